Source: an optimization exercise on an open RTL-to-GDS flow (aim: small area). Production flows keep margins and buffers that such runs may drop. Where RTL was checked, it was by simulation tests only, not by an equivalence proof against the original. Runs are listed by start time; runs that overlapped did not see each other's results, and the first one shown may already differ from the original design. Not every run is shown, and edits may drop behaviour that the tests do not exercise. No functional check of the RTL was part of runs 4 to 6.

### run.sh
#!/bin/bash
# synth_recipe.tcl (not shown) runs the flow's synth.tcl, then flattens the netlist and writes it again
# the make line also repeats each setting of config.mk as NAME=value (left out here)
make -C /OpenROAD-flow-scripts/flow DESIGN_CONFIG=/design/flow/config.mk WORK_HOME=/design/flow/orfs CLKGATE_MAP_FILE= SYNTH_SCRIPT=/design/flow/synth_recipe.tcl finish
### config.mk
export PLATFORM = sky130hd
export DESIGN_NAME = tcpStream
export DESIGN_NICKNAME = tcpStream
export VERILOG_FILES = /design/flow/design.v
export SDC_FILE = /design/flow/constraint.sdc
export NUM_CORES = 4
export LEC_CHECK = 0
export CAP_MARGIN = 20
export CORE_MARGIN = 2
export CORE_UTILIZATION = 40
export PLACE_DENSITY = 0.6
export SLEW_MARGIN = 20
### constraint.sdc
create_clock -name core_clock -period 6.0 [get_ports {CLOCK}]
set_input_delay 1.2000 -clock core_clock [delete_from_list [all_inputs] [get_ports {CLOCK}]]
set_output_delay 1.2000 -clock core_clock [all_outputs]
set_load 0.01 [all_outputs]
### design.v
`default_nettype none
package tcpStreamPkg;
	typedef logic [7:0]  byteT;
	typedef logic [31:0] ipAddrT;
	typedef logic [15:0] portT;
	typedef logic [31:0] seqNumT;
	typedef logic [15:0] lenT;
	typedef logic [5:0]  cntT;
	localparam byteT ETH_TYPE_IPV4_HI = 8'h08;
	localparam byteT ETH_TYPE_IPV4_LO = 8'h00;
	localparam byteT ETH_TYPE_VLAN_HI = 8'h81;
	localparam lenT        IP_TCP_MIN_HDR = 16'd40;	 
	localparam logic [3:0] MIN_HDR_WORDS  = 4'd5;	 
	localparam cntT MAC_BYTES      = 6'd12;	 
	localparam cntT VLAN_BYTES     = 6'd3;	 
	localparam cntT IP_FIXED_BYTES = 6'd20;
	localparam cntT TCP_PORT_BYTES = 6'd4;
	localparam cntT TCP_SEQ_BYTES  = 6'd4;
	localparam cntT TCP_ACK_BYTES  = 6'd4;
	localparam cntT TCP_REST_BYTES = 6'd6;	 
	localparam cntT IP_LEN_HI_POS = 6'd2;
	localparam cntT IP_LEN_LO_POS = 6'd3;
	localparam cntT IP_PROTO_POS  = 6'd9;
	localparam cntT IP_SRC_POS    = 6'd12;
	localparam cntT IP_DST_POS    = 6'd16;
	typedef enum logic [7:0] {
		protoTcp   = 8'd6,
		protoOther = 8'hff	 
	} ipProtoT;
	typedef enum logic [5:0] {
		stIdle,
		stMac,
		stEthTypeHi,
		stEthTypeLo,
		stVlan,
		stIpFixed,
		stIpOpt,
		stTcpPorts,
		stTcpSeq,
		stTcpAck,
		stTcpOffset,
		stTcpFlags,
		stTcpRest,
		stTcpOpt,
		stPayload
	} parseStateT;
endpackage
`default_nettype wire
`timescale 1ns/1ps
`default_nettype none
import tcpStreamPkg::*;
module frameParser (
	input  wire                  CLOCK,
	input  wire                  rst,
	input  wire                  newPkt,
	input  wire                  dataValid,
	input  wire tcpStreamPkg::byteT   data,
	input  wire tcpStreamPkg::ipAddrT srcIp,
	input  wire tcpStreamPkg::ipAddrT dstIp,
	input  wire tcpStreamPkg::portT   srcPort,
	input  wire tcpStreamPkg::portT   dstPort,
	output logic                 payValid,
	output tcpStreamPkg::byteT   payData,
	output logic                 payFirst,
	output logic                 segValid,
	output tcpStreamPkg::seqNumT segSeq,
	output logic                 segSyn,
	output tcpStreamPkg::lenT    segLen
);
	tcpStreamPkg::parseStateT state;
	tcpStreamPkg::cntT        byteCnt;
	tcpStreamPkg::cntT        fieldLen;
	logic       fieldLast;
	logic       hdrDone;
	logic [3:0] ihl;
	logic [3:0] dataOff;
	tcpStreamPkg::lenT        totalLen;
	tcpStreamPkg::ipProtoT    ipProto;
	tcpStreamPkg::seqNumT     seqReg;
	logic       synFlag;
	logic       match;		 
	logic       firstFlag;
	tcpStreamPkg::lenT        payLeft;
	tcpStreamPkg::lenT        ipOptLen;
	tcpStreamPkg::lenT        tcpOptLen;
	tcpStreamPkg::lenT        payLen;
	tcpStreamPkg::ipAddrT     addrWord;
	tcpStreamPkg::byteT       addrByte;
	tcpStreamPkg::portT       portWord;
	tcpStreamPkg::byteT       portByte;
	assign ipOptLen  = {10'd0, 4'(ihl - MIN_HDR_WORDS), 2'b00};
	assign tcpOptLen = {10'd0, 4'(dataOff - MIN_HDR_WORDS), 2'b00};
	assign payLen    = totalLen - IP_TCP_MIN_HDR - ipOptLen - tcpOptLen;
	always_comb begin
		case (state)
			stMac:      fieldLen = MAC_BYTES;
			stVlan:     fieldLen = VLAN_BYTES;
			stIpFixed:  fieldLen = IP_FIXED_BYTES;
			stIpOpt:    fieldLen = ipOptLen[5:0];
			stTcpPorts: fieldLen = TCP_PORT_BYTES;
			stTcpSeq:   fieldLen = TCP_SEQ_BYTES;
			stTcpAck:   fieldLen = TCP_ACK_BYTES;
			stTcpRest:  fieldLen = TCP_REST_BYTES;
			stTcpOpt:   fieldLen = tcpOptLen[5:0];
			default:    fieldLen = 6'd1;	 
		endcase
	end
	assign fieldLast = byteCnt == fieldLen - 1'b1;
	assign hdrDone = dataValid && !newPkt && fieldLast &&
		((state == stTcpRest && dataOff == MIN_HDR_WORDS) || state == stTcpOpt);
	assign addrWord = (byteCnt < IP_DST_POS) ? srcIp : dstIp;
	assign addrByte = addrWord[{~byteCnt[1:0], 3'b000} +: 8];
	assign portWord = byteCnt[1] ? dstPort : srcPort;
	assign portByte = portWord[{~byteCnt[0], 3'b000} +: 8];
	always_ff @(posedge CLOCK) begin
		if (rst) begin
			state     <= stIdle;
			byteCnt   <= '0;
			match     <= 1'b0;
			firstFlag <= 1'b0;
			payLeft   <= '0;
			payValid  <= 1'b0;
			segValid  <= 1'b0;
		end else begin
			payValid <= 1'b0;
			segValid <= 1'b0;
			if (newPkt) begin
				state   <= stMac;
				byteCnt <= '0;
				match   <= 1'b1;
			end else if (dataValid && state != stIdle) begin
				byteCnt <= fieldLast ? '0 : byteCnt + 1'b1;
				case (state)
					stMac:       if (fieldLast) state <= stEthTypeHi;
					stEthTypeHi: begin
						if (data == ETH_TYPE_VLAN_HI)
							state <= stVlan;
						else if (data == ETH_TYPE_IPV4_HI)
							state <= stEthTypeLo;
						else
							state <= stIdle;
					end
					stEthTypeLo: state <= (data == ETH_TYPE_IPV4_LO) ? stIpFixed : stIdle;
					stVlan:      if (fieldLast) state <= stEthTypeHi;	 
					stIpFixed: begin
						if (byteCnt >= IP_SRC_POS && data != addrByte)
							match <= 1'b0;
						if (fieldLast) begin
							if (ihl < MIN_HDR_WORDS)
								state <= stIdle;	 
							else if (ihl != MIN_HDR_WORDS)
								state <= stIpOpt;
							else
								state <= (ipProto == protoTcp) ? stTcpPorts : stIdle;
						end
					end
					stIpOpt: begin
						if (fieldLast)
							state <= (ipProto == protoTcp) ? stTcpPorts : stIdle;
					end
					stTcpPorts: begin
						if (data != portByte)
							match <= 1'b0;
						if (fieldLast) state <= stTcpSeq;
					end
					stTcpSeq:    if (fieldLast) state <= stTcpAck;
					stTcpAck:    if (fieldLast) state <= stTcpOffset;
					stTcpOffset: state <= stTcpFlags;
					stTcpFlags:  state <= stTcpRest;
					stTcpRest: begin
						if (fieldLast)
							state <= (dataOff > MIN_HDR_WORDS) ? stTcpOpt : stIdle;
					end
					stTcpOpt: ;	 
					stPayload: begin
						payValid  <= match;
						firstFlag <= 1'b0;
						payLeft   <= payLeft - 1'b1;
						if (payLeft == 16'd1) state <= stIdle;
					end
					default: state <= stIdle;
				endcase
				if (hdrDone) begin
					segValid <= match;
					if (match && payLen != '0) begin
						state     <= stPayload;
						payLeft   <= payLen;
						firstFlag <= 1'b1;
					end else begin
						state <= stIdle;
					end
				end
			end
		end
	end
	always_ff @(posedge CLOCK) begin
		if (dataValid && !newPkt) begin
			case (state)
				stIpFixed: begin
					if (byteCnt == '0) ihl <= data[3:0];
					if (byteCnt == IP_LEN_HI_POS) totalLen[15:8] <= data;
					if (byteCnt == IP_LEN_LO_POS) totalLen[7:0] <= data;
					if (byteCnt == IP_PROTO_POS)
						ipProto <= (data == 8'(protoTcp)) ? protoTcp : protoOther;
				end
				stTcpSeq:    seqReg <= {seqReg[23:0], data};	 
				stTcpOffset: dataOff <= data[7:4];
				stTcpFlags:  synFlag <= data[1];
				default: ;
			endcase
		end
		payData  <= data;
		payFirst <= firstFlag;
		if (hdrDone) begin
			segSeq <= seqReg;
			segSyn <= synFlag;
			segLen <= payLen;
		end
	end
endmodule
`default_nettype wire
`timescale 1ns/1ps
`default_nettype none
module payloadFifo #(
	parameter int fifoDepth = 64
) (
	input  wire                CLOCK,
	input  wire                rst,
	input  wire                payValid,
	input  wire tcpStreamPkg::byteT payData,
	input  wire                payFirst,
	input  wire                outReady,
	output logic               outValid,
	output tcpStreamPkg::byteT outData,
	output logic               outFirst,
	output logic               dropped
);
	localparam int ptrWidth = $clog2(fifoDepth);
	logic [8:0]          mem [fifoDepth];
	logic [ptrWidth-1:0] wrPtr;
	logic [ptrWidth-1:0] rdPtr;
	logic [ptrWidth:0]   count;
	logic full;
	logic doWrite;
	logic doRead;
	assign full    = count == (ptrWidth + 1)'(fifoDepth);
	assign doWrite = payValid && !full;
	assign outValid = count != '0;
	assign doRead  = outValid && outReady;
	assign {outFirst, outData} = mem[rdPtr];
	always_ff @(posedge CLOCK) begin
		if (doWrite)
			mem[wrPtr] <= {payFirst, payData};
	end
	always_ff @(posedge CLOCK) begin
		if (rst) begin
			wrPtr   <= '0;
			rdPtr   <= '0;
			count   <= '0;
			dropped <= 1'b0;
		end else begin
			if (doWrite) wrPtr <= wrPtr + 1'b1;	 
			if (doRead)  rdPtr <= rdPtr + 1'b1;
			case ({doWrite, doRead})
				2'b10:   count <= count + 1'b1;
				2'b01:   count <= count - 1'b1;
				default: count <= count;
			endcase
			if (payValid && full)
				dropped <= 1'b1;
		end
	end
endmodule
`default_nettype wire
`timescale 1ns/1ps
`default_nettype none
import tcpStreamPkg::*;
module seqTracker (
	input  wire                 CLOCK,
	input  wire                 rst,
	input  wire                 segValid,
	input  wire tcpStreamPkg::seqNumT segSeq,
	input  wire                 segSyn,
	input  wire tcpStreamPkg::lenT    segLen,
	output logic                gapped
);
	tcpStreamPkg::seqNumT expSeq;		 
	logic   synSeen;
	logic   seqMiss;
	assign seqMiss = segSeq != expSeq;
	always_ff @(posedge CLOCK) begin
		if (segValid) begin
			if (segSyn)
				expSeq <= segSeq + 32'd1;	 
			else
				expSeq <= segSeq + 32'(segLen);	 
		end
	end
	always_ff @(posedge CLOCK) begin
		if (rst) begin
			synSeen <= 1'b0;
			gapped  <= 1'b0;
		end else if (segValid) begin
			if (segSyn) begin
				synSeen <= 1'b1;
				gapped  <= 1'b0;
			end else begin
				gapped <= synSeen && seqMiss;
			end
		end
	end
endmodule
`default_nettype wire
`timescale 1ns/1ps
`default_nettype none
import tcpStreamPkg::*;
module tcpStream #(
	parameter int fifoDepth = 64
) (
	input  wire                  CLOCK,
	input  wire                  rst,
	input  wire                  newPkt,
	input  wire                  dataValid,
	input  wire tcpStreamPkg::byteT   data,
	input  wire tcpStreamPkg::ipAddrT srcIp,
	input  wire tcpStreamPkg::portT   srcPort,
	input  wire tcpStreamPkg::ipAddrT dstIp,
	input  wire tcpStreamPkg::portT   dstPort,
	input  wire                  outReady,
	output logic                 outValid,
	output tcpStreamPkg::byteT   outData,
	output logic                 outFirst,
	output logic                 dropped,
	output logic                 gapped
);
	logic   payValid;
	tcpStreamPkg::byteT   payData;
	logic   payFirst;
	logic   segValid;
	tcpStreamPkg::seqNumT segSeq;
	logic   segSyn;
	tcpStreamPkg::lenT    segLen;
	frameParser frameParser_i (
		.CLOCK(CLOCK), .rst(rst),
		.newPkt(newPkt), .dataValid(dataValid), .data(data),
		.srcIp(srcIp), .dstIp(dstIp), .srcPort(srcPort), .dstPort(dstPort),
		.payValid(payValid), .payData(payData), .payFirst(payFirst),
		.segValid(segValid), .segSeq(segSeq), .segSyn(segSyn), .segLen(segLen)
	);
	payloadFifo #(.fifoDepth(fifoDepth)) payloadFifo_i (
		.CLOCK(CLOCK), .rst(rst),
		.payValid(payValid), .payData(payData), .payFirst(payFirst),
		.outReady(outReady), .outValid(outValid), .outData(outData),
		.outFirst(outFirst), .dropped(dropped)
	);
	seqTracker seqTracker_i (
		.CLOCK(CLOCK), .rst(rst),
		.segValid(segValid), .segSeq(segSeq), .segSyn(segSyn), .segLen(segLen),
		.gapped(gapped)
	);
endmodule
`default_nettype wire
==> results of run 1 <==
[cells by family after synthesis]
logic type / count (synthesis) / share of synthesized area, %
buffers and inverters: 139 / 1.63
XOR/XNOR: 108 / 2.84
adder cells (fa/ha/maj): 52 / 2.09
AO/OA/AOI/OAI: 186 / 3.71
AND/OR/NAND/NOR: 419 / 6.41
flip-flops: 782 / 68.5
multiplexers: 228 / 14.9
[through the flow]
| step | worst slack, ps | instance area [um2] | instances | utilization (%) | hold slack (ps) |
|---|---|---|---|---|---|
| 6_report | 880 | 38600 | 3205 | 47.0 | 360 |
| 4_1_cts | 768 | 38600 | 3204 | 47.0 | 363 |
| 3_5_place_dp | 986 | 35900 | 3055 | 43.7 | 354 |
| 5_1_grt | 719 | 38600 | 3205 | 47.0 | 361 |
| 2_1_floorplan | 1000 | 33300 | 1914 | - | 331 |
| 3_3_place_gp | 1130 | 35900 | 3055 | 43.7 | 357 |
[layout make-up]
cell class                 instances  area [um2]
multi-input combinational        993        9990
tap                             1070        1340
clock buffer                     108        2210
inverter                          49         184
sequential                       782       22800
fill                            6933       43600
clock inverter                    41         483
timing repair buffer             162        1590
[worst paths after layout]
kind	start	cells past startpoint	slack, ps	to
max	flip-flop	5	880	outData[2]
min	frameParser_i.firstFlag	0	360	frameParser_i.payFirst
max reg2reg	frameParser_i.dataOff[0]	17	1180	frameParser_i.payLeft[13]
min reg2reg	frameParser_i.firstFlag	0	360	frameParser_i.payFirst
[flip-flops by register name (all words and copies together), names as in the netlist, 6 cells and up, named ones only]
name,count
payloadFifo_i.mem,576
frameParser_i.segSeq,32
frameParser_i.seqReg,32
seqTracker_i.expSeq,32
frameParser_i.payLeft,16
frameParser_i.segLen,16
frameParser_i.totalLen,16
frameParser_i.payData,8
payloadFifo_i.count,7
frameParser_i.byteCnt,6
payloadFifo_i.rdPtr,6
payloadFifo_i.wrPtr,6
[cell usage in the layout (no fill, tap or decap), drive strengths merged, types with 11 or more instances in the layout]
cell,count
edfxtp,715
mux4,213
nor2,137
clkdlybuf4s50,119
clkbuf,108
dfxtp,67
xor2,66
nand2,64
a21oi,60
inv,51
ha,46
buf,43
xnor2,42
nand3,33
o21ai,33
nor3,31
clkinv,29
nor2b,27
nand4,21
nor4,21
mux2i,13
or3,13
a31oi,12
and3,11
[per-layer routing]
metal | vias to the layer above | wire, um
li1 | 7952 | -
met1 | 9497 | 32400
met2 | 598 | 38100
met3 | 110 | 4460
met4 | 0 | 1760
met5 | - | 0
==> qor.csv, run 1 <==
stage,metric,value,unit
yosys,Post-synth top flop,edfxtp_1,
clocking,hold buffers post-CTS,0,
yosys,mapped cell area,33300,um2
clocking,Root Buffer,clkbuf_16,
yosys,ys async rst share,0,%
clocking,H-tree level count,3,
global_route,vias in the first global route,18600,
yosys,"Seq/Total Area, Yosys",68.5,%
yosys,"top cells by count, synth","edfxtp_1 (715), mux4_2 (213), nor2_1 (137)",
die,Die Ht,293,um
timing,Final period util,85.3,%
critical_path,Crit Path Max Fanout,36,
routing,DR WL/cell,23.9,um
timing,Final Hold Vio Count,0,
placement,Port Buf Inserts,120,
global_route,GRT Max-Usage Layer,met2,
global_route,initial antenna violation count,1,
global_route,met1 Use GR,24.4,%
die,CORE AREA,82200,um2
yosys,Synth area leader,edfxtp_1,
critical_path,CP Launch Type,flip-flop,
yosys,Mean Syn Cell Area,17.4,um2
timing,worst clock skew,45.0,ps
min_path,Hold/Removal Path Class,flip-flop to flip-flop,
yosys,Yosys reg bits,782,
placement,DP Wirelength,48500,um
critical_path,Worst Path Buf+Inv,2,
yosys,top-area cell type share of the netlist area,64.4,%
timing,Slew @ Worst Pin,1100,ps
clocking,"Clk pin slew, worst setup/hold paths",60,ps
global_route,met2 usage,30.1,%
routing,Pre-Repair DR Iteration Count,5,
die,num rows,105,
timing,Final Critical Period,5120,ps
critical_path,"Max stage delay cell, worst path",dfxtp_4,
global_route,first-pass GRT wire length,116000,um
run,max-cap viol count,0,
routing,overall routed net length,76700,um
die,effective utilization at floorplan,40.5,%
yosys,Mapped Cells,1914,
die,Die W,293,um
routing,first-iteration detailed-routing DRC count,1729,
die,I/O Pins,121,
global_route,largest net degree at the start of global routing,65,
critical_path,worst-path cell chain,buf_12 -> mux4_2 -> mux4_2 -> mux4_2 -> clkdlybuf4s50_1,
routing,via count,18200,
timing,fmax,0.195,GHz
placement,GP Congestion,0.877,
critical_path,kind of critical path,flip-flop to output port,
clocking,total setup buffers inserted after CTS,0,
critical_path,crit path DAT,3920,ps
layout,fraction of layout cells with a size suffix above 1,19.2,%
clocking,CTS tree,done,
clocking,Max clock buf depth,3,
global_route,met3 usage in global routing,2.99,%
timing,Final setup viols,0,
yosys,top-count cell post-synth,edfxtp_1,
clocking,Clock Latency Late Sink,650,ps
yosys,Post-synth EDFFs,715,
die,Die ar.,85600,um2
timing,Sum Neg Setup Slack,0,ps
routing,routed vias/inst,5.67,
critical_path,"most used cell, CP",mux4_2,
layout,Layout Nets,2230,
yosys,Synth Warn #,3,
yosys,Yosys cell types,75,
yosys,cells taking the most area after synthesis,"edfxtp_1 (64%), mux4_2 (14%), dfxtp_1 (4.0%)",
timing,Max-slew headroom,26.4,%
global_route,grt ovf,0,
critical_path,CP required,4800,ps
clocking,post_cts resized,0,
layout,n_diodes,0,
yosys,syn nets,2075,
layout,Area growth syn-to-layout,16.0,%
routing,post-route DRC violation count,0,
routing,number of routed nets with antenna violations,0,
critical_path,"CP delay by family, top",multiplexers,
status,status,"complete, no violations",
critical_path,CP peak stage delay,690,ps
clocking,CTS Sinks,782,
critical_path,CP endpoint kind,output port,
global_route,Total GRT Usage,18.0,%
clocking,number of CTS-inserted buffers,81,
timing,Final Max Slew Viols,0,
timing,unrepaired setup endpoints after global routing,false,
Power of run 1 is not shown: the default activity estimate is doubtful for this run.
==> run 2, diff against run 1 <==
==> design.v (replaced) <==
`default_nettype none
package tcpStreamPkg;
	typedef logic [7:0]  byteT;
	typedef logic [31:0] ipAddrT;
	typedef logic [15:0] portT;
	typedef logic [31:0] seqNumT;
	typedef logic [15:0] lenT;
	typedef enum logic [2:0] {
		stIdle,
		stMac,		 
		stEthHi,
		stEthLo,
		stIp,		 
		stTcp,		 
		stPayload
	} parseStateT;
endpackage
`default_nettype wire
`timescale 1ns/1ps
`default_nettype none
import tcpStreamPkg::*;
module frameParser (
	input  wire                  CLOCK,
	input  wire                  rst,
	input  wire                  newPkt,
	input  wire                  dataValid,
	input  wire tcpStreamPkg::byteT   data,
	input  wire tcpStreamPkg::ipAddrT srcIp,
	input  wire tcpStreamPkg::ipAddrT dstIp,
	input  wire tcpStreamPkg::portT   srcPort,
	input  wire tcpStreamPkg::portT   dstPort,
	output logic                 payValid,
	output tcpStreamPkg::byteT   payData,
	output logic                 payFirst,
	output logic                 segValid,	 
	output tcpStreamPkg::seqNumT segSeq,	 
	output logic                 segSyn,
	output tcpStreamPkg::lenT    segLen
);
	tcpStreamPkg::parseStateT state;
	logic [5:0] pos;		 
	logic [3:0] hdrWords;	 
	logic       firstFlag;
	tcpStreamPkg::lenT cnt;
	logic       take;
	logic       hdrEnd;
	logic       wordEnd;
	logic       lenLoad;
	logic       cmpOn;
	tcpStreamPkg::byteT   cmpByte;
	tcpStreamPkg::ipAddrT addrWord;
	tcpStreamPkg::portT   portWord;
	tcpStreamPkg::lenT    cntIn;
	tcpStreamPkg::lenT    cntDec;
	assign take = dataValid && !newPkt;
	assign wordEnd = pos[1:0] == 2'b11;
	assign hdrEnd  = wordEnd && (pos[5:2] == hdrWords - 4'd1);
	assign addrWord = pos[4] ? dstIp : srcIp;
	assign portWord = pos[1] ? dstPort : srcPort;
	always_comb begin
		if (state == stTcp)
			cmpByte = portWord[{~pos[0], 3'b000} +: 8];
		else
			cmpByte = addrWord[{~pos[1:0], 3'b000} +: 8];
	end
	assign cmpOn = (state == stIp && (pos[5:2] == 4'd3 || pos[5:2] == 4'd4)) ||
		(state == stTcp && pos[5:2] == 4'd0);
	assign lenLoad = state == stIp && pos == 6'd3;
	assign cntIn   = lenLoad ? {cnt[15:8], data} : cnt;
	always_comb begin
		if (state == stPayload)
			cntDec = cntIn - 16'd1;
		else
			cntDec = {cntIn[15:2] - 14'd1, cntIn[1:0]};
	end
	always_ff @(posedge CLOCK) begin
		if (rst) begin
			state    <= stIdle;
			payValid <= 1'b0;
			segValid <= 1'b0;
		end else begin
			payValid <= 1'b0;
			segValid <= 1'b0;
			if (newPkt) begin
				state <= stMac;
				pos   <= '0;
			end else if (dataValid) begin
				pos <= pos + 1'b1;
				case (state)
					stMac: begin
						if (pos == 6'd11) begin
							state <= stEthHi;
							pos   <= '0;
						end
					end
					stEthHi: begin
						pos <= '0;
						if (data == 8'h81) begin
							state <= stMac;	 
							pos   <= 6'd9;
						end else if (data == 8'h08)
							state <= stEthLo;
						else
							state <= stIdle;
					end
					stEthLo: begin
						pos   <= '0;
						state <= (data == 8'h00) ? stIp : stIdle;
					end
					stIp: begin
						if (hdrEnd) begin
							state <= stTcp;
							pos   <= '0;
						end
						if (pos == 6'd0 && data[3:0] < 4'd5)
							state <= stIdle;
						if (pos == 6'd9 && data != 8'd6)
							state <= stIdle;
						if (cmpOn && data != cmpByte)
							state <= stIdle;
					end
					stTcp: begin
						if (hdrEnd) begin
							segValid <= 1'b1;
							if (cnt != 16'd4) begin	 
								state     <= stPayload;
								firstFlag <= 1'b1;
							end else
								state <= stIdle;
						end
						if (pos == 6'd12 && data[7:4] < 4'd5)
							state <= stIdle;
						if (cmpOn && data != cmpByte)
							state <= stIdle;
					end
					stPayload: begin
						payValid  <= 1'b1;
						firstFlag <= 1'b0;
						if (cnt == 16'd1) state <= stIdle;
					end
					default: ;
				endcase
			end
		end
	end
	always_ff @(posedge CLOCK) begin
		if (take) begin
			if (state == stIp && pos == 6'd0) hdrWords <= data[3:0];
			if (state == stTcp && pos == 6'd12) hdrWords <= data[7:4];
			if (state == stIp && pos == 6'd2) cnt[15:8] <= data;
			if (((state == stIp || state == stTcp) && wordEnd) || state == stPayload)
				cnt <= cntDec;
			if (state == stTcp && pos[5:2] == 4'd1) segSeq <= {segSeq[23:0], data};	 
			if (state == stTcp && pos == 6'd13) segSyn <= data[1];
		end
		payData  <= data;
		payFirst <= firstFlag;
	end
	assign segLen = cnt;
endmodule
`default_nettype wire
`timescale 1ns/1ps
`default_nettype none
module payloadFifo (
	input  wire                CLOCK,
	input  wire                rst,
	input  wire                payValid,
	input  wire tcpStreamPkg::byteT payData,
	input  wire                payFirst,
	input  wire                outReady,
	output logic               outValid,
	output tcpStreamPkg::byteT outData,
	output logic               outFirst,
	output logic               dropped
);
	logic [63:0][8:0] mem;
	logic [6:0] wrPtr;
	logic [6:0] rdPtr;
	logic sameSlot;
	logic full;
	logic doWrite;
	logic doRead;
	logic [63:0] wrSel;
	logic [63:0] rdSel;
	logic [8:0]  head;
	assign sameSlot = wrPtr[5:0] == rdPtr[5:0];
	assign full     = sameSlot && (wrPtr[6] != rdPtr[6]);
	assign outValid = !(sameSlot && (wrPtr[6] == rdPtr[6]));
	assign doWrite  = payValid && !full;
	assign doRead   = outValid && outReady;
	always_comb begin
		for (int i = 0; i < 64; i++) begin
			wrSel[i] = wrPtr[5:0] == 6'(i);
			rdSel[i] = rdPtr[5:0] == 6'(i);
		end
	end
	always_comb begin
		head = '0;
		for (int i = 0; i < 64; i++)
			head = head | ({9{rdSel[i]}} & mem[i]);
	end
	assign {outFirst, outData} = head;
	always_ff @(posedge CLOCK) begin
		for (int i = 0; i < 64; i++)
			if (doWrite && wrSel[i])
				mem[i] <= {payFirst, payData};
	end
	always_ff @(posedge CLOCK) begin
		if (rst) begin
			wrPtr   <= '0;
			rdPtr   <= '0;
			dropped <= 1'b0;
		end else begin
			if (doWrite) wrPtr <= wrPtr + 1'b1;
			if (doRead)  rdPtr <= rdPtr + 1'b1;
			if (payValid && full)
				dropped <= 1'b1;
		end
	end
endmodule
`default_nettype wire
`timescale 1ns/1ps
`default_nettype none
module seqTracker (
	input  wire                 CLOCK,
	input  wire                 rst,
	input  wire                 segValid,
	input  wire tcpStreamPkg::seqNumT segSeq,
	input  wire                 segSyn,
	input  wire tcpStreamPkg::lenT    segLen,
	output logic                gapped
);
	tcpStreamPkg::seqNumT expSeq;		 
	logic   synSeen;
	always_ff @(posedge CLOCK) begin
		if (segValid)
			expSeq <= segSeq + (segSyn ? 32'd1 : {16'd0, segLen});
	end
	always_ff @(posedge CLOCK) begin
		if (rst) begin
			synSeen <= 1'b0;
			gapped  <= 1'b0;
		end else if (segValid) begin
			if (segSyn) begin
				synSeen <= 1'b1;
				gapped  <= 1'b0;
			end else begin
				gapped <= synSeen && (segSeq != expSeq);
			end
		end
	end
endmodule
`default_nettype wire
`timescale 1ns/1ps
`default_nettype none
module tcpStream #(
	parameter int fifoDepth = 64
) (
	input  wire                  CLOCK,
	input  wire                  rst,
	input  wire                  newPkt,
	input  wire                  dataValid,
	input  wire tcpStreamPkg::byteT   data,
	input  wire tcpStreamPkg::ipAddrT srcIp,
	input  wire tcpStreamPkg::portT   srcPort,
	input  wire tcpStreamPkg::ipAddrT dstIp,
	input  wire tcpStreamPkg::portT   dstPort,
	input  wire                  outReady,
	output logic                 outValid,
	output tcpStreamPkg::byteT   outData,
	output logic                 outFirst,
	output logic                 dropped,
	output logic                 gapped
);
	logic   payValid;
	tcpStreamPkg::byteT   payData;
	logic   payFirst;
	logic   segValid;
	tcpStreamPkg::seqNumT segSeq;
	logic   segSyn;
	tcpStreamPkg::lenT    segLen;
	frameParser frameParser_i (
		.CLOCK(CLOCK), .rst(rst),
		.newPkt(newPkt), .dataValid(dataValid), .data(data),
		.srcIp(srcIp), .dstIp(dstIp), .srcPort(srcPort), .dstPort(dstPort),
		.payValid(payValid), .payData(payData), .payFirst(payFirst),
		.segValid(segValid), .segSeq(segSeq), .segSyn(segSyn), .segLen(segLen)
	);
	payloadFifo payloadFifo_i (
		.CLOCK(CLOCK), .rst(rst),
		.payValid(payValid), .payData(payData), .payFirst(payFirst),
		.outReady(outReady), .outValid(outValid), .outData(outData),
		.outFirst(outFirst), .dropped(dropped)
	);
	seqTracker seqTracker_i (
		.CLOCK(CLOCK), .rst(rst),
		.segValid(segValid), .segSeq(segSeq), .segSyn(segSyn), .segLen(segLen),
		.gapped(gapped)
	);
endmodule
`default_nettype wire
==> qor.csv, run 2 <==
stage,metric,value,unit,change
timing,unrepaired setup endpoints after global routing,false,,
clocking,"Clk pin slew, worst setup/hold paths",70,ps,about the same
timing,Max-slew headroom,17.9,%,-8.4 points
routing,first-iteration detailed-routing DRC count,3329,,+93%
clocking,CTS Sinks,699,,-11%
global_route,largest net degree at the start of global routing,65,,unchanged
placement,Port Buf Inserts,120,,unchanged
yosys,"top cells by count, synth","edfxtp_1 (668), nor2_1 (201), a221oi_1 (145), a22o_1 (145), xor2_1 (81)",,
layout,Area growth syn-to-layout,19.0,%,
die,I/O Pins,121,,unchanged
global_route,grt ovf,0,,unchanged
clocking,Root Buffer,clkbuf_16,,
timing,Slew @ Worst Pin,1230,ps,+129 ps
clocking,H-tree level count,3,,unchanged
routing,Pre-Repair DR Iteration Count,7,,+2
timing,worst clock skew,51.7,ps,+6.72 ps
critical_path,kind of critical path,flip-flop to output port,,
yosys,fraction of the mapped netlist area in compound gates,11.3,%,+7.6 points
critical_path,"CP delay by family, top",simple AND/OR/NAND/NOR gates,,
timing,PnR worst setup slack,-76.1,ps,-956 ps
timing,Final Hold Vio Count,0,,unchanged
global_route,first-pass GRT wire length,143000,um,+23%
layout,Layout Nets,2208,,-0.99%
status,SO Viols,negative setup slack,,
timing,fmax,0.165,GHz,-16%
placement,GP Congestion,1.04,,+18%
yosys,xor/xnor share of the synthesized area,3.67,%,+0.84 points
critical_path,CP Launch Type,flip-flop,,
layout,most frequent cells in the layout,"edfxtp_1 (668), a22o_1 (145), a221oi_1 (145), nor2_1 (142), clkdlybuf4s50_1 (120)",,
min_path,Hold/Removal Path Class,flip-flop to flip-flop,,
yosys,cells taking the most area after synthesis,"edfxtp_1 (70%), a221oi_1 (4.4%), a22o_1 (4.4%)",,
critical_path,worst reg2reg setup slack,2150,ps,+970 ps
critical_path,Worst Path Buf+Inv,1,,-1
yosys,Synth area leader,edfxtp_1,,
yosys,Yosys reg bits,699,,-11%
routing,number of routed nets with antenna violations,0,,unchanged
yosys,simple-gate share of the synthesized area,7.64,%,+1.2 points
timing,Final period util,101,%,+16 points
routing,DR WL/cell,33.8,um,+41%
clocking,total setup buffers inserted after CTS,0,,unchanged
critical_path,crit path DAT,4880,ps,+960 ps
yosys,Post-synth top flop,edfxtp_1,,
placement,DP Wirelength,68900,um,+42%
die,num rows,98,,-6.7%
timing,Final Critical Period,6080,ps,+956 ps
yosys,syn nets,1963,,-5.4%
clocking,Max clock buf depth,3,,unchanged
global_route,initial antenna violation count,3,,+2
layout,Largest regs,"payloadFifo_i.mem (576), frameParser_i.segSeq (32), seqTracker_i.expSeq (32)",,
yosys,ys async rst share,0,%,unchanged
yosys,Yosys cell types,74,,-1.3%
timing,Final setup viols,1,,+1
clocking,CTS tree,done,,
die,Die W,271,um,-7.2%
yosys,post-synthesis mux area share,2.55,%,-12 points
yosys,top-count cell post-synth,edfxtp_1,,
yosys,adder-cell share of the synthesized area,1.43,%,-0.66 points
die,CORE AREA,71100,um2,-14%
critical_path,"Max stage delay cell, worst path",a221oi_1,,
clocking,Clock Latency Late Sink,650,ps,about the same
yosys,Mean Syn Cell Area,15.7,um2,-9.8%
yosys,top-area cell type share of the netlist area,70.1,%,+5.7 points
global_route,Total GRT Usage,27.8,%,+9.8 points
yosys,Mapped Cells,1822,,-4.8%
status,status,finished with violations,,
die,Die Ht,271,um,-7.2%
timing,Sum Neg Setup Slack,-76.1,ps,-76.1 ps
die,effective utilization at floorplan,40.2,%,-0.29 points
clocking,number of CTS-inserted buffers,71,,-12%
yosys,main combinational cell family by area after synthesis,compound AO/OA/AOI/OAI gates,,
critical_path,CP peak stage delay,830,ps,+140 ps
layout,Reg with most FFs,payloadFifo_i.mem,,
layout,fraction of layout cells with a size suffix above 1,14.7,%,-4.6 points
yosys,Post-synth EDFFs,668,,-6.6%
layout,max reg flops,576,,unchanged
routing,overall routed net length,104000,um,+35%
routing,post-route DRC violation count,0,,unchanged
yosys,mapped cell area,28600,um2,-14%
routing,routed vias/inst,6.33,,+12%
timing,Final Max Slew Viols,0,,unchanged
clocking,post_cts resized,0,,unchanged
global_route,vias in the first global route,18600,,+0.016%
run,max-cap viol count,0,,unchanged
critical_path,CP endpoint kind,output port,,
routing,via count,19400,,+6.9%
critical_path,worst-path cell chain,nand2b_1 -> nor2_1 -> a22o_1 -> a221oi_1 -> nand4_1 -> or4_1 -> clkdlybuf4s50_1,,
yosys,Synth Warn #,3,,unchanged
layout,"commonest non-fill, non-tap cell in the layout",edfxtp_1,,
critical_path,CP required,4800,ps,about the same
critical_path,Crit Path Max Fanout,11,,-69%
die,Die ar.,73700,um2,-14%
yosys,"Seq/Total Area, Yosys",72.3,%,+3.8 points
clocking,hold buffers post-CTS,0,,unchanged
## run 2: path summary, 6_finish.rpt
path | cells after the start | end | start
max reg2reg | 11 | seqTracker_i.expSeq[31] | frameParser_i.segSyn
min | 0 | frameParser_i.payFirst | frameParser_i.firstFlag
min reg2reg | 0 | frameParser_i.payFirst | frameParser_i.firstFlag
max | 7 | outData[7] | payloadFifo_i.rdPtr[4]
## run 2: stage by stage
| stage | hold WS, ps | utilization, % | std cells | setup slack [ps] | cell area (um2) |
|---|---|---|---|---|---|
| global placement | 326 | 44.5 | 2941 | 797 | 31600 |
| floorplan | 323 | - | 1822 | 2630 | 28600 |
| CTS | 364 | 47.8 | 3064 | 86.3 | 34000 |
| global route | 365 | 47.9 | 3066 | 53.5 | 34100 |
| finish | 354 | 47.9 | 3067 | -76.1 | 34100 |
| detailed placement | 338 | 44.6 | 2942 | 758 | 31700 |
## run 2: kinds of logic (layout without fill, tap and decap cells)
group / after synthesis / after routing
DFF: 699 / 699
and+or+nand+nor: 448 / 448
AOI/OAI and AO/OA: 392 / 392
xor gates and xnor gates: 120 / 120
buffers and inverters: 73 / 367
muxes: 58 / 58
adders and majority gates: 32 / 32
other: 0 / 1
## run 2: worst reg2reg max path, cell delays in order, from the launching register on
cell and delay [ps]:
edfxtp_1 730, nand2b_1 230, inv_1 60, ha_1 290, a211oi_1 370, o21ai_0 190
a41oi_1 410, o21ai_0 280, a311o_1 490, nand2_1 270, nor2_1 110, xor2_1 150
## run 2: routing by layer
metal	track usage [%]	wire, um	vias to the layer above
li1	-	-	7844
met3	8.83	14400	295
met2	41.2	44800	1606
met4	13.5	5700	8
met5	1.03	150	-
met1	36.9	38700	9663
## run 2: area by class of cell
class	instances	area, um2
repair buffers	222	1970
clock buffers	78	1800
multi-input cells	1050	7780
well taps	950	1190
clock inverters	44	533
diodes	1	2.50
inverters	23	86.3
fillers	6114	37100
flip-flops and latches	699	20700
Power of run 2 is not shown: the default activity estimate is doubtful for this run.
==> run 3, diff against run 2 <==
--- a/config.mk
+++ b/config.mk
@@ -8,5 +8,6 @@
 export CAP_MARGIN = 20
 export CORE_MARGIN = 2
 export CORE_UTILIZATION = 40
+export CTS_BUF_LIST = sky130_fd_sc_hd__clkbuf_4
 export PLACE_DENSITY = 0.6
 export SLEW_MARGIN = 20
==> qor.csv, run 3 <==
stage,metric,value,unit,change
status,status,"complete, no violations",,
routing,Pre-Repair DR Iteration Count,8,,+1
global_route,first-pass GRT wire length,145000,um,+1.2%
run,max-cap viol count,0,,unchanged
critical_path,CP endpoint kind,output port,,
critical_path,Crit Path Max Fanout,11,,unchanged
clocking,Root Buffer,clkbuf_4,,
yosys,Yosys reg bits,699,,unchanged
layout,most frequent cells in the layout,"edfxtp_1 (668), clkbuf_4 (240), a22o_1 (145), a221oi_1 (143), nor2_1 (141)",,
clocking,number of CTS-inserted buffers,169,,+140%
critical_path,CP Launch Type,flip-flop,,
timing,Final period util,99.5,%,-1.8 points
die,Die Ht,271,um,unchanged
yosys,simple-gate share of the synthesized area,7.64,%,unchanged
placement,GP Congestion,1.04,,unchanged
global_route,largest net degree at the start of global routing,65,,unchanged
routing,overall routed net length,105000,um,+1.2%
clocking,"Clk pin slew, worst setup/hold paths",70,ps,about the same
yosys,syn nets,1963,,unchanged
layout,"commonest non-fill, non-tap cell in the layout",edfxtp_1,,
yosys,Post-synth top flop,edfxtp_1,,
yosys,mapped cell area,28600,um2,unchanged
layout,Largest regs,"payloadFifo_i.mem (576), frameParser_i.segSeq (32), seqTracker_i.expSeq (32)",,
routing,number of routed nets with antenna violations,0,,unchanged
global_route,vias in the first global route,19400,,+4.3%
layout,Area growth syn-to-layout,18.5,%,
timing,Final setup viols,0,,-1
placement,DP Wirelength,68900,um,unchanged
yosys,Post-synth EDFFs,668,,unchanged
layout,Layout Nets,2306,,+4.4%
yosys,top-area cell type share of the netlist area,70.1,%,unchanged
die,Die W,271,um,unchanged
clocking,H-tree level count,4,,+1
timing,Slew @ Worst Pin,1250,ps,+17.2 ps
global_route,grt ovf,0,,unchanged
routing,via count,20100,,+3.4%
critical_path,CP required,4800,ps,about the same
yosys,post-synthesis mux area share,2.55,%,unchanged
yosys,Synth area leader,edfxtp_1,,
placement,Port Buf Inserts,120,,unchanged
min_path,Hold/Removal Path Class,flip-flop to flip-flop,,
yosys,"Seq/Total Area, Yosys",72.3,%,unchanged
routing,post-route DRC violation count,0,,unchanged
clocking,CTS tree,done,,
timing,worst clock skew,103,ps,+51.1 ps
die,CORE AREA,71100,um2,unchanged
timing,unrepaired setup endpoints after global routing,false,,
die,I/O Pins,121,,unchanged
yosys,cells taking the most area after synthesis,"edfxtp_1 (70%), a221oi_1 (4.4%), a22o_1 (4.4%)",,
yosys,ys async rst share,0,%,unchanged
timing,Final Critical Period,5970,ps,-107 ps
timing,Max-slew headroom,16.8,%,-1.1 points
die,num rows,98,,unchanged
critical_path,kind of critical path,flip-flop to output port,,
yosys,top-count cell post-synth,edfxtp_1,,
critical_path,worst-path cell chain,nor2b_1 -> nand2_1 -> nor2_1 -> buf_4 -> a22o_1 -> a221oi_1 -> nand4_1 -> or4_1 -> clkdlybuf4s50_1,,
global_route,Total GRT Usage,28.3,%,+0.49 points
critical_path,crit path DAT,4770,ps,-110 ps
layout,Fill cells,6244,,+2.1%
routing,first-iteration detailed-routing DRC count,3475,,+4.4%
critical_path,worst reg2reg setup slack,2140,ps,about the same
layout,max reg flops,576,,unchanged
timing,Final Hold Vio Count,0,,unchanged
yosys,Yosys cell types,74,,unchanged
die,Die ar.,73700,um2,unchanged
critical_path,CP peak stage delay,740,ps,-90 ps
clocking,Max clock buf depth,3,,unchanged
yosys,xor/xnor share of the synthesized area,3.67,%,unchanged
clocking,Clock Latency Late Sink,1090,ps,+440 ps
die,effective utilization at floorplan,40.2,%,unchanged
layout,fraction of layout cells with a size suffix above 1,20.8,%,+6.2 points
yosys,fraction of the mapped netlist area in compound gates,11.3,%,unchanged
yosys,Synth Warn #,3,,unchanged
critical_path,"Max stage delay cell, worst path",a221oi_1,,
global_route,initial antenna violation count,5,,+2
clocking,CTS Sinks,699,,unchanged
yosys,"top cells by count, synth","edfxtp_1 (668), nor2_1 (201), a221oi_1 (145), a22o_1 (145), xor2_1 (81)",,
layout,Reg with most FFs,payloadFifo_i.mem,,
yosys,main combinational cell family by area after synthesis,compound AO/OA/AOI/OAI gates,,
yosys,adder-cell share of the synthesized area,1.43,%,unchanged
yosys,Mean Syn Cell Area,15.7,um2,unchanged
timing,Final Max Slew Viols,0,,unchanged
layout,Final Core Density,47.7,%,-0.22 points
routing,DR WL/cell,32.4,um,-4.3%
timing,Sum Neg Setup Slack,0,ps,+76.1 ps
yosys,Mapped Cells,1822,,unchanged
timing,fmax,0.168,GHz,+1.8%
routing,routed vias/inst,6.19,,-2.2%
==> run 3: cell counts after synthesis <==
No cell type changed its count.
==> run 3: worst paths after layout <==
path                                   to                    start  cells past startpoint
setup / recovery               outData[4]   payloadFifo_i.rdPtr[2]                      9
hold / removal     frameParser_i.payFirst  frameParser_i.firstFlag                      0
setup reg to reg  seqTracker_i.expSeq[31]     frameParser_i.segSyn                     11
hold reg to reg    frameParser_i.payFirst  frameParser_i.firstFlag                      0
==> run 3: worst max-delay path, delay by kind of cell, from the launching register on <==
| family | cells | cell delay, ps |
|---|---|---|
| AO/OA/AOI/OAI | 2 | 1000 |
| AND/OR/NAND/NOR | 5 | 1340 |
| flip-flops | 1 | 590 |
| buffers and inverters | 2 | 800 |
==> run 3: stage by stage <==
| step | hold WS [ps] | cell area (um2) | worst slack (ps) | instances |
|---|---|---|---|---|
| after CTS | 361 | 33800 | 1.65 | 3240 |
| after global routing | 361 | 33900 | 27.5 | 3243 |
| after floorplan | 323 | 28600 | 2630 | 1822 |
| final | 360 | 33900 | 31.2 | 3244 |
| after global placement | 326 | 31600 | 797 | 2941 |
| after detailed placement | 338 | 31700 | 758 | 2942 |
==> run 3: what timing repair did <==
item                                    in CTS  in global routing
pin swaps                                    0                  1
setup buffers                                0                  0
resized for setup                            3                  4
hold endpoints to repair                     0                  0
hold buffers                                 0                  0
endpoints found under the setup margin       2                  3
==> run 3: routing by layer <==
metal / vias to the layer above / wire (um) / track usage, %
li1: 8155 / - / -
met1: 9870 / 38100 / 36.4
met2: 1720 / 45400 / 41.2
met3: 333 / 15900 / 11.5
met4: 6 / 5580 / 14.3
met5: - / 56 / 0
==> run 3: layout make-up <==
cell class              instances  area (um2)  share of cell area (%)
diodes                          2        5.00                  0.0148
clock buffers                 240        1800                    5.32
clock inverters                58         340                    1.00
inverters                      23        86.3                   0.255
multi-input cells            1050        7810                    23.0
flip-flops and latches        699       20700                    61.0
well taps                     950        1190                    3.51
repair buffers                222        1970                    5.82
==> run 3: cell families (layout without fill, tap and decap cells) <==
kind of cell	Yosys count	count (layout)
and+or+nand+nor	448	448
DFF	699	699
AOI/OAI and AO/OA	392	392
other	0	2
buffers and inverters	73	543
adders and majority gates	32	32
muxes	58	58
xor gates and xnor gates	120	120
Power of run 3 is not shown: the default activity estimate is doubtful for this run.
==> run 4, diff against run 3 <==
--- a/design.v
+++ b/design.v
@@ -35,7 +35,9 @@
 	output logic                 segValid,	 
 	output tcpStreamPkg::seqNumT segSeq,	 
 	output logic                 segSyn,
-	output tcpStreamPkg::lenT    segLen
+	output tcpStreamPkg::lenT    segLen,
+	output logic                 segMiss,	 
+	input  wire tcpStreamPkg::seqNumT expSeq
 );
 	tcpStreamPkg::parseStateT state;
 	logic [5:0] pos;		 
@@ -50,6 +52,7 @@
 	tcpStreamPkg::byteT   cmpByte;
 	tcpStreamPkg::ipAddrT addrWord;
 	tcpStreamPkg::portT   portWord;
+	logic       cmpNe;
 	tcpStreamPkg::lenT    cntIn;
 	tcpStreamPkg::lenT    cntDec;
 	assign take = dataValid && !newPkt;
@@ -58,13 +61,16 @@
 	assign addrWord = pos[4] ? dstIp : srcIp;
 	assign portWord = pos[1] ? dstPort : srcPort;
 	always_comb begin
-		if (state == stTcp)
+		if (state == stTcp && pos[2])
+			cmpByte = expSeq[{~pos[1:0], 3'b000} +: 8];
+		else if (state == stTcp)
 			cmpByte = portWord[{~pos[0], 3'b000} +: 8];
 		else
 			cmpByte = addrWord[{~pos[1:0], 3'b000} +: 8];
 	end
 	assign cmpOn = (state == stIp && (pos[5:2] == 4'd3 || pos[5:2] == 4'd4)) ||
 		(state == stTcp && pos[5:2] == 4'd0);
+	assign cmpNe = data != cmpByte;
 	assign lenLoad = state == stIp && pos == 6'd3;
 	assign cntIn   = lenLoad ? {cnt[15:8], data} : cnt;
 	always_comb begin
@@ -116,7 +122,7 @@
 							state <= stIdle;
 						if (pos == 6'd9 && data != 8'd6)
 							state <= stIdle;
-						if (cmpOn && data != cmpByte)
+						if (cmpOn && cmpNe)
 							state <= stIdle;
 					end
 					stTcp: begin
@@ -130,7 +136,7 @@
 						end
 						if (pos == 6'd12 && data[7:4] < 4'd5)
 							state <= stIdle;
-						if (cmpOn && data != cmpByte)
+						if (cmpOn && cmpNe)
 							state <= stIdle;
 					end
 					stPayload: begin
@@ -150,7 +156,10 @@
 			if (state == stIp && pos == 6'd2) cnt[15:8] <= data;
 			if (((state == stIp || state == stTcp) && wordEnd) || state == stPayload)
 				cnt <= cntDec;
-			if (state == stTcp && pos[5:2] == 4'd1) segSeq <= {segSeq[23:0], data};	 
+			if (state == stTcp && pos[5:2] == 4'd1) begin	 
+				segSeq  <= {segSeq[23:0], data};
+				segMiss <= (segMiss && pos[1:0] != 2'd0) || cmpNe;
+			end
 			if (state == stTcp && pos == 6'd13) segSyn <= data[1];
 		end
 		payData  <= data;
@@ -228,9 +237,10 @@
 	input  wire tcpStreamPkg::seqNumT segSeq,
 	input  wire                 segSyn,
 	input  wire tcpStreamPkg::lenT    segLen,
+	input  wire                 segMiss,	 
+	output tcpStreamPkg::seqNumT expSeq,	 
 	output logic                gapped
 );
-	tcpStreamPkg::seqNumT expSeq;		 
 	logic   synSeen;
 	always_ff @(posedge CLOCK) begin
 		if (segValid)
@@ -245,7 +255,7 @@
 				synSeen <= 1'b1;
 				gapped  <= 1'b0;
 			end else begin
-				gapped <= synSeen && (segSeq != expSeq);
+				gapped <= synSeen && segMiss;
 			end
 		end
 	end
@@ -279,12 +289,15 @@
 	tcpStreamPkg::seqNumT segSeq;
 	logic   segSyn;
 	tcpStreamPkg::lenT    segLen;
+	logic   segMiss;
+	tcpStreamPkg::seqNumT expSeq;
 	frameParser frameParser_i (
 		.CLOCK(CLOCK), .rst(rst),
 		.newPkt(newPkt), .dataValid(dataValid), .data(data),
 		.srcIp(srcIp), .dstIp(dstIp), .srcPort(srcPort), .dstPort(dstPort),
 		.payValid(payValid), .payData(payData), .payFirst(payFirst),
-		.segValid(segValid), .segSeq(segSeq), .segSyn(segSyn), .segLen(segLen)
+		.segValid(segValid), .segSeq(segSeq), .segSyn(segSyn), .segLen(segLen),
+		.segMiss(segMiss), .expSeq(expSeq)
 	);
 	payloadFifo payloadFifo_i (
 		.CLOCK(CLOCK), .rst(rst),
@@ -295,7 +308,7 @@
 	seqTracker seqTracker_i (
 		.CLOCK(CLOCK), .rst(rst),
 		.segValid(segValid), .segSeq(segSeq), .segSyn(segSyn), .segLen(segLen),
-		.gapped(gapped)
+		.segMiss(segMiss), .expSeq(expSeq), .gapped(gapped)
 	);
 endmodule
 `default_nettype wire
==> flow/run.sh (new file) <==
#!/bin/bash
set -o pipefail
export BUFFER_PORTS_ARGS="-buffer_cell sky130_fd_sc_hd__buf_1"
bash standard.sh > standard.log 2>&1
==> standard.sh (new file) <==
#!/bin/bash
# synth_recipe.tcl (not shown) runs the flow's synth.tcl, then flattens the netlist and writes it again
# the make line also repeats each setting of config.mk as NAME=value (left out here)
make -C /OpenROAD-flow-scripts/flow DESIGN_CONFIG=/design/flow/config.mk WORK_HOME=/design/flow/orfs CLKGATE_MAP_FILE= SYNTH_SCRIPT=/design/flow/synth_recipe.tcl "${@:-finish}"
removed: run.sh
==> qor.csv, run 4 <==
stage,metric,value,unit,change
critical_path,worst reg2reg setup slack,2030,ps,-110 ps
routing,DR WL/cell,33.3,um,+2.9%
yosys,Post-synth EDFFs,669,,+0.15%
placement,GP Congestion,1.10,,+6.1%
layout,Reg with most FFs,payloadFifo_i.mem,,
layout,area of the multi-input gates,8030,um2,+2.9%
layout,most frequent cells in the layout,"edfxtp_1 (669), clkbuf_4 (259), nor2_1 (153), a22o_1 (135), a221oi_1 (130)",,
yosys,mapped cell area,28900,um2,+1.1%
min_path,Hold Crit Start,frameParser_i.firstFlag,,
yosys,Mean Syn Cell Area,15.8,um2,+0.34%
routing,post-route DRC violation count,0,,unchanged
die,num rows,98,,unchanged
layout,max reg flops,576,,unchanged
critical_path,CP peak stage delay,970,ps,+230 ps
routing,first-iteration detailed-routing DRC count,3410,,-1.9%
yosys,Synth Warn #,3,,unchanged
timing,fmax,0.169,GHz,+1.1%
die,Die ar.,74400,um2,+1.0%
timing,unrepaired setup endpoints after global routing,false,,
min_path,WHS Path Cells,0,,unchanged
timing,Max-slew headroom,12.0,%,-4.8 points
timing,worst clock skew,88.8,ps,-14.0 ps
critical_path,worst-path cell chain,inv_1 -> ha_1 -> nand2_1 -> nor2_2 -> buf_4 -> a22o_1 -> a221oi_1 -> nand4_1 -> or4_1 -> buf_1,,
timing,Sum Neg Setup Slack,0,ps,unchanged
clocking,"Clk pin slew, worst setup/hold paths",70,ps,about the same
critical_path,CP required,4800,ps,about the same
layout,Largest regs,"payloadFifo_i.mem (576), frameParser_i.segSeq (32), seqTracker_i.expSeq (32)",,
global_route,met2 usage,41.3,%,+0.091 points
critical_path,CP endpoint kind,output port,,
min_path,WHS Endpoint,frameParser_i.payFirst,,
run,max-cap viol count,0,,unchanged
clocking,Clock Latency Late Sink,1080,ps,about the same
global_route,Total GRT Usage,29.1,%,+0.88 points
timing,Final Max Slew Viols,0,,unchanged
routing,via count,20700,,+3.1%
critical_path,"Max stage delay cell, worst path",a221oi_1,,
clocking,post_cts resized,0,,-3
placement,Port Buf Inserts,120,,unchanged
die,Die W,273,um,+0.52%
clocking,hold buffers post-CTS,0,,unchanged
clocking,Root Buffer,clkbuf_4,,
critical_path,Crit Path Max Fanout,7,,-4
clocking,CTS Sinks,700,,+0.14%
die,effective utilization at floorplan,40.4,%,+0.22 points
critical_path,R2R depth,9,,-2
routing,routed vias/inst,6.33,,+2.2%
clocking,H-tree level count,4,,unchanged
layout,Final Core Density,47.0,%,-0.67 points
yosys,Yosys reg bits,700,,+0.14%
yosys,syn nets,1976,,+0.66%
yosys,"top cells by count, synth","edfxtp_1 (669), nor2_1 (210), a22o_1 (135)",,
global_route,first-pass GRT wire length,150000,um,+3.2%
yosys,top-area cell type share of the netlist area,69.5,%,-0.63 points
yosys,Post-synth top flop,edfxtp_1,,
timing,Slew @ Worst Pin,1320,ps,+69.1 ps
layout,Area growth syn-to-layout,16.2,%,
die,I/O Pins,121,,unchanged
clocking,total setup buffers inserted after CTS,0,,unchanged
yosys,"Seq/Total Area, Yosys",71.6,%,-0.65 points
routing,Pre-Repair DR Iteration Count,6,,-2
global_route,met3 usage in global routing,12.9,%,+1.4 points
layout,Seq. cell area,20700,um2,+0.14%
routing,overall routed net length,109000,um,+3.8%
timing,Final Hold Vio Count,0,,unchanged
layout,fraction of layout cells with a size suffix above 1,21.8,%,+1.0 points
timing,Final period util,98.4,%,-1.0 points
global_route,grt ovf,0,,unchanged
global_route,initial antenna violation count,14,,+9
global_route,largest net degree at the start of global routing,65,,unchanged
critical_path,kind of critical path,flip-flop to output port,,
layout,Layout Nets,2318,,+0.52%
global_route,met1 Use GR,37.4,%,+1.0 points
routing,number of routed nets with antenna violations,0,,unchanged
yosys,ys async rst share,0,%,unchanged
die,Die Ht,273,um,+0.52%
yosys,cells taking the most area after synthesis,"edfxtp_1 (69%), a22o_1 (4.1%), a221oi_1 (4.0%)",,
global_route,vias in the first global route,19800,,+2.1%
critical_path,worst reg2reg path endpoint,frameParser_i.state[0],,
yosys,Synth area leader,edfxtp_1,,
critical_path,RR Startpoint,frameParser_i.pos[0],,
critical_path,"CP delay by family, top",compound AO/OA/AOI/OAI gates,,
critical_path,CP Launch Type,flip-flop,,
clocking,CTS tree,done,,
critical_path,Setup crit start,payloadFifo_i.rdPtr[0],,
min_path,Hold/Removal Path Class,flip-flop to flip-flop,,
placement,DP Wirelength,72100,um,+4.6%
yosys,Yosys cell types,82,,+11%
critical_path,Worst Path Buf+Inv,3,,+1
timing,Final setup viols,0,,unchanged
timing,Final Critical Period,5910,ps,-62.1 ps
yosys,top-count cell post-synth,edfxtp_1,,
die,CORE AREA,71500,um2,+0.52%
yosys,Mapped Cells,1835,,+0.71%
status,status,"complete, no violations",,
critical_path,crit path DAT,4710,ps,-60 ps
layout,Fill cells,6222,,-0.35%
clocking,number of CTS-inserted buffers,177,,+4.7%
clocking,Max clock buf depth,3,,unchanged
layout,"commonest non-fill, non-tap cell in the layout",edfxtp_1,,
global_route,GRT Max-Usage Layer,met2,,
==> run 4: changes by cell type in the layout (fill, tap and decap cells not counted), sizes merged, moves of 10 or more <==
cell	change
mux2	+11
clkdlybuf4s50	-120
clkbuf	+19
mux4	+16
xor2	-54
a22o	-10
a22oi	+18
a221oi	-13
nand3	+25
buf	+118
nor4	-10
mux2i	-15
==> run 4: area by class of cell <==
cell class	count	area share (%)
sequential	700	61.7
multi-input combinational	1056	23.9
clock buffer	258	5.77
timing repair buffer	221	3.68
tap	950	3.54
clock inverter	61	1.15
inverter	21	0.235
antenna	6	0.0447
==> run 4: worst max-delay path by stage <==
stage                     slack, ps                    end  cells past startpoint
after global routing             30             outData[0]                     10
final                            90             outData[0]                     10
after floorplan                 450  frameParser_i.segMiss                      4
after global placement         1230             outData[1]                      8
after CTS                       170             outData[1]                      8
after detailed placement       1290             outData[1]                      8
==> run 4: kinds of logic after synthesis <==
| group | Yosys count | synth area share, % |
|---|---|---|
| and+or+nand+nor | 471 | 8.00 |
| buffers and inverters | 79 | 1.20 |
| xor gates and xnor gates | 73 | 2.21 |
| muxes | 70 | 3.89 |
| AOI/OAI and AO/OA | 410 | 11.7 |
| adders and majority gates | 32 | 1.41 |
| DFF | 700 | 71.6 |
==> run 4: worst register-to-register path: stages (launching register included) <==
cell       delay [ps]
edfxtp_1          800
buf_4             450
mux2_1            420
a22o_1            270
or3_1             370
a2111oi_2         590
a22oi_1           230
nor4b_4           360
a21oi_1           160
o221a_1           230
==> run 4: per-layer routing <==
metal,part of all wire [%],vias up,wire (um)
met3,15,371,16400
met5,0.20,-,216
li1,-,8341,-
met2,42,1723,45900
met4,5.8,22,6350
met1,37,10300,40200
==> run 4: through the flow <==
step | hold slack (ps) | cells | setup slack, ps | area [um2]
global placement | 339 | 2942 | 1230 | 31100
floorplan | 323 | 1835 | 445 | 28900
finish | 337 | 3273 | 93.3 | 33600
CTS | 341 | 3266 | 166 | 33500
global route | 342 | 3272 | 30.2 | 33600
detailed placement | 339 | 2947 | 1290 | 31200
Power of run 4 is not shown: the default activity estimate is doubtful for this run.
==> run 5, diff against run 4 <==
==> flow/run.sh (replaced) <==
#!/bin/bash
set -o pipefail
export BUFFER_PORTS_ARGS="-buffer_cell sky130_fd_sc_hd__buf_1"
export CTS_ARGS="-sink_clustering_enable -repair_clock_nets -dont_use_dummy_load -root_buf sky130_fd_sc_hd__clkbuf_16 -buf_list sky130_fd_sc_hd__clkbuf_4"
bash standard.sh > standard.log 2>&1
==> qor.csv, run 5 <==
stage,metric,value,unit,change
run,max-cap viol count,0,,unchanged
die,effective utilization at floorplan,40.4,%,unchanged
clocking,CTS Sinks,700,,unchanged
die,Die W,273,um,unchanged
routing,Metal-1 WL,40100,um,-0.32%
yosys,Post-synth top flop,edfxtp_1,,
yosys,Mapped Cells,1835,,unchanged
critical_path,CP required,4800,ps,about the same
global_route,vias in the first global route,19500,,-1.3%
routing,wire length on met2,46100,um,+0.33%
routing,first-iteration detailed-routing DRC count,3485,,+2.2%
timing,Sum Neg Setup Slack,0,ps,unchanged
yosys,cells taking the most area after synthesis,"edfxtp_1 (69%), a22o_1 (4.1%), a221oi_1 (4.0%)",,
global_route,grt ovf,0,,unchanged
yosys,Synth Warn #,3,,unchanged
timing,Final period util,96.1,%,-2.3 points
die,num rows,98,,unchanged
clocking,CTS tree,done,,
critical_path,kind of critical path,flip-flop to output port,,
critical_path,Worst Path Buf+Inv,2,,-1
critical_path,"Max stage delay cell, worst path",a221oi_1,,
layout,Fill cells,6273,,+0.82%
yosys,Synth area leader,edfxtp_1,,
yosys,"Seq/Total Area, Yosys",71.6,%,unchanged
critical_path,Crit Path Max Fanout,16,,+9
yosys,top-area cell type share of the netlist area,69.5,%,unchanged
critical_path,CP Launch Type,flip-flop,,
clocking,number of CTS-inserted buffers,177,,unchanged
clocking,"Clk pin slew, worst setup/hold paths",60,ps,about the same
die,CORE AREA,71500,um2,unchanged
global_route,first-pass GRT wire length,149000,um,-0.53%
timing,fmax,0.173,GHz,+2.4%
routing,number of routed nets with antenna violations,0,,unchanged
clocking,post_cts resized,0,,unchanged
die,Die ar.,74400,um2,unchanged
timing,unrepaired setup endpoints after global routing,false,,
die,Die Ht,273,um,unchanged
routing,highest metal used,met5,,
placement,DP Wirelength,72100,um,unchanged
timing,Max-slew headroom,9.20,%,-2.8 points
timing,Final Hold Vio Count,0,,unchanged
yosys,"top cells by count, synth","edfxtp_1 (669), nor2_1 (210), a22o_1 (135)",,
yosys,Yosys reg bits,700,,unchanged
layout,max reg flops,576,,unchanged
routing,DR WL/cell,34.6,um,+3.9%
min_path,Hold/Removal Path Class,flip-flop to flip-flop,,
clocking,total setup buffers inserted after CTS,0,,unchanged
critical_path,worst-path cell chain,nand2_1 -> nor2_1 -> buf_4 -> a22o_1 -> a221oi_1 -> nand4_1 -> or4_1 -> buf_1,,
routing,met3 wire length,16400,um,about the same
yosys,syn nets,1976,,unchanged
timing,worst clock skew,142,ps,+53.4 ps
global_route,initial antenna violation count,10,,-4
placement,GP Congestion,1.10,,unchanged
placement,Port Buf Inserts,120,,unchanged
clocking,Root Buffer,clkbuf_16,,
clocking,H-tree level count,4,,unchanged
timing,Final Critical Period,5770,ps,-139 ps
routing,routed vias/inst,6.54,,+3.4%
layout,area of the multi-input gates,8010,um2,-0.30%
routing,post-route DRC violation count,0,,unchanged
timing,Final setup viols,0,,unchanged
critical_path,CP endpoint kind,output port,,
clocking,hold buffers post-CTS,0,,unchanged
critical_path,CP peak stage delay,1040,ps,+70 ps
die,I/O Pins,121,,unchanged
yosys,Post-synth EDFFs,669,,unchanged
layout,Largest regs,"payloadFifo_i.mem (576), frameParser_i.segSeq (32), seqTracker_i.expSeq (32)",,
routing,Pre-Repair DR Iteration Count,8,,+2
global_route,largest net degree at the start of global routing,65,,unchanged
clocking,Max clock buf depth,3,,unchanged
layout,"commonest non-fill, non-tap cell in the layout",edfxtp_1,,
layout,Layout Nets,2319,,+0.043%
layout,most frequent cells in the layout,"edfxtp_1 (669), clkbuf_4 (177), nor2_1 (153), a22o_1 (135), a221oi_1 (133)",,
yosys,ys async rst share,0,%,unchanged
critical_path,crit path DAT,4570,ps,-140 ps
layout,Seq. cell area,20700,um2,unchanged
layout,fraction of layout cells with a size suffix above 1,18.2,%,-3.7 points
global_route,Total GRT Usage,29.0,%,-0.11 points
routing,overall routed net length,108000,um,-0.61%
layout,Area growth syn-to-layout,12.8,%,
yosys,mapped cell area,28900,um2,unchanged
routing,via count,20500,,-1.1%
status,status,"complete, no violations",,
yosys,Yosys cell types,82,,unchanged
timing,Final Max Slew Viols,0,,unchanged
yosys,Mean Syn Cell Area,15.8,um2,unchanged
clocking,Clock Latency Late Sink,780,ps,-300 ps
timing,Slew @ Worst Pin,1360,ps,+46.2 ps
critical_path,"CP delay by family, top",simple AND/OR/NAND/NOR gates,,
layout,Reg with most FFs,payloadFifo_i.mem,,
yosys,top-count cell post-synth,edfxtp_1,,
==> run 5: changes by cell type in the layout (fill, tap and decap cells not counted), moves of 3 or more <==
cell       previous run  this run
a221oi_1            130       133
a221oi_2              3         0
bufinv_16             3         0
clkbuf_4            259       177
clkinv_1             33         0
clkinv_2             12         0
inv_2                 5         2
inv_6                 4         0
inv_8                 3         0
==> run 5: metrics by stage <==
step	hold slack (ps)	cells	cell area (um2)	util, %	setup WS (ps)
detailed placement	339	2947	31200	43.7	1290
finish	343	3130	32600	45.6	232
floorplan	323	1835	28900	-	445
CTS	348	3124	32600	45.6	546
global route	349	3126	32600	45.6	282
global placement	339	2942	31100	43.5	1230
==> run 5: cells by family (layout without fill, tap and decap cells) <==
logic type	count (synthesis)	count (layout)	share of synthesized area, %
other	0	4	0
AND/OR/NAND/NOR	471	471	8.00
XOR/XNOR	73	73	2.21
AO/OA/AOI/OAI	410	410	11.7
flip-flops	700	700	71.6
multiplexers	70	70	3.89
buffers and inverters	79	420	1.20
adder cells (fa/ha/maj)	32	32	1.41
==> run 5: worst reg2reg max path, cell delays in order (launching register included) <==
cell and delay [ps]:
edfxtp_1 790, buf_4 450, mux2_1 420, a22o_1 270
or3_1 370, a2111oi_2 630, a22oi_1 240, nor4b_4 350
a21oi_1 160, o221a_1 230
==> run 5: per-layer routing <==
| metal | track usage (%) | vias up |
|---|---|---|
| met1 | 37.7 | 10100 |
| met4 | 14.8 | 12 |
| li1 | - | 8193 |
| met5 | 0.385 | - |
| met2 | 41.3 | 1795 |
| met3 | 12.5 | 338 |
==> run 5: final cells by class <==
| type | count | share of cell area (%) |
|---|---|---|
| antenna | 4 | 0.0307 |
| clock buffer | 177 | 4.13 |
| inverter | 21 | 0.242 |
| multi-input combinational | 1056 | 24.6 |
| sequential | 700 | 63.6 |
| tap | 950 | 3.65 |
| timing repair buffer | 222 | 3.83 |
==> run 5: path summary, 6_finish.rpt <==
| path | startpoint | endpoint | slack (ps) | cells past startpoint |
|---|---|---|---|---|
| worst max-delay path | payloadFifo_i.rdPtr[4] | outData[0] | 230 | 8 |
| worst min-delay path | frameParser_i.firstFlag | frameParser_i.payFirst | 340 | 0 |
| worst max register to register | frameParser_i.pos[0] | frameParser_i.state[0] | 1970 | 9 |
| worst min register to register | frameParser_i.firstFlag | frameParser_i.payFirst | 340 | 0 |
Power of run 5 is not shown: the default activity estimate is doubtful for this run.
==> run 6, diff against run 5 <==
--- a/config.mk
+++ b/config.mk
@@ -7,7 +7,7 @@
 export LEC_CHECK = 0
 export CAP_MARGIN = 20
 export CORE_MARGIN = 2
-export CORE_UTILIZATION = 40
+export CORE_UTILIZATION = 55
 export CTS_BUF_LIST = sky130_fd_sc_hd__clkbuf_4
-export PLACE_DENSITY = 0.6
+export PLACE_DENSITY = 0.7
 export SLEW_MARGIN = 20
==> qor.csv, run 6 <==
stage,metric,value,unit,change
status,status,"complete, no violations",,
layout,most frequent cells in the layout,"edfxtp_1 (669), clkbuf_4 (173), nor2_1 (154), a22o_1 (135), a221oi_1 (133)",,
layout,"commonest non-fill, non-tap cell in the layout",edfxtp_1,,
layout,Reg with most FFs,payloadFifo_i.mem,,
yosys,Yosys reg bits,700,,unchanged
global_route,Total GRT Usage,38.4,%,+9.4 points
routing,overall routed net length,103000,um,-5.0%
clocking,CTS tree,done,,
yosys,mapped cell area,28900,um2,unchanged
layout,final std cells w/o fill,2859,,-8.7%
clocking,"Clk pin slew, worst setup/hold paths",60,ps,about the same
run,max-cap viol count,0,,unchanged
die,CORE AREA,52200,um2,-27%
yosys,Yosys cell types,82,,unchanged
yosys,cells taking the most area after synthesis,"edfxtp_1 (69%), a22o_1 (4.1%), a221oi_1 (4.0%)",,
die,Die W,233,um,-15%
timing,Final Critical Period,5640,ps,-130 ps
critical_path,worst reg2reg setup slack,2120,ps,+150 ps
critical_path,CP endpoint kind,output port,,
routing,via count,20500,,+0.044%
layout,Area growth syn-to-layout,11.4,%,
die,I/O Pins,121,,unchanged
clocking,number of CTS-inserted buffers,174,,-1.7%
placement,Port Buf Inserts,120,,unchanged
critical_path,CP required,4800,ps,about the same
layout,Fill cells,3964,,-37%
critical_path,CP Launch Type,flip-flop,,
routing,first-iteration detailed-routing DRC count,3661,,+5.1%
die,Die Ht,233,um,-15%
critical_path,kind of critical path,flip-flop to output port,,
yosys,Mean Syn Cell Area,15.8,um2,unchanged
clocking,CTS Sinks,700,,unchanged
timing,Sum Neg Setup Slack,0,ps,unchanged
routing,post-route DRC violation count,0,,unchanged
global_route,met3 usage in global routing,17.3,%,+4.8 points
critical_path,Setup crit start,payloadFifo_i.rdPtr[5],,
layout,fraction of layout cells with a size suffix above 1,17.8,%,-0.31 points
yosys,Post-synth EDFFs,669,,unchanged
clocking,Root Buffer,clkbuf_16,,
yosys,Synth area leader,edfxtp_1,,
layout,max reg flops,576,,unchanged
timing,Final Hold Vio Count,0,,unchanged
global_route,largest net degree at the start of global routing,65,,unchanged
global_route,vias in the first global route,19400,,-0.81%
timing,fmax,0.177,GHz,+2.3%
die,effective utilization at floorplan,55.3,%,+15 points
global_route,GRT Max-Usage Layer,met2,,
timing,Final period util,94.0,%,-2.2 points
placement,DP Cell Count,2683,,-9.0%
critical_path,RR Startpoint,frameParser_i.pos[0],,
global_route,grt ovf,0,,unchanged
layout,Largest regs,"payloadFifo_i.mem (576), frameParser_i.segSeq (32), seqTracker_i.expSeq (32)",,
clocking,Clock Latency Late Sink,720,ps,-60 ps
placement,GP Congestion,1.02,,-7.4%
clocking,Max clock buf depth,3,,unchanged
critical_path,crit path DAT,4440,ps,-130 ps
yosys,"top cells by count, synth","edfxtp_1 (669), nor2_1 (210), a22o_1 (135)",,
routing,number of routed nets with antenna violations,0,,unchanged
yosys,top-area cell type share of the netlist area,69.5,%,unchanged
global_route,met2 usage,51.9,%,+11 points
routing,Pre-Repair DR Iteration Count,8,,unchanged
die,num rows,84,,-14%
global_route,met1 Use GR,51.7,%,+14 points
yosys,Synth Warn #,3,,unchanged
global_route,initial antenna violation count,4,,-6
critical_path,worst setup path end,outData[1],,
routing,routed vias/inst,7.17,,+9.5%
min_path,WHS Path Cells,0,,unchanged
timing,Final setup viols,0,,unchanged
timing,Max-slew headroom,14.9,%,+5.7 points
yosys,Mapped Cells,1835,,unchanged
timing,worst clock skew,78.5,ps,-63.6 ps
placement,DP Wirelength,68600,um,-4.8%
yosys,syn nets,1976,,unchanged
critical_path,Crit Path Max Fanout,13,,-3
routing,DR WL/cell,36.0,um,+4.0%
yosys,Post-synth top flop,edfxtp_1,,
yosys,"Seq/Total Area, Yosys",71.6,%,unchanged
timing,Slew @ Worst Pin,1270,ps,-89.9 ps
yosys,ys async rst share,0,%,unchanged
layout,Layout Nets,2312,,-0.30%
yosys,top-count cell post-synth,edfxtp_1,,
min_path,Hold/Removal Path Class,flip-flop to flip-flop,,
clocking,post_cts resized,0,,unchanged
critical_path,R2R depth,11,,+2
timing,unrepaired setup endpoints after global routing,false,,
clocking,H-tree level count,4,,unchanged
critical_path,worst reg2reg path endpoint,frameParser_i.cnt[14],,
global_route,first-pass GRT wire length,142000,um,-4.7%
clocking,hold buffers post-CTS,0,,unchanged
timing,Final Max Slew Viols,0,,unchanged
clocking,total setup buffers inserted after CTS,0,,unchanged
die,Die ar.,54400,um2,-27%
-- run 6: cell counts after synthesis --
No cell type changed its count.
-- run 6: stage by stage --
stage	area, um2	setup slack, ps	utilization (%)	hold slack, ps
6_report	32200	362	61.6	344
5_1_grt	32200	374	61.6	361
4_1_cts	32200	578	61.6	362
3_5_place_dp	30900	1360	59.1	327
3_3_place_gp	30800	1310	58.9	326
2_1_floorplan	28900	445	-	323
-- run 6: worst min path at each step --
stage / to / slack (ps) / startpoint
3_5_place_dp: frameParser_i.payFirst / 330 / frameParser_i.firstFlag
6_report: frameParser_i.payFirst / 340 / frameParser_i.firstFlag
3_3_place_gp: frameParser_i.payFirst / 330 / frameParser_i.firstFlag
4_1_cts: frameParser_i.payFirst / 360 / frameParser_i.firstFlag
5_1_grt: frameParser_i.payFirst / 360 / frameParser_i.firstFlag
2_1_floorplan: frameParser_i.payFirst / 320 / frameParser_i.firstFlag
-- run 6: cells by family after synthesis --
family	share of synthesized area, %
adder cells (fa/ha/maj)	1.41
AND/OR/NAND/NOR	8.00
AO/OA/AOI/OAI	11.7
flip-flops	71.6
buffers and inverters	1.20
multiplexers	3.89
XOR/XNOR	2.21
-- run 6: cell type report --
| class | instances | area (um2) | area share, % |
|---|---|---|---|
| clock buffers | 174 | 1320 | 4.11 |
| multi-input cells | 1056 | 8010 | 24.9 |
| repair buffers | 218 | 1200 | 3.72 |
| inverters | 21 | 78.8 | 0.245 |
| diodes | 2 | 5.00 | 0.0155 |
| flip-flops and latches | 700 | 20700 | 64.4 |
| well taps | 688 | 861 | 2.67 |
-- run 6: worst max-delay path: stages (launching register included) --
cell,delay [ps]
dfxtp_1,460
nand2b_1,560
nor2_1,450
a22o_1,360
a221oi_1,920
nand4_1,160
or4_1,620
buf_1,160
-- run 6: routing by layer --
metal,share of wire (%),wire length [um]
met1,36,36600
met2,41,41800
met3,18,18300
met4,5.9,6050
met5,0.12,119
Power of run 6 is not shown: the default activity estimate is doubtful for this run.
==> run 7, diff against run 6 <==
--- a/design.v
+++ b/design.v
@@ -50,26 +50,37 @@
 	logic       lenLoad;
 	logic       cmpOn;
 	tcpStreamPkg::byteT   cmpByte;
-	tcpStreamPkg::ipAddrT addrWord;
-	tcpStreamPkg::portT   portWord;
 	logic       cmpNe;
 	tcpStreamPkg::lenT    cntIn;
 	tcpStreamPkg::lenT    cntDec;
 	assign take = dataValid && !newPkt;
 	assign wordEnd = pos[1:0] == 2'b11;
 	assign hdrEnd  = wordEnd && (pos[5:2] == hdrWords - 4'd1);
-	assign addrWord = pos[4] ? dstIp : srcIp;
-	assign portWord = pos[1] ? dstPort : srcPort;
-	always_comb begin
-		if (state == stTcp && pos[2])
-			cmpByte = expSeq[{~pos[1:0], 3'b000} +: 8];
-		else if (state == stTcp)
-			cmpByte = portWord[{~pos[0], 3'b000} +: 8];
-		else
-			cmpByte = addrWord[{~pos[1:0], 3'b000} +: 8];
-	end
 	assign cmpOn = (state == stIp && (pos[5:2] == 4'd3 || pos[5:2] == 4'd4)) ||
 		(state == stTcp && pos[5:2] == 4'd0);
+	logic [3:0]       grpSel;
+	logic [3:0]       byteSel;
+	logic [3:0][31:0] cmpWords;
+	tcpStreamPkg::byteT cmpInner [4];
+	assign grpSel[0] = state == stIp && pos[5:2] == 4'd3;
+	assign grpSel[1] = state == stIp && pos[5:2] == 4'd4;
+	assign grpSel[2] = state == stTcp && pos[5:2] == 4'd0;
+	assign grpSel[3] = state == stTcp && pos[5:2] == 4'd1;
+	assign cmpWords[0] = srcIp;
+	assign cmpWords[1] = dstIp;
+	assign cmpWords[2] = {srcPort, dstPort};
+	assign cmpWords[3] = expSeq;
+	always_comb begin
+		for (int b = 0; b < 4; b++)
+			byteSel[b] = pos[1:0] == 2'(b);
+		cmpByte = '0;
+		for (int g = 0; g < 4; g++) begin
+			cmpInner[g] = '0;
+			for (int b = 0; b < 4; b++)
+				cmpInner[g] = cmpInner[g] | ({8{byteSel[b]}} & cmpWords[g][8*(3-b) +: 8]);
+			cmpByte = cmpByte | ({8{grpSel[g]}} & cmpInner[g]);
+		end
+	end
 	assign cmpNe = data != cmpByte;
 	assign lenLoad = state == stIp && pos == 6'd3;
 	assign cntIn   = lenLoad ? {cnt[15:8], data} : cnt;
@@ -190,7 +201,6 @@
 	logic doWrite;
 	logic doRead;
 	logic [63:0] wrSel;
-	logic [63:0] rdSel;
 	logic [8:0]  head;
 	assign sameSlot = wrPtr[5:0] == rdPtr[5:0];
 	assign full     = sameSlot && (wrPtr[6] != rdPtr[6]);
@@ -200,13 +210,23 @@
 	always_comb begin
 		for (int i = 0; i < 64; i++) begin
 			wrSel[i] = wrPtr[5:0] == 6'(i);
-			rdSel[i] = rdPtr[5:0] == 6'(i);
 		end
 	end
+	logic [7:0] hiSel, loSel;
+	logic [7:0][8:0] grp;
 	always_comb begin
+		for (int i = 0; i < 8; i++) begin
+			hiSel[i] = rdPtr[5:3] == 3'(i);
+			loSel[i] = rdPtr[2:0] == 3'(i);
+		end
+		for (int g = 0; g < 8; g++) begin
+			grp[g] = '0;
+			for (int j = 0; j < 8; j++)
+				grp[g] = grp[g] | ({9{loSel[j]}} & mem[8*g+j]);
+		end
 		head = '0;
-		for (int i = 0; i < 64; i++)
-			head = head | ({9{rdSel[i]}} & mem[i]);
+		for (int g = 0; g < 8; g++)
+			head = head | ({9{hiSel[g]}} & grp[g]);
 	end
 	assign {outFirst, outData} = head;
 	always_ff @(posedge CLOCK) begin
==> flow/run.sh (replaced) <==
#!/bin/bash
set -o pipefail
export BUFFER_PORTS_ARGS="-buffer_cell sky130_fd_sc_hd__buf_1"
export CTS_ARGS="-sink_clustering_enable -repair_clock_nets -dont_use_dummy_load -root_buf sky130_fd_sc_hd__clkbuf_16 -buf_list sky130_fd_sc_hd__clkbuf_8 -sink_clustering_size 16 -sink_clustering_max_diameter 50"
bash standard.sh > standard.log 2>&1
--- a/config.mk
+++ b/config.mk
@@ -8,6 +8,5 @@
 export CAP_MARGIN = 20
 export CORE_MARGIN = 2
 export CORE_UTILIZATION = 55
-export CTS_BUF_LIST = sky130_fd_sc_hd__clkbuf_4
 export PLACE_DENSITY = 0.7
 export SLEW_MARGIN = 20
==> qor.csv, run 7 <==
stage,metric,value,unit,change
yosys,Synth area leader,edfxtp_1,,
critical_path,worst reg2reg setup slack,2100,ps,-20 ps
routing,Pre-Repair DR Iteration Count,10,,+2
layout,most frequent cells in the layout,"edfxtp_1 (669), a222oi_1 (158), nor2_1 (133), buf_1 (120), nand2_1 (83)",,
yosys,ys async rst share,0,%,unchanged
timing,fmax,0.194,GHz,+9.4%
clocking,hold buffers post-CTS,0,,unchanged
min_path,WHS Path Cells,0,,unchanged
timing,Final Critical Period,5150,ps,-485 ps
placement,DP Wirelength,46300,um,-32%
critical_path,kind of critical path,flip-flop to output port,,
clocking,Root Buffer,clkbuf_16,,
critical_path,CP endpoint kind,output port,,
clocking,Max clock buf depth,3,,unchanged
clocking,CTS Sinks,700,,unchanged
yosys,syn nets,2050,,+3.7%
run,max-cap viol count,0,,unchanged
critical_path,RR Startpoint,frameParser_i.pos[0],,
yosys,Mapped Cells,1907,,+3.9%
die,Die ar.,54100,um2,-0.62%
critical_path,Crit Path Max Fanout,60,,+47
critical_path,Setup crit start,payloadFifo_i.rdPtr[1],,
timing,Final period util,85.9,%,-8.1 points
critical_path,worst reg2reg path endpoint,frameParser_i.state[0],,
routing,post-route DRC violation count,0,,unchanged
timing,Slew @ Worst Pin,1160,ps,-108 ps
timing,hold slack final,344,ps,+0.197 ps
global_route,initial antenna violation count,0,,-4
timing,Sum Neg Setup Slack,0,ps,unchanged
yosys,Post-synth top flop,edfxtp_1,,
yosys,Mean Syn Cell Area,15.1,um2,-4.4%
die,Die Ht,233,um,-0.31%
critical_path,CP required,4800,ps,about the same
clocking,"Clk pin slew, worst setup/hold paths",70,ps,about the same
critical_path,crit path DAT,3950,ps,-490 ps
min_path,Hold Crit Start,frameParser_i.firstFlag,,
die,I/O Pins,121,,unchanged
critical_path,R2R depth,11,,unchanged
placement,Port Buf Inserts,120,,unchanged
clocking,post_cts resized,0,,unchanged
timing,Final Max Slew Viols,0,,unchanged
clocking,Clock Latency Late Sink,600,ps,-120 ps
timing,Final setup viols,0,,unchanged
routing,DR WL/cell,27.8,um,-23%
clocking,CTS tree,done,,
layout,Area growth syn-to-layout,7.19,%,
routing,routed vias/inst,6.88,,-3.9%
clocking,H-tree level count,3,,-1
timing,Final Hold Vio Count,0,,unchanged
yosys,"top cells by count, synth","edfxtp_1 (669), a222oi_1 (158), nor2_1 (135)",,
placement,GP Congestion,0.909,,-11%
clocking,total setup buffers inserted after CTS,0,,unchanged
clocking,number of CTS-inserted buffers,66,,-62%
global_route,largest net degree at the start of global routing,70,,+7.7%
min_path,WHS Endpoint,frameParser_i.payFirst,,
routing,number of routed nets with antenna violations,0,,unchanged
status,status,"complete, no violations",,
timing,worst clock skew,62.5,ps,-16.0 ps
layout,Reg with most FFs,payloadFifo_i.mem,,
layout,"commonest non-fill, non-tap cell in the layout",edfxtp_1,,
timing,unrepaired setup endpoints after global routing,false,,
yosys,cells taking the most area after synthesis,"edfxtp_1 (70%), a222oi_1 (5.5%), dfxtp_1 (2.2%)",,
global_route,grt ovf,0,,unchanged
die,num rows,83,,-1.2%
yosys,Post-synth EDFFs,669,,unchanged
layout,Fill cells,3979,,+0.38%
routing,first-iteration detailed-routing DRC count,3112,,-15%
yosys,Synth Warn #,4,,+1
yosys,top-count cell post-synth,edfxtp_1,,
die,Die W,233,um,-0.31%
routing,overall routed net length,74000,um,-28%
yosys,Yosys reg bits,700,,unchanged
yosys,"Seq/Total Area, Yosys",72.1,%,+0.45 points
layout,Layout Nets,2126,,-8.0%
die,effective utilization at floorplan,55.8,%,+0.43 points
layout,max reg flops,576,,unchanged
die,CORE AREA,51500,um2,-1.4%
yosys,Yosys cell types,72,,-12%
layout,fraction of layout cells with a size suffix above 1,7.17,%,-11 points
critical_path,CP Launch Type,flip-flop,,
yosys,top-area cell type share of the netlist area,69.9,%,+0.44 points
global_route,first-pass GRT wire length,110000,um,-22%
timing,Max-slew headroom,20.4,%,+5.5 points
min_path,Hold/Removal Path Class,flip-flop to flip-flop,,
global_route,vias in the first global route,17500,,-9.9%
routing,via count,18300,,-11%
global_route,Total GRT Usage,27.6,%,-11 points
yosys,mapped cell area,28700,um2,-0.62%
layout,n_diodes,0,,-2
layout,Largest regs,"payloadFifo_i.mem (576), frameParser_i.segSeq (32), seqTracker_i.expSeq (32)",,
## run 7: changes by cell type after synthesis, moves of 36 or more
cell | before | now
nor2_1 | 210 | 135
clkbuf_1 | 39 | 99
a211oi_1 | 1 | 37
a22o_1 | 135 | 11
a221oi_1 | 133 | 49
a21oi_1 | 28 | 72
nand4_1 | 41 | 3
a222oi_1 | 0 | 158
## run 7: kinds of logic after synthesis
logic type	count (synthesis)	share of synthesized area, %
simple gates	392	6.73
compound gates	512	14.2
mux	21	0.753
fa+ha+maj	34	1.51
flops	700	72.1
xor+xnor	76	2.32
buf+inv	172	2.40
## run 7: how the worst max path moves through the flow
stage	endpoint	slack, ps	depth (start not counted)
2_1_floorplan	outData[4]	1730	15
3_3_place_gp	outFirst	1560	9
3_5_place_dp	outData[0]	1510	10
4_1_cts	outData[0]	890	10
5_1_grt	outData[0]	610	10
6_report	outData[0]	850	10
## run 7: final cells by class
type | count | area [um2] | area share (%)
timing repair buffer | 151 | 696 | 2.26
tap | 680 | 851 | 2.76
sequential | 700 | 20700 | 67.3
inverter | 29 | 109 | 0.353
multi-input combinational | 1035 | 7400 | 24.0
clock buffer | 66 | 1010 | 3.28
## run 7: per-stage QoR
| stage | instances | cell area, um2 | utilization, % | setup WS (ps) |
|---|---|---|---|---|
| 2_1_floorplan | 1907 | 28700 | - | 1730 |
| 3_3_place_gp | 2594 | 29800 | 57.8 | 1560 |
| 3_5_place_dp | 2594 | 29800 | 57.8 | 1510 |
| 4_1_cts | 2660 | 30800 | 59.7 | 888 |
| 5_1_grt | 2661 | 30800 | 59.8 | 605 |
| 6_report | 2661 | 30800 | 59.8 | 848 |
## run 7: metal layers
metal	wire [um]	up-vias	global-route usage (%)
met1	29200	9097	39.8
met5	0	-	0
li1	-	7869	-
met4	1960	0	8.58
met2	34600	1199	42.9
met3	8280	151	5.09
## run 7: critical path, stage by stage, from the launching register on
cell and delay (ps):
dfxtp_1 440, inv_1 160, ha_4 430, buf_4 400, a222oi_1 420, nand2_1 100
a222oi_1 390, o22ai_1 230, nor4_1 310, o21ai_0 250, buf_1 210
Power of run 7 is not shown: the default activity estimate is doubtful for this run.
==> run 8, diff against run 7 <==
==> flow/run.sh (replaced) <==
#!/bin/bash
set -o pipefail
export BUFFER_PORTS_ARGS="-buffer_cell sky130_fd_sc_hd__buf_1"
export CTS_ARGS="-sink_clustering_enable -repair_clock_nets -dont_use_dummy_load -root_buf sky130_fd_sc_hd__clkbuf_16 -buf_list sky130_fd_sc_hd__clkbuf_4 -sink_clustering_size 10 -sink_clustering_max_diameter 40"
bash standard.sh > standard.log 2>&1
==> qor.csv, run 8 <==
stage,metric,value,unit,change
critical_path,crit path DAT,3960,ps,about the same
timing,worst clock skew,67.5,ps,+5.00 ps
die,CORE AREA,51500,um2,unchanged
critical_path,Crit Path Max Fanout,60,,unchanged
clocking,Root Buffer,clkbuf_16,,
clocking,number of CTS-inserted buffers,95,,+44%
global_route,initial antenna violation count,0,,unchanged
global_route,vias in the first global route,17700,,+1.4%
routing,number of routed nets with antenna violations,0,,unchanged
routing,overall routed net length,74300,um,+0.39%
yosys,Post-synth EDFFs,669,,unchanged
critical_path,CP required,4800,ps,about the same
timing,unrepaired setup endpoints after global routing,false,,
timing,Final Critical Period,5160,ps,+8.10 ps
critical_path,"CP delay by family, top",compound AO/OA/AOI/OAI gates,,
yosys,syn nets,2050,,unchanged
layout,Largest regs,"payloadFifo_i.mem (576), frameParser_i.segSeq (32), seqTracker_i.expSeq (32)",,
yosys,ys async rst share,0,%,unchanged
routing,routed vias/inst,6.83,,-0.73%
global_route,Total GRT Usage,27.7,%,+0.10 points
yosys,cells taking the most area after synthesis,"edfxtp_1 (70%), a222oi_1 (5.5%), dfxtp_1 (2.2%)",,
clocking,post_cts resized,0,,unchanged
layout,Final Core Density,59.5,%,-0.29 points
die,effective utilization at floorplan,55.8,%,unchanged
timing,Final Max Slew Viols,0,,unchanged
clocking,CTS tree,done,,
yosys,"top cells by count, synth","edfxtp_1 (669), a222oi_1 (158), nor2_1 (135)",,
layout,fraction of layout cells with a size suffix above 1,8.51,%,+1.3 points
yosys,top-count cell post-synth,edfxtp_1,,
clocking,hold buffers post-CTS,0,,unchanged
status,status,"complete, no violations",,
timing,Final period util,86.0,%,+0.13 points
die,Die ar.,54100,um2,unchanged
yosys,Synth Warn #,4,,unchanged
placement,Port Buf Inserts,120,,unchanged
yosys,Yosys reg bits,700,,unchanged
critical_path,worst reg2reg setup slack,2010,ps,-90 ps
timing,Final Hold Vio Count,0,,unchanged
yosys,Synth area leader,edfxtp_1,,
clocking,CTS Sinks,700,,unchanged
min_path,WHS Endpoint,frameParser_i.payFirst,,
timing,Sum Neg Setup Slack,0,ps,unchanged
layout,Reg with most FFs,payloadFifo_i.mem,,
yosys,Mean Syn Cell Area,15.1,um2,unchanged
critical_path,worst-path cell chain,inv_1 -> ha_4 -> buf_4 -> a222oi_1 -> nand2_1 -> a222oi_1 -> o22ai_1 -> nor4_1 -> o21ai_0 -> buf_1,,
critical_path,"most used cell, CP",a222oi_1,,
yosys,top-area cell type share of the netlist area,69.9,%,unchanged
placement,GP Congestion,0.909,,unchanged
min_path,Hold/Removal Path Class,flip-flop to flip-flop,,
min_path,WHS Path Cells,0,,unchanged
die,num rows,83,,unchanged
clocking,Clock Latency Late Sink,590,ps,about the same
layout,"commonest non-fill, non-tap cell in the layout",edfxtp_1,,
timing,fmax,0.194,GHz,-0.16%
routing,post-route DRC violation count,0,,unchanged
timing,Max-slew headroom,21.1,%,+0.79 points
critical_path,worst reg2reg path endpoint,frameParser_i.state[0],,
clocking,"Clk pin slew, worst setup/hold paths",90,ps,+20 ps
min_path,Hold Crit Start,frameParser_i.firstFlag,,
clocking,Max clock buf depth,3,,unchanged
layout,Layout Nets,2155,,+1.4%
critical_path,kind of critical path,flip-flop to output port,,
critical_path,CP peak stage delay,450,ps,about the same
layout,Area growth syn-to-layout,6.67,%,
clocking,H-tree level count,3,,unchanged
routing,DR WL/cell,27.6,um,-0.69%
die,Die W,233,um,unchanged
critical_path,Worst Path Buf+Inv,3,,unchanged
global_route,first-pass GRT wire length,111000,um,+0.75%
die,Die Ht,233,um,unchanged
critical_path,RR Startpoint,frameParser_i.pos[0],,
yosys,"Seq/Total Area, Yosys",72.1,%,unchanged
global_route,grt ovf,0,,unchanged
placement,DP Wirelength,46300,um,unchanged
timing,Final setup viols,0,,unchanged
critical_path,CP Launch Type,flip-flop,,
critical_path,"Max stage delay cell, worst path",dfxtp_1,,
die,I/O Pins,121,,unchanged
critical_path,CP endpoint kind,output port,,
layout,n_diodes,0,,unchanged
routing,via count,18400,,+0.35%
global_route,largest net degree at the start of global routing,70,,unchanged
layout,most frequent cells in the layout,"edfxtp_1 (669), a222oi_1 (158), nor2_1 (133), buf_1 (120), clkbuf_4 (86)",,
yosys,mapped cell area,28700,um2,unchanged
yosys,Yosys cell types,72,,unchanged
layout,max reg flops,576,,unchanged
yosys,Mapped Cells,1907,,unchanged
clocking,total setup buffers inserted after CTS,0,,unchanged
run,max-cap viol count,0,,unchanged
routing,first-iteration detailed-routing DRC count,3073,,-1.3%
routing,Pre-Repair DR Iteration Count,9,,-1
yosys,Post-synth top flop,edfxtp_1,,
timing,Slew @ Worst Pin,1180,ps,+18.3 ps
critical_path,R2R depth,11,,unchanged
[run 8: worst max path at each step]
stage | from | endpoint | slack, ps | cells after the start
after floorplan | payloadFifo_i.rdPtr[2] | outData[4] | 1730 | 15
after global placement | payloadFifo_i.rdPtr[1] | outFirst | 1560 | 9
after detailed placement | payloadFifo_i.rdPtr[0] | outData[0] | 1510 | 10
after CTS | payloadFifo_i.rdPtr[1] | outData[0] | 850 | 10
after global routing | payloadFifo_i.rdPtr[0] | outData[0] | 580 | 10
final | payloadFifo_i.rdPtr[1] | outData[0] | 840 | 10
[run 8: routing by layer]
layer	vias to the layer above	part of all wire (%)	global-route usage (%)	wire length, um
met5	-	0	0	0
met4	0	2.5	7.86	1880
met3	141	12	6.12	8620
met2	1214	47	42.9	34700
met1	9066	39	39.7	29200
li1	7959	-	-	-
[run 8: worst register-to-register path: stages (launching register included)]
cell and delay [ps]:
edfxtp_1 460, inv_1 120, ha_1 650, buf_4 360, a22oi_1 180, a211oi_1 640, nor4_1 250, xor2_1 200
nand4_1 220, o31a_1 400, o41ai_1 270, a31oi_1 90
[run 8: per-stage QoR]
| step | cells | hold WS, ps | instance area [um2] | worst slack, ps |
|---|---|---|---|---|
| 6_report | 2690 | 353 | 30600 | 840 |
| 5_1_grt | 2690 | 355 | 30600 | 578 |
| 4_1_cts | 2689 | 347 | 30600 | 849 |
| 3_5_place_dp | 2594 | 329 | 29800 | 1510 |
| 3_3_place_gp | 2594 | 329 | 29800 | 1560 |
| 2_1_floorplan | 1907 | 323 | 28700 | 1730 |
[run 8: cell families (layout without fill, tap and decap cells)]
| kind of cell | after synthesis | in the layout | synth area share (%) |
|---|---|---|---|
| adder cells (fa/ha/maj) | 34 | 34 | 1.51 |
| XOR/XNOR | 76 | 76 | 2.32 |
| AND/OR/NAND/NOR | 392 | 392 | 6.73 |
| multiplexers | 21 | 21 | 0.753 |
| flip-flops | 700 | 700 | 72.1 |
| buffers and inverters | 172 | 275 | 2.40 |
| AO/OA/AOI/OAI | 512 | 512 | 14.2 |
[run 8: cell type report]
cell class	instances	area, um2
fill	4009	20900
sequential	700	20700
multi-input combinational	1035	7390
clock buffer	95	871
tap	680	851
timing repair buffer	151	696
inverter	29	109
Power of run 8 is not shown: the default activity estimate is doubtful for this run.
==> run 9, diff against run 8 <==
--- a/design.v
+++ b/design.v
@@ -196,6 +196,11 @@
 	logic [63:0][8:0] mem;
 	logic [6:0] wrPtr;
 	logic [6:0] rdPtr;
+	function automatic logic [6:0] nextPtr(input logic [6:0] p);
+		logic fb;
+		fb = p[5] ^ p[4] ^ (p[4:0] == 5'd0);
+		nextPtr = {p[6] ^ (p[5:0] == 6'b100000), p[4:0], fb};
+	endfunction
 	logic sameSlot;
 	logic full;
 	logic doWrite;
@@ -240,8 +245,8 @@
 			rdPtr   <= '0;
 			dropped <= 1'b0;
 		end else begin
-			if (doWrite) wrPtr <= wrPtr + 1'b1;
-			if (doRead)  rdPtr <= rdPtr + 1'b1;
+			if (doWrite) wrPtr <= nextPtr(wrPtr);
+			if (doRead)  rdPtr <= nextPtr(rdPtr);
 			if (payValid && full)
 				dropped <= 1'b1;
 		end
==> flow/run.sh (replaced) <==
#!/bin/bash
set -o pipefail
export BUFFER_PORTS_ARGS="-buffer_cell sky130_fd_sc_hd__buf_1"
export CTS_ARGS="-sink_clustering_enable -repair_clock_nets -dont_use_dummy_load -buf_list sky130_fd_sc_hd__clkbuf_4 -sink_clustering_size 10 -sink_clustering_max_diameter 40"
bash standard.sh > standard.log 2>&1
==> qor.csv, run 9 <==
stage,metric,value,unit,change
status,status,"complete, no violations",,
routing,DR WL/cell,27.1,um,-1.9%
global_route,grt ovf,0,,unchanged
die,Die Ht,233,um,about the same
yosys,Yosys cell types,77,,+6.9%
yosys,Mapped Cells,1930,,+1.2%
clocking,H-tree level count,3,,unchanged
yosys,Mean Syn Cell Area,14.9,um2,-1.0%
timing,Final Hold Vio Count,0,,unchanged
clocking,Max clock buf depth,3,,unchanged
critical_path,R2R depth,10,,-1
routing,first-iteration detailed-routing DRC count,2360,,-23%
die,effective utilization at floorplan,55.9,%,+0.11 points
routing,via count,18200,,-0.83%
yosys,top-count cell post-synth,edfxtp_1,,
timing,Max-slew headroom,22.8,%,+1.7 points
global_route,initial antenna violation count,4,,+4
layout,fraction of layout cells with a size suffix above 1,8.76,%,+0.25 points
timing,unrepaired setup endpoints after global routing,false,,
die,Die W,233,um,about the same
routing,Pre-Repair DR Iteration Count,6,,-3
critical_path,RR Startpoint,frameParser_i.pos[0],,
critical_path,Crit Path Max Fanout,40,,-33%
run,max-cap viol count,0,,unchanged
layout,most frequent cells in the layout,"edfxtp_1 (669), a22oi_1 (280), nor2_1 (132), buf_1 (119), clkbuf_4 (91)",,
clocking,CTS tree,done,,
layout,Fill cells,3998,,-0.27%
routing,post-route DRC violation count,0,,unchanged
yosys,Yosys reg bits,700,,unchanged
yosys,mapped cell area,28800,um2,+0.19%
yosys,Synth Warn #,4,,unchanged
yosys,"Seq/Total Area, Yosys",71.9,%,-0.14 points
timing,Final setup viols,0,,unchanged
layout,Seq. cell area,20700,um2,about the same
layout,area of the multi-input gates,7450,um2,+0.73%
yosys,Post-synth top flop,edfxtp_1,,
timing,Final Critical Period,5490,ps,+326 ps
routing,number of routed nets with antenna violations,0,,unchanged
global_route,vias in the first global route,17700,,+0.21%
layout,Largest regs,"payloadFifo_i.mem (576), frameParser_i.segSeq (32), seqTracker_i.expSeq (32)",,
yosys,syn nets,2068,,+0.88%
critical_path,CP endpoint kind,output port,,
critical_path,worst reg2reg setup slack,1660,ps,-350 ps
min_path,WHS Endpoint,frameParser_i.payFirst,,
layout,final std cells w/o fill,2726,,+1.3%
clocking,total setup buffers inserted after CTS,0,,unchanged
critical_path,CP Launch Type,flip-flop,,
layout,"commonest non-fill, non-tap cell in the layout",edfxtp_1,,
routing,routed vias/inst,6.69,,-2.1%
min_path,WHS Path Cells,0,,unchanged
critical_path,worst reg2reg path endpoint,frameParser_i.cnt[10],,
clocking,Root Buffer,clkbuf_4,,
critical_path,"Max stage delay cell, worst path",and3b_2,,
clocking,Clock Latency Late Sink,890,ps,+300 ps
layout,Area growth syn-to-layout,6.15,%,
placement,DP Cell Count,2631,,+1.4%
min_path,Hold Crit Start,frameParser_i.firstFlag,,
yosys,"top cells by count, synth","edfxtp_1 (669), a22oi_1 (280), nor2_1 (138)",,
clocking,"Clk pin slew, worst setup/hold paths",90,ps,about the same
die,num rows,83,,unchanged
clocking,hold buffers post-CTS,0,,unchanged
yosys,cells taking the most area after synthesis,"edfxtp_1 (70%), a22oi_1 (7.3%), dfxtp_1 (2.2%)",,
critical_path,kind of critical path,flip-flop to output port,,
critical_path,crit path DAT,4290,ps,+330 ps
layout,Layout Nets,2183,,+1.3%
timing,Final period util,91.4,%,+5.4 points
clocking,number of CTS-inserted buffers,91,,-4.2%
global_route,largest net degree at the start of global routing,73,,+4.3%
placement,Port Buf Inserts,120,,unchanged
clocking,post_cts resized,0,,unchanged
layout,Reg with most FFs,payloadFifo_i.mem,,
layout,Final Core Density,59.3,%,-0.17 points
timing,worst clock skew,158,ps,+90.0 ps
placement,DP Wirelength,45400,um,-2.0%
die,CORE AREA,51500,um2,unchanged
timing,Slew @ Worst Pin,1150,ps,-29.5 ps
min_path,Hold/Removal Path Class,flip-flop to flip-flop,,
critical_path,worst-path cell chain,and3b_2 -> buf_4 -> a22oi_1 -> a311oi_1 -> a31oi_1 -> a21o_1 -> o221ai_1 -> buf_1,,
global_route,Total GRT Usage,27.4,%,-0.27 points
critical_path,CP required,4800,ps,about the same
routing,overall routed net length,73900,um,-0.63%
die,I/O Pins,121,,unchanged
layout,max reg flops,576,,unchanged
yosys,top-area cell type share of the netlist area,69.8,%,-0.13 points
global_route,first-pass GRT wire length,110000,um,-0.56%
die,Die ar.,54200,um2,+0.19%
timing,Sum Neg Setup Slack,0,ps,unchanged
placement,GP Congestion,0.910,,+0.12%
critical_path,CP peak stage delay,790,ps,+340 ps
yosys,ys async rst share,0,%,unchanged
yosys,Post-synth EDFFs,669,,unchanged
yosys,Synth area leader,edfxtp_1,,
clocking,CTS Sinks,700,,unchanged
timing,Final Max Slew Viols,0,,unchanged
timing,fmax,0.182,GHz,-5.9%
run 9: cell type report:
type | count | share of cell area [%]
multi-input cells | 1077 | 24.4
inverters | 20 | 0.246
well taps | 680 | 2.78
repair buffers | 155 | 2.51
diodes | 3 | 0.0246
flip-flops and latches | 700 | 67.8
clock buffers | 91 | 2.24
run 9: cells by family (layout without fill, tap and decap cells):
group	count (synthesis)	in the layout	share of synthesized area, %
flip-flops	700	700	71.9
other	0	3	0
XOR/XNOR	70	70	2.13
adder cells (fa/ha/maj)	29	29	1.29
AND/OR/NAND/NOR	384	384	6.82
AO/OA/AOI/OAI	573	573	14.6
buffers and inverters	153	266	2.40
multiplexers	21	21	0.808
run 9: worst max-delay path: cells and delay by family, from the launching register on:
kind	cells	cell delay [ps]
buf+inv	2	780
simple gates	1	790
compound gates	5	1240
flops	1	620
run 9: through the flow:
stage          setup WS, ps  instance area (um2)  hold WS (ps)
6_report                513                30600           341
5_1_grt                 392                30600           359
4_1_cts                 505                30500           339
3_5_place_dp           1440                29800           328
3_3_place_gp           1510                29800           329
2_1_floorplan          1670                28800           323
run 9: how the worst max path moves through the flow:
stage,start,to,slack [ps],cells after the start
CTS,payloadFifo_i.rdPtr[0],outData[6],500,8
global placement,payloadFifo_i.rdPtr[1],outData[6],1510,8
global route,payloadFifo_i.rdPtr[0],outData[6],390,8
floorplan,newPkt,frameParser_i.segMiss,1670,4
detailed placement,payloadFifo_i.rdPtr[0],outData[6],1440,8
finish,payloadFifo_i.rdPtr[0],outData[6],510,8
run 9: layer usage:
metal  global-route usage (%)  vias to the layer above  wire length (um)
met2                     43.4                      954             35300
met4                     9.16                        2              2320
met5                        0                        -                 8
met3                     5.10                      158              6640
met1                     38.6                     9132             29600
li1                         -                     7981                 -
Power of run 9 is not shown: the default activity estimate is doubtful for this run.
==> run 10, diff against run 9 <==
--- a/config.mk
+++ b/config.mk
@@ -5,8 +5,8 @@
 export SDC_FILE = /design/flow/constraint.sdc
 export NUM_CORES = 4
 export LEC_CHECK = 0
-export CAP_MARGIN = 20
+export CAP_MARGIN = 10
 export CORE_MARGIN = 2
 export CORE_UTILIZATION = 55
 export PLACE_DENSITY = 0.7
-export SLEW_MARGIN = 20
+export SLEW_MARGIN = 10
==> qor.csv, run 10 <==
stage,metric,value,unit,change
timing,Slew @ Worst Pin,1250,ps,+95.0 ps
yosys,Mapped Cells,1930,,unchanged
critical_path,worst reg2reg path endpoint,frameParser_i.cnt[12],,
critical_path,kind of critical path,flip-flop to output port,,
placement,GP Congestion,0.910,,unchanged
global_route,first-pass GRT wire length,111000,um,+0.12%
clocking,post_cts resized,0,,unchanged
critical_path,Crit Path Max Fanout,40,,unchanged
timing,worst clock skew,137,ps,-20.4 ps
clocking,hold buffers post-CTS,0,,unchanged
die,effective utilization at floorplan,55.9,%,unchanged
global_route,met1 Use GR,38.1,%,-0.56 points
global_route,met3 usage in global routing,5.60,%,+0.50 points
global_route,GRT Max-Usage Layer,met2,,
routing,post-route DRC violation count,0,,unchanged
layout,fraction of layout cells with a size suffix above 1,8.28,%,-0.48 points
timing,Final Max Slew Viols,0,,unchanged
yosys,ys async rst share,0,%,unchanged
routing,via count,18300,,+0.29%
placement,DP Wirelength,45400,um,about the same
global_route,vias in the first global route,18000,,+1.5%
timing,fmax,0.181,GHz,-0.69%
routing,DR WL/cell,27.1,um,+0.21%
global_route,met2 usage,43.9,%,+0.49 points
yosys,Yosys reg bits,700,,unchanged
layout,Fill cells,3965,,-0.83%
critical_path,CP endpoint kind,output port,,
yosys,Yosys cell types,77,,unchanged
yosys,cells taking the most area after synthesis,"edfxtp_1 (70%), a22oi_1 (7.3%), dfxtp_1 (2.2%)",,
timing,Max-slew headroom,16.5,%,-6.4 points
status,status,"complete, no violations",,
yosys,Mean Syn Cell Area,14.9,um2,unchanged
clocking,total setup buffers inserted after CTS,0,,unchanged
die,I/O Pins,121,,unchanged
layout,Reg with most FFs,payloadFifo_i.mem,,
die,num rows,83,,unchanged
clocking,number of CTS-inserted buffers,91,,unchanged
timing,Final Hold Vio Count,0,,unchanged
timing,Final period util,92.1,%,+0.64 points
routing,Pre-Repair DR Iteration Count,6,,unchanged
timing,Sum Neg Setup Slack,0,ps,unchanged
critical_path,R2R depth,10,,unchanged
clocking,CTS tree,done,,
die,Die Ht,233,um,unchanged
global_route,largest net degree at the start of global routing,73,,unchanged
die,CORE AREA,51500,um2,unchanged
placement,Port Buf Inserts,120,,unchanged
timing,unrepaired setup endpoints after global routing,false,,
yosys,"top cells by count, synth","edfxtp_1 (669), a22oi_1 (280), nor2_1 (138)",,
layout,Largest regs,"payloadFifo_i.mem (576), frameParser_i.segSeq (32), seqTracker_i.expSeq (32)",,
global_route,Total GRT Usage,27.5,%,+0.10 points
yosys,Synth Warn #,4,,unchanged
layout,"commonest non-fill, non-tap cell in the layout",edfxtp_1,,
clocking,Root Buffer,clkbuf_4,,
clocking,H-tree level count,3,,unchanged
global_route,grt ovf,0,,unchanged
routing,routed vias/inst,6.71,,+0.29%
layout,Seq. cell area,20700,um2,about the same
run,max-cap viol count,0,,unchanged
yosys,top-count cell post-synth,edfxtp_1,,
layout,Layout Nets,2181,,-0.092%
critical_path,CP Launch Type,flip-flop,,
critical_path,worst reg2reg setup slack,1690,ps,+30 ps
die,Die ar.,54200,um2,unchanged
critical_path,RR Startpoint,frameParser_i.pos[1],,
critical_path,CP required,4800,ps,about the same
yosys,Post-synth top flop,edfxtp_1,,
global_route,initial antenna violation count,4,,unchanged
die,Die W,233,um,unchanged
timing,Final Critical Period,5520,ps,+38.2 ps
yosys,Synth area leader,edfxtp_1,,
yosys,Post-synth EDFFs,669,,unchanged
min_path,Hold Crit Start,frameParser_i.firstFlag,,
layout,Area growth syn-to-layout,6.01,%,
clocking,Clock Latency Late Sink,920,ps,+30 ps
critical_path,crit path DAT,4320,ps,+30 ps
routing,first-iteration detailed-routing DRC count,2395,,+1.5%
layout,most frequent cells in the layout,"edfxtp_1 (669), a22oi_1 (280), nor2_1 (138), buf_1 (120), clkbuf_4 (91)",,
clocking,"Clk pin slew, worst setup/hold paths",90,ps,about the same
routing,overall routed net length,74000,um,+0.21%
critical_path,Setup crit start,payloadFifo_i.rdPtr[1],,
routing,number of routed nets with antenna violations,0,,unchanged
yosys,mapped cell area,28800,um2,unchanged
critical_path,worst setup path end,outData[6],,
yosys,"Seq/Total Area, Yosys",71.9,%,unchanged
yosys,syn nets,2068,,unchanged
min_path,Hold/Removal Path Class,flip-flop to flip-flop,,
clocking,Max clock buf depth,3,,unchanged
layout,max reg flops,576,,unchanged
yosys,top-area cell type share of the netlist area,69.8,%,unchanged
timing,Final setup viols,0,,unchanged
clocking,CTS Sinks,700,,unchanged
layout,area of the multi-input gates,7420,um2,-0.30%
-- run 10: changes by cell type in the layout (fill, tap and decap cells not counted) --
cell,delta
a41oi_1,+1
a41oi_2,-1
nor2_2,-6
dfxtp_2,+2
buf_4,-1
clkbuf_2,-1
buf_6,-1
diode_2,+2
buf_1,+1
dfxtp_4,-2
nor2_1,+6
-- run 10: cell type report --
class                           instances  share of cell area, %
Antenna cell                            5                 0.0410
Clock buffer                           91                   2.24
Inverter                               20                  0.246
Multi-Input combinational cell       1077                   24.3
Sequential cell                       700                   67.9
Tap cell                              680                   2.79
Timing Repair Buffer                  153                   2.45
-- run 10: worst min-delay path by stage --
stage / slack (ps) / cells past startpoint / endpoint
after detailed placement: 330 / 0 / frameParser_i.payFirst
after CTS: 330 / 0 / frameParser_i.payFirst
after global placement: 330 / 0 / frameParser_i.payFirst
after floorplan: 320 / 0 / frameParser_i.payFirst
final: 330 / 0 / frameParser_i.payFirst
after global routing: 350 / 0 / frameParser_i.payFirst
-- run 10: stage by stage --
| stage | util, % | setup WS [ps] | cell area [um2] | hold slack [ps] | instances |
|---|---|---|---|---|---|
| after floorplan | - | 1670 | 28800 | 323 | 1930 |
| after global placement | 57.9 | 1510 | 29800 | 329 | 2630 |
| after detailed placement | 57.9 | 1410 | 29800 | 327 | 2630 |
| after CTS | 59.2 | 511 | 30500 | 326 | 2721 |
| after global routing | 59.2 | 312 | 30500 | 348 | 2724 |
| final | 59.2 | 475 | 30500 | 333 | 2726 |
-- run 10: routing by layer --
| layer | vias to the layer above | wire (um) |
|---|---|---|
| li1 | 7984 | - |
| met1 | 9161 | 29600 |
| met2 | 966 | 35700 |
| met3 | 166 | 6750 |
| met4 | 2 | 1990 |
| met5 | - | 8 |
-- run 10: kinds of logic (layout without fill, tap and decap cells) --
kind of cell    Yosys count  in the layout  synth area share, %
flops                   700            700                 71.9
compound gates          573            573                 14.6
simple gates            384            384                 6.82
buf+inv                 153            264                 2.40
xor+xnor                 70             70                 2.13
fa+ha+maj                29             29                 1.29
mux                      21             21                0.808
other cells               0              5                    0
-- run 10: critical path, stage by stage (launching register included) --
cell and delay, ps:
dfxtp_1 630, and3b_2 810, buf_4 610, a22oi_1 180, a311oi_1 680, a31oi_1 100
a21o_1 210, o221ai_1 110, buf_1 190
Power of run 10 is not shown: the default activity estimate is doubtful for this run.
==> run 11, diff against run 10 <==
--- a/design.v
+++ b/design.v
@@ -84,12 +84,11 @@
 	assign cmpNe = data != cmpByte;
 	assign lenLoad = state == stIp && pos == 6'd3;
 	assign cntIn   = lenLoad ? {cnt[15:8], data} : cnt;
-	always_comb begin
-		if (state == stPayload)
-			cntDec = cntIn - 16'd1;
-		else
-			cntDec = {cntIn[15:2] - 14'd1, cntIn[1:0]};
-	end
+	logic cntPay;
+	logic cntBorrow;
+	assign cntPay    = state == stPayload;
+	assign cntBorrow = !cntPay || cntIn[1:0] == 2'd0;
+	assign cntDec    = {cntIn[15:2] - {13'd0, cntBorrow}, cntIn[1:0] - {1'b0, cntPay}};
 	always_ff @(posedge CLOCK) begin
 		if (rst) begin
 			state    <= stIdle;
@@ -98,6 +97,7 @@
 		end else begin
 			payValid <= 1'b0;
 			segValid <= 1'b0;
+			if (payValid) firstFlag <= 1'b0;	 
 			if (newPkt) begin
 				state <= stMac;
 				pos   <= '0;
@@ -152,7 +152,6 @@
 					end
 					stPayload: begin
 						payValid  <= 1'b1;
-						firstFlag <= 1'b0;
 						if (cnt == 16'd1) state <= stIdle;
 					end
 					default: ;
@@ -174,9 +173,9 @@
 			if (state == stTcp && pos == 6'd13) segSyn <= data[1];
 		end
 		payData  <= data;
-		payFirst <= firstFlag;
 	end
-	assign segLen = cnt;
+	assign segLen   = cnt;
+	assign payFirst = firstFlag;	 
 endmodule
 `default_nettype wire
 `timescale 1ns/1ps
==> qor.csv, run 11 <==
stage,metric,value,unit,change
status,status,"complete, no violations",,
global_route,met2 usage,43.0,%,-0.88 points
clocking,Clock Latency Late Sink,930,ps,about the same
layout,Area growth syn-to-layout,6.18,%,
critical_path,kind of critical path,flip-flop to output port,,
yosys,cells taking the most area after synthesis,"edfxtp_1 (70%), a22oi_1 (6.8%), dfxtp_1 (2.1%)",,
routing,routed vias/inst,6.69,,-0.18%
critical_path,CP Launch Type,flip-flop,,
clocking,CTS Sinks,699,,-0.14%
critical_path,crit path DAT,3980,ps,-340 ps
layout,"commonest non-fill, non-tap cell in the layout",edfxtp_1,,
clocking,Max clock buf depth,3,,unchanged
clocking,H-tree level count,3,,unchanged
placement,DP Wirelength,45300,um,about the same
yosys,top-area cell type share of the netlist area,70.2,%,+0.39 points
global_route,initial antenna violation count,1,,-3
placement,placed cell area,29700,um2,-0.51%
critical_path,CP endpoint kind,output port,,
run,max-cap viol count,0,,unchanged
die,effective utilization at floorplan,55.7,%,-0.20 points
die,num rows,83,,unchanged
timing,fmax,0.193,GHz,+6.7%
layout,max reg flops,576,,unchanged
clocking,number of CTS-inserted buffers,97,,+6.6%
layout,Finished Cell Area,30400,um2,-0.39%
routing,DR WL/cell,27.3,um,+0.44%
yosys,Synth area leader,edfxtp_1,,
timing,Final Hold Vio Count,0,,unchanged
layout,Fill cells,3930,,-0.88%
global_route,first-pass GRT wire length,110000,um,-0.96%
global_route,grt ovf,0,,unchanged
clocking,"Clk pin slew, worst setup/hold paths",100,ps,about the same
die,Die Ht,232,um,-0.27%
global_route,met1 Use GR,39.0,%,+0.94 points
yosys,Post-synth top flop,edfxtp_1,,
clocking,CTS tree,done,,
timing,Max-slew headroom,18.6,%,+2.2 points
die,Die ar.,53900,um2,-0.55%
layout,Largest regs,"payloadFifo_i.mem (576), frameParser_i.segSeq (32), seqTracker_i.expSeq (32)",,
global_route,vias in the first global route,17500,,-3.0%
min_path,Hold/Removal Path Class,flip-flop to flip-flop,,
timing,Final setup viols,0,,unchanged
timing,Slew @ Worst Pin,1220,ps,-27.9 ps
clocking,hold buffers post-CTS,0,,unchanged
yosys,Post-synth EDFFs,669,,unchanged
placement,Port Buf Inserts,120,,unchanged
die,CORE AREA,51400,um2,-0.20%
routing,overall routed net length,74000,um,about the same
timing,hold slack final,425,ps,+91.6 ps
yosys,mapped cell area,28600,um2,-0.56%
critical_path,Crit Path Max Fanout,38,,-5.0%
die,Die W,232,um,-0.27%
yosys,top-count cell post-synth,edfxtp_1,,
layout,fraction of layout cells with a size suffix above 1,8.57,%,+0.29 points
yosys,Yosys reg bits,699,,-0.14%
global_route,largest net degree at the start of global routing,73,,unchanged
placement,GP Congestion,0.916,,+0.73%
routing,first-iteration detailed-routing DRC count,2178,,-9.1%
layout,Layout Nets,2172,,-0.41%
timing,worst clock skew,116,ps,-21.5 ps
yosys,Synth Warn #,4,,unchanged
routing,via count,18200,,-0.69%
clocking,Root Buffer,clkbuf_4,,
yosys,Yosys cell types,74,,-3.9%
global_route,Total GRT Usage,27.6,%,+0.049 points
timing,unrepaired setup endpoints after global routing,false,,
critical_path,worst reg2reg setup slack,1740,ps,+50 ps
global_route,met3 usage in global routing,5.59,%,-0.014 points
yosys,ys async rst share,0,%,unchanged
routing,Pre-Repair DR Iteration Count,5,,-1
layout,Reg with most FFs,payloadFifo_i.mem,,
clocking,total setup buffers inserted after CTS,0,,unchanged
yosys,Mean Syn Cell Area,15.0,um2,+0.74%
yosys,"Seq/Total Area, Yosys",72.3,%,+0.34 points
timing,Final Max Slew Viols,0,,unchanged
timing,Final Critical Period,5180,ps,-348 ps
global_route,GRT Max-Usage Layer,met2,,
critical_path,CP required,4800,ps,about the same
die,I/O Pins,121,,unchanged
routing,number of routed nets with antenna violations,0,,unchanged
yosys,syn nets,2044,,-1.2%
yosys,Mapped Cells,1905,,-1.3%
layout,most frequent cells in the layout,"edfxtp_1 (669), a22oi_1 (261), nor2_1 (148), buf_1 (120), clkbuf_4 (97)",,
routing,post-route DRC violation count,0,,unchanged
yosys,"top cells by count, synth","edfxtp_1 (669), a22oi_1 (261), nor2_1 (149)",,
timing,Sum Neg Setup Slack,0,ps,unchanged
timing,Final period util,86.3,%,-5.8 points
clocking,post_cts resized,0,,unchanged
[run 11: cell count changes after synthesis, moves of 7 or more]
cell and delta:
nor2_1 +11, a22o_1 +8, a221oi_1 +7, buf_1 -15
a41oi_1 -12, nand3_1 -14, a21oi_1 -16, a22oi_1 -19
inv_1 +8
[run 11: metrics by stage]
stage               util, %  instances  setup slack [ps]
detailed placement     57.7       2614              1680
floorplan                 -       1905              1840
global route           59.1       2712               700
CTS                    59.1       2711               744
finish                 59.1       2712               823
global placement       57.7       2614              1790
[run 11: worst max-delay path, stage by stage, from the launching register on]
cell and delay, ps:
dfxtp_1 610, and3b_2 940, buf_4 450, a22oi_1 150
nand4_1 140, mux4_2 260, nor2_1 60, a31oi_1 280
buf_1 180
[run 11: final timing paths]
kind / endpoint / depth (start not counted) / from
worst max-delay path: outData[7] / 8 / payloadFifo_i.rdPtr[1]
worst min-delay path: frameParser_i.segSeq[15] / 0 / frameParser_i.segSeq[7]
worst max register to register: frameParser_i.cnt[11] / 12 / frameParser_i.pos[0]
worst min register to register: frameParser_i.segSeq[15] / 0 / frameParser_i.segSeq[7]
[run 11: cell type report]
| class | count | area [um2] | area share (%) |
|---|---|---|---|
| flip-flops and latches | 699 | 20700 | 68.1 |
| multi-input cells | 1057 | 7290 | 24.0 |
| well taps | 680 | 851 | 2.80 |
| clock buffers | 97 | 728 | 2.40 |
| repair buffers | 150 | 713 | 2.35 |
| inverters | 28 | 105 | 0.346 |
| diodes | 1 | 2.50 | 0.00823 |
[run 11: routing by layer]
layer,wire length (um),vias up
met3,7790,150
met5,0,-
li1,-,7904
met4,2240,0
met2,34400,1101
met1,29600,8997
[run 11: cell families (layout without fill, tap and decap cells)]
group | after synthesis | after routing | synth area share (%)
DFF | 699 | 699 | 72.3
AOI/OAI and AO/OA | 549 | 549 | 14.4
and+or+nand+nor | 394 | 394 | 6.84
buffers and inverters | 149 | 275 | 2.36
xor gates and xnor gates | 65 | 65 | 1.99
adders and majority gates | 30 | 30 | 1.34
muxes | 19 | 19 | 0.813
other | 0 | 1 | 0
Power of run 11 is not shown: the default activity estimate is doubtful for this run.
==> run 12, diff against run 11 <==
--- a/design.v
+++ b/design.v
@@ -30,6 +30,7 @@
 	input  wire tcpStreamPkg::portT   srcPort,
 	input  wire tcpStreamPkg::portT   dstPort,
 	output logic                 payValid,
+	output logic                 payIdle,	 
 	output tcpStreamPkg::byteT   payData,
 	output logic                 payFirst,
 	output logic                 segValid,	 
@@ -93,9 +94,11 @@
 		if (rst) begin
 			state    <= stIdle;
 			payValid <= 1'b0;
+			payIdle  <= 1'b1;
 			segValid <= 1'b0;
 		end else begin
 			payValid <= 1'b0;
+			payIdle  <= 1'b1;
 			segValid <= 1'b0;
 			if (payValid) firstFlag <= 1'b0;	 
 			if (newPkt) begin
@@ -152,6 +155,7 @@
 					end
 					stPayload: begin
 						payValid  <= 1'b1;
+						payIdle   <= 1'b0;
 						if (cnt == 16'd1) state <= stIdle;
 					end
 					default: ;
@@ -184,6 +188,7 @@
 	input  wire                CLOCK,
 	input  wire                rst,
 	input  wire                payValid,
+	input  wire                payIdle,	 
 	input  wire tcpStreamPkg::byteT payData,
 	input  wire                payFirst,
 	input  wire                outReady,
@@ -233,10 +238,17 @@
 			head = head | ({9{hiSel[g]}} & grp[g]);
 	end
 	assign {outFirst, outData} = head;
+	logic [63:0] rowWr;
+	logic [63:0] rowKeep;
+	always_comb begin
+		for (int i = 0; i < 64; i++) begin
+			rowWr[i]   = doWrite && wrSel[i];
+			rowKeep[i] = payIdle || full || !wrSel[i];
+		end
+	end
 	always_ff @(posedge CLOCK) begin
 		for (int i = 0; i < 64; i++)
-			if (doWrite && wrSel[i])
-				mem[i] <= {payFirst, payData};
+			mem[i] <= ({9{rowWr[i]}} & {payFirst, payData}) | ({9{rowKeep[i]}} & mem[i]);
 	end
 	always_ff @(posedge CLOCK) begin
 		if (rst) begin
@@ -307,6 +319,7 @@
 	output logic                 gapped
 );
 	logic   payValid;
+	logic   payIdle;
 	tcpStreamPkg::byteT   payData;
 	logic   payFirst;
 	logic   segValid;
@@ -319,13 +332,13 @@
 		.CLOCK(CLOCK), .rst(rst),
 		.newPkt(newPkt), .dataValid(dataValid), .data(data),
 		.srcIp(srcIp), .dstIp(dstIp), .srcPort(srcPort), .dstPort(dstPort),
-		.payValid(payValid), .payData(payData), .payFirst(payFirst),
+		.payValid(payValid), .payIdle(payIdle), .payData(payData), .payFirst(payFirst),
 		.segValid(segValid), .segSeq(segSeq), .segSyn(segSyn), .segLen(segLen),
 		.segMiss(segMiss), .expSeq(expSeq)
 	);
 	payloadFifo payloadFifo_i (
 		.CLOCK(CLOCK), .rst(rst),
-		.payValid(payValid), .payData(payData), .payFirst(payFirst),
+		.payValid(payValid), .payIdle(payIdle), .payData(payData), .payFirst(payFirst),
 		.outReady(outReady), .outValid(outValid), .outData(outData),
 		.outFirst(outFirst), .dropped(dropped)
 	);
==> flow/run.sh (replaced) <==
#!/bin/bash
set -o pipefail
export BUFFER_PORTS_ARGS="-buffer_cell sky130_fd_sc_hd__buf_1"
export CTS_ARGS="-sink_clustering_enable -repair_clock_nets -dont_use_dummy_load -buf_list sky130_fd_sc_hd__clkbuf_4 -sink_clustering_size 12 -sink_clustering_max_diameter 30"
bash standard.sh > standard.log 2>&1
==> qor.csv, run 12 <==
stage,metric,value,unit,change
die,Die ar.,53700,um2,-0.40%
routing,via count,24600,,+35%
layout,area of the multi-input gates,12700,um2,+74%
yosys,"top cells by count, synth","a22o_1 (620), dfxtp_1 (607), a22oi_1 (266)",,
global_route,first-pass GRT wire length,144000,um,+32%
global_route,Total GRT Usage,34.9,%,+7.3 points
critical_path,CP Launch Type,flip-flop,,
clocking,hold buffers post-CTS,0,,unchanged
layout,most frequent cells in the layout,"a22o_1 (620), dfxtp_1 (599), a22oi_1 (266), nor2_1 (151), buf_1 (120)",,
yosys,ys async rst share,0,%,unchanged
placement,pre-CTS setup slack,1420,ps,-260 ps
critical_path,kind of critical path,flip-flop to output port,,
clocking,Root Buffer,clkbuf_4,,
die,CORE AREA,51300,um2,-0.20%
yosys,Post-synth top flop,dfxtp_1,,
timing,Final Critical Period,5610,ps,+437 ps
placement,GP Congestion,0.936,,+2.2%
routing,first-iteration detailed-routing DRC count,3258,,+50%
routing,post-route DRC violation count,0,,unchanged
placement,DP Wirelength,60000,um,+32%
global_route,vias in the first global route,23900,,+37%
layout,Reg with most FFs,payloadFifo_i.mem,,
global_route,grt ovf,0,,unchanged
timing,Final period util,93.6,%,+7.3 points
timing,PnR worst setup slack,386,ps,-437 ps
min_path,Hold/Removal Path Class,flip-flop to flip-flop,,
critical_path,CP endpoint kind,output port,,
run,max-cap viol count,0,,unchanged
layout,Fill cells,4378,,+11%
yosys,Synth area leader,dfxtp_1,,
global_route,met3 usage in global routing,8.65,%,+3.1 points
timing,fmax,0.178,GHz,-7.8%
die,num rows,83,,unchanged
routing,DR WL/cell,28.0,um,+2.7%
yosys,Post-synth EDFFs,93,,-86%
critical_path,crit path DAT,4410,ps,+430 ps
placement,Port Buf Inserts,120,,unchanged
clocking,H-tree level count,3,,unchanged
timing,Final setup viols,0,,unchanged
timing,unrepaired setup endpoints after global routing,false,,
critical_path,Crit Path Max Fanout,38,,unchanged
clocking,number of CTS-inserted buffers,117,,+21%
timing,Sum Neg Setup Slack,0,ps,unchanged
yosys,Yosys reg bits,700,,+0.14%
timing,worst clock skew,78.0,ps,-37.5 ps
clocking,total setup buffers inserted after CTS,0,,unchanged
die,I/O Pins,121,,unchanged
timing,Final Max Slew Viols,0,,unchanged
clocking,Max clock buf depth,3,,unchanged
critical_path,CP required,4800,ps,about the same
timing,Slew @ Worst Pin,1190,ps,-29.8 ps
yosys,Mapped Cells,2642,,+39%
layout,max reg flops,576,,unchanged
status,status,"complete, no violations",,
global_route,met2 usage,52.2,%,+9.2 points
routing,number of routed nets with antenna violations,0,,unchanged
layout,Layout Nets,2857,,+32%
routing,Pre-Repair DR Iteration Count,6,,+1
yosys,Yosys cell types,70,,-5.4%
yosys,top-area cell type share of the netlist area,42.6,%,-28 points
routing,routed vias/inst,7.22,,+7.9%
die,Die W,232,um,-0.20%
clocking,Clock Latency Late Sink,950,ps,+20 ps
timing,Final Hold Vio Count,0,,unchanged
clocking,CTS tree,done,,
die,effective utilization at floorplan,55.6,%,-0.11 points
layout,Largest regs,"payloadFifo_i.mem (576), frameParser_i.segSeq (32), seqTracker_i.expSeq (32)",,
global_route,GRT Max-Usage Layer,met2,,
global_route,initial antenna violation count,4,,+3
yosys,mapped cell area,28500,um2,-0.40%
timing,Max-slew headroom,20.5,%,+1.9 points
yosys,Mean Syn Cell Area,10.8,um2,-28%
global_route,met1 Use GR,47.2,%,+8.2 points
layout,Seq. cell area,15000,um2,-28%
yosys,cells taking the most area after synthesis,"dfxtp_1 (43%), a22o_1 (19%), edfxtp_1 (9.8%)",,
layout,Area growth syn-to-layout,6.17,%,about the same
yosys,syn nets,2781,,+36%
yosys,top-count cell post-synth,a22o_1,,
yosys,"Seq/Total Area, Yosys",52.4,%,-20 points
global_route,largest net degree at the start of global routing,73,,unchanged
yosys,Synth Warn #,4,,unchanged
placement,placed cell area,29400,um2,-1.0%
clocking,CTS Sinks,700,,+0.14%
routing,overall routed net length,95200,um,+29%
die,Die Ht,232,um,-0.20%
clocking,"Clk pin slew, worst setup/hold paths",70,ps,-30 ps
clocking,post_cts resized,0,,unchanged
layout,fraction of layout cells with a size suffix above 1,7.14,%,-1.4 points
layout,Finished Cell Area,30300,um2,-0.41%
layout,"commonest non-fill, non-tap cell in the layout",a22o_1,,
run 12: through the flow:
stage | hold slack, ps | std cells | utilization, %
floorplan | 433 | 2642 | -
global placement | 442 | 3278 | 57.2
detailed placement | 453 | 3278 | 57.2
CTS | 439 | 3395 | 58.9
global route | 456 | 3400 | 59.0
finish | 441 | 3400 | 59.0
run 12: kinds of logic (layout without fill, tap and decap cells):
logic type / Yosys count / count (layout) / synth area share, %
AND/OR/NAND/NOR: 466 / 466 / 8.04
flip-flops: 700 / 700 / 52.4
XOR/XNOR: 72 / 72 / 2.21
other: 0 / 4 / 0
adder cells (fa/ha/maj): 30 / 30 / 1.34
buffers and inverters: 225 / 299 / 3.13
AO/OA/AOI/OAI: 1127 / 1127 / 32.0
multiplexers: 22 / 22 / 0.838
run 12: per-layer routing:
metal  vias to the layer above  part of all wire, %
met5                         -                0.024
met4                         4                  4.9
met3                       352                   11
met2                      1637                   43
met1                     12000                   41
li1                      10600                    -
run 12: cell type report:
| cell class | count | share of cell area [%] |
|---|---|---|
| multi-input cells | 1717 | 42.0 |
| flip-flops and latches | 700 | 49.4 |
| repair buffers | 153 | 2.50 |
| well taps | 680 | 2.81 |
| clock buffers | 117 | 2.90 |
| diodes | 4 | 0.0331 |
| inverters | 29 | 0.360 |
run 12: final timing paths:
path,to,slack (ps),cells past startpoint,startpoint
setup / recovery,outData[6],390,9,payloadFifo_i.rdPtr[2]
hold / removal,frameParser_i.segSeq[17],440,0,frameParser_i.segSeq[9]
setup reg to reg,frameParser_i.cnt[14],1840,12,frameParser_i.state[2]
hold reg to reg,frameParser_i.segSeq[17],440,0,frameParser_i.segSeq[9]
run 12: critical path, stage by stage (launching register included):
cell,delay (ps)
dfxtp_1,580
and3b_2,930
buf_4,610
a22o_1,240
a221oi_1,50
a31oi_1,390
a211oi_1,140
a21o_1,210
o211ai_1,160
buf_1,210
Power of run 12 is not shown: the default activity estimate is doubtful for this run.
==> run 13, diff against run 12 <==
==> flow/run.sh (replaced) <==
#!/bin/bash
set -o pipefail
export BUFFER_PORTS_ARGS="-buffer_cell sky130_fd_sc_hd__buf_1"
export CTS_ARGS="-sink_clustering_enable -repair_clock_nets -dont_use_dummy_load -buf_list sky130_fd_sc_hd__clkbuf_4 -sink_clustering_size 10 -sink_clustering_max_diameter 40"
bash standard.sh > standard.log 2>&1
==> qor.csv, run 13 <==
stage,metric,value,unit,change
status,status,"complete, no violations",,
clocking,total setup buffers inserted after CTS,0,,unchanged
die,Die W,232,um,unchanged
timing,Final Critical Period,5660,ps,+47.8 ps
clocking,hold buffers post-CTS,0,,unchanged
yosys,"top cells by count, synth","a22o_1 (620), dfxtp_1 (607), a22oi_1 (266)",,
critical_path,CP Launch Type,flip-flop,,
run,max-cap viol count,0,,unchanged
layout,"commonest non-fill, non-tap cell in the layout",a22o_1,,
critical_path,CP required,4800,ps,about the same
critical_path,crit path DAT,4460,ps,+50 ps
clocking,H-tree level count,3,,unchanged
layout,Largest regs,"payloadFifo_i.mem (576), frameParser_i.segSeq (32), seqTracker_i.expSeq (32)",,
yosys,Yosys cell types,70,,unchanged
routing,Pre-Repair DR Iteration Count,6,,unchanged
clocking,"Clk pin slew, worst setup/hold paths",90,ps,+20 ps
routing,first-iteration detailed-routing DRC count,3232,,-0.80%
yosys,Yosys reg bits,700,,unchanged
clocking,CTS tree,done,,
timing,worst clock skew,100,ps,+22.1 ps
global_route,largest net degree at the start of global routing,73,,unchanged
layout,max reg flops,576,,unchanged
global_route,first-pass GRT wire length,144000,um,-0.21%
critical_path,Setup crit start,payloadFifo_i.rdPtr[1],,
timing,Max-slew headroom,19.6,%,-0.94 points
yosys,Post-synth top flop,dfxtp_1,,
yosys,Mapped Cells,2642,,unchanged
timing,unrepaired setup endpoints after global routing,false,,
critical_path,"Max stage delay cell, worst path",and3b_2,,
clocking,Max clock buf depth,3,,unchanged
timing,Final Max Slew Viols,0,,unchanged
yosys,Post-synth EDFFs,93,,unchanged
placement,placed cell area,29400,um2,unchanged
layout,most frequent cells in the layout,"a22o_1 (620), dfxtp_1 (599), a22oi_1 (266), nor2_1 (151), buf_1 (120)",,
critical_path,RR Startpoint,frameParser_i.state[2],,
yosys,Synth Warn #,4,,unchanged
critical_path,worst-path cell chain,and3b_2 -> buf_4 -> a22o_1 -> a221oi_1 -> a31oi_1 -> a211oi_1 -> a21o_1 -> o211ai_1 -> buf_1,,
placement,Port Buf Inserts,120,,unchanged
routing,routed vias/inst,7.22,,about the same
critical_path,CP endpoint kind,output port,,
layout,fraction of layout cells with a size suffix above 1,6.38,%,-0.76 points
global_route,grt ovf,0,,unchanged
yosys,top-area cell type share of the netlist area,42.6,%,unchanged
yosys,cells taking the most area after synthesis,"dfxtp_1 (43%), a22o_1 (19%), edfxtp_1 (9.8%)",,
yosys,Mean Syn Cell Area,10.8,um2,unchanged
yosys,mapped cell area,28500,um2,unchanged
critical_path,CP peak stage delay,930,ps,about the same
timing,Final period util,94.4,%,+0.80 points
timing,Slew @ Worst Pin,1200,ps,+14.1 ps
yosys,Synth area leader,dfxtp_1,,
routing,via count,24400,,-0.67%
layout,Finished Cell Area,30100,um2,-0.55%
die,num rows,83,,unchanged
clocking,CTS Sinks,700,,unchanged
min_path,Hold/Removal Path Class,flip-flop to flip-flop,,
placement,DP Wirelength,60000,um,unchanged
global_route,vias in the first global route,23700,,-0.70%
global_route,initial antenna violation count,5,,+1
yosys,ys async rst share,0,%,unchanged
timing,fmax,0.177,GHz,-0.84%
critical_path,kind of critical path,flip-flop to output port,,
die,Die Ht,232,um,unchanged
routing,DR WL/cell,28.3,um,+0.99%
clocking,post_cts resized,0,,unchanged
critical_path,Crit Path Max Fanout,38,,unchanged
layout,Reg with most FFs,payloadFifo_i.mem,,
layout,Fill cells,4373,,-0.11%
yosys,"Seq/Total Area, Yosys",52.4,%,unchanged
die,Die ar.,53700,um2,unchanged
timing,Final Hold Vio Count,0,,unchanged
layout,Layout Nets,2835,,-0.77%
global_route,Total GRT Usage,34.9,%,unchanged
placement,GP Congestion,0.936,,unchanged
min_path,Hold Crit Start,frameParser_i.segSeq[11],,
clocking,number of CTS-inserted buffers,95,,-19%
routing,number of routed nets with antenna violations,0,,unchanged
clocking,Clock Latency Late Sink,940,ps,about the same
yosys,top-count cell post-synth,a22o_1,,
yosys,syn nets,2781,,unchanged
timing,Sum Neg Setup Slack,0,ps,unchanged
die,effective utilization at floorplan,55.6,%,unchanged
timing,Final setup viols,0,,unchanged
routing,post-route DRC violation count,0,,unchanged
die,CORE AREA,51300,um2,unchanged
routing,overall routed net length,95500,um,+0.34%
clocking,Root Buffer,clkbuf_4,,
layout,Area growth syn-to-layout,5.60,%,
die,I/O Pins,121,,unchanged
-- run 13: cell types whose count changed in the layout (fill, tap and decap cells not counted) --
cell and change:
clkbuf_4 -22
-- run 13: cell type report --
cell class,instances,area [um2],area share (%)
Multi-Input combinational cell,1717,12700,42.2
Tap cell,680,851,2.83
Clock buffer,95,713,2.37
Inverter,29,109,0.362
Sequential cell,700,15000,49.7
Antenna cell,4,10.0,0.0332
Timing Repair Buffer,153,756,2.51
-- run 13: worst max-delay path, delay by kind of cell, from the launching register on --
family	cells	cell delay (ps)
compound gates	6	1180
simple gates	1	930
buf+inv	2	840
flops	1	580
-- run 13: final timing paths --
check	to	slack (ps)	cells past startpoint
worst max-delay path	outData[6]	340	9
worst min register to register	frameParser_i.segSeq[19]	450	0
worst min-delay path	frameParser_i.segSeq[19]	450	0
worst max register to register	frameParser_i.cnt[12]	1890	12
-- run 13: cells by family (layout without fill, tap and decap cells) --
kind of cell             Yosys count  count (layout)  share of synthesized area, %
flip-flops                       700             700                          52.4
AND/OR/NAND/NOR                  466             466                          8.04
other                              0               4                             0
XOR/XNOR                          72              72                          2.21
AO/OA/AOI/OAI                   1127            1127                          32.0
buffers and inverters            225             277                          3.13
multiplexers                      22              22                         0.838
adder cells (fa/ha/maj)           30              30                          1.34
-- run 13: routing by layer --
| metal | vias to the layer above | global-route usage, % | part of all wire (%) |
|---|---|---|---|
| met5 | - | 0 | 0.040 |
| met4 | 6 | 16.6 | 4.6 |
| met3 | 327 | 8.76 | 10 |
| met2 | 1552 | 52.5 | 44 |
| met1 | 12000 | 47.1 | 41 |
| li1 | 10500 | - | - |
-- run 13: through the flow --
step	worst slack (ps)	cells	hold WS (ps)	util [%]
after floorplan	1820	2642	433	-
final	338	3378	448	58.7
after CTS	412	3373	439	58.6
after global placement	1480	3278	442	57.2
after detailed placement	1420	3278	453	57.2
after global routing	243	3378	463	58.7
Power of run 13 is not shown: the default activity estimate is doubtful for this run.
==> run 14, diff against run 13 <==
--- a/config.mk
+++ b/config.mk
@@ -7,6 +7,6 @@
 export LEC_CHECK = 0
 export CAP_MARGIN = 10
 export CORE_MARGIN = 2
-export CORE_UTILIZATION = 55
-export PLACE_DENSITY = 0.7
+export CORE_UTILIZATION = 62
+export PLACE_DENSITY = 0.75
 export SLEW_MARGIN = 10
==> qor.csv, run 14 <==
stage,metric,value,unit,change
min_path,Hold Crit Start,frameParser_i.segSeq[12],,
run,max-cap viol count,0,,unchanged
yosys,Mean Syn Cell Area,10.8,um2,unchanged
layout,Fill cells,3629,,-17%
global_route,grt ovf,0,,unchanged
die,Die W,218,um,-5.7%
routing,overall routed net length,93500,um,-2.1%
die,Die ar.,47700,um2,-11%
critical_path,"CP delay by family, top",compound AO/OA/AOI/OAI gates,,
critical_path,CP Launch Type,flip-flop,,
timing,Sum Neg Setup Slack,0,ps,unchanged
yosys,ys async rst share,0,%,unchanged
die,CORE AREA,45400,um2,-12%
critical_path,worst reg2reg setup slack,2030,ps,+140 ps
yosys,Synth Warn #,4,,unchanged
critical_path,CP endpoint kind,output port,,
placement,Port Buf Inserts,120,,unchanged
yosys,Synth area leader,dfxtp_1,,
min_path,WHS Path Cells,0,,unchanged
yosys,"top cells by count, synth","a22o_1 (620), dfxtp_1 (607), a22oi_1 (266)",,
layout,"commonest non-fill, non-tap cell in the layout",a22o_1,,
min_path,Hold/Removal Path Class,flip-flop to flip-flop,,
routing,via count,24800,,+1.5%
layout,most frequent cells in the layout,"a22o_1 (620), dfxtp_1 (599), a22oi_1 (266), nor2_1 (151), buf_1 (120)",,
min_path,WHS Endpoint,frameParser_i.segSeq[20],,
global_route,largest net degree at the start of global routing,73,,unchanged
clocking,"Clk pin slew, worst setup/hold paths",100,ps,about the same
layout,Layout Nets,2834,,-0.035%
routing,post-route DRC violation count,0,,unchanged
placement,DP Wirelength,58800,um,-1.9%
clocking,total setup buffers inserted after CTS,0,,unchanged
yosys,"Seq/Total Area, Yosys",52.4,%,unchanged
yosys,Yosys cell types,70,,unchanged
critical_path,crit path DAT,4200,ps,-260 ps
die,I/O Pins,121,,unchanged
yosys,Mapped Cells,2642,,unchanged
timing,Final Critical Period,5400,ps,-263 ps
layout,Area growth syn-to-layout,5.06,%,
critical_path,R2R depth,12,,unchanged
status,status,"complete, no violations",,
timing,worst clock skew,69.6,ps,-30.6 ps
yosys,mapped cell area,28500,um2,unchanged
yosys,Yosys reg bits,700,,unchanged
global_route,initial antenna violation count,2,,-3
critical_path,CP required,4800,ps,about the same
clocking,Max clock buf depth,3,,unchanged
critical_path,"Max stage delay cell, worst path",and3b_2,,
clocking,H-tree level count,3,,unchanged
global_route,Total GRT Usage,38.9,%,+4.0 points
layout,Largest regs,"payloadFifo_i.mem (576), frameParser_i.segSeq (32), seqTracker_i.expSeq (32)",,
timing,Final Max Slew Viols,0,,unchanged
global_route,vias in the first global route,23800,,+0.55%
layout,fraction of layout cells with a size suffix above 1,6.28,%,-0.11 points
timing,fmax,0.185,GHz,+4.9%
timing,Max-slew headroom,11.5,%,-8.1 points
die,Die Ht,218,um,-5.7%
critical_path,kind of critical path,flip-flop to output port,,
die,num rows,78,,-6.0%
clocking,CTS tree,done,,
yosys,Post-synth EDFFs,93,,unchanged
critical_path,Worst Path Buf+Inv,2,,unchanged
clocking,Root Buffer,clkbuf_4,,
layout,Final Core Density,66.0,%,+7.3 points
clocking,CTS Sinks,700,,unchanged
yosys,Post-synth top flop,dfxtp_1,,
timing,Final setup viols,0,,unchanged
clocking,post_cts resized,0,,unchanged
clocking,Clock Latency Late Sink,910,ps,-30 ps
routing,DR WL/cell,28.4,um,+0.32%
routing,routed vias/inst,7.51,,+4.0%
global_route,first-pass GRT wire length,143000,um,-0.54%
timing,Final Hold Vio Count,0,,unchanged
routing,number of routed nets with antenna violations,0,,unchanged
critical_path,RR Startpoint,frameParser_i.state[2],,
timing,unrepaired setup endpoints after global routing,false,,
critical_path,Crit Path Max Fanout,38,,unchanged
yosys,top-area cell type share of the netlist area,42.6,%,unchanged
clocking,number of CTS-inserted buffers,92,,-3.2%
yosys,top-count cell post-synth,a22o_1,,
critical_path,CP peak stage delay,960,ps,+30 ps
critical_path,worst reg2reg path endpoint,frameParser_i.cnt[14],,
routing,Pre-Repair DR Iteration Count,7,,+1
critical_path,worst-path cell chain,and3b_2 -> buf_4 -> a221oi_1 -> a31oi_1 -> o21ai_0 -> o211ai_1 -> buf_1,,
routing,first-iteration detailed-routing DRC count,4156,,+29%
layout,max reg flops,576,,unchanged
timing,Final period util,90.0,%,-4.4 points
layout,Reg with most FFs,payloadFifo_i.mem,,
placement,GP Congestion,1.00,,+6.8%
yosys,syn nets,2781,,unchanged
timing,Slew @ Worst Pin,1320,ps,+113 ps
die,effective utilization at floorplan,62.8,%,+7.3 points
yosys,cells taking the most area after synthesis,"dfxtp_1 (43%), a22o_1 (19%), edfxtp_1 (9.8%)",,
clocking,hold buffers post-CTS,0,,unchanged
-- run 14: cell count changes in the layout (fill, tap and decap cells not counted) --
cell,before,now
buf_4,28,33
buf_12,4,2
nor4_1,9,10
buf_8,1,0
o21ai_2,1,0
nor4_2,2,1
clkbuf_4,95,92
diode_2,4,3
o21ai_1,5,6
-- run 14: per-layer routing --
| metal | track usage [%] | routed length (um) |
|---|---|---|
| met5 | 0 | 0 |
| met4 | 17.6 | 4600 |
| met3 | 9.80 | 11300 |
| met2 | 55.9 | 39500 |
| met1 | 55.1 | 38100 |
-- run 14: how the worst max path moves through the flow --
stage | start | cells after the start | slack (ps) | endpoint
after detailed placement | payloadFifo_i.rdPtr[1] | 7 | 1650 | outFirst
final | payloadFifo_i.rdPtr[1] | 7 | 600 | outFirst
after floorplan | newPkt | 3 | 1820 | frameParser_i.segMiss
after global placement | payloadFifo_i.rdPtr[2] | 8 | 1720 | outData[6]
after global routing | payloadFifo_i.rdPtr[2] | 8 | 490 | outData[6]
after CTS | payloadFifo_i.rdPtr[2] | 7 | 740 | outFirst
-- run 14: cell type report --
cell class              instances  area [um2]  share of cell area, %
repair buffers                155         738                   2.46
flip-flops and latches        700       15000                   49.9
multi-input cells            1717       12700                   42.4
well taps                     600         751                   2.51
diodes                          3        7.51                 0.0251
inverters                      29         109                  0.363
clock buffers                  92         691                   2.31
-- run 14: cell families after synthesis --
| logic type | after synthesis | share of synthesized area (%) |
|---|---|---|
| buffers and inverters | 225 | 3.13 |
| muxes | 22 | 0.838 |
| AOI/OAI and AO/OA | 1127 | 32.0 |
| adders and majority gates | 30 | 1.34 |
| xor gates and xnor gates | 72 | 2.21 |
| and+or+nand+nor | 466 | 8.04 |
| DFF | 700 | 52.4 |
-- run 14: per-stage QoR --
step                cells  hold slack (ps)  setup WS, ps  cell area (um2)
floorplan            2642              433          1820            28500
global placement     3201              438          1720            29300
detailed placement   3201              449          1650            29300
CTS                  3293              465           737            29900
global route         3296              484           489            30000
finish               3296              473           601            30000
Power of run 14 is not shown: the default activity estimate is doubtful for this run.
==> run 15, diff against run 14 <==
--- a/design.v
+++ b/design.v
@@ -34,6 +34,7 @@
 	output tcpStreamPkg::byteT   payData,
 	output logic                 payFirst,
 	output logic                 segValid,	 
+	output logic                 segIdle,	 
 	output tcpStreamPkg::seqNumT segSeq,	 
 	output logic                 segSyn,
 	output tcpStreamPkg::lenT    segLen,
@@ -96,10 +97,12 @@
 			payValid <= 1'b0;
 			payIdle  <= 1'b1;
 			segValid <= 1'b0;
+			segIdle  <= 1'b1;
 		end else begin
 			payValid <= 1'b0;
 			payIdle  <= 1'b1;
 			segValid <= 1'b0;
+			segIdle  <= 1'b1;
 			if (payValid) firstFlag <= 1'b0;	 
 			if (newPkt) begin
 				state <= stMac;
@@ -142,6 +145,7 @@
 					stTcp: begin
 						if (hdrEnd) begin
 							segValid <= 1'b1;
+							segIdle  <= 1'b0;
 							if (cnt != 16'd4) begin	 
 								state     <= stPayload;
 								firstFlag <= 1'b1;
@@ -270,6 +274,7 @@
 	input  wire                 CLOCK,
 	input  wire                 rst,
 	input  wire                 segValid,
+	input  wire                 segIdle,	 
 	input  wire tcpStreamPkg::seqNumT segSeq,
 	input  wire                 segSyn,
 	input  wire tcpStreamPkg::lenT    segLen,
@@ -279,8 +284,8 @@
 );
 	logic   synSeen;
 	always_ff @(posedge CLOCK) begin
-		if (segValid)
-			expSeq <= segSeq + (segSyn ? 32'd1 : {16'd0, segLen});
+		expSeq <= ({32{segValid}} & (segSeq + (segSyn ? 32'd1 : {16'd0, segLen}))) |
+			({32{segIdle}} & expSeq);
 	end
 	always_ff @(posedge CLOCK) begin
 		if (rst) begin
@@ -323,6 +328,7 @@
 	tcpStreamPkg::byteT   payData;
 	logic   payFirst;
 	logic   segValid;
+	logic   segIdle;
 	tcpStreamPkg::seqNumT segSeq;
 	logic   segSyn;
 	tcpStreamPkg::lenT    segLen;
@@ -333,7 +339,7 @@
 		.newPkt(newPkt), .dataValid(dataValid), .data(data),
 		.srcIp(srcIp), .dstIp(dstIp), .srcPort(srcPort), .dstPort(dstPort),
 		.payValid(payValid), .payIdle(payIdle), .payData(payData), .payFirst(payFirst),
-		.segValid(segValid), .segSeq(segSeq), .segSyn(segSyn), .segLen(segLen),
+		.segValid(segValid), .segIdle(segIdle), .segSeq(segSeq), .segSyn(segSyn), .segLen(segLen),
 		.segMiss(segMiss), .expSeq(expSeq)
 	);
 	payloadFifo payloadFifo_i (
@@ -344,7 +350,7 @@
 	);
 	seqTracker seqTracker_i (
 		.CLOCK(CLOCK), .rst(rst),
-		.segValid(segValid), .segSeq(segSeq), .segSyn(segSyn), .segLen(segLen),
+		.segValid(segValid), .segIdle(segIdle), .segSeq(segSeq), .segSyn(segSyn), .segLen(segLen),
 		.segMiss(segMiss), .expSeq(expSeq), .gapped(gapped)
 	);
 endmodule
--- a/config.mk
+++ b/config.mk
@@ -7,6 +7,6 @@
 export LEC_CHECK = 0
 export CAP_MARGIN = 10
 export CORE_MARGIN = 2
-export CORE_UTILIZATION = 62
-export PLACE_DENSITY = 0.75
+export CORE_UTILIZATION = 55
+export PLACE_DENSITY = 0.7
 export SLEW_MARGIN = 10
==> qor.csv, run 15 <==
stage,metric,value,unit,change
critical_path,worst reg2reg setup slack,1780,ps,-250 ps
critical_path,"Max stage delay cell, worst path",and3_2,,
yosys,fraction of the mapped netlist area in compound gates,33.1,%,+1.1 points
clocking,Root Buffer,clkbuf_4,,
yosys,simple-gate share of the synthesized area,7.93,%,-0.11 points
die,num rows,83,,+6.4%
run,max-cap viol count,0,,unchanged
global_route,grt ovf,0,,unchanged
global_route,vias in the first global route,23500,,-1.6%
clocking,CTS Sinks,701,,+0.14%
status,status,"complete, no violations",,
clocking,CTS tree,done,,
critical_path,Crit Path Max Fanout,38,,unchanged
yosys,xor/xnor share of the synthesized area,2.10,%,-0.11 points
clocking,hold buffers post-CTS,0,,unchanged
clocking,total setup buffers inserted after CTS,0,,unchanged
timing,Final setup viols,0,,unchanged
clocking,post_cts resized,0,,unchanged
critical_path,kind of critical path,flip-flop to output port,,
routing,routed vias/inst,7.23,,-3.8%
die,CORE AREA,51200,um2,+13%
die,Die W,231,um,+5.8%
clocking,Max clock buf depth,3,,unchanged
clocking,H-tree level count,3,,unchanged
timing,Final Max Slew Viols,0,,unchanged
critical_path,CP endpoint kind,output port,,
routing,Pre-Repair DR Iteration Count,6,,-1
yosys,Mapped Cells,2696,,+2.0%
timing,Final Critical Period,5460,ps,+59.0 ps
routing,first-iteration detailed-routing DRC count,3681,,-11%
timing,worst clock skew,73.1,ps,+3.51 ps
yosys,ys async rst share,0,%,unchanged
yosys,top-area cell type share of the netlist area,45.1,%,+2.5 points
placement,DP Wirelength,59300,um,+0.86%
min_path,Hold/Removal Path Class,flip-flop to flip-flop,,
layout,"commonest non-fill, non-tap cell in the layout",a22o_1,,
routing,DR WL/cell,27.3,um,-3.6%
placement,GP Congestion,0.952,,-4.8%
global_route,first-pass GRT wire length,142000,um,-0.65%
routing,post-route DRC violation count,0,,unchanged
layout,Reg with most FFs,payloadFifo_i.mem,,
timing,Max-slew headroom,20.8,%,+9.3 points
layout,Area growth syn-to-layout,5.82,%,
clocking,"Clk pin slew, worst setup/hold paths",80,ps,-20 ps
layout,area of the multi-input gates,12900,um2,+1.3%
yosys,"top cells by count, synth","a22o_1 (659), dfxtp_1 (640), a22oi_1 (247)",,
critical_path,Setup crit start,payloadFifo_i.rdPtr[1],,
routing,number of routed nets with antenna violations,0,,unchanged
critical_path,CP peak stage delay,860,ps,-100 ps
yosys,top-count cell post-synth,a22o_1,,
critical_path,worst setup path end,outData[1],,
timing,Final period util,91.0,%,+0.98 points
critical_path,CP Launch Type,flip-flop,,
clocking,number of CTS-inserted buffers,102,,+11%
layout,fraction of layout cells with a size suffix above 1,6.48,%,+0.20 points
yosys,Synth area leader,dfxtp_1,,
global_route,largest net degree at the start of global routing,73,,unchanged
yosys,syn nets,2835,,+1.9%
critical_path,worst-path cell chain,and3_2 -> buf_4 -> a22o_1 -> a221oi_1 -> nand3_1 -> nand2_1 -> a31oi_1 -> a211o_1 -> buf_1,,
routing,via count,24800,,+0.21%
timing,Sum Neg Setup Slack,0,ps,unchanged
global_route,Total GRT Usage,34.3,%,-4.6 points
layout,Layout Nets,2889,,+1.9%
critical_path,CP required,4800,ps,about the same
global_route,initial antenna violation count,3,,+1
layout,Fill cells,4347,,+20%
yosys,main combinational cell family by area after synthesis,compound AO/OA/AOI/OAI gates,,
critical_path,R2R depth,12,,unchanged
layout,max reg flops,576,,unchanged
yosys,mapped cell area,28400,um2,-0.47%
yosys,"Seq/Total Area, Yosys",51.6,%,-0.81 points
critical_path,RR Startpoint,frameParser_i.pos[2],,
yosys,Mean Syn Cell Area,10.5,um2,-2.5%
layout,Largest regs,"payloadFifo_i.mem (576), frameParser_i.segSeq (32), seqTracker_i.expSeq (32)",,
critical_path,crit path DAT,4260,ps,+60 ps
die,I/O Pins,121,,unchanged
yosys,Yosys reg bits,701,,+0.14%
critical_path,worst reg2reg path endpoint,frameParser_i.cnt[12],,
yosys,Post-synth EDFFs,61,,-34%
layout,Seq. cell area,14700,um2,-2.0%
die,effective utilization at floorplan,55.4,%,-7.4 points
timing,Slew @ Worst Pin,1160,ps,-160 ps
die,Die Ht,231,um,+5.8%
yosys,adder-cell share of the synthesized area,1.35,%,+0.0063 points
min_path,WHS Path Cells,0,,unchanged
yosys,Yosys cell types,65,,-7.1%
yosys,post-synthesis mux area share,0.666,%,-0.17 points
clocking,Clock Latency Late Sink,920,ps,about the same
yosys,cells taking the most area after synthesis,"dfxtp_1 (45%), a22o_1 (20%), a22oi_1 (6.5%)",,
placement,Port Buf Inserts,120,,unchanged
die,Die ar.,53400,um2,+12%
routing,overall routed net length,93900,um,+0.41%
timing,fmax,0.183,GHz,-1.1%
timing,Final Hold Vio Count,0,,unchanged
yosys,Synth Warn #,4,,unchanged
timing,unrepaired setup endpoints after global routing,false,,
layout,most frequent cells in the layout,"a22o_1 (659), dfxtp_1 (630), a22oi_1 (247), nor2_1 (151), nand2_1 (142)",,
yosys,Post-synth top flop,dfxtp_1,,
## run 15: through the flow
stage                     worst slack [ps]  util, %  area, um2  std cells  hold slack [ps]
after floorplan                       1640        -      28400       2696              426
after global placement                1590     57.1      29200       3326              436
after detailed placement              1580     57.1      29200       3326              441
after CTS                              628     58.6      30000       3428              449
after global routing                   354     58.6      30000       3431              452
final                                  542     58.7      30000       3434              459
## run 15: critical path: cells and delay by family (launching register included)
kind,cells,cell delay (ps)
buf+inv,2,760
flops,1,600
simple gates,3,1050
compound gates,4,940
## run 15: layout make-up
| cell class | instances | area share [%] |
|---|---|---|
| Multi-Input combinational cell | 1759 | 42.9 |
| Inverter | 27 | 0.338 |
| Tap cell | 680 | 2.83 |
| Antenna cell | 6 | 0.0500 |
| Sequential cell | 701 | 48.8 |
| Clock buffer | 102 | 2.55 |
| Timing Repair Buffer | 159 | 2.56 |
## run 15: cell families after synthesis
logic type,count (synthesis)
flops,701
simple gates,478
compound gates,1166
mux,17
fa+ha+maj,30
xor+xnor,68
buf+inv,236
## run 15: layer usage
metal	up-vias	track usage (%)	routed length (um)
met2	1795	51.2	40900
met4	0	14.2	3730
met1	12000	47.0	38000
met3	288	9.34	11200
li1	10700	-	-
met5	-	0	0
## run 15: worst min-delay path by stage
stage | from | endpoint
2_1_floorplan | frameParser_i.segSeq[23] | frameParser_i.segSeq[31]
3_3_place_gp | frameParser_i.segSeq[23] | frameParser_i.segSeq[31]
3_5_place_dp | frameParser_i.segSeq[10] | frameParser_i.segSeq[18]
4_1_cts | frameParser_i.segSeq[6] | frameParser_i.segSeq[14]
5_1_grt | frameParser_i.segSeq[6] | frameParser_i.segSeq[14]
6_report | frameParser_i.segSeq[23] | frameParser_i.segSeq[31]
Power of run 15 is not shown: the default activity estimate is doubtful for this run.
==> run 16, diff against run 15 <==
--- a/config.mk
+++ b/config.mk
@@ -7,6 +7,6 @@
 export LEC_CHECK = 0
 export CAP_MARGIN = 10
 export CORE_MARGIN = 2
-export CORE_UTILIZATION = 55
-export PLACE_DENSITY = 0.7
+export CORE_UTILIZATION = 62
+export PLACE_DENSITY = 0.75
 export SLEW_MARGIN = 10
==> qor.csv, run 16 <==
stage,metric,value,unit,change
yosys,Post-synth top flop,dfxtp_1,,
die,I/O Pins,121,,unchanged
clocking,total setup buffers inserted after CTS,0,,unchanged
critical_path,CP endpoint kind,output port,,
routing,routed vias/inst,7.43,,+2.8%
yosys,Mapped Cells,2696,,unchanged
global_route,Total GRT Usage,37.9,%,+3.6 points
layout,Largest regs,"payloadFifo_i.mem (576), frameParser_i.segSeq (32), seqTracker_i.expSeq (32)",,
timing,Max-slew headroom,15.2,%,-5.6 points
critical_path,Crit Path Max Fanout,36,,-5.3%
die,effective utilization at floorplan,62.7,%,+7.2 points
global_route,vias in the first global route,23800,,+1.5%
clocking,Max clock buf depth,3,,unchanged
timing,Final period util,91.0,%,about the same
die,num rows,78,,-6.0%
yosys,syn nets,2835,,unchanged
critical_path,RR Startpoint,payloadFifo_i.rdPtr[4],,
timing,Final Hold Vio Count,0,,unchanged
clocking,CTS tree,done,,
clocking,"Clk pin slew, worst setup/hold paths",100,ps,+20 ps
layout,"commonest non-fill, non-tap cell in the layout",a22o_1,,
timing,Slew @ Worst Pin,1240,ps,+81.9 ps
timing,Sum Neg Setup Slack,0,ps,unchanged
global_route,largest net degree at the start of global routing,65,,-11%
critical_path,worst reg2reg setup slack,1690,ps,-90 ps
routing,post-route DRC violation count,0,,unchanged
timing,unrepaired setup endpoints after global routing,false,,
placement,Port Buf Inserts,120,,unchanged
critical_path,crit path DAT,4260,ps,about the same
run,max-cap viol count,0,,unchanged
critical_path,kind of critical path,flip-flop to output port,,
critical_path,worst reg2reg path endpoint,payloadFifo_i.wrPtr[6],,
clocking,hold buffers post-CTS,0,,unchanged
placement,GP Congestion,0.956,,+0.42%
yosys,"Seq/Total Area, Yosys",51.6,%,unchanged
yosys,Synth area leader,dfxtp_1,,
die,Die W,218,um,-5.7%
clocking,CTS Sinks,701,,unchanged
timing,Final Critical Period,5460,ps,+3.34 ps
routing,number of routed nets with antenna violations,0,,unchanged
clocking,number of CTS-inserted buffers,94,,-7.8%
critical_path,worst-path cell chain,and3_2 -> buf_4 -> a22o_1 -> a221oi_1 -> a31oi_1 -> a21oi_1 -> nor2_1 -> o21ai_0 -> nand3_1 -> buf_1,,
yosys,"top cells by count, synth","a22o_1 (659), dfxtp_1 (640), a22oi_1 (247)",,
min_path,Hold/Removal Path Class,flip-flop to flip-flop,,
status,status,"complete, no violations",,
die,Die Ht,218,um,-5.7%
routing,overall routed net length,91700,um,-2.3%
layout,Area growth syn-to-layout,5.26,%,
yosys,mapped cell area,28400,um2,unchanged
yosys,Post-synth EDFFs,61,,unchanged
layout,fraction of layout cells with a size suffix above 1,6.31,%,-0.17 points
global_route,initial antenna violation count,3,,unchanged
layout,Reg with most FFs,payloadFifo_i.mem,,
layout,most frequent cells in the layout,"a22o_1 (659), dfxtp_1 (630), a22oi_1 (247), nor2_1 (151), nand2_1 (142)",,
critical_path,Setup crit start,payloadFifo_i.rdPtr[2],,
yosys,top-count cell post-synth,a22o_1,,
clocking,post_cts resized,0,,unchanged
yosys,Synth Warn #,4,,unchanged
yosys,Yosys reg bits,701,,unchanged
global_route,first-pass GRT wire length,140000,um,-1.8%
critical_path,CP required,4800,ps,about the same
critical_path,"Max stage delay cell, worst path",and3_2,,
timing,Final setup viols,0,,unchanged
layout,max reg flops,576,,unchanged
clocking,H-tree level count,3,,unchanged
critical_path,CP Launch Type,flip-flop,,
critical_path,CP peak stage delay,980,ps,+120 ps
routing,DR WL/cell,27.4,um,+0.28%
routing,via count,24900,,+0.14%
placement,DP Wirelength,58900,um,-0.73%
timing,worst clock skew,112,ps,+38.6 ps
critical_path,worst setup path end,outData[4],,
global_route,grt ovf,0,,unchanged
yosys,top-area cell type share of the netlist area,45.1,%,unchanged
die,Die ar.,47500,um2,-11%
yosys,cells taking the most area after synthesis,"dfxtp_1 (45%), a22o_1 (20%), a22oi_1 (6.5%)",,
yosys,Mean Syn Cell Area,10.5,um2,unchanged
routing,Pre-Repair DR Iteration Count,8,,+2
critical_path,R2R depth,9,,-3
layout,Layout Nets,2884,,-0.17%
clocking,Root Buffer,clkbuf_4,,
routing,first-iteration detailed-routing DRC count,3738,,+1.5%
yosys,Yosys cell types,65,,unchanged
min_path,Hold Crit Start,frameParser_i.segSeq[8],,
timing,fmax,0.183,GHz,about the same
die,CORE AREA,45300,um2,-12%
yosys,ys async rst share,0,%,unchanged
clocking,Clock Latency Late Sink,910,ps,about the same
timing,Final Max Slew Viols,0,,unchanged
## run 16: cell type report
type | instances | area (um2)
Inverter | 27 | 101
Timing Repair Buffer | 162 | 778
Tap cell | 600 | 751
Multi-Input combinational cell | 1759 | 12900
Clock buffer | 94 | 706
Sequential cell | 701 | 14700
Fill cell | 3634 | 15400
Antenna cell | 3 | 7.51
## run 16: worst min-delay path by stage
stage	endpoint	slack, ps	cells after the start
6_report	frameParser_i.segSeq[16]	390	0
5_1_grt	frameParser_i.segSeq[16]	400	0
4_1_cts	frameParser_i.segSeq[16]	400	0
3_5_place_dp	frameParser_i.segSeq[31]	440	0
3_3_place_gp	frameParser_i.segSeq[31]	430	0
2_1_floorplan	frameParser_i.segSeq[31]	430	0
## run 16: critical path: cells and delay by family (launching register included)
| family | cells | cell delay, ps |
|---|---|---|
| AND/OR/NAND/NOR | 3 | 1360 |
| flip-flops | 1 | 610 |
| buffers and inverters | 2 | 610 |
| AO/OA/AOI/OAI | 5 | 770 |
## run 16: metal layers
| layer | global-route usage [%] | routed length (um) |
|---|---|---|
| met1 | 52.2 | 36700 |
| met5 | 0 | 8 |
| met2 | 56.3 | 39500 |
| met4 | 16.9 | 4120 |
| met3 | 9.53 | 11400 |
## run 16: logic make-up (layout without fill, tap and decap cells)
family          count (synthesis)  count (layout)  synth area share [%]
compound gates               1166            1166                  33.1
xor+xnor                       68              68                  2.10
fa+ha+maj                      30              30                  1.35
buf+inv                       236             283                  3.22
flops                         701             701                  51.6
mux                            17              17                 0.666
other cells                     0               3                     0
simple gates                  478             478                  7.93
## run 16: per-stage QoR
step / hold slack, ps / util, % / area [um2] / setup slack, ps / std cells
CTS: 404 / 65.9 / 29900 / 625 / 3343
global placement: 434 / 64.4 / 29200 / 1670 / 3249
global route: 400 / 66.0 / 29900 / 442 / 3346
floorplan: 426 / - / 28400 / 1640 / 2696
detailed placement: 445 / 64.4 / 29200 / 1600 / 3249
finish: 390 / 66.0 / 29900 / 539 / 3346
Power of run 16 is not shown: the default activity estimate is doubtful for this run.

## static timing again, ports no longer ideal
The results above use ideal ports. As a check the final layouts listed here were re-extracted and re-timed, cells and wires unchanged. Step 1 (the two cells are an assumption about what drives the block):
set clk [get_ports {CLOCK}]
set_driving_cell -lib_cell sky130_fd_sc_hd__clkbuf_16 $clk
set_driving_cell -lib_cell sky130_fd_sc_hd__buf_2 [delete_from_list [all_inputs] $clk]
Step 2 also shifts input and output timing later by t, the mid clock arrival at the registers, as if the neighbouring blocks saw the same clock. a / b / c = ideal / step 1 / step 2; a / b = the first two.
run	t, ns	setup slack, ns	hold slack, ns	clock arrival spread, ns	worst data-port slew with drivers (ns)
run 1	0.681	0.880 / 0.822 / 1.183	0.360 / 0.360 / 0.360	0.046 / 0.045	0.07
run 2	0.688	-0.076 / -0.145 / 0.542	0.354 / 0.354 / 0.354	0.058 / 0.057	0.06
run 3	1.094	0.031 / -0.026 / 1.068	0.360 / 0.360 / 0.360	0.115 / 0.115	0.06
run 4	1.093	0.093 / 0.030 / 1.124	0.337 / 0.337 / 0.337	0.089 / 0.089	0.04
run 5	0.770	0.232 / 0.164 / 0.934	0.343 / 0.343 / 0.343	0.160 / 0.159	0.04
run 6	0.744	0.362 / 0.301 / 1.045	0.344 / 0.344 / 0.344	0.084 / 0.083	0.06
run 7	0.618	0.848 / 0.791 / 1.409	0.344 / 0.344 / 0.344	0.084 / 0.084	0.06
run 8	0.625	0.840 / 0.782 / 1.406	0.353 / 0.353 / 0.353	0.093 / 0.093	0.06
run 9	0.867	0.513 / 0.461 / 1.328	0.341 / 0.341 / 0.341	0.161 / 0.161	0.13
run 10	0.896	0.475 / 0.419 / 1.315	0.333 / 0.333 / 0.333	0.156 / 0.156	0.13
run 11	0.903	0.823 / 0.768 / 1.671	0.425 / 0.425 / 0.425	0.170 / 0.170	0.05
run 12	0.968	0.386 / 0.323 / 1.291	0.441 / 0.441 / 0.441	0.091 / 0.091	0.05
run 13	0.942	0.338 / 0.278 / 1.220	0.448 / 0.448 / 0.448	0.111 / 0.111	0.04
run 14	0.910	0.601 / 0.546 / 1.457	0.473 / 0.473 / 0.473	0.101 / 0.101	0.05
run 15	0.936	0.542 / 0.484 / 1.421	0.459 / 0.459 / 0.459	0.091 / 0.091	0.05
run 16	0.913	0.539 / 0.482 / 1.395	0.390 / 0.390 / 0.390	0.112 / 0.112	0.05
